Context: an optimization exercise on an open-source flow, tuned for small area and a short achievable clock period. The choices shown serve that exercise and are no tape-out recipe. Where RTL was checked, it was by simulation tests only, not by an equivalence proof against the original. The runs stand in the order in which they began. Some may have run side by side, so a run need not build on the results above it, and the first need not be the original design. Some runs may be left out. An edit can pass the tests and still lose a function that they never use. The RTL of run 5 was laid out without a check of its function. No driver is modelled on the clock port, so clocking that relies on it looks cheaper here than on a real chip. Power and IR drop assume default switching activity.

==> flow/design.v <==
module data_memory_sized #(
  parameter int DEPTH          = 64,
  parameter int ADDR_W         = $clog2(DEPTH) + 2,
  parameter bit CLEAR_ON_RESET = 1'b1
) (
  input  logic              clk,
  input  logic              rst_n,
  input  logic              mem_read,
  input  logic              mem_write,
  input  logic [1:0]        size,
  input  logic              load_unsigned,
  input  logic [ADDR_W-1:0] address,
  input  logic [31:0]       write_data,
  output logic [31:0]       read_data,
  output logic              read_valid,
  output logic              misaligned,
  output logic              busy
);
  localparam int IDX_W = ADDR_W - 2;
  typedef enum logic {IDLE, FILL} state_t;
  state_t           state, state_nxt;
  logic [IDX_W-1:0] cnt, cnt_nxt;
  logic             fill_we;
  logic [31:0]      mem [DEPTH];
  logic [IDX_W-1:0] idx;
  logic [1:0]       ofs;
  logic             aligned;
  logic             ld, st_we, err;
  logic [3:0]       be;
  logic [31:0]      wlane;
  logic [31:0]      word, shifted, ext;
  always_ff @(posedge clk or negedge rst_n) begin
    if (!rst_n) begin
      state <= CLEAR_ON_RESET ? FILL : IDLE;
      cnt   <= '0;
    end else begin
      state <= state_nxt;
      cnt   <= cnt_nxt;
    end
  end
  always_comb begin
    state_nxt = state;
    cnt_nxt   = cnt;
    fill_we   = 1'b0;
    unique case (state)
      FILL: begin
        fill_we = 1'b1;
        cnt_nxt = cnt + 1'b1;
        if (cnt == IDX_W'(DEPTH - 1)) state_nxt = IDLE;
      end
      IDLE: ;
      default: state_nxt = IDLE;
    endcase
  end
  assign busy = (state == FILL);
  always_comb begin
    idx = address[ADDR_W-1:2];
    ofs = address[1:0];
    unique case (size)
      2'b00:   aligned = 1'b1;
      2'b01:   aligned = ~ofs[0];
      2'b10:   aligned = (ofs == 2'b00);
      default: aligned = 1'b0;
    endcase
    ld    = mem_read & ~busy;
    st_we = mem_write & ~busy & aligned;
    err   = (mem_read | mem_write) & ~busy & ~aligned;
  end
  always_comb begin
    be    = 4'b0000;
    wlane = write_data;
    unique case (size)
      2'b00: begin
        be    = 4'b0001 << ofs;
        wlane = {4{write_data[7:0]}};
      end
      2'b01: begin
        be    = ofs[1] ? 4'b1100 : 4'b0011;
        wlane = {2{write_data[15:0]}};
      end
      2'b10:   be = 4'b1111;
      default: be = 4'b0000;
    endcase
  end
  always_ff @(posedge clk) begin
    if (fill_we) begin
      mem[cnt] <= '0;
    end else if (st_we) begin
      for (int unsigned b = 0; b < 4; b++)
        if (be[b]) mem[idx][8*b +: 8] <= wlane[8*b +: 8];
    end
  end
  always_comb begin
    word    = mem[idx];
    shifted = word >> {ofs, 3'b000};
    unique case (size)
      2'b00:   ext = {{24{~load_unsigned & shifted[7]}}, shifted[7:0]};
      2'b01:   ext = {{16{~load_unsigned & shifted[15]}}, shifted[15:0]};
      default: ext = shifted;
    endcase
  end
  always_ff @(posedge clk or negedge rst_n) begin
    if (!rst_n) begin
      read_data  <= '0;
      read_valid <= 1'b0;
      misaligned <= 1'b0;
    end else begin
      read_valid <= ld;
      misaligned <= err;
      if (ld) read_data <= aligned ? ext : '0;
    end
  end
endmodule
==> flow/run.sh <==
#!/bin/bash
# synth_recipe.tcl (not shown) runs the flow's synth.tcl, then flattens the netlist and writes it again
# the make line also repeats each setting of config.mk as NAME=value (left out here)
make -C /OpenROAD-flow-scripts/flow DESIGN_CONFIG=/design/flow/config.mk WORK_HOME=/design/flow/orfs CLKGATE_MAP_FILE= SYNTH_SCRIPT=/design/flow/synth_recipe.tcl finish
==> flow/config.mk <==
export PLATFORM = sky130hd
export DESIGN_NAME = data_memory_sized
export DESIGN_NICKNAME = data_memory_sized
export VERILOG_FILES = /design/flow/design.v
export SDC_FILE = /design/flow/constraint.sdc
export NUM_CORES = 4
export LEC_CHECK = 0
export CAP_MARGIN = 20
export CORE_MARGIN = 2
export CORE_UTILIZATION = 40
export SLEW_MARGIN = 20
==> flow/constraint.sdc <==
create_clock -name core_clock -period 5.0 [get_ports {clk}]
set_input_delay 1.0000 -clock core_clock [delete_from_list [all_inputs] [get_ports {clk}]]
set_output_delay 1.0000 -clock core_clock [all_outputs]
set_load 0.01 [all_outputs]
==> results of run 1 <==
-- area by class of cell --
cell class | count | area [um^2] | area share (%)
Antenna cell | 1 | 2.50 | 0.00260
Clock buffer | 259 | 5460 | 5.66
Clock inverter | 121 | 1340 | 1.39
Inverter | 12 | 50.0 | 0.0519
Multi-Input combinational cell | 1544 | 18600 | 19.3
Sequential cell | 2089 | 62500 | 64.9
Tap cell | 2688 | 3360 | 3.49
Timing Repair Buffer | 585 | 5090 | 5.28
-- per-layer routing --
metal	share of wire (%)	GRT usage (%)	wire length (um)
met5	0	0	0
met4	4.5	8.90	9980
met3	7.0	3.80	15600
met2	49	33.9	108000
met1	40	28.6	88900
-- logic make-up (layout without fill, tap and decap cells) --
kind of cell               count (synthesis)  after routing  synth area share [%]
DFF                                     2089           2089                  76.0
muxes                                    668            668                  16.1
and+or+nand+nor                          534            534                  3.10
AOI/OAI and AO/OA                        334            334                  2.90
buffers and inverters                    288            977                  1.84
xor gates and xnor gates                   7              7                0.0745
adders and majority gates                  1              1                0.0152
other                                      0              1                     0
-- synth_stat cells, types with 28 or more instances --
master	instances	share of area [%]
a221oi_1	47	0.50
nand2_1	87	0.40
nor2_1	143	0.65
edfxtp_1	2048	75
buf_2	35	0.21
mux2i_1	133	1.6
clkbuf_1	163	0.74
buf_6	28	0.38
mux4_2	521	14
a21oi_1	51	0.31
o21ai_0	60	0.37
buf_4	36	0.33
nor3_1	183	1.1
a22oi_1	62	0.57
dfrtp_1	40	1.2
-- power by group through the flow --
stage	clock [W]	sequential, W	combinational (W)
finish	0.0156	0.0193	0.00213
global route	0.0165	0.0193	0.00222
CTS	0.0158	0.0193	0.00213
detailed placement	0	0.0197	0.00213
global placement	0	0.0197	0.00211
floorplan	0	0.0197	0.00110
-- flip-flops by register name, indices dropped and copies added, names as in the netlist --
register,cells
mem,2048
misaligned,1
cnt,6
read_valid,1
state,1
read_data,32
-- through the flow --
stage / hold slack, ns / setup WS [ns] / setup TNS [ns]
2_1_floorplan: 0.462 / 0.515 / 0
3_3_place_gp: 0.470 / -0.401 / -91.54
3_5_place_dp: 0.474 / -0.363 / -92.42
4_1_cts: 0.311 / 0.503 / 0
5_1_grt: 0.165 / 0.393 / 0
6_report: 0.152 / 0.470 / 0
-- worst max-delay path by stage --
stage          slack (ns)     from                     to
4_1_cts              0.50  size[0]   mem[54][6]$_DFFE_PP_
6_report             0.47  size[0]  mem[49][20]$_DFFE_PP_
3_3_place_gp        -0.40  size[0]   mem[55][3]$_DFFE_PP_
5_1_grt              0.39  size[0]   mem[53][6]$_DFFE_PP_
3_5_place_dp        -0.36  size[0]   mem[54][6]$_DFFE_PP_
2_1_floorplan        0.51  size[0]   mem[0][12]$_DFFE_PP_
==> results.ini, run 1 <==
[cells_and_area]
drive_above_1_share_pct=30.6
final_core_util_pct=47.1
n_fill_cell=16700
nets=4485
area_growth_pct=17.2
mostFrequentLayoutCells=edfxtp_1 (2,048), mux4_2 (521), buf_4 (465), clkbuf_16 (210), nor3_1 (180)
final_area_um2=96400
final_common_cell=edfxtp_1
instances_no_fill=7299

[drt]
vias=42200
drt_wl_total_um=222000
drc=0
first_pass_iters=6
vias_per_cell=5.78
post_drt_wl_per_cell_um=30.5
drt_iter0_drc=5094
antenna_left=0

[clock_tree]
clkTransAtPathRegs_ns=0.06
clock-sinks=2089
ctsHoldBuffers=0
cts_resized=0
cts_buffer_depth=3
insertion_delay_ns=0.86
cts_buffers=205
cts_root_buf=clkbuf_16
post-cts-setup-buffers=0
cts_tree=done
h-tree-depth=4

[worst_setup_path]
reg2reg_depth=7
critPathCaptureType=flip-flop
path_max_fanout=14
cp.arrival_ns=5.08
crit-reg2reg-launch=state$_DFF_PN1_
crit_path_start_kind=input pin
cp.required_ns=5.55
slowest_stage=o21ai_0
max_stage_delay_ns=0.80
cp_top_family=simple AND/OR/NAND/NOR gates
r2r_slack_ns=1.40
critPathBufInv=3
cp_common_cell=buf_4
reg2reg_to=mem[49][20]$_DFFE_PP_
worstPathCellList=clkdlybuf4s50_1 -> o21a_1 -> o21ai_0 -> and3b_1 -> buf_4 -> mux2_2 -> nor3_1 -> nand2b_1 -> nor2_1 -> buf_4
path_class=in2reg
path_depth=10

[power]
power.total_w=0.0371
p_int_w=0.0291
cellLeakagePower_nw=28.7
p_sw_share_pct=21.6
seqPwrFrac_pct=52.1
pwr-share-clk_pct=42.2
vdd_drop_max_mv=0.377
p_sw_w=0.00800
powerDensity_nw_per_um2=385
comb_power_share_pct=5.7

[synth]
synth_edf_count=2048
ys_seq_area_share_pct=76.0
synth_area_per_cell_um2=21.0
syn_area_um2=82300
synth_seq_cells=2089
yosysUniqueCellTypes=64
synth-main-ff-cell=edfxtp_1
synth_cells=3921
synth_nets=3969
ys.warnings.count=1
synth-async-reset-ratio_pct=1.96

[timing]
report.final.slew_viol_count=0
fmax_mhz=221
finalCriticalPeriod_ns=4.53
hold_viol=0
setup_viol=0
max_slew_margin_pct=23.4
tightest_slew_ns=1.14
fin_worst_skew_ns=0.0439
post-route-period-util_pct=90.6
rsz0062_at_grt=false

[die]
core_area_um2=205000
initial_core_util_pct=40.2
rows=166
die_area_um2=209000
die_h_um=458
die_w_um=458
ios=82

[placement]
gp_congestion=0.884
dpl.hpwl_um=143000
dp.cells=6917
portBuffers=81
placed_area_um2=89600

[global_routing]
grt_max_degree=65
antenna_found_initial=2
grt_pass1_vias=42500
grt_pass1_wl_um=317000
overflow=0
grt_usage_pct=21.1

[outcome]
status=finished clean

[hold_path]
hold_class=in2async

[run]
maxCapViolations=0

==> inputs of run 2 (changes only) <==
==> flow/design.v (replaced) <==
module data_memory_sized #(
  parameter int DEPTH          = 64,
  parameter int ADDR_W         = $clog2(DEPTH) + 2,
  parameter bit CLEAR_ON_RESET = 1'b1
) (
  input  logic              clk,
  input  logic              rst_n,
  input  logic              mem_read,
  input  logic              mem_write,
  input  logic [1:0]        size,
  input  logic              load_unsigned,
  input  logic [ADDR_W-1:0] address,
  input  logic [31:0]       write_data,
  output logic [31:0]       read_data,
  output logic              read_valid,
  output logic              misaligned,
  output logic              busy
);
  localparam int IDX_W = ADDR_W - 2;
  logic [IDX_W-1:0] cnt;
  logic             fill;
  always_ff @(posedge clk or negedge rst_n) begin
    if (!rst_n) begin
      fill <= CLEAR_ON_RESET;
      cnt  <= '0;
    end else if (fill) begin
      cnt <= cnt + 1'b1;
      if (cnt == IDX_W'(DEPTH - 1)) fill <= 1'b0;
    end
  end
  assign busy = fill;
  logic [IDX_W-1:0] idx;
  logic [1:0]       ofs;
  logic             aligned, ld, st;
  logic [3:0]       be;
  logic [31:0]      wlane, wd;
  always_comb begin
    idx = address[ADDR_W-1:2];
    ofs = address[1:0];
    case (size)
      2'b00:   aligned = 1'b1;
      2'b01:   aligned = ~ofs[0];
      2'b10:   aligned = (ofs == 2'b00);
      default: aligned = 1'b0;
    endcase
    ld = mem_read & ~fill;
    st = mem_write & ~fill & aligned;
    case (size)
      2'b00:   be = 4'b0001 << ofs;
      2'b01:   be = ofs[1] ? 4'b1100 : 4'b0011;
      2'b10:   be = 4'b1111;
      default: be = 4'b0000;
    endcase
    case (size)
      2'b00:   wlane = {4{write_data[7:0]}};
      2'b01:   wlane = {2{write_data[15:0]}};
      default: wlane = write_data;
    endcase
    wd = fill ? 32'd0 : wlane;
  end
  logic [31:0] mem [DEPTH];
  always_ff @(posedge clk) begin
    for (int w = 0; w < DEPTH; w++)
      for (int b = 0; b < 4; b++)
        if (fill || (st && be[b] && idx == IDX_W'(w)))
          mem[w][8*b +: 8] <= wd[8*b +: 8];
  end
  logic [31:0] rword;
  logic [1:0]  rofs, rsize;
  logic        runs;
  always_ff @(posedge clk or negedge rst_n) begin
    if (!rst_n) begin
      rword      <= '0;
      rofs       <= '0;
      rsize      <= '0;
      runs       <= 1'b0;
      read_valid <= 1'b0;
      misaligned <= 1'b0;
    end else begin
      read_valid <= ld;
      misaligned <= (mem_read | mem_write) & ~fill & ~aligned;
      if (ld) begin
        rword <= aligned ? mem[idx] : 32'd0;
        rofs  <= ofs;
        rsize <= size;
        runs  <= load_unsigned;
      end
    end
  end
  logic [7:0] b0, b1;
  logic       sgn;
  always_comb begin
    case (rofs)
      2'd0:    b0 = rword[7:0];
      2'd1:    b0 = rword[15:8];
      2'd2:    b0 = rword[23:16];
      default: b0 = rword[31:24];
    endcase
    b1  = rofs[1] ? rword[31:24] : rword[15:8];
    sgn = ~runs & (rsize == 2'b00 ? b0[7] : b1[7]);
    read_data[7:0]   = b0;
    read_data[15:8]  = (rsize == 2'b00) ? {8{sgn}} : b1;
    read_data[31:16] = (rsize == 2'b10) ? rword[31:16] : {16{sgn}};
  end
endmodule
==> results.ini, run 2 <==
[drt]
vias=58200  ; +38%
first_pass_iters=8  ; +2
vias_per_cell=7.08  ; +22%
post_drt_wl_per_cell_um=48.5  ; +59%
drc=0  ; unchanged
antenna_left=0  ; unchanged
drt_iter0_drc=12900  ; +150%
drt_wl_total_um=399000  ; +79%

[synth]
yosysTopAreaCell=edfxtp_1
synth_area_leaders=edfxtp_1 (77%), a22oi_1 (6.6%), o21bai_1 (2.4%), dfrtp_1 (1.4%), and3_1 (1.2%)
yosysUniqueCellTypes=80  ; +25%
syn_area_um2=80200  ; -2.5%
synthTopCellsByCount=edfxtp_1 (2,048), a22oi_1 (706), o21bai_1 (256)
ys.warnings.count=2  ; +1
synth_area_per_cell_um2=16.8  ; -20%
synth_nets=4815  ; +21%
synth.most_common_cell=edfxtp_1
synth_seq_cells=2094  ; +0.24%
synth-async-reset-ratio_pct=2.20  ; +0.23 points
synth_edf_count=2048  ; unchanged
synth_cells=4767  ; +22%
ys_seq_area_share_pct=78.1  ; +2.1 points
synth-main-ff-cell=edfxtp_1
yosysTopAreaCellShare_pct=76.7  ; +1.9 points

[global_routing]
overflow=0  ; unchanged
grt_pass1_wl_um=515000  ; +62%
use_met3_pct=16.8  ; +13 points
grtUsageMet2_pct=53.3  ; +19 points
grt_max_degree=134  ; +110%
grt_pass1_vias=52700  ; +24%
antenna_found_initial=41  ; +39
grt_use_met1_pct=47.4  ; +19 points
grt_busiest_layer=met2
grt_usage_pct=38.4  ; +17 points

[die]
rows=164  ; -1.2%
die_area_um2=204000  ; -2.5%
die_w_um=452  ; -1.3%
core_area_um2=199000  ; -2.5%
die_h_um=452  ; -1.3%
initial_core_util_pct=40.2  ; about the same
ios=82  ; unchanged

[clock_tree]
cts_tree=done
clkTransAtPathRegs_ns=0.06  ; about the same
cts_buffers=208  ; +1.5%
post-cts-setup-buffers=0  ; unchanged
h-tree-depth=4  ; unchanged
insertion_delay_ns=0.92  ; +0.06 ns
clock-sinks=2094  ; +0.24%
ctsHoldBuffers=0  ; unchanged
cts_root_buf=clkbuf_16
cts_resized=0  ; unchanged
cts_buffer_depth=3  ; unchanged

[cells_and_area]
reg_top3=mem: 2048 flops, rword: 32 flops, cnt: 6 flops
drive_above_1_share_pct=20.5  ; -10 points
largest-register=mem
area_growth_pct=19.7
final_area_um2=96000  ; -0.43%
largest_reg_flops=2048  ; unchanged
mostFrequentLayoutCells=edfxtp_1 (2,048), a22oi_1 (706), buf_4 (606), o21bai_1 (253), nand2_1 (231)
multi_input_area_um2=17000  ; -8.6%
n_fill_cell=16900  ; +1.2%
register_area_um2=62700  ; +0.21%
nets=5419  ; +21%
final_common_cell=edfxtp_1

[placement]
placed_area_um2=89000  ; -0.60%
portBuffers=81  ; unchanged
gp_congestion=1.09  ; +23%
dpl.hpwl_um=265000  ; +85%

[worst_setup_path]
cp.required_ns=4.00  ; -1.55 ns
reg2reg_to=mem[32][12]$_DFFE_PP_
path_max_fanout=16  ; +2
reg2reg_depth=6  ; -1
max_stage_delay_ns=0.79  ; about the same
r2r_slack_ns=1.67  ; +0.27 ns
crit_start=rword[15]$_DFFE_PN0P_
critPathCaptureType=primary output
worstPathCellList=mux4_2 -> nand2_1 -> a21oi_2 -> a21o_1 -> clkdlybuf4s50_1
crit_path_start_kind=flip-flop
crit-reg2reg-launch=fill$_DFF_PN1_
cp.arrival_ns=3.44  ; -1.64 ns
slowest_stage=dfrtp_1
crit_path_end=read_data[20]
path_class=reg2out

[power]
vdd_drop_max_mv=0.389  ; +3.2%
powerDensity_nw_per_um2=391  ; +1.5%
cellLeakagePower_nw=31.7  ; +10%
power.total_w=0.0375  ; +1.1%

[run]
maxCapViolations=0  ; unchanged

[timing]
finalCriticalPeriod_ns=4.44  ; -0.0895 ns
tightest_slew_ns=1.31  ; +0.174 ns
post-route-period-util_pct=88.8  ; -1.8 points
fin_setup_tns_ns=0  ; unchanged
fin_worst_skew_ns=0.0412  ; -0.00270 ns
rsz0062_at_grt=false
report.final.slew_viol_count=0  ; unchanged
max_slew_margin_pct=12.3  ; -11 points
setup_viol=0  ; unchanged
holdWs_ns=0.242  ; +0.0903 ns
hold_viol=0  ; unchanged
fmax_mhz=225  ; +2.0%

[outcome]
status=finished clean

[hold_path]
hold_class=in2async

-- run 2: worst min path at each step --
stage,start,end,cells past startpoint
floorplan,cnt[5]$_DFFE_PN0P_,cnt[5]$_DFFE_PN0P_,1
detailed placement,cnt[5]$_DFFE_PN0P_,cnt[5]$_DFFE_PN0P_,1
finish,rst_n,cnt[0]$_DFFE_PN0P_,1
global placement,cnt[4]$_DFFE_PN0P_,cnt[4]$_DFFE_PN0P_,1
CTS,rst_n,rword[4]$_DFFE_PN0P_,1
global route,rst_n,cnt[0]$_DFFE_PN0P_,1
-- run 2: per-layer routing --
| metal | vias to the layer above | routed length, um |
|---|---|---|
| met3 | 1545 | 67500 |
| met2 | 6441 | 163000 |
| met1 | 29300 | 132000 |
| li1 | 20900 | - |
| met5 | - | 270 |
| met4 | 32 | 36300 |
-- run 2: layout make-up --
class / instances / share of cell area [%]
well taps: 2656 / 3.46
inverters: 2 / 0.00782
repair buffers: 726 / 6.39
multi-input cells: 2339 / 17.7
clock inverters: 121 / 1.32
flip-flops and latches: 2094 / 65.3
diodes: 22 / 0.0574
clock buffers: 267 / 5.80
-- run 2: report_power, final --
group | internal (W) | switching, W
Combinational | 0.000489 | 0.00144
Sequential | 0.0194 | 0.000176
Clock | 0.00892 | 0.00702
Total | 0.0289 | 0.00864
-- run 2: critical path, delay by kind of cell (launching register included) --
kind	cells	cell delay (ns)
flops	1	0.79
buf+inv	1	0.53
simple gates	1	0.09
compound gates	2	0.71
mux	1	0.43
-- run 2: through the flow --
stage,std cells,setup WS (ns),util [%]
floorplan,4767,0.980,-
finish,8227,0.559,48.1
detailed placement,7815,0.120,44.6
global placement,7811,0.0954,44.6
global route,8207,0.403,48.1
CTS,8203,0.303,48.1
-- run 2: cell families (layout without fill, tap and decap cells) --
| kind of cell | Yosys count | after routing | synth area share, % |
|---|---|---|---|
| flops | 2094 | 2094 | 78.1 |
| compound gates | 1335 | 1335 | 12.6 |
| simple gates | 894 | 894 | 5.94 |
| buf+inv | 334 | 1116 | 1.79 |
| mux | 103 | 103 | 1.46 |
| xor+xnor | 6 | 6 | 0.0655 |
| fa+ha+maj | 1 | 1 | 0.0156 |
| other cells | 0 | 22 | 0 |
==> inputs of run 3 (changes only) <==
--- a/flow/design.v
+++ b/flow/design.v
@@ -65,41 +65,32 @@
         if (fill || (st && be[b] && idx == IDX_W'(w)))
           mem[w][8*b +: 8] <= wd[8*b +: 8];
   end
-  logic [31:0] rword;
-  logic [1:0]  rofs, rsize;
-  logic        runs;
+  logic [31:0] word, ext;
+  logic [7:0]  b0, b1;
+  logic        sgn;
+  always_comb begin
+    word = mem[idx];
+    case (ofs)
+      2'd0:    b0 = word[7:0];
+      2'd1:    b0 = word[15:8];
+      2'd2:    b0 = word[23:16];
+      default: b0 = word[31:24];
+    endcase
+    b1  = ofs[1] ? word[31:24] : word[15:8];
+    sgn = ~load_unsigned & (size == 2'b00 ? b0[7] : b1[7]);
+    ext[7:0]   = b0;
+    ext[15:8]  = (size == 2'b00) ? {8{sgn}} : b1;
+    ext[31:16] = (size == 2'b10) ? word[31:16] : {16{sgn}};
+  end
   always_ff @(posedge clk or negedge rst_n) begin
     if (!rst_n) begin
-      rword      <= '0;
-      rofs       <= '0;
-      rsize      <= '0;
-      runs       <= 1'b0;
+      read_data  <= '0;
       read_valid <= 1'b0;
       misaligned <= 1'b0;
     end else begin
       read_valid <= ld;
       misaligned <= (mem_read | mem_write) & ~fill & ~aligned;
-      if (ld) begin
-        rword <= aligned ? mem[idx] : 32'd0;
-        rofs  <= ofs;
-        rsize <= size;
-        runs  <= load_unsigned;
-      end
+      if (ld) read_data <= aligned ? ext : 32'd0;
     end
   end
-  logic [7:0] b0, b1;
-  logic       sgn;
-  always_comb begin
-    case (rofs)
-      2'd0:    b0 = rword[7:0];
-      2'd1:    b0 = rword[15:8];
-      2'd2:    b0 = rword[23:16];
-      default: b0 = rword[31:24];
-    endcase
-    b1  = rofs[1] ? rword[31:24] : rword[15:8];
-    sgn = ~runs & (rsize == 2'b00 ? b0[7] : b1[7]);
-    read_data[7:0]   = b0;
-    read_data[15:8]  = (rsize == 2'b00) ? {8{sgn}} : b1;
-    read_data[31:16] = (rsize == 2'b10) ? rword[31:16] : {16{sgn}};
-  end
 endmodule
==> results.ini, run 3 <==
[outcome]
status=finished clean

[clock_tree]
post-cts-setup-buffers=0  ; unchanged
ctsHoldBuffers=0  ; unchanged
cts_buffer_depth=3  ; unchanged
cts_root_buf=clkbuf_16
insertion_delay_ns=0.88  ; -0.04 ns
clkTransAtPathRegs_ns=0.06  ; about the same
cts_tree=done
cts_buffers=200  ; -3.8%
h-tree-depth=4  ; unchanged
cts_resized=0  ; unchanged
clock-sinks=2089  ; -0.24%

[timing]
report.final.slew_viol_count=0  ; unchanged
fmax_mhz=211  ; -6.1%
finalCriticalPeriod_ns=4.73  ; +0.288 ns
post-route-period-util_pct=94.6  ; +5.8 points
tightest_slew_ns=1.16  ; -0.155 ns
setup_viol=0  ; unchanged
setup_ws_ns=0.271  ; -0.288 ns
rsz0062_at_grt=false
fin_worst_skew_ns=0.0274  ; -0.0139 ns
fin_setup_tns_ns=0  ; unchanged
hold_viol=0  ; unchanged
max_slew_margin_pct=20.7  ; +8.4 points

[synth]
synth_edf_count=2048  ; unchanged
synth_area_per_cell_um2=15.2  ; -9.4%
synth.most_common_cell=edfxtp_1
synth-async-reset-ratio_pct=1.96  ; -0.23 points
synthTopCellsByCount=edfxtp_1 (2,048), nand3_1 (962), a22oi_1 (431)
synth_area_leaders=edfxtp_1 (76%), nand3_1 (5.9%), a22oi_1 (4.0%), nand4_1 (2.5%), o21bai_1 (1.8%)
synth_nets=5389  ; +12%
syn_area_um2=81400  ; +1.5%
yosysTopAreaCell=edfxtp_1
synth_cells=5341  ; +12%
synth-main-ff-cell=edfxtp_1
ys_seq_area_share_pct=76.8  ; -1.3 points
yosysUniqueCellTypes=71  ; -11%
synth_seq_cells=2089  ; -0.24%
ys.warnings.count=2  ; unchanged
yosysTopAreaCellShare_pct=75.6  ; -1.1 points

[cells_and_area]
largest_reg_flops=2048  ; unchanged
reg_top3=mem: 2048 flops, read_data: 32 flops, cnt: 6 flops
mostFrequentLayoutCells=edfxtp_1 (2,048), nand3_1 (962), buf_4 (545), a22oi_1 (431), nand4_1 (325)
final_core_util_pct=47.6  ; -0.49 points
final_common_cell=edfxtp_1
nets=5849  ; +7.9%
n_fill_cell=17200  ; +2.2%
drive_above_1_share_pct=16.6  ; -3.9 points
area_growth_pct=18.3
largest-register=mem

[drt]
vias_per_cell=6.76  ; -4.5%
vias=58500  ; +0.37%
dr_wl_met2_um=148000  ; -9.1%
antenna_left=0  ; unchanged
dr_wl_met3_um=54700  ; -19%
drt_wl_total_um=351000  ; -12%
post_drt_wl_per_cell_um=40.6  ; -16%
top_layer=met5
wl_met1_um=123000  ; -6.1%
drc=0  ; unchanged
drt_iter0_drc=12300  ; -4.8%
first_pass_iters=6  ; -2

[worst_setup_path]
cp.arrival_ns=5.46  ; +2.02 ns
slowest_stage=a2111oi_0
cp_common_cell=buf_4
critPathBufInv=6  ; +5
path_max_fanout=19  ; +3
worstPathCellList=clkdlybuf4s50_1 -> buf_4 -> nor2b_4 -> buf_12 -> buf_12 -> and3_1 -> a2111oi_0 -> buf_4 -> nand3_1 -> nor4_1 -> nand4_1 -> buf_4 -> a32oi_1 -> nand4_1
path_depth=14  ; +9
cp.required_ns=5.73  ; +1.73 ns
cp_top_family=buffers and inverters
reg2reg_depth=9  ; +3
crit_path_start_kind=input pin
max_stage_delay_ns=0.99  ; +0.20 ns
critPathCaptureType=flip-flop
path_class=in2reg

[global_routing]
grt_usage_pct=33.3  ; -5.1 points
overflow=0  ; unchanged
grt_pass1_wl_um=465000  ; -9.6%
grt_pass1_vias=53000  ; +0.42%
antenna_found_initial=26  ; -37%
grt_max_degree=169  ; +26%

[power]
p_int_w=0.0281  ; -2.7%
p_sw_share_pct=22.7  ; -0.36 points
vdd_drop_max_mv=0.371  ; -4.8%
pwr-share-clk_pct=41.0  ; -1.5 points
comb_power_share_pct=5.4  ; +0.2 points
powerDensity_nw_per_um2=377  ; -3.5%
seqPwrFrac_pct=53.6  ; +1.3 points
cellLeakagePower_nw=31.8  ; +0.57%
p_sw_w=0.00824  ; -4.7%

[die]
rows=165  ; +0.61%
die_area_um2=207000  ; +1.4%
die_h_um=455  ; +0.72%
ios=82  ; unchanged
core_area_um2=202000  ; +1.3%
initial_core_util_pct=40.3  ; +0.048 points
die_w_um=455  ; +0.72%

[placement]
gp_congestion=1.01  ; -7.7%
portBuffers=81  ; unchanged
dpl.hpwl_um=227000  ; -14%
pre_cts_slack_ns=-0.476  ; -0.596 ns

[hold_path]
hold_class=in2async

[run]
maxCapViolations=0  ; unchanged

## run 3: cell types whose count changed after synthesis, moves of 69 or more
cell      change
clkbuf_1     +96
nor2_1       -79
nand3_1     +910
nand4_1     +191
nand2_1      -69
a22oi_1     -275
## run 3: per-stage QoR
step                      instance area [um^2]  total power [W]  std cells  hold WS [ns]
after global placement                   89900           0.0217       8268         0.457
after detailed placement                 89900           0.0217       8269         0.457
final                                    96300           0.0363       8648         0.161
after global routing                     96300           0.0369       8642         0.179
after floorplan                          81400           0.0206       5341         0.441
after CTS                                96200           0.0362       8639         0.353
## run 3: kinds of logic after synthesis
group / after synthesis / share of synthesized area, %
xor+xnor: 6 / 0.0646
buf+inv: 452 / 2.23
compound gates: 890 / 8.17
flops: 2089 / 76.8
mux: 26 / 0.324
fa+ha+maj: 1 / 0.0154
simple gates: 1877 / 12.4
## run 3: path summary, 6_finish.rpt
kind	from	endpoint	slack [ns]
worst min-delay path	rst_n	read_data[31]$_DFFE_PN0P_	0.16
worst min register to register	cnt[5]$_DFFE_PN0P_	cnt[5]$_DFFE_PN0P_	0.47
min in group core_clock	cnt[5]$_DFFE_PN0P_	cnt[5]$_DFFE_PN0P_	0.47
worst max-delay path	address[3]	read_data[20]$_DFFE_PN0P_	0.27
max in group asynchronous	rst_n	read_data[16]$_DFFE_PN0P_	4.43
worst max register to register	mem[11][1]$_DFFE_PP_	read_data[1]$_DFFE_PN0P_	1.60
## run 3: final cells by class
cell class	instances	area (um^2)	share of cell area, %
clock inverters	106	945	0.981
repair buffers	699	6380	6.63
inverters	11	41.3	0.0429
flip-flops and latches	2089	62500	65.0
well taps	2672	3340	3.47
multi-input cells	2800	17600	18.3
diodes	7	17.5	0.0182
clock buffers	264	5360	5.57
## run 3: power groups by stage
stage | clock network [W] | registers, W | logic (W)
floorplan | 0 | 0.0198 | 0.000738
global placement | 0 | 0.0198 | 0.00184
detailed placement | 0 | 0.0198 | 0.00186
CTS | 0.0149 | 0.0195 | 0.00187
global route | 0.0155 | 0.0195 | 0.00197
finish | 0.0149 | 0.0195 | 0.00196
## run 3: per-layer routing
layer | track usage (%) | vias up
met5 | 0.620 | -
met4 | 18.5 | 28
met3 | 11.1 | 1094
met2 | 47.6 | 5349
met1 | 44.5 | 29500
li1 | - | 22500
==> inputs of run 4 (changes only) <==
--- a/flow/config.mk
+++ b/flow/config.mk
@@ -7,5 +7,8 @@
 export LEC_CHECK = 0
 export CAP_MARGIN = 20
 export CORE_MARGIN = 2
-export CORE_UTILIZATION = 40
+export CORE_UTILIZATION = 65
+export CTS_CLUSTER_DIAMETER = 60
+export CTS_CLUSTER_SIZE = 30
+export SETUP_SLACK_MARGIN = 2.0
 export SLEW_MARGIN = 20
==> results.ini, run 4 <==
[outcome]
status=finished clean

[worst_setup_path]
crit_start=address[6]
cp.required_ns=5.72  ; about the same
crit-reg2reg-launch=fill$_DFF_PN1_
crit_path_start_kind=input pin
max_stage_delay_ns=0.64  ; -0.35 ns
cp.arrival_ns=3.99  ; -1.47 ns
path_max_fanout=11  ; -8
critPathCaptureType=flip-flop
path_class=in2reg
worstPathCellList=buf_16 -> buf_8 -> nor4b_4 -> buf_6 -> buf_12 -> and2_1 -> buf_6 -> a22oi_1 -> nand4_1 -> or4_4 -> or4_4 -> a32oi_1 -> nand4_1
slowest_stage=or4_4

[synth]
synth_cells=5341  ; unchanged
yosysUniqueCellTypes=71  ; unchanged
synth_area_leaders=edfxtp_1 (76%), nand3_1 (5.9%), a22oi_1 (4.0%), nand4_1 (2.5%), o21bai_1 (1.8%)
synth_edf_count=2048  ; unchanged
synth_nets=5389  ; unchanged
synth_seq_cells=2089  ; unchanged
synthTopCellsByCount=edfxtp_1 (2,048), nand3_1 (962), a22oi_1 (431)
yosysTopAreaCell=edfxtp_1
synth-async-reset-ratio_pct=1.96  ; unchanged
syn_area_um2=81400  ; unchanged
synth.most_common_cell=edfxtp_1
synth-main-ff-cell=edfxtp_1
ys_seq_area_share_pct=76.8  ; unchanged
ys.warnings.count=2  ; unchanged
synth_area_per_cell_um2=15.2  ; unchanged
yosysTopAreaCellShare_pct=75.6  ; unchanged

[drt]
drt_iter0_drc=14800  ; +20%
first_pass_iters=7  ; +1
drc=0  ; unchanged
antenna_left=0  ; unchanged
drt_wl_total_um=355000  ; +1.3%
post_drt_wl_per_cell_um=47.0  ; +16%
vias_per_cell=8.16  ; +21%
vias=61600  ; +5.5%

[clock_tree]
h-tree-depth=4  ; unchanged
cts_tree=done
cts_buffers=137  ; -32%
clkTransAtPathRegs_ns=0.08  ; +0.02 ns
cts_buffer_depth=3  ; unchanged
cts_root_buf=clkbuf_16
clock-sinks=2089  ; unchanged
insertion_delay_ns=0.86  ; -0.02 ns

[timing]
tightest_slew_ns=1.22  ; +0.0559 ns
fmax_mhz=306  ; +45%
report.final.slew_viol_count=0  ; unchanged
post-route-period-util_pct=65.5  ; -29 points
setup_viol=0  ; unchanged
max_slew_margin_pct=18.8  ; -1.9 points
fin_setup_tns_ns=0  ; unchanged
hold_viol=0  ; unchanged
rsz0062_at_grt=true
finalCriticalPeriod_ns=3.27  ; -1.46 ns
fin_worst_skew_ns=0.0499  ; +0.0225 ns

[power]
p_sw_w=0.00811  ; -1.6%
p_sw_share_pct=23.8  ; +1.1 points
seqPwrFrac_pct=57.0  ; +3.4 points
cellLeakagePower_nw=33.5  ; +5.2%
pwr-share-clk_pct=36.1  ; -4.9 points
powerDensity_nw_per_um2=340  ; -9.8%
p_int_w=0.0260  ; -7.4%
vdd_drop_max_mv=0.440  ; +19%
comb_power_share_pct=7.0  ; +1.6 points

[cells_and_area]
largest-register=mem
area_growth_pct=23.3
nets=5846  ; -0.051%
largest_reg_flops=2048  ; unchanged
reg_top3=mem: 2048 flops, read_data: 32 flops, cnt: 6 flops
mostFrequentLayoutCells=edfxtp_1 (2,048), nand3_1 (947), a22oi_1 (393), buf_4 (379), nand4_1 (325)
final_common_cell=edfxtp_1
final_core_util_pct=80.9  ; +33 points
drive_above_1_share_pct=24.9  ; +8.3 points

[global_routing]
antenna_found_initial=21  ; -19%
grt_pass1_wl_um=462000  ; -0.69%
grt_pass1_vias=55400  ; +4.7%
grt_max_degree=90  ; -47%
overflow=0  ; unchanged
grt_usage_pct=54.5  ; +21 points

[die]
die_w_um=358  ; -21%
die_area_um2=128000  ; -38%
initial_core_util_pct=65.6  ; +25 points
ios=82  ; unchanged
rows=129  ; -22%
core_area_um2=124000  ; -39%
die_h_um=358  ; -21%

[placement]
gp_congestion=1.06  ; +5.4%
dpl.hpwl_um=212000  ; -6.8%
portBuffers=81  ; unchanged

[hold_path]
hold_class=in2async

[run]
maxCapViolations=0  ; unchanged

[run 4: worst paths after layout]
| path | end | slack (ns) | cells after the start |
|---|---|---|---|
| setup / recovery | read_data[17]$_DFFE_PN0P_ | 1.73 | 13 |
| hold / removal | cnt[2]$_DFFE_PN0P_ | 0.16 | 1 |
| setup reg to reg | mem[53][5]$_DFFE_PP_ | 1.98 | 5 |
| hold reg to reg | cnt[5]$_DFFE_PN0P_ | 0.47 | 1 |
| max in group asynchronous | read_data[1]$_DFFE_PN0P_ | 4.40 | 1 |
| min in group core_clock | cnt[5]$_DFFE_PN0P_ | 0.47 | 1 |
[run 4: logic make-up after synthesis]
logic type	count (synthesis)	share of synthesized area (%)
XOR/XNOR	6	0.0646
buffers and inverters	452	2.23
flip-flops	2089	76.8
multiplexers	26	0.324
AO/OA/AOI/OAI	890	8.17
AND/OR/NAND/NOR	1877	12.4
adder cells (fa/ha/maj)	1	0.0154
[run 4: metrics by stage]
step / hold slack [ns] / instance area [um^2] / total power [W] / std cells / setup WS, ns
finish: 0.161 / 100000 / 0.0341 / 7557 / 1.73
global route: 0.192 / 100000 / 0.0345 / 7538 / 1.77
CTS: 0.357 / 97700 / 0.0336 / 7413 / 1.85
detailed placement: 0.459 / 88900 / 0.0217 / 6981 / 0.116
global placement: 0.458 / 88900 / 0.0216 / 6981 / 0.0544
floorplan: 0.441 / 84800 / 0.0207 / 5341 / 1.71
[run 4: repair_timing]
item,CTS,global route
pin swaps,120,158
gates resized for setup,336,161
setup buffers,159,113
cloned,32,8
endpoints found under the setup margin,1568,649
hold buffers,0,0
[run 4: layout make-up]
type / instances / area (um^2)
antenna: 20 / 50.0
clock buffer: 149 / 3570
clock inverter: 92 / 1080
fill: 6332 / 23700
inverter: 11 / 41.3
multi-input combinational: 2807 / 21600
sequential: 2089 / 62500
tap: 1637 / 2050
timing repair buffer: 752 / 9390
[run 4: metal layers]
metal  routed length, um  track usage (%)  up-vias  part of all wire (%)
met5                 287            0.704        -                 0.081
li1                    -                -    22500                     -
met3               73400             27.3     1952                    21
met1              106000             69.8    29700                    30
met2              140000             72.8     7525                    39
met4               35100             37.3       28                   9.9
[run 4: worst max-delay path: cells and delay by family]
family | cells | cell delay [ns]
buffers and inverters | 5 | 0.73
and+or+nand+nor | 6 | 1.79
AOI/OAI and AO/OA | 2 | 0.45
[run 4: power groups by stage]
stage                     sequential (W)  clock (W)  combinational, W
final                             0.0194     0.0123           0.00238
after global routing              0.0194     0.0127           0.00234
after CTS                         0.0194     0.0121           0.00211
after detailed placement          0.0198          0           0.00184
after global placement            0.0198          0           0.00182
after floorplan                   0.0198          0          0.000867
==> inputs of run 5 (changes only) <==
--- a/flow/design.v
+++ b/flow/design.v
@@ -1,3 +1,38 @@
+module dm_ao8 (
+  input  logic [7:0] d,
+  input  logic [7:0] s,
+  output logic       y
+);
+  assign y = |(d & s);
+endmodule
+module dm_ext (
+  input  logic [31:0] word,
+  input  logic [31:0] q,
+  input  logic        ld,
+  input  logic        aligned,
+  input  logic [1:0]  size,
+  input  logic [1:0]  ofs,
+  input  logic        load_unsigned,
+  output logic [31:0] d
+);
+  logic [7:0]  b0, b1;
+  logic        sgn;
+  logic [31:0] ext;
+  always_comb begin
+    case (ofs)
+      2'd0:    b0 = word[7:0];
+      2'd1:    b0 = word[15:8];
+      2'd2:    b0 = word[23:16];
+      default: b0 = word[31:24];
+    endcase
+    b1  = ofs[1] ? word[31:24] : word[15:8];
+    sgn = ~load_unsigned & (size == 2'b00 ? b0[7] : b1[7]);
+    ext[7:0]   = b0;
+    ext[15:8]  = (size == 2'b00) ? {8{sgn}} : b1;
+    ext[31:16] = (size == 2'b10) ? word[31:16] : {16{sgn}};
+    d = ld ? (aligned ? ext : 32'd0) : q;
+  end
+endmodule
 module data_memory_sized #(
   parameter int DEPTH          = 64,
   parameter int ADDR_W         = $clog2(DEPTH) + 2,
@@ -17,6 +52,7 @@
   output logic              busy
 );
   localparam int IDX_W = ADDR_W - 2;
+  localparam int NGRP  = (DEPTH + 7) / 8;
   logic [IDX_W-1:0] cnt;
   logic             fill;
   always_ff @(posedge clk or negedge rst_n) begin
@@ -65,32 +101,42 @@
         if (fill || (st && be[b] && idx == IDX_W'(w)))
           mem[w][8*b +: 8] <= wd[8*b +: 8];
   end
-  logic [31:0] word, ext;
-  logic [7:0]  b0, b1;
-  logic        sgn;
+  logic [7:0]  lo, hi;
+  logic [31:0] word, rd_d;
   always_comb begin
-    word = mem[idx];
-    case (ofs)
-      2'd0:    b0 = word[7:0];
-      2'd1:    b0 = word[15:8];
-      2'd2:    b0 = word[23:16];
-      default: b0 = word[31:24];
-    endcase
-    b1  = ofs[1] ? word[31:24] : word[15:8];
-    sgn = ~load_unsigned & (size == 2'b00 ? b0[7] : b1[7]);
-    ext[7:0]   = b0;
-    ext[15:8]  = (size == 2'b00) ? {8{sgn}} : b1;
-    ext[31:16] = (size == 2'b10) ? word[31:16] : {16{sgn}};
+    for (int i = 0; i < 8; i++) begin
+      lo[i] = (idx[2:0] == 3'(i));
+      hi[i] = (idx[IDX_W-1:3] == (IDX_W-3)'(i));
+    end
   end
+  for (genvar k = 0; k < 32; k++) begin : g_bit
+    logic [7:0] grp;
+    for (genvar g = 0; g < 8; g++) begin : g_grp
+      logic [7:0] col;
+      for (genvar i = 0; i < 8; i++) begin : g_w
+        if (8 * g + i < DEPTH) begin : g_in
+          assign col[i] = mem[8*g+i][k];
+        end else begin : g_none
+          assign col[i] = 1'b0;
+        end
+      end
+      dm_ao8 u_grp (.d(col), .s(lo), .y(grp[g]));
+    end
+    dm_ao8 u_word (.d(grp), .s(hi), .y(word[k]));
+  end
+  dm_ext u_ext (
+    .word(word), .q(read_data), .ld(ld), .aligned(aligned), .size(size),
+    .ofs(ofs), .load_unsigned(load_unsigned), .d(rd_d)
+  );
   always_ff @(posedge clk or negedge rst_n) begin
     if (!rst_n) begin
       read_data  <= '0;
       read_valid <= 1'b0;
       misaligned <= 1'b0;
     end else begin
+      read_data  <= rd_d;
       read_valid <= ld;
       misaligned <= (mem_read | mem_write) & ~fill & ~aligned;
-      if (ld) read_data <= aligned ? ext : 32'd0;
     end
   end
 endmodule
--- a/flow/config.mk
+++ b/flow/config.mk
@@ -10,5 +10,6 @@
 export CORE_UTILIZATION = 65
 export CTS_CLUSTER_DIAMETER = 60
 export CTS_CLUSTER_SIZE = 30
-export SETUP_SLACK_MARGIN = 2.0
+export SETUP_SLACK_MARGIN = 2.5
 export SLEW_MARGIN = 20
+export SYNTH_HIERARCHICAL = 1
==> results.ini, run 5 <==
[global_routing]
antenna_found_initial=13  ; -38%
grt_pass1_vias=45200  ; -18%
grt_usage_pct=39.4  ; -15 points
grt_max_degree=69  ; -23%
overflow=0  ; unchanged
grt_pass1_wl_um=334000  ; -28%

[power]
powerDensity_nw_per_um2=369  ; +8.4%
cellLeakagePower_nw=29.9  ; -11%
power.total_w=0.0342  ; +0.28%
vdd_drop_max_mv=0.399  ; -9.4%

[worst_setup_path]
cp.required_ns=5.65  ; -0.07 ns
worstPathCellList=buf_12 -> buf_8 -> nor2b_4 -> and2_4 -> buf_16 -> a22oi_1 -> nand4_1 -> a22oi_1 -> nand4_1 -> buf_6 -> mux4_2 -> nor3b_4 -> a221o_1
slowest_stage=mux4_2
cp.arrival_ns=3.98  ; about the same
critPathBufInv=4  ; -1
max_stage_delay_ns=0.48  ; -0.16 ns
cp_top_family=simple AND/OR/NAND/NOR gates
crit_path_start_kind=input pin
critPathCaptureType=flip-flop
crit_start=address[4]
path_max_fanout=7  ; -4
path_class=in2reg
crit-reg2reg-launch=mem[53][15]$_DFFE_PP_
r2r_slack_ns=2.38  ; +0.40 ns

[timing]
max_slew_margin_pct=23.5  ; +4.7 points
finalCriticalPeriod_ns=3.34  ; +0.0644 ns
holdWs_ns=0.404  ; +0.243 ns
post-route-period-util_pct=66.7  ; +1.3 points
report.final.slew_viol_count=0  ; unchanged
tightest_slew_ns=1.12  ; -0.0994 ns
fmax_mhz=300  ; -1.9%
fin_worst_skew_ns=0.0342  ; -0.0156 ns
rsz0062_at_grt=true
fin_setup_tns_ns=0  ; unchanged
hold_viol=0  ; unchanged
setup_viol=0  ; unchanged

[die]
ios=82  ; unchanged
rows=126  ; -2.3%
die_h_um=349  ; -2.4%
die_area_um2=122000  ; -4.8%
core_area_um2=118000  ; -4.7%
die_w_um=349  ; -2.4%
initial_core_util_pct=65.6  ; -0.082 points

[clock_tree]
cts_root_buf=clkbuf_16
clkTransAtPathRegs_ns=0.08  ; about the same
cts_buffer_depth=3  ; unchanged
ctsHoldBuffers=0  ; unchanged
cts_buffers=137  ; unchanged
insertion_delay_ns=0.78  ; -0.08 ns
cts_tree=done
h-tree-depth=4  ; unchanged
clock-sinks=2089  ; unchanged

[synth]
syn_area_um2=77400  ; -4.9%
synth_cells=4212  ; -21%
yosysUniqueCellTypes=51  ; -28%
ys_seq_area_share_pct=80.8  ; +3.9 points
yosysTopAreaCell=edfxtp_1
synth.most_common_cell=edfxtp_1
synth-main-ff-cell=edfxtp_1
synth_edf_count=2048  ; unchanged
synth-async-reset-ratio_pct=1.96  ; unchanged
synth_area_per_cell_um2=18.4  ; +21%
synthTopCellsByCount=edfxtp_1 (2,048), a22oi_1 (1,153), nand4_1 (291)
synth_seq_cells=2089  ; unchanged
synth_nets=4260  ; -21%
yosysTopAreaCellShare_pct=79.4  ; +3.9 points
synth_area_leaders=edfxtp_1 (79%), a22oi_1 (11%), nand4_1 (2.4%), o21bai_1 (1.7%), dfrtp_1 (1.3%)
ys.warnings.count=9  ; +7

[placement]
gp_congestion=0.931  ; -12%
dp.cells=6137  ; -12%
dpl.hpwl_um=138000  ; -35%
portBuffers=81  ; unchanged

[drt]
post_drt_wl_per_cell_um=37.0  ; -21%
drc=0  ; unchanged
antenna_left=0  ; unchanged
drt_wl_total_um=243000  ; -32%
vias_per_cell=7.43  ; -8.9%
first_pass_iters=6  ; -1
vias=48900  ; -21%
drt_iter0_drc=8142  ; -45%

[cells_and_area]
largest-register=mem
area_growth_pct=19.8
nets=4968  ; -15%
largest_reg_flops=2048  ; unchanged
final_common_cell=edfxtp_1
drive_above_1_share_pct=24.8  ; -0.12 points
instances_no_fill=6583  ; -13%
reg_top3=mem: 2048 flops, read_data: 32 flops, cnt: 6 flops
mostFrequentLayoutCells=edfxtp_1 (2,048), a22oi_1 (998), buf_4 (417), nand4_1 (291), o21bai_1 (173)
final_core_util_pct=78.5  ; -2.4 points

[outcome]
status=finished clean

[hold_path]
hold_class=in2async

[run]
maxCapViolations=0  ; unchanged

run 5: area by class of cell:
cell class / instances / area (um^2)
flip-flops and latches: 2089 / 62500
fillers: 6309 / 25300
multi-input cells: 2022 / 16600
repair buffers: 640 / 6680
clock buffers: 152 / 3650
well taps: 1536 / 1920
clock inverters: 96 / 1180
inverters: 30 / 113
diodes: 18 / 45.0
run 5: power by group:
| part | switching (W) | total, W | leakage [nW] | internal (W) |
|---|---|---|---|---|
| registers | 0.0000552 | 0.0194 | 18.8 | 0.0194 |
| clock network | 0.00619 | 0.0123 | 2.33 | 0.00614 |
| logic | 0.00168 | 0.00245 | 8.71 | 0.000776 |
| total | 0.00792 | 0.0342 | 29.9 | 0.0263 |
run 5: logic make-up after synthesis:
logic type / share of synthesized area [%]
AOI/OAI and AO/OA: 14.2
xor gates and xnor gates: 0.0679
adders and majority gates: 0.0162
buffers and inverters: 0.642
DFF: 80.8
muxes: 0.734
and+or+nand+nor: 3.55
run 5: path summary, 6_finish.rpt:
| path | to | cells after the start |
|---|---|---|
| max reg2reg | read_data[15]$_DFF_PN0_ | 8 |
| min in group core_clock | cnt[5]$_DFFE_PN0P_ | 1 |
| min reg2reg | cnt[5]$_DFFE_PN0P_ | 1 |
| max | read_data[15]$_DFF_PN0_ | 13 |
| min | cnt[2]$_DFFE_PN0P_ | 1 |
| max in group asynchronous | read_data[2]$_DFF_PN0_ | 1 |
run 5: per-layer routing:
metal | vias up | GRT usage [%] | routed length, um
met3 | 671 | 13.4 | 35200
met4 | 10 | 18.1 | 14200
met5 | - | 0.440 | 131
li1 | 19700 | - | -
met2 | 3687 | 57.2 | 107000
met1 | 24800 | 54.6 | 86700
run 5: what timing repair did:
action / 4_1_cts / 5_1_grt
pin swaps: 121 / 62
cloned: 40 / 9
endpoints found under the setup margin: 3721 / 1309
setup buffers: 104 / 27
gates resized for setup: 509 / 131
run 5: per-stage QoR:
| stage | worst slack, ns | cell area, um^2 |
|---|---|---|
| 2_1_floorplan | -0.680 | 77700 |
| 3_3_place_gp | -0.0522 | 83600 |
| 3_5_place_dp | -0.0930 | 83600 |
| 4_1_cts | 1.92 | 91900 |
| 5_1_grt | 1.74 | 92700 |
| 6_report | 1.66 | 92700 |
run 5: per-module statistics from Yosys (local to each module, per instance):
module / area [um^2] / cells inside
dm_ao8: 36.3 / 5
data_memory_sized: 66000 / 2638
dm_ext: 926 / 134
==> inputs of run 6 (changes only) <==
==> flow/design.v (replaced) <==
module dm_dec3 (
  input  logic [2:0] a,
  output logic [7:0] y
);
  always_comb
    for (int i = 0; i < 8; i++) y[i] = (a == 3'(i));
endmodule
module dm_dec3n (
  input  logic [2:0] a,
  output logic [7:0] y_n
);
  always_comb
    for (int i = 0; i < 8; i++) y_n[i] = (a != 3'(i));
endmodule
module dm_ao8 (
  input  logic [7:0] d,
  input  logic [7:0] s,
  output logic       y
);
  assign y = |(d & s);
endmodule
module dm_en (
  input  logic nw,
  input  logic nb,
  output logic en
);
  assign en = ~(nw | nb);
endmodule
module dm_wl (
  input  logic lo_n,
  input  logic hi_n,
  output logic y
);
  assign y = ~(lo_n | hi_n);
endmodule
module dm_or8 (
  input  logic [7:0] d,
  output logic       y
);
  assign y = |d;
endmodule
module dm_ext (
  input  logic [31:0] word,
  input  logic [3:0]  sw1,     
  input  logic [3:0]  sw2,     
  input  logic [3:0]  sw3,     
  input  logic [31:0] q,
  input  logic [3:0]  s,       
  input  logic        t1,      
  input  logic        t3,      
  input  logic [3:0]  sb,      
  input  logic        u,       
  input  logic [3:0]  sbh,     
  input  logic        hold,
  output logic [31:0] d
);
  always_comb begin
    for (int k = 0; k < 8; k++)
      d[k] = (s[0] & word[k]) | (s[1] & word[8+k]) | (s[2] & word[16+k]) |
             (s[3] & word[24+k]) | (hold & q[k]);
    for (int k = 8; k < 16; k++)
      d[k] = (t1 & word[k]) | (t3 & word[16+k]) | (hold & q[k]) |
             (|(sb & sw1));
    for (int k = 16; k < 24; k++)
      d[k] = (u & word[k]) | (hold & q[k]) | (|(sbh & sw2));
    for (int k = 24; k < 32; k++)
      d[k] = (u & word[k]) | (hold & q[k]) | (|(sbh & sw3));
  end
endmodule
module data_memory_sized #(
  parameter int DEPTH          = 64,
  parameter int ADDR_W         = $clog2(DEPTH) + 2,
  parameter bit CLEAR_ON_RESET = 1'b1
) (
  input  logic              clk,
  input  logic              rst_n,
  input  logic              mem_read,
  input  logic              mem_write,
  input  logic [1:0]        size,
  input  logic              load_unsigned,
  input  logic [ADDR_W-1:0] address,
  input  logic [31:0]       write_data,
  output logic [31:0]       read_data,
  output logic              read_valid,
  output logic              misaligned,
  output logic              busy
);
  localparam int IDX_W = ADDR_W - 2;
  logic [IDX_W-1:0] cnt;
  logic             fill, idle;
  always_ff @(posedge clk or negedge rst_n) begin
    if (!rst_n) begin
      fill <= CLEAR_ON_RESET;
      cnt  <= '0;
    end else if (fill) begin
      cnt <= cnt + 1'b1;
      if (cnt == IDX_W'(DEPTH - 1)) fill <= 1'b0;
    end
  end
  always_ff @(posedge clk or negedge rst_n) begin
    if (!rst_n)                                  idle <= ~CLEAR_ON_RESET;
    else if (fill && cnt == IDX_W'(DEPTH - 1))   idle <= 1'b1;
  end
  assign busy = ~idle;
  logic [5:0]  idx;
  logic [1:0]  ofs;
  logic        aligned, ld, st, lda;
  logic        sz_b, sz_h, sz_w;
  logic [3:0]  be;
  logic [31:0] wlane, wd;
  always_comb begin
    idx  = address[7:2];
    ofs  = address[1:0];
    sz_b = (size == 2'b00);
    sz_h = (size == 2'b01);
    sz_w = (size == 2'b10);
    aligned = sz_b | (sz_h & ~ofs[0]) | (sz_w & (ofs == 2'b00));
    ld  = mem_read & ~fill;
    lda = ld & aligned;
    st  = mem_write & ~fill & aligned;
    case (size)
      2'b00:   be = 4'b0001 << ofs;
      2'b01:   be = ofs[1] ? 4'b1100 : 4'b0011;
      2'b10:   be = 4'b1111;
      default: be = 4'b0000;
    endcase
    case (size)
      2'b00:   wlane = {4{write_data[7:0]}};
      2'b01:   wlane = {2{write_data[15:0]}};
      default: wlane = write_data;
    endcase
    wd = fill ? 32'd0 : wlane;
  end
  logic [31:0] mem [64];
  logic [7:0]  wlo, whi;
  logic [63:0] nwsel;
  logic [3:0]  nbsel;
  logic [3:0]  en [64];
  dm_dec3 u_wlo (.a(idx[2:0]), .y(wlo));
  dm_dec3 u_whi (.a(idx[5:3]), .y(whi));
  always_comb begin
    for (int w = 0; w < 64; w++) nwsel[w] = ~((whi[w/8] & wlo[w%8]) | fill);
    for (int b = 0; b < 4; b++)  nbsel[b] = ~((st & be[b]) | fill);
  end
  for (genvar w = 0; w < 64; w++) begin : g_wen
    for (genvar b = 0; b < 4; b++) begin : g_b
      dm_en u_en (.nw(nwsel[w]), .nb(nbsel[b]), .en(en[w][b]));
    end
  end
  always_ff @(posedge clk) begin
    for (int w = 0; w < 64; w++)
      for (int b = 0; b < 4; b++)
        if (en[w][b]) mem[w][8*b +: 8] <= wd[8*b +: 8];
  end
  logic [7:0]  rlo_n, rhi_n;
  logic [63:0] wl;
  logic [31:0] word, rd_d;
  logic [7:0]  part [32];
  logic [3:0]  sw1, sw2, sw3;
  dm_dec3n u_rlo (.a(idx[2:0]), .y_n(rlo_n));
  dm_dec3n u_rhi (.a(idx[5:3]), .y_n(rhi_n));
  for (genvar w = 0; w < 64; w++) begin : g_wl
    dm_wl u_wl (.lo_n(rlo_n[w%8]), .hi_n(rhi_n[w/8]), .y(wl[w]));
  end
  for (genvar k = 0; k < 32; k++) begin : g_bit
    for (genvar g = 0; g < 8; g++) begin : g_grp
      logic [7:0] col;
      for (genvar i = 0; i < 8; i++) begin : g_w
        assign col[i] = mem[8*g+i][k];
      end
      dm_ao8 u_grp (.d(col), .s(wl[8*g +: 8]), .y(part[k][g]));
    end
    dm_or8 u_word (.d(part[k]), .y(word[k]));
  end
  for (genvar j = 0; j < 4; j++) begin : g_sw
    dm_or8 u_sw1 (.d(part[8*j+7]), .y(sw1[j]));
    dm_or8 u_sw2 (.d(part[8*j+7]), .y(sw2[j]));
    dm_or8 u_sw3 (.d(part[8*j+7]), .y(sw3[j]));
  end
  logic [3:0] s, ss, sb;
  logic       t1, t3, u;
  always_comb begin
    for (int j = 0; j < 4; j++) begin
      s[j]  = lda & (ofs == 2'(j));
      ss[j] = lda & ~load_unsigned &
              ((sz_b & (ofs == 2'(j))) | (sz_h & (j % 2 == 1) & (ofs == 2'(j - 1))));
      sb[j] = ss[j] & sz_b;
    end
    t1 = lda & ((sz_h & ~ofs[1]) | sz_w);
    t3 = lda & sz_h & ofs[1];
    u  = lda & sz_w;
  end
  dm_ext u_ext (
    .word(word), .sw1(sw1), .sw2(sw2), .sw3(sw3), .q(read_data), .s(s),
    .t1(t1), .t3(t3), .sb(sb), .u(u), .sbh(ss), .hold(~ld), .d(rd_d)
  );
  always_ff @(posedge clk or negedge rst_n) begin
    if (!rst_n) begin
      read_data  <= '0;
      read_valid <= 1'b0;
      misaligned <= 1'b0;
    end else begin
      read_data  <= rd_d;
      read_valid <= ld;
      misaligned <= (mem_read | mem_write) & ~fill & ~aligned;
    end
  end
endmodule
--- a/flow/config.mk
+++ b/flow/config.mk
@@ -10,6 +10,6 @@
 export CORE_UTILIZATION = 65
 export CTS_CLUSTER_DIAMETER = 60
 export CTS_CLUSTER_SIZE = 30
-export SETUP_SLACK_MARGIN = 2.5
+export SETUP_SLACK_MARGIN = 2.2
 export SLEW_MARGIN = 20
 export SYNTH_HIERARCHICAL = 1
==> results.ini, run 6 <==
[die]
die_h_um=346  ; -0.95%
core_area_um2=116000  ; -1.7%
ios=82  ; unchanged
initial_core_util_pct=65.4  ; -0.13 points
die_w_um=346  ; -0.95%
rows=125  ; -0.79%
die_area_um2=120000  ; -1.9%

[power]
p_int_w=0.0258  ; -1.7%
cellLeakagePower_nw=28.7  ; -3.9%
comb_power_share_pct=5.6  ; -1.6 points
p_sw_share_pct=22.5  ; -0.60 points
power.total_w=0.0334  ; -2.5%
pwr-share-clk_pct=35.9  ; about the same
powerDensity_nw_per_um2=360  ; -2.6%
vdd_drop_max_mv=0.678  ; +70%
seqPwrFrac_pct=58.5  ; +1.7 points
p_sw_w=0.00752  ; -5.0%

[synth]
yosysUniqueCellTypes=42  ; -18%
yosysTopAreaCell=edfxtp_1
synth_nets=4223  ; -0.87%
synth_seq_cells=2090  ; +0.048%
ys.warnings.count=14  ; +5
synth-main-ff-cell=edfxtp_1
ys_seq_area_share_pct=82.4  ; +1.6 points
synth_cells=4175  ; -0.88%
syn_area_um2=75900  ; -1.9%
synth_edf_count=2048  ; unchanged
synth-async-reset-ratio_pct=2.01  ; +0.047 points
synth.most_common_cell=edfxtp_1
synthTopCellsByCount=edfxtp_1 (2,048), a22oi_1 (1,049), nor2_1 (347)
synth_area_leaders=edfxtp_1 (81%), a22oi_1 (10%), nand4_1 (2.1%), nor2_1 (1.7%), dfrtp_1 (1.4%)
yosysTopAreaCellShare_pct=81.0  ; +1.5 points
synth_area_per_cell_um2=18.2  ; -1.0%

[global_routing]
grt_max_degree=65  ; -5.8%
grt_pass1_wl_um=329000  ; -1.5%
antenna_found_initial=10  ; -3
overflow=0  ; unchanged
grt_pass1_vias=44300  ; -2.1%
grt_usage_pct=39.5  ; +0.042 points

[cells_and_area]
mostFrequentLayoutCells=edfxtp_1 (2,048), a22oi_1 (920), buf_4 (400), nand4_1 (258), nor2_4 (241)
final_core_util_pct=80.0  ; +1.4 points
largest_reg_flops=2048  ; unchanged
drive_above_1_share_pct=29.1  ; +4.3 points
final_common_cell=edfxtp_1
area_growth_pct=22.2
nets=4967  ; -0.020%
largest-register=mem
n_fill_cell=6079  ; -3.6%
reg_top3=mem: 2048 flops, read_data: 32 flops, cnt: 6 flops

[worst_setup_path]
path_max_fanout=7  ; unchanged
crit-reg2reg-launch=fill$_DFF_PN1_
cp.arrival_ns=3.62  ; -0.36 ns
reg2reg_depth=7  ; -1
r2r_slack_ns=2.34  ; -0.04 ns
path_class=in2reg
critPathCaptureType=flip-flop
crit_start=address[5]
cp.required_ns=5.62  ; -0.03 ns
crit_path_start_kind=input pin
reg2reg_to=read_data[8]$_DFF_PN0_

[timing]
tightest_slew_ns=1.35  ; +0.236 ns
fin_worst_skew_ns=0.0295  ; -0.00478 ns
setup_ws_ns=2.00  ; +0.342 ns
finalCriticalPeriod_ns=3.00  ; -0.342 ns
post-route-period-util_pct=59.9  ; -6.8 points
report.final.slew_viol_count=0  ; unchanged
fmax_mhz=334  ; +11%
hold_viol=0  ; unchanged
holdWs_ns=0.327  ; -0.0772 ns
fin_setup_tns_ns=0  ; unchanged
rsz0062_at_grt=true
setup_viol=0  ; unchanged
max_slew_margin_pct=9.86  ; -14 points

[drt]
drt_iter0_drc=8014  ; -1.6%
antenna_left=0  ; unchanged
vias=48400  ; -1.1%
first_pass_iters=10  ; +4
drt_wl_total_um=245000  ; +0.75%
post_drt_wl_per_cell_um=37.4  ; +1.2%
drc=0  ; unchanged
vias_per_cell=7.38  ; -0.66%

[placement]
gp_congestion=0.974  ; +4.6%
portBuffers=81  ; unchanged
pre_cts_slack_ns=-0.264  ; -0.171 ns
dpl.hpwl_um=153000  ; +10%

[clock_tree]
cts_buffer_depth=3  ; unchanged
cts_tree=done
h-tree-depth=4  ; unchanged
cts_buffers=137  ; unchanged
insertion_delay_ns=0.77  ; about the same
clock-sinks=2090  ; +0.048%
cts_root_buf=clkbuf_16
ctsHoldBuffers=0  ; unchanged
clkTransAtPathRegs_ns=0.08  ; about the same

[hold_path]
hold_class=in2async

[outcome]
status=finished clean

[run]
maxCapViolations=0  ; unchanged

-- run 6: changes by cell type in the layout (fill, tap and decap cells not counted), moves of 39 or more --
cell      previous run  this run
nor2_1               9        48
nor2_4              37       241
a21oi_1              3        44
nor2_2              11        71
o21bai_1           173         0
a22oi_1            998       920
nor4_2               0        39
a21o_2              55         0
-- run 6: kinds of logic (layout without fill, tap and decap cells) --
kind of cell,Yosys count,in the layout,synth area share (%)
AND/OR/NAND/NOR,846,859,5.62
multiplexers,26,26,0.358
XOR/XNOR,7,7,0.0807
flip-flops,2090,2090,82.4
other,0,8,0
buffers and inverters,52,885,0.316
adder cells (fa/ha/maj),1,1,0.0165
AO/OA/AOI/OAI,1153,1156,11.2
-- run 6: what timing repair did --
item / CTS / global route
pin swaps: 155 / 184
gates cloned: 15 / 13
endpoints found under the setup margin: 2892 / 463
resized for setup: 733 / 258
setup buffers: 151 / 112
-- run 6: final cells by class --
class,count,area [um^2],share of cell area [%]
tap,1524,1910,2.06
clock inverter,96,1130,1.21
clock buffer,148,3550,3.83
antenna,8,20.0,0.0216
sequential,2090,62600,67.5
multi-input combinational,2049,17200,18.5
timing repair buffer,636,6350,6.84
inverter,5,21.3,0.0229
-- run 6: per-stage QoR --
stage	cell area, um^2	instances
global placement	81200	6004
floorplan	76200	4175
global route	92800	6550
finish	92800	6556
detailed placement	81300	6009
CTS	90200	6419
-- run 6: metal layers --
layer	GRT usage, %	vias to the layer above	share of wire [%]
met3	10.8	765	14
li1	-	19400	-
met1	55.1	24200	34
met5	0	-	0.030
met2	57.4	4016	44
met4	21.6	12	7.2
-- run 6: Yosys stat by module, one instance, submodules excluded --
module             area (um^2)  times used
data_memory_sized        63800           1
dm_ao8                    36.3         256
dm_en                     3.75         256
dm_wl                     3.75          64
dm_dec3n                  60.1           2
dm_ext                     631           1
dm_or8                    16.3          44
dm_dec3                   65.1           2
-- run 6: how the worst max path moves through the flow --
stage / endpoint / slack [ns] / cells past startpoint
floorplan: read_data[10]$_DFF_PN0_ / 1.81 / 8
global placement: read_data[18]$_DFF_PN0_ / -0.19 / 12
detailed placement: read_data[8]$_DFF_PN0_ / -0.26 / 14
CTS: read_data[8]$_DFF_PN0_ / 2.13 / 12
global route: read_data[8]$_DFF_PN0_ / 1.96 / 14
finish: read_data[19]$_DFF_PN0_ / 2.00 / 11
-- run 6: critical path, stage by stage --
cell and delay, ns:
buf_6 0.11, or3b_4 0.29, buf_4 0.22, nor2_4 0.12
buf_4 0.19, a22oi_1 0.20, nand4_1 0.35, nor4_4 0.59
nand2_2 0.20, a22oi_2 0.23, nand3_1 0.10
-- run 6: power groups by stage --
stage               logic [W]  registers (W)  clock network, W
floorplan            0.000555         0.0198                 0
global placement      0.00141         0.0199                 0
detailed placement    0.00144         0.0199                 0
CTS                   0.00165         0.0195            0.0120
global route          0.00190         0.0195            0.0126
finish                0.00187         0.0195            0.0120
==> inputs of run 7 (changes only) <==
==> flow/flow/run.sh (new file) <==
#!/bin/bash
# Standard layout, except that the port buffers are buf_4 cells: the default pick
# (a delay cell) cannot be resized later under the platform's footprint matching.
set -euo pipefail
bash standard.sh finish 'BUFFER_PORTS_ARGS=-buffer_cell sky130_fd_sc_hd__buf_4' > make.log 2>&1
==> flow/standard.sh (new file) <==
#!/bin/bash
# synth_recipe.tcl (not shown) runs the flow's synth.tcl, then flattens the netlist and writes it again
# the make line also repeats each setting of config.mk as NAME=value (left out here)
make -C /OpenROAD-flow-scripts/flow DESIGN_CONFIG=/design/flow/config.mk WORK_HOME=/design/flow/orfs CLKGATE_MAP_FILE= SYNTH_SCRIPT=/design/flow/synth_recipe.tcl "${@:-finish}"
removed: flow/run.sh
==> results.ini, run 7 <==
[clock_tree]
insertion_delay_ns=0.78  ; about the same
h-tree-depth=4  ; unchanged
ctsHoldBuffers=0  ; unchanged
cts_buffer_depth=3  ; unchanged
cts_buffers=141  ; +2.9%
clock-sinks=2090  ; unchanged
cts_tree=done
clkTransAtPathRegs_ns=0.09  ; about the same
cts_root_buf=clkbuf_16

[run]
maxCapViolations=0  ; unchanged

[synth]
synth_seq_cells=2090  ; unchanged
synth_cells=4175  ; unchanged
synthTopCellsByCount=edfxtp_1 (2,048), a22oi_1 (1,049), nor2_1 (347)
synth_adder_area_share_pct=0.0165  ; unchanged
yosysTopAreaCell=edfxtp_1
ys_seq_area_share_pct=82.4  ; unchanged
synth_mux_area_share_pct=0.358  ; unchanged
synth_compound_area_share_pct=11.2  ; unchanged
synth_edf_count=2048  ; unchanged
yosysTopAreaCellShare_pct=81.0  ; unchanged
ys.warnings.count=14  ; unchanged
synth-async-reset-ratio_pct=2.01  ; unchanged
synth.most_common_cell=edfxtp_1
yosysUniqueCellTypes=42  ; unchanged
synth-xor-area-share_pct=0.0807  ; unchanged
synth_area_leaders=edfxtp_1 (81%), a22oi_1 (10%), nand4_1 (2.1%), nor2_1 (1.7%), dfrtp_1 (1.4%)
synth_comb_area_leader=compound AO/OA/AOI/OAI gates
synth-main-ff-cell=edfxtp_1
synth_area_per_cell_um2=18.2  ; unchanged
synth_nets=4223  ; unchanged
synth-simple-area-share_pct=5.62  ; unchanged
syn_area_um2=75900  ; unchanged

[power]
p_sw_share_pct=22.5  ; -0.030 points
vdd_drop_max_mv=0.388  ; -43%
p_sw_w=0.00749  ; -0.39%
pwr-share-clk_pct=36.0  ; about the same
powerDensity_nw_per_um2=368  ; +2.3%
comb_power_share_pct=5.4  ; -0.2 points
seqPwrFrac_pct=58.6  ; about the same
p_int_w=0.0258  ; -0.21%
cellLeakagePower_nw=27.9  ; -2.7%

[drt]
antenna_left=0  ; unchanged
first_pass_iters=7  ; -3
drc=0  ; unchanged
vias_per_cell=7.33  ; -0.68%
drt_wl_total_um=236000  ; -3.8%
post_drt_wl_per_cell_um=36.8  ; -1.6%
drt_iter0_drc=8213  ; +2.5%
vias=47000  ; -2.9%

[timing]
tightest_slew_ns=1.42  ; +0.0654 ns
fin_worst_skew_ns=0.0249  ; -0.00457 ns
hold_viol=0  ; unchanged
rsz0062_at_grt=true
fmax_mhz=335  ; +0.47%
setup_viol=0  ; unchanged
fin_setup_tns_ns=0  ; unchanged
finalCriticalPeriod_ns=2.98  ; -0.0139 ns
report.final.slew_viol_count=0  ; unchanged
post-route-period-util_pct=59.6  ; -0.28 points
max_slew_margin_pct=5.50  ; -4.4 points

[outcome]
status=finished clean

[worst_setup_path]
slowest_stage=nor2_1
reg2reg_depth=3  ; -4
path_class=in2reg
critPathCaptureType=flip-flop
crit_path_start_kind=input pin
path_depth=5  ; -6
worstPathCellList=buf_12 -> buf_4 -> nor3b_4 -> a21oi_1 -> nor2_1
cp.arrival_ns=3.38  ; -0.24 ns
cp_top_family=simple AND/OR/NAND/NOR gates
r2r_slack_ns=2.12  ; -0.22 ns
cp.required_ns=5.40  ; -0.22 ns
path_max_fanout=8  ; +1
max_stage_delay_ns=0.75  ; +0.16 ns
critPathBufInv=2  ; -1

[die]
die_h_um=346  ; unchanged
ios=82  ; unchanged
initial_core_util_pct=65.4  ; unchanged
core_area_um2=116000  ; unchanged
rows=125  ; unchanged
die_area_um2=120000  ; unchanged
die_w_um=346  ; unchanged

[hold_path]
hold_class=in2async

[cells_and_area]
drive_above_1_share_pct=26.3  ; -2.8 points
mostFrequentLayoutCells=edfxtp_1 (2,048), a22oi_1 (886), buf_4 (350), nand4_1 (258), a22oi_2 (168)
largest_reg_flops=2048  ; unchanged
nets=4821  ; -2.9%
area_growth_pct=19.1
reg_top3=mem: 2048 flops, read_data: 32 flops, cnt: 6 flops
largest-register=mem
final_common_cell=edfxtp_1
instances_no_fill=6408  ; -2.3%

[placement]
dp.cells=5927  ; -1.4%
dpl.hpwl_um=150000  ; -1.8%
gp_congestion=0.990  ; +1.6%
portBuffers=81  ; unchanged

[global_routing]
grt_pass1_wl_um=321000  ; -2.5%
antenna_found_initial=9  ; -1
grt_usage_pct=38.3  ; -1.1 points
overflow=0  ; unchanged
grt_pass1_vias=43400  ; -2.0%
grt_max_degree=65  ; unchanged

[run 7: timing repair]
action / 4_1_cts / 5_1_grt
gates cloned: 9 / 10
endpoints found under the setup margin: 1212 / 1154
setup buffers: 140 / 68
pin swaps: 127 / 178
gates resized for setup: 270 / 395
[run 7: per-stage QoR]
| step | util [%] | hold slack [ns] | area (um^2) | total power (W) | worst slack [ns] |
|---|---|---|---|---|---|
| after global placement | 69.2 | 0.443 | 80300 | 0.0213 | 0.471 |
| after detailed placement | 69.2 | 0.455 | 80300 | 0.0213 | 0.403 |
| after global routing | 77.9 | 0.272 | 90400 | 0.0339 | 2.02 |
| after floorplan | - | 0.441 | 76200 | 0.0204 | 1.81 |
| after CTS | 75.7 | 0.227 | 87900 | 0.0330 | 2.08 |
| final | 77.9 | 0.243 | 90500 | 0.0333 | 2.02 |
[run 7: worst paths after layout]
check / start / endpoint
max in group asynchronous: rst_n / read_data[9]$_DFF_PN0_
min in group core_clock: idle$_DFFE_PN0P_ / idle$_DFFE_PN0P_
hold reg to reg: idle$_DFFE_PN0P_ / idle$_DFFE_PN0P_
hold / removal: rst_n / cnt[3]$_DFFE_PN0P_
setup / recovery: address[4] / mem[9][2]$_DFFE_PP_
setup reg to reg: fill$_DFF_PN1_ / mem[26][1]$_DFFE_PP_
[run 7: power by group through the flow]
stage               combinational (W)  sequential [W]  clock [W]
floorplan                    0.000555          0.0198          0
global placement              0.00138          0.0199          0
detailed placement            0.00141          0.0199          0
CTS                           0.00156          0.0195     0.0120
global route                  0.00181          0.0195     0.0126
finish                        0.00178          0.0195     0.0120
[run 7: layer usage]
layer  up-vias  global-route usage, %  wire length (um)
met4        16                   17.9             14200
met3       642                   9.25             31600
met5         -                  0.640               167
met2      3570                   56.5            105000
li1      19000                      -                 -
met1     23700                   55.1             84700
[run 7: per-module statistics from Yosys (local to each module, per instance), a selection]
| module | copies in the design | cells inside | cell area (um^2) | flip-flops and latches |
|---|---|---|---|---|
| dm_dec3 | 2 | 8 | 65.1 | 0 |
| dm_en | 256 | 1 | 3.75 | 0 |
| dm_ext | 1 | 89 | 631 | 0 |
| dm_dec3n | 2 | 8 | 60.1 | 0 |
| data_memory_sized | 1 | 2322 | 63800 | 2090 |
| dm_or8 | 44 | 3 | 16.3 | 0 |
[run 7: kinds of logic after synthesis]
kind of cell,after synthesis
AO/OA/AOI/OAI,1153
XOR/XNOR,7
adder cells (fa/ha/maj),1
buffers and inverters,52
flip-flops,2090
multiplexers,26
AND/OR/NAND/NOR,846
[run 7: final cells by class]
type / instances / area (um^2)
Antenna cell: 6 / 15.0
Tap cell: 1524 / 1910
Sequential cell: 2090 / 62600
Clock buffer: 154 / 3620
Multi-Input combinational cell: 2041 / 16300
Inverter: 5 / 20.0
Clock inverter: 94 / 1010
Timing Repair Buffer: 494 / 5030
Fill cell: 6308 / 25600
==> inputs of run 8 (changes only) <==
--- a/flow/design.v
+++ b/flow/design.v
@@ -33,39 +33,50 @@
 );
   assign y = ~(lo_n | hi_n);
 endmodule
+module dm_nor2 (
+  input  logic a,
+  input  logic b,
+  output logic y
+);
+  assign y = ~(a | b);
+endmodule
+module dm_nand4 (
+  input  logic [3:0] a,
+  output logic       y
+);
+  assign y = ~&a;
+endmodule
 module dm_or8 (
   input  logic [7:0] d,
   output logic       y
 );
-  assign y = |d;
-endmodule
-module dm_ext (
-  input  logic [31:0] word,
-  input  logic [3:0]  sw1,     
-  input  logic [3:0]  sw2,     
-  input  logic [3:0]  sw3,     
-  input  logic [31:0] q,
-  input  logic [3:0]  s,       
-  input  logic        t1,      
-  input  logic        t3,      
-  input  logic [3:0]  sb,      
-  input  logic        u,       
-  input  logic [3:0]  sbh,     
-  input  logic        hold,
-  output logic [31:0] d
-);
-  always_comb begin
-    for (int k = 0; k < 8; k++)
-      d[k] = (s[0] & word[k]) | (s[1] & word[8+k]) | (s[2] & word[16+k]) |
-             (s[3] & word[24+k]) | (hold & q[k]);
-    for (int k = 8; k < 16; k++)
-      d[k] = (t1 & word[k]) | (t3 & word[16+k]) | (hold & q[k]) |
-             (|(sb & sw1));
-    for (int k = 16; k < 24; k++)
-      d[k] = (u & word[k]) | (hold & q[k]) | (|(sbh & sw2));
-    for (int k = 24; k < 32; k++)
-      d[k] = (u & word[k]) | (hold & q[k]) | (|(sbh & sw3));
-  end
+  logic [3:0] n;
+  for (genvar i = 0; i < 4; i++) begin : g_n
+    dm_nor2 u_n (.a(d[2*i]), .b(d[2*i+1]), .y(n[i]));
+  end
+  dm_nand4 u_y (.a(n), .y(y));
+endmodule
+module dm_aoi22 (
+  input  logic a,
+  input  logic b,
+  input  logic c,
+  input  logic d,
+  output logic y
+);
+  assign y = ~((a & b) | (c & d));
+endmodule
+module dm_nand2 (
+  input  logic a,
+  input  logic b,
+  output logic y
+);
+  assign y = ~(a & b);
+endmodule
+module dm_nand3 (
+  input  logic [2:0] a,
+  output logic       y
+);
+  assign y = ~&a;
 endmodule
 module data_memory_sized #(
   parameter int DEPTH          = 64,
@@ -152,15 +163,18 @@
       for (int b = 0; b < 4; b++)
         if (en[w][b]) mem[w][8*b +: 8] <= wd[8*b +: 8];
   end
-  logic [7:0]  rlo_n, rhi_n;
-  logic [63:0] wl;
   logic [31:0] word, rd_d;
   logic [7:0]  part [32];
   logic [3:0]  sw1, sw2, sw3;
-  dm_dec3n u_rlo (.a(idx[2:0]), .y_n(rlo_n));
-  dm_dec3n u_rhi (.a(idx[5:3]), .y_n(rhi_n));
-  for (genvar w = 0; w < 64; w++) begin : g_wl
-    dm_wl u_wl (.lo_n(rlo_n[w%8]), .hi_n(rhi_n[w/8]), .y(wl[w]));
+  logic [7:0]  rlo_n [4];
+  logic [7:0]  rhi_n [4];
+  logic [63:0] wl [4];
+  for (genvar c = 0; c < 4; c++) begin : g_rdec
+    dm_dec3n u_rlo (.a(idx[2:0]), .y_n(rlo_n[c]));
+    dm_dec3n u_rhi (.a(idx[5:3]), .y_n(rhi_n[c]));
+    for (genvar w = 0; w < 64; w++) begin : g_wl
+      dm_wl u_wl (.lo_n(rlo_n[c][w%8]), .hi_n(rhi_n[c][w/8]), .y(wl[c][w]));
+    end
   end
   for (genvar k = 0; k < 32; k++) begin : g_bit
     for (genvar g = 0; g < 8; g++) begin : g_grp
@@ -168,7 +182,7 @@
       for (genvar i = 0; i < 8; i++) begin : g_w
         assign col[i] = mem[8*g+i][k];
       end
-      dm_ao8 u_grp (.d(col), .s(wl[8*g +: 8]), .y(part[k][g]));
+      dm_ao8 u_grp (.d(col), .s(wl[k/8][8*g +: 8]), .y(part[k][g]));
     end
     dm_or8 u_word (.d(part[k]), .y(word[k]));
   end
@@ -190,10 +204,35 @@
     t3 = lda & sz_h & ofs[1];
     u  = lda & sz_w;
   end
-  dm_ext u_ext (
-    .word(word), .sw1(sw1), .sw2(sw2), .sw3(sw3), .q(read_data), .s(s),
-    .t1(t1), .t3(t3), .sb(sb), .u(u), .sbh(ss), .hold(~ld), .d(rd_d)
-  );
+  logic        hold;
+  logic [31:0] hq_n, a0_n, a1_n;
+  logic [1:0]  sg1_n, sg2_n, sg3_n;
+  assign hold = ~ld;
+  for (genvar k = 0; k < 32; k++) begin : g_hq
+    dm_nand2 u_hq (.a(hold), .b(read_data[k]), .y(hq_n[k]));
+  end
+  for (genvar h = 0; h < 2; h++) begin : g_sg
+    dm_aoi22 u_sg1 (.a(sb[2*h]), .b(sw1[2*h]), .c(sb[2*h+1]), .d(sw1[2*h+1]), .y(sg1_n[h]));
+    dm_aoi22 u_sg2 (.a(ss[2*h]), .b(sw2[2*h]), .c(ss[2*h+1]), .d(sw2[2*h+1]), .y(sg2_n[h]));
+    dm_aoi22 u_sg3 (.a(ss[2*h]), .b(sw3[2*h]), .c(ss[2*h+1]), .d(sw3[2*h+1]), .y(sg3_n[h]));
+  end
+  for (genvar k = 0; k < 8; k++) begin : g_b0
+    dm_aoi22 u_a0 (.a(s[0]), .b(word[k]), .c(s[1]), .d(word[8+k]), .y(a0_n[k]));
+    dm_aoi22 u_a1 (.a(s[2]), .b(word[16+k]), .c(s[3]), .d(word[24+k]), .y(a1_n[k]));
+    dm_nand3 u_d (.a({a0_n[k], a1_n[k], hq_n[k]}), .y(rd_d[k]));
+  end
+  for (genvar k = 8; k < 16; k++) begin : g_b1
+    dm_aoi22 u_a0 (.a(t1), .b(word[k]), .c(t3), .d(word[16+k]), .y(a0_n[k]));
+    dm_nand4 u_d (.a({a0_n[k], hq_n[k], sg1_n}), .y(rd_d[k]));
+  end
+  for (genvar k = 16; k < 32; k++) begin : g_b23
+    dm_aoi22 u_a0 (.a(u), .b(word[k]), .c(hold), .d(read_data[k]), .y(a0_n[k]));
+    if (k < 24) begin : g_2
+      dm_nand3 u_d (.a({a0_n[k], sg2_n}), .y(rd_d[k]));
+    end else begin : g_3
+      dm_nand3 u_d (.a({a0_n[k], sg3_n}), .y(rd_d[k]));
+    end
+  end
   always_ff @(posedge clk or negedge rst_n) begin
     if (!rst_n) begin
       read_data  <= '0;
--- a/flow/config.mk
+++ b/flow/config.mk
@@ -10,6 +10,6 @@
 export CORE_UTILIZATION = 65
 export CTS_CLUSTER_DIAMETER = 60
 export CTS_CLUSTER_SIZE = 30
-export SETUP_SLACK_MARGIN = 2.2
-export SLEW_MARGIN = 20
+export SETUP_SLACK_MARGIN = 2.4
+export SLEW_MARGIN = 60
 export SYNTH_HIERARCHICAL = 1
==> results.ini, run 8 <==
[outcome]
status=finished clean

[timing]
setup_ws_ns=2.28  ; +0.261 ns
tightest_slew_ns=0.659  ; -0.759 ns
hold_viol=0  ; unchanged
max_slew_margin_pct=56.1  ; +51 points
report.final.slew_viol_count=0  ; unchanged
rsz0062_at_grt=true
setup_viol=0  ; unchanged
finalCriticalPeriod_ns=2.72  ; -0.261 ns
fin_setup_tns_ns=0  ; unchanged
fin_worst_skew_ns=0.0370  ; +0.0121 ns
post-route-period-util_pct=54.4  ; -5.2 points
fmax_mhz=368  ; +9.6%

[drt]
vias=48500  ; +3.2%
antenna_left=0  ; unchanged
vias_per_cell=7.25  ; -1.1%
drt_wl_total_um=236000  ; +0.27%
post_drt_wl_per_cell_um=35.4  ; -3.9%
first_pass_iters=6  ; -1
drc=0  ; unchanged
drt_iter0_drc=8212  ; -0.012%

[power]
vdd_drop_max_mv=0.410  ; +5.7%
cellLeakagePower_nw=27.7  ; -0.69%
powerDensity_nw_per_um2=365  ; -0.78%
power.total_w=0.0336  ; +1.1%

[clock_tree]
clock-sinks=2090  ; unchanged
cts_root_buf=clkbuf_16
h-tree-depth=4  ; unchanged
cts_buffers=132  ; -6.4%
clkTransAtPathRegs_ns=0.09  ; about the same
cts_buffer_depth=3  ; unchanged
ctsHoldBuffers=0  ; unchanged
insertion_delay_ns=0.80  ; +0.02 ns
cts_tree=done

[placement]
gp_congestion=0.940  ; -5.1%
pre_cts_slack_ns=0.568  ; +0.165 ns
portBuffers=81  ; unchanged
dpl.hpwl_um=157000  ; +4.8%

[synth]
synth_edf_count=2048  ; unchanged
syn_area_um2=77500  ; +2.0%
yosysTopAreaCell=edfxtp_1
synth-async-reset-ratio_pct=2.01  ; unchanged
synth_seq_cells=2090  ; unchanged
yosysTopAreaCellShare_pct=79.4  ; -1.6 points
synth.most_common_cell=edfxtp_1
synth_nets=4560  ; +8.0%
synth_area_leaders=edfxtp_1 (79%), a22oi_1 (9.9%), nor2_1 (3.4%), nand4_1 (2.5%), dfrtp_1 (1.3%)
ys_seq_area_share_pct=80.8  ; -1.6 points
ys.warnings.count=16  ; +2
synth_cells=4512  ; +8.1%
yosysUniqueCellTypes=42  ; unchanged
synth-main-ff-cell=edfxtp_1
synthTopCellsByCount=edfxtp_1 (2,048), a22oi_1 (1,024), nor2_1 (710)
synth_area_per_cell_um2=17.2  ; -5.6%

[global_routing]
grtUsageMet2_pct=54.0  ; -2.5 points
grt_usage_pct=38.4  ; +0.11 points
grt_busiest_layer=met1
grt_use_met1_pct=54.2  ; -0.90 points
grt_pass1_wl_um=326000  ; +1.6%
antenna_found_initial=6  ; -3
grt_max_degree=65  ; unchanged
overflow=0  ; unchanged
grt_pass1_vias=44900  ; +3.5%
use_met3_pct=12.3  ; +3.1 points

[cells_and_area]
mostFrequentLayoutCells=edfxtp_1 (2,048), a22oi_1 (975), nor2_2 (334), nand4_1 (310), buf_4 (267)
area_growth_pct=19.0
drive_above_1_share_pct=28.0  ; +1.7 points
largest-register=mem
nets=5092  ; +5.6%
largest_reg_flops=2048  ; unchanged
final_common_cell=edfxtp_1
register_area_um2=62600  ; about the same
reg_top3=mem: 2048 flops, read_data: 32 flops, cnt: 6 flops
n_fill_cell=6423  ; +1.8%
multi_input_area_um2=18300  ; +12%

[die]
ios=82  ; unchanged
core_area_um2=118000  ; +1.8%
rows=126  ; +0.80%
die_area_um2=122000  ; +2.0%
initial_core_util_pct=65.6  ; +0.17 points
die_h_um=349  ; +0.99%
die_w_um=349  ; +0.99%

[worst_setup_path]
r2r_slack_ns=2.46  ; +0.34 ns
critPathCaptureType=flip-flop
path_class=in2reg
cp_common_cell=nand4_1
cp.arrival_ns=3.40  ; +0.02 ns
path_max_fanout=18  ; +10
cp_top_family=simple AND/OR/NAND/NOR gates
cp.required_ns=5.68  ; +0.28 ns
worstPathCellList=buf_16 -> buf_12 -> buf_16 -> or3b_4 -> nor2_4 -> a22oi_1 -> nand4_1 -> nor2_1 -> nand4_1 -> buf_4 -> a22oi_2 -> nand4_1
critPathBufInv=4  ; +2
slowest_stage=or3b_4
max_stage_delay_ns=0.33  ; -0.42 ns
crit_path_start_kind=input pin

[run]
maxCapViolations=0  ; unchanged

[hold_path]
hold_class=in2async

[run 8: changes by cell type after synthesis, moves of 9 or more]
cell / change
a22oi_2: +41
a22oi_1: -25
buf_1: -9
nor4_1: -87
nor2_1: +363
nand2_1: -34
nand3b_1: +18
nand4_1: +52
a222oi_1: -16
or3b_1: +18
[run 8: through the flow]
step,area [um^2],cells,utilization (%),hold slack [ns]
3_3_place_gp,81200,6190,68.8,0.447
6_report,92200,6687,78.1,0.121
2_1_floorplan,77700,4512,-,0.442
5_1_grt,92200,6685,78.0,0.145
4_1_cts,90200,6621,76.4,0.112
3_5_place_dp,83600,6293,70.8,0.444
[run 8: area by class of cell]
class                      count  share of cell area (%)
sequential                  2090                    67.9
multi-input combinational   2379                    19.9
timing repair buffer         436                    4.94
clock buffer                 141                    3.79
tap                         1536                    2.09
clock inverter                98                    1.40
inverter                       5                  0.0231
antenna                        2                 0.00543
[run 8: per-module statistics from Yosys (local to each module, per instance), excerpt]
module             area (um^2)  flip-flops and latches
dm_nor2                   3.75                       0
dm_nand4                  6.26                       0
data_memory_sized        63900                    2090
dm_aoi22                  12.5                       0
dm_nand2                  3.75                       0
dm_ao8                    36.3                       0
dm_dec3n                  60.1                       0
dm_en                     3.75                       0
dm_dec3                   65.1                       0
dm_wl                     3.75                       0
[run 8: what timing repair did]
action | CTS | global route
setup buffers | 82 | 54
resized for setup | 253 | 250
setup endpoints to repair | 1047 | 500
pin swaps | 64 | 71
cloned | 7 | 4
[run 8: logic make-up after synthesis]
group,after synthesis,share of synthesized area (%)
XOR/XNOR,7,0.0792
multiplexers,26,0.351
adder cells (fa/ha/maj),1,0.0162
buffers and inverters,43,0.250
flip-flops,2090,80.8
AND/OR/NAND/NOR,1192,7.32
AO/OA/AOI/OAI,1153,11.2
[run 8: per-layer routing]
metal  part of all wire [%]  wire length (um)
met2                     43            102000
met3                     14             34000
met1                     36             84800
met4                    6.4             15000
met5                   0.13               300
[run 8: worst reg2reg max path: stages (launching register included)]
cell     delay [ns]
dfstp_4        0.73
buf_12         0.18
buf_16         0.23
buf_16         0.31
a21oi_4        0.13
buf_6          0.23
nor2_2         0.40
[run 8: final timing paths]
| path | from | end | depth (start not counted) |
|---|---|---|---|
| max | address[7] | read_data[14]$_DFF_PN0_ | 12 |
| min | rst_n | read_valid$_DFF_PN0_ | 1 |
| max reg2reg | fill$_DFF_PN1_ | mem[31][9]$_DFFE_PP_ | 6 |
| min reg2reg | idle$_DFFE_PN0P_ | idle$_DFFE_PN0P_ | 2 |
| max in group asynchronous | rst_n | fill$_DFF_PN1_ | 1 |
| min in group core_clock | idle$_DFFE_PN0P_ | idle$_DFFE_PN0P_ | 2 |
[run 8: power breakdown]
part | total [W] | internal, W | switching [W]
Combinational | 0.00196 | 0.000541 | 0.00142
Clock | 0.0122 | 0.00596 | 0.00626
Sequential | 0.0195 | 0.0194 | 0.0000773
Total | 0.0336 | 0.0259 | 0.00776
==> inputs of run 9 (changes only) <==
--- a/flow/design.v
+++ b/flow/design.v
@@ -7,10 +7,13 @@
 endmodule
 module dm_dec3n (
   input  logic [2:0] a,
+  input  logic [2:0] a_n,
   output logic [7:0] y_n
 );
-  always_comb
-    for (int i = 0; i < 8; i++) y_n[i] = (a != 3'(i));
+  for (genvar i = 0; i < 8; i++) begin : g_y
+    dm_nand3 u_y (.a({i[2] ? a[2] : a_n[2], i[1] ? a[1] : a_n[1], i[0] ? a[0] : a_n[0]}),
+                  .y(y_n[i]));
+  end
 endmodule
 module dm_ao8 (
   input  logic [7:0] d,
@@ -170,8 +173,8 @@
   logic [7:0]  rhi_n [4];
   logic [63:0] wl [4];
   for (genvar c = 0; c < 4; c++) begin : g_rdec
-    dm_dec3n u_rlo (.a(idx[2:0]), .y_n(rlo_n[c]));
-    dm_dec3n u_rhi (.a(idx[5:3]), .y_n(rhi_n[c]));
+    dm_dec3n u_rlo (.a(idx[2:0]), .a_n(~idx[2:0]), .y_n(rlo_n[c]));
+    dm_dec3n u_rhi (.a(idx[5:3]), .a_n(~idx[5:3]), .y_n(rhi_n[c]));
     for (genvar w = 0; w < 64; w++) begin : g_wl
       dm_wl u_wl (.lo_n(rlo_n[c][w%8]), .hi_n(rhi_n[c][w/8]), .y(wl[c][w]));
     end
--- a/flow/config.mk
+++ b/flow/config.mk
@@ -10,6 +10,6 @@
 export CORE_UTILIZATION = 65
 export CTS_CLUSTER_DIAMETER = 60
 export CTS_CLUSTER_SIZE = 30
-export SETUP_SLACK_MARGIN = 2.4
+export SETUP_SLACK_MARGIN = 2.5
 export SLEW_MARGIN = 60
 export SYNTH_HIERARCHICAL = 1
==> results.ini, run 9 <==
[timing]
tightest_slew_ns=0.703  ; +0.0438 ns
post-route-period-util_pct=55.7  ; +1.3 points
rsz0062_at_grt=true
hold_viol=0  ; unchanged
max_slew_margin_pct=52.2  ; -3.8 points
report.final.slew_viol_count=0  ; unchanged
fin_setup_tns_ns=0  ; unchanged
finalCriticalPeriod_ns=2.79  ; +0.0645 ns
setup_viol=0  ; unchanged
fin_worst_skew_ns=0.0496  ; +0.0126 ns
fmax_mhz=359  ; -2.3%
setup_ws_ns=2.21  ; -0.0645 ns

[synth]
synth_seq_cells=2090  ; unchanged
yosysTopAreaCell=edfxtp_1
synthTopCellsByCount=edfxtp_1 (2,048), a22oi_1 (1,024), nor2_1 (710)
synth_area_leaders=edfxtp_1 (80%), a22oi_1 (9.9%), nor2_1 (3.4%), nand4_1 (2.5%), dfrtp_1 (1.3%)
syn_area_um2=77300  ; -0.18%
synth_edf_count=2048  ; unchanged
synth_nets=4566  ; +0.13%
synth-main-ff-cell=edfxtp_1
synth-async-reset-ratio_pct=2.01  ; unchanged
ys.warnings.count=15  ; -1
yosysUniqueCellTypes=40  ; -4.8%
synth_cells=4518  ; +0.13%
ys_seq_area_share_pct=80.9  ; +0.14 points
synth_area_per_cell_um2=17.1  ; -0.31%
synth.most_common_cell=edfxtp_1
yosysTopAreaCellShare_pct=79.5  ; +0.14 points

[cells_and_area]
largest-register=mem
final_common_cell=edfxtp_1
reg_top3=mem: 2048 flops, read_data: 32 flops, cnt: 6 flops
n_fill_cell=6119  ; -4.7%
mostFrequentLayoutCells=edfxtp_1 (2,048), a22oi_1 (916), buf_4 (317), nand4_1 (310), nor2_2 (304)
nets=5160  ; +1.3%
multi_input_area_um2=19300  ; +5.1%
area_growth_pct=21.8
largest_reg_flops=2048  ; unchanged
drive_above_1_share_pct=31.0  ; +3.0 points
register_area_um2=62600  ; about the same

[run]
maxCapViolations=0  ; unchanged

[drt]
drt_wl_total_um=239000  ; +0.92%
drt_iter0_drc=7511  ; -8.5%
antenna_left=0  ; unchanged
vias=48800  ; +0.76%
vias_per_cell=7.22  ; -0.37%
post_drt_wl_per_cell_um=35.3  ; -0.22%
first_pass_iters=6  ; unchanged
drc=0  ; unchanged

[die]
ios=82  ; unchanged
core_area_um2=118000  ; unchanged
die_h_um=349  ; about the same
rows=126  ; unchanged
initial_core_util_pct=65.5  ; -0.12 points
die_w_um=349  ; about the same
die_area_um2=122000  ; -0.17%

[global_routing]
grt_pass1_wl_um=329000  ; +1.0%
grtUsageMet2_pct=55.5  ; +1.5 points
grt_usage_pct=38.9  ; +0.42 points
grt_use_met1_pct=54.1  ; -0.10 points
overflow=0  ; unchanged
grt_busiest_layer=met2
antenna_found_initial=9  ; +3
use_met3_pct=12.1  ; -0.28 points
grt_pass1_vias=45500  ; +1.3%
grt_max_degree=65  ; unchanged

[clock_tree]
cts_buffer_depth=3  ; unchanged
clkTransAtPathRegs_ns=0.10  ; about the same
cts_tree=done
cts_root_buf=clkbuf_16
insertion_delay_ns=0.81  ; about the same
h-tree-depth=4  ; unchanged
clock-sinks=2090  ; unchanged
cts_buffers=135  ; +2.3%
ctsHoldBuffers=0  ; unchanged

[worst_setup_path]
path_max_fanout=8  ; -10
crit_path_start_kind=input pin
cp.arrival_ns=3.43  ; +0.03 ns
r2r_slack_ns=2.47  ; about the same
reg2reg_depth=8  ; +2
cp.required_ns=5.64  ; -0.04 ns
reg2reg_to=mem[18][4]$_DFFE_PP_
critPathCaptureType=flip-flop
path_class=in2reg
crit-reg2reg-launch=fill$_DFF_PN1_

[placement]
gp_congestion=0.936  ; -0.45%
portBuffers=81  ; unchanged
dpl.hpwl_um=156000  ; -0.62%
pre_cts_slack_ns=0.723  ; +0.155 ns

[power]
powerDensity_nw_per_um2=364  ; -0.20%
cellLeakagePower_nw=28.4  ; +2.5%
power.total_w=0.0343  ; +2.0%
vdd_drop_max_mv=0.388  ; -5.2%

[outcome]
status=finished clean

[hold_path]
hold_class=in2async

## run 9: changes by cell type after synthesis, sizes merged
cell	before	now
nand3	33	89
nand3b	24	0
or3b	24	0
or3	10	2
inv	5	11
buf	24	29
clkbuf	14	9
## run 9: per-layer routing
layer,vias to the layer above,part of all wire (%)
met5,-,0.072
li1,20100,-
met1,24500,35
met4,10,6.3
met2,3585,44
met3,669,15
## run 9: where the power goes
part / total (W) / switching [W] / internal (W) / leakage, nW
sequential: 0.0195 / 0.0000681 / 0.0194 / 18.8
combinational: 0.00210 / 0.00152 / 0.000580 / 7.15
clock: 0.0128 / 0.00621 / 0.00656 / 2.43
## run 9: area by class of cell
class                      instances  share of cell area, %
clock buffer                     148                   3.86
tap                             1536                   2.04
clock inverter                    99                   1.53
sequential                      2090                   66.4
timing repair buffer             495                   5.57
antenna                            5                 0.0133
multi-input combinational       2379                   20.4
inverter                          11                  0.133
## run 9: critical path, cell delays in order
cell and delay, ns:
buf_16 0.13, buf_12 0.16, nand3_4 0.08, buf_12 0.17, buf_4 0.14, nor2_4 0.06
a22oi_2 0.23, nand4_1 0.23, nor2_1 0.20, nand4_1 0.50, a22oi_2 0.39, nand3_1 0.11
## run 9: cells by family after synthesis
kind of cell | count (synthesis) | share of synthesized area [%]
muxes | 26 | 0.351
buffers and inverters | 49 | 0.280
and+or+nand+nor | 1192 | 7.13
AOI/OAI and AO/OA | 1153 | 11.2
DFF | 2090 | 80.9
xor gates and xnor gates | 7 | 0.0793
adders and majority gates | 1 | 0.0162
## run 9: worst max-delay path by stage
stage	depth (start not counted)	to	start	slack, ns
2_1_floorplan	4	mem[0][16]$_DFFE_PP_	size[1]	1.52
3_3_place_gp	10	read_data[13]$_DFF_PN0_	address[4]	0.60
3_5_place_dp	10	read_data[9]$_DFF_PN0_	address[5]	0.72
4_1_cts	12	read_data[11]$_DFF_PN0_	address[5]	2.39
5_1_grt	13	read_data[18]$_DFF_PN0_	address[5]	2.25
6_report	12	read_data[2]$_DFF_PN0_	address[2]	2.21
## run 9: stage by stage
step / instances / hold WS [ns] / utilization, % / cell area, um^2
after floorplan: 4518 / 0.442 / - / 77500
after global placement: 6273 / 0.442 / 69.1 / 81600
after detailed placement: 6347 / 0.461 / 70.8 / 83600
after CTS: 6688 / 0.137 / 78.5 / 92700
after global routing: 6760 / 0.0583 / 79.8 / 94200
final: 6763 / 0.0705 / 79.8 / 94200
## run 9: Yosys stat by module, one instance, submodules excluded, a selection
module,cells,times used,cell area (um^2)
dm_nand4,1,52,6.26
dm_wl,1,256,3.75
dm_ao8,5,256,36.3
dm_nand2,1,16,3.75
data_memory_sized,2332,1,63900
dm_en,1,256,3.75
dm_dec3,8,2,65.1
dm_nor2,1,176,3.75
dm_aoi22,1,46,12.5
dm_nand3,1,88,5.00
## run 9: repair_timing
action | in CTS | in global routing
resized for setup | 703 | 171
setup buffers | 85 | 58
pin swaps | 138 | 108
gates cloned | 9 | 6
setup endpoints to repair | 2587 | 891
==> inputs of run 10 (changes only) <==
--- a/flow/design.v
+++ b/flow/design.v
@@ -7,13 +7,10 @@
 endmodule
 module dm_dec3n (
   input  logic [2:0] a,
-  input  logic [2:0] a_n,
   output logic [7:0] y_n
 );
-  for (genvar i = 0; i < 8; i++) begin : g_y
-    dm_nand3 u_y (.a({i[2] ? a[2] : a_n[2], i[1] ? a[1] : a_n[1], i[0] ? a[0] : a_n[0]}),
-                  .y(y_n[i]));
-  end
+  always_comb
+    for (int i = 0; i < 8; i++) y_n[i] = (a != 3'(i));
 endmodule
 module dm_ao8 (
   input  logic [7:0] d,
@@ -173,8 +170,8 @@
   logic [7:0]  rhi_n [4];
   logic [63:0] wl [4];
   for (genvar c = 0; c < 4; c++) begin : g_rdec
-    dm_dec3n u_rlo (.a(idx[2:0]), .a_n(~idx[2:0]), .y_n(rlo_n[c]));
-    dm_dec3n u_rhi (.a(idx[5:3]), .a_n(~idx[5:3]), .y_n(rhi_n[c]));
+    dm_dec3n u_rlo (.a(idx[2:0]), .y_n(rlo_n[c]));
+    dm_dec3n u_rhi (.a(idx[5:3]), .y_n(rhi_n[c]));
     for (genvar w = 0; w < 64; w++) begin : g_wl
       dm_wl u_wl (.lo_n(rlo_n[c][w%8]), .hi_n(rhi_n[c][w/8]), .y(wl[c][w]));
     end
--- a/flow/config.mk
+++ b/flow/config.mk
@@ -13,3 +13,4 @@
 export SETUP_SLACK_MARGIN = 2.5
 export SLEW_MARGIN = 60
 export SYNTH_HIERARCHICAL = 1
+export TNS_END_PERCENT = 10
==> results.ini, run 10 <==
[hold_path]
hold_class=in2async

[die]
die_area_um2=122000  ; +0.17%
core_area_um2=118000  ; unchanged
ios=82  ; unchanged
die_h_um=349  ; about the same
initial_core_util_pct=65.6  ; +0.12 points
rows=126  ; unchanged
die_w_um=349  ; about the same

[synth]
synth-main-ff-cell=edfxtp_1
synth_cells=4512  ; -0.13%
synth_area_per_cell_um2=17.2  ; +0.31%
synth.most_common_cell=edfxtp_1
ys.warnings.count=16  ; +1
yosysTopAreaCell=edfxtp_1
yosysTopAreaCellShare_pct=79.4  ; -0.14 points
synth_edf_count=2048  ; unchanged
synth-async-reset-ratio_pct=2.01  ; unchanged
synth_nets=4560  ; -0.13%
synth_area_leaders=edfxtp_1 (79%), a22oi_1 (9.9%), nor2_1 (3.4%), nand4_1 (2.5%), dfrtp_1 (1.3%)
syn_area_um2=77500  ; +0.18%
synthTopCellsByCount=edfxtp_1 (2,048), a22oi_1 (1,024), nor2_1 (710)
ys_seq_area_share_pct=80.8  ; -0.14 points
synth_seq_cells=2090  ; unchanged
yosysUniqueCellTypes=42  ; +5.0%

[timing]
report.final.slew_viol_count=0  ; unchanged
max_slew_margin_pct=53.0  ; +0.76 points
hold_viol=0  ; unchanged
rsz0062_at_grt=true
holdWs_ns=0.121  ; +0.0508 ns
post-route-period-util_pct=53.5  ; -2.2 points
finalCriticalPeriod_ns=2.67  ; -0.112 ns
setup_viol=0  ; unchanged
fin_setup_tns_ns=0  ; unchanged
fin_worst_skew_ns=0.0410  ; -0.00861 ns
tightest_slew_ns=0.705  ; +0.00254 ns
fmax_mhz=374  ; +4.2%

[worst_setup_path]
cp.required_ns=5.43  ; -0.21 ns
critPathBufInv=5  ; +1
max_stage_delay_ns=0.41  ; -0.09 ns
slowest_stage=nor2_2
cp.arrival_ns=3.10  ; -0.33 ns
reg2reg_depth=6  ; -2
path_class=in2reg
crit-reg2reg-launch=fill$_DFF_PN1_
path_depth=8  ; -4
crit_start=address[5]
cp_top_family=buffers and inverters
path_max_fanout=9  ; +1
critPathCaptureType=flip-flop
crit_path_start_kind=input pin
worstPathCellList=buf_16 -> buf_8 -> buf_4 -> nor3b_1 -> buf_4 -> a21oi_2 -> buf_4 -> nor2_2
cp_common_cell=buf_4

[global_routing]
grt_usage_pct=38.6  ; -0.24 points
overflow=0  ; unchanged
grt_pass1_vias=45300  ; -0.47%
grt_pass1_wl_um=327000  ; -0.56%
grt_max_degree=65  ; unchanged
antenna_found_initial=9  ; unchanged

[cells_and_area]
instances_no_fill=6737  ; -0.38%
register_area_um2=62600  ; about the same
final_common_cell=edfxtp_1
reg_top3=mem: 2048 flops, read_data: 32 flops, cnt: 6 flops
final_core_util_pct=77.9  ; -1.9 points
n_fill_cell=6493  ; +6.1%
drive_above_1_share_pct=28.7  ; -2.3 points
mostFrequentLayoutCells=edfxtp_1 (2,048), a22oi_1 (973), nor2_2 (431), buf_4 (314), nand4_1 (310)
area_growth_pct=18.8
final_area_um2=92000  ; -2.3%
largest-register=mem
multi_input_area_um2=17800  ; -7.8%
nets=5137  ; -0.45%
largest_reg_flops=2048  ; unchanged

[drt]
first_pass_iters=6  ; unchanged
vias=48400  ; -0.85%
drt_wl_total_um=237000  ; -0.60%
drt_iter0_drc=7670  ; +2.1%
drc=0  ; unchanged
vias_per_cell=7.19  ; -0.46%
post_drt_wl_per_cell_um=35.2  ; -0.22%
antenna_left=0  ; unchanged

[placement]
portBuffers=81  ; unchanged
dpl.hpwl_um=154000  ; -1.6%
placed_area_um2=83400  ; -0.30%
dp.cells=6299  ; -0.76%
gp_congestion=0.925  ; -1.2%

[clock_tree]
insertion_delay_ns=0.81  ; about the same
cts_tree=done
cts_buffers=134  ; -0.74%
clock-sinks=2090  ; unchanged
cts_root_buf=clkbuf_16
h-tree-depth=4  ; unchanged
cts_buffer_depth=3  ; unchanged
clkTransAtPathRegs_ns=0.11  ; about the same

[outcome]
status=finished clean

[run]
maxCapViolations=0  ; unchanged

[power]
vdd_drop_max_mv=0.404  ; +4.0%
cellLeakagePower_nw=28.0  ; -1.4%
powerDensity_nw_per_um2=367  ; +0.72%

run 10: cell count changes after synthesis, sizes merged:
cell / previous run / this run
nand3: 89 / 33
nand3b: 0 / 24
or3b: 0 / 24
or3: 2 / 10
inv: 11 / 5
buf: 29 / 24
clkbuf: 9 / 14
run 10: metrics by stage:
step           power (W)  setup slack [ns]
2_1_floorplan     0.0205              1.52
3_3_place_gp      0.0213             0.696
3_5_place_dp      0.0214             0.671
4_1_cts           0.0336              2.42
5_1_grt           0.0344              2.36
6_report          0.0338              2.33
run 10: per-module statistics from Yosys (local to each module, per instance), excerpt:
module | cells | cell area, um^2
dm_nor2 | 1 | 3.75
dm_dec3n | 8 | 60.1
dm_wl | 1 | 3.75
dm_nand3 | 1 | 5.00
dm_nand2 | 1 | 3.75
dm_aoi22 | 1 | 12.5
data_memory_sized | 2326 | 63900
dm_en | 1 | 3.75
dm_nand4 | 1 | 6.26
dm_dec3 | 8 | 65.1
dm_ao8 | 5 | 36.3
run 10: power breakdown:
part / switching, W / leakage, nW / internal [W]
logic: 0.00140 / 6.82 / 0.000549
clock network: 0.00618 / 2.36 / 0.00617
registers: 0.0000772 / 18.8 / 0.0194
total: 0.00766 / 28.0 / 0.0261
run 10: area by class of cell:
class                           count  share of cell area (%)
Antenna cell                        4                  0.0109
Multi-Input combinational cell   2379                    19.3
Clock inverter                     91                    1.30
Clock buffer                      153                    4.00
Timing Repair Buffer              479                    5.28
Sequential cell                  2090                    68.0
Tap cell                         1536                    2.09
Inverter                            5                  0.0231
run 10: cell families (layout without fill, tap and decap cells):
kind of cell,after synthesis,count (layout),share of synthesized area [%]
other cells,0,4,0
compound gates,1153,1153,11.2
flops,2090,2090,80.8
buf+inv,43,728,0.250
xor+xnor,7,7,0.0792
simple gates,1192,1192,7.32
mux,26,26,0.351
fa+ha+maj,1,1,0.0162
run 10: final timing paths:
check / endpoint / slack, ns
max reg2reg: mem[20][0]$_DFFE_PP_ / 2.40
min in group core_clock: idle$_DFFE_PN0P_ / 0.46
max: mem[20][0]$_DFFE_PP_ / 2.33
min: read_data[18]$_DFF_PN0_ / 0.12
min reg2reg: idle$_DFFE_PN0P_ / 0.46
max in group asynchronous: fill$_DFF_PN1_ / 4.46
run 10: routing by layer:
metal	vias to the layer above	global-route usage, %	wire, um
met3	636	12.8	33400
met2	3544	55.2	104000
met4	4	20.9	15100
li1	20000	-	-
met5	-	0	28
met1	24300	53.2	84300
run 10: repair_timing:
action / in CTS / in global routing
setup buffers: 105 / 65
gates resized for setup: 285 / 165
endpoints found under the setup margin: 2044 / 541
hold buffers: 0 / 0
cloned: 9 / 4
pin swaps: 86 / 80
==> inputs of run 11 (changes only) <==
--- a/flow/design.v
+++ b/flow/design.v
@@ -18,6 +18,24 @@
   output logic       y
 );
   assign y = |(d & s);
+endmodule
+module dm_bsel (
+  input  logic       mem_write,
+  input  logic       fill,
+  input  logic [1:0] size,
+  input  logic [1:0] ofs,
+  output logic [3:0] nb
+);
+  logic [3:0] be;
+  always_comb begin
+    case (size)
+      2'b00:   be = 4'b0001 << ofs;
+      2'b01:   be = ofs[0] ? 4'b0000 : (ofs[1] ? 4'b1100 : 4'b0011);
+      2'b10:   be = (ofs == 2'b00) ? 4'b1111 : 4'b0000;
+      default: be = 4'b0000;
+    endcase
+    nb = ~((be & {4{mem_write}}) | {4{fill}});
+  end
 endmodule
 module dm_en (
   input  logic nw,
@@ -115,9 +133,8 @@
   assign busy = ~idle;
   logic [5:0]  idx;
   logic [1:0]  ofs;
-  logic        aligned, ld, st, lda;
+  logic        aligned, ld, lda;
   logic        sz_b, sz_h, sz_w;
-  logic [3:0]  be;
   logic [31:0] wlane, wd;
   always_comb begin
     idx  = address[7:2];
@@ -128,13 +145,6 @@
     aligned = sz_b | (sz_h & ~ofs[0]) | (sz_w & (ofs == 2'b00));
     ld  = mem_read & ~fill;
     lda = ld & aligned;
-    st  = mem_write & ~fill & aligned;
-    case (size)
-      2'b00:   be = 4'b0001 << ofs;
-      2'b01:   be = ofs[1] ? 4'b1100 : 4'b0011;
-      2'b10:   be = 4'b1111;
-      default: be = 4'b0000;
-    endcase
     case (size)
       2'b00:   wlane = {4{write_data[7:0]}};
       2'b01:   wlane = {2{write_data[15:0]}};
@@ -145,17 +155,18 @@
   logic [31:0] mem [64];
   logic [7:0]  wlo, whi;
   logic [63:0] nwsel;
-  logic [3:0]  nbsel;
+  logic [3:0]  nbsel [8];
   logic [3:0]  en [64];
   dm_dec3 u_wlo (.a(idx[2:0]), .y(wlo));
   dm_dec3 u_whi (.a(idx[5:3]), .y(whi));
-  always_comb begin
+  always_comb
     for (int w = 0; w < 64; w++) nwsel[w] = ~((whi[w/8] & wlo[w%8]) | fill);
-    for (int b = 0; b < 4; b++)  nbsel[b] = ~((st & be[b]) | fill);
+  for (genvar g = 0; g < 8; g++) begin : g_bsel
+    dm_bsel u_bsel (.mem_write(mem_write), .fill(fill), .size(size), .ofs(ofs), .nb(nbsel[g]));
   end
   for (genvar w = 0; w < 64; w++) begin : g_wen
     for (genvar b = 0; b < 4; b++) begin : g_b
-      dm_en u_en (.nw(nwsel[w]), .nb(nbsel[b]), .en(en[w][b]));
+      dm_en u_en (.nw(nwsel[w]), .nb(nbsel[w/8][b]), .en(en[w][b]));
     end
   end
   always_ff @(posedge clk) begin
@@ -206,15 +217,19 @@
   end
   logic        hold;
   logic [31:0] hq_n, a0_n, a1_n;
-  logic [1:0]  sg1_n, sg2_n, sg3_n;
+  logic [1:0]  sg1_n [2];
+  logic [1:0]  sg2_n [2];
+  logic [1:0]  sg3_n [2];
   assign hold = ~ld;
   for (genvar k = 0; k < 32; k++) begin : g_hq
     dm_nand2 u_hq (.a(hold), .b(read_data[k]), .y(hq_n[k]));
   end
-  for (genvar h = 0; h < 2; h++) begin : g_sg
-    dm_aoi22 u_sg1 (.a(sb[2*h]), .b(sw1[2*h]), .c(sb[2*h+1]), .d(sw1[2*h+1]), .y(sg1_n[h]));
-    dm_aoi22 u_sg2 (.a(ss[2*h]), .b(sw2[2*h]), .c(ss[2*h+1]), .d(sw2[2*h+1]), .y(sg2_n[h]));
-    dm_aoi22 u_sg3 (.a(ss[2*h]), .b(sw3[2*h]), .c(ss[2*h+1]), .d(sw3[2*h+1]), .y(sg3_n[h]));
+  for (genvar c = 0; c < 2; c++) begin : g_sgc
+    for (genvar h = 0; h < 2; h++) begin : g_sg
+      dm_aoi22 u_sg1 (.a(sb[2*h]), .b(sw1[2*h]), .c(sb[2*h+1]), .d(sw1[2*h+1]), .y(sg1_n[c][h]));
+      dm_aoi22 u_sg2 (.a(ss[2*h]), .b(sw2[2*h]), .c(ss[2*h+1]), .d(sw2[2*h+1]), .y(sg2_n[c][h]));
+      dm_aoi22 u_sg3 (.a(ss[2*h]), .b(sw3[2*h]), .c(ss[2*h+1]), .d(sw3[2*h+1]), .y(sg3_n[c][h]));
+    end
   end
   for (genvar k = 0; k < 8; k++) begin : g_b0
     dm_aoi22 u_a0 (.a(s[0]), .b(word[k]), .c(s[1]), .d(word[8+k]), .y(a0_n[k]));
@@ -223,14 +238,14 @@
   end
   for (genvar k = 8; k < 16; k++) begin : g_b1
     dm_aoi22 u_a0 (.a(t1), .b(word[k]), .c(t3), .d(word[16+k]), .y(a0_n[k]));
-    dm_nand4 u_d (.a({a0_n[k], hq_n[k], sg1_n}), .y(rd_d[k]));
+    dm_nand4 u_d (.a({a0_n[k], hq_n[k], sg1_n[(k/4)%2]}), .y(rd_d[k]));
   end
   for (genvar k = 16; k < 32; k++) begin : g_b23
     dm_aoi22 u_a0 (.a(u), .b(word[k]), .c(hold), .d(read_data[k]), .y(a0_n[k]));
     if (k < 24) begin : g_2
-      dm_nand3 u_d (.a({a0_n[k], sg2_n}), .y(rd_d[k]));
+      dm_nand3 u_d (.a({a0_n[k], sg2_n[(k/4)%2]}), .y(rd_d[k]));
     end else begin : g_3
-      dm_nand3 u_d (.a({a0_n[k], sg3_n}), .y(rd_d[k]));
+      dm_nand3 u_d (.a({a0_n[k], sg3_n[(k/4)%2]}), .y(rd_d[k]));
     end
   end
   always_ff @(posedge clk or negedge rst_n) begin
==> results.ini, run 11 <==
[drt]
antenna_left=0  ; unchanged
drc=0  ; unchanged
first_pass_iters=7  ; +1
drt_wl_total_um=242000  ; +2.2%
post_drt_wl_per_cell_um=34.8  ; -1.0%
drt_iter0_drc=8184  ; +6.7%
vias=49700  ; +2.7%
vias_per_cell=7.15  ; -0.49%

[synth]
synth_nets=4670  ; +2.4%
synth_cells=4622  ; +2.4%
ys.warnings.count=21  ; +5
yosysTopAreaCell=edfxtp_1
synth-async-reset-ratio_pct=2.01  ; unchanged
synth_area_per_cell_um2=16.9  ; -1.4%
synth-main-ff-cell=edfxtp_1
ys_seq_area_share_pct=80.0  ; -0.76 points
synth_area_leaders=edfxtp_1 (79%), a22oi_1 (9.8%), nor2_1 (3.5%), nand4_1 (2.5%), dfrtp_1 (1.3%)
yosysUniqueCellTypes=40  ; -4.8%
synth_seq_cells=2090  ; unchanged
synthTopCellsByCount=edfxtp_1 (2,048), a22oi_1 (1,024), nor2_1 (720)
synth_edf_count=2048  ; unchanged
yosysTopAreaCellShare_pct=78.6  ; -0.75 points
synth.most_common_cell=edfxtp_1
syn_area_um2=78200  ; +0.95%

[global_routing]
grt_usage_pct=38.7  ; +0.039 points
overflow=0  ; unchanged
antenna_found_initial=9  ; unchanged
grt_max_degree=65  ; unchanged
grt_pass1_wl_um=332000  ; +1.4%
grt_pass1_vias=46000  ; +1.5%

[clock_tree]
clock-sinks=2090  ; unchanged
ctsHoldBuffers=0  ; unchanged
cts_tree=done
cts_root_buf=clkbuf_16
clkTransAtPathRegs_ns=0.08  ; -0.03 ns
h-tree-depth=4  ; unchanged
cts_buffer_depth=3  ; unchanged
insertion_delay_ns=0.82  ; about the same
cts_buffers=140  ; +4.5%

[die]
core_area_um2=120000  ; +1.3%
ios=82  ; unchanged
rows=127  ; +0.79%
die_w_um=351  ; +0.47%
initial_core_util_pct=65.4  ; -0.25 points
die_h_um=351  ; +0.47%
die_area_um2=123000  ; +0.94%

[worst_setup_path]
path_max_fanout=20  ; +11
crit_path_start_kind=input pin
max_stage_delay_ns=0.53  ; +0.12 ns
r2r_slack_ns=2.39  ; about the same
cp.arrival_ns=3.40  ; +0.30 ns
reg2reg_to=mem[46][25]$_DFFE_PP_
slowest_stage=or3b_4
worstPathCellList=clkbuf_16 -> or3b_4 -> nor2_1 -> a22oi_1 -> nand4_1 -> buf_4 -> nor2_1 -> nand4_1 -> buf_4 -> a22oi_2 -> nand3_1
critPathCaptureType=flip-flop
crit-reg2reg-launch=fill$_DFF_PN1_
cp.required_ns=5.74  ; +0.31 ns
path_class=in2reg
reg2reg_depth=6  ; unchanged

[cells_and_area]
n_fill_cell=6659  ; +2.6%
largest_reg_flops=2048  ; unchanged
mostFrequentLayoutCells=edfxtp_1 (2,048), a22oi_1 (988), nor2_2 (400), buf_4 (335), nand4_1 (310)
drive_above_1_share_pct=27.7  ; -1.0 points
final_area_um2=92900  ; +0.95%
area_growth_pct=18.8  ; about the same
nets=5267  ; +2.5%
final_common_cell=edfxtp_1
reg_top3=mem: 2048 flops, read_data: 32 flops, cnt: 6 flops
largest-register=mem

[timing]
setup_viol=0  ; unchanged
tightest_slew_ns=0.655  ; -0.0500 ns
hold_viol=0  ; unchanged
fin_setup_tns_ns=0  ; unchanged
fmax_mhz=376  ; +0.60%
post-route-period-util_pct=53.2  ; -0.32 points
rsz0062_at_grt=true
max_slew_margin_pct=56.2  ; +3.2 points
fin_worst_skew_ns=0.0420  ; +0.00106 ns
report.final.slew_viol_count=0  ; unchanged
finalCriticalPeriod_ns=2.66  ; -0.0160 ns

[placement]
dpl.hpwl_um=163000  ; +5.9%
placed_area_um2=84900  ; +1.8%
gp_congestion=1.00  ; +8.2%
portBuffers=81  ; unchanged

[hold_path]
hold_class=in2async

[power]
vdd_drop_max_mv=0.388  ; -4.0%
cellLeakagePower_nw=28.4  ; +1.3%
powerDensity_nw_per_um2=368  ; +0.16%

[run]
maxCapViolations=0  ; unchanged

[outcome]
status=finished clean

-- run 11: cell types whose count changed in the layout (fill, tap and decap cells not counted), moves of 10 or more --
cell | before | now
a22oi_1 | 973 | 988
nor2_1 | 203 | 250
a31oi_4 | 1 | 12
a21oi_1 | 1 | 14
nand2_1 | 38 | 51
nor2_2 | 431 | 400
buf_6 | 87 | 77
nand3_1 | 10 | 25
nand3_2 | 20 | 8
buf_4 | 314 | 335
-- run 11: what timing repair did --
item | in CTS | in global routing
pin swaps | 75 | 53
resized for setup | 192 | 115
setup endpoints to repair | 1286 | 260
cloned | 4 | 6
setup buffers | 98 | 46
-- run 11: routing by layer --
| metal | vias to the layer above | GRT usage, % | wire (um) | share of wire (%) |
|---|---|---|---|---|
| met5 | - | 0.863 | 267 | 0.11 |
| met2 | 3572 | 55.1 | 105000 | 43 |
| met4 | 16 | 19.5 | 14700 | 6.1 |
| met3 | 652 | 12.2 | 34600 | 14 |
| met1 | 25000 | 54.3 | 88200 | 36 |
| li1 | 20500 | - | - | - |
-- run 11: critical path: cells and delay by family --
kind,cells,cell delay (ns)
buffers and inverters,3,0.55
and+or+nand+nor,6,1.49
AOI/OAI and AO/OA,2,0.33
-- run 11: worst max-delay path by stage --
| stage | slack (ns) | startpoint | end | depth (start not counted) |
|---|---|---|---|---|
| 4_1_cts | 2.44 | read_data[29]$_DFF_PN0_ | read_data[29] | 1 |
| 6_report | 2.34 | address[3] | read_data[16]$_DFF_PN0_ | 11 |
| 3_3_place_gp | 0.67 | address[4] | read_data[18]$_DFF_PN0_ | 9 |
| 2_1_floorplan | 1.89 | write_data[1] | mem[0][1]$_DFFE_PP_ | 1 |
| 5_1_grt | 2.36 | address[3] | read_data[14]$_DFF_PN0_ | 13 |
| 3_5_place_dp | 0.70 | address[5] | read_data[16]$_DFF_PN0_ | 10 |
-- run 11: through the flow --
| stage | total power (W) | util (%) | worst slack (ns) | hold slack [ns] | instances |
|---|---|---|---|---|---|
| after global routing | 0.0348 | 77.6 | 2.36 | 0.117 | 6949 |
| after global placement | 0.0214 | 68.9 | 0.668 | 0.459 | 6444 |
| after floorplan | 0.0205 | - | 1.89 | 0.463 | 4622 |
| after CTS | 0.0340 | 76.5 | 2.44 | 0.0839 | 6891 |
| after detailed placement | 0.0215 | 71.0 | 0.702 | 0.463 | 6530 |
| final | 0.0341 | 77.6 | 2.34 | 0.0992 | 6954 |
-- run 11: final cells by class --
cell class	instances	area [um^2]	share of cell area, %
diodes	6	15.0	0.0162
clock buffers	154	3770	4.06
clock inverters	105	1290	1.39
inverters	11	41.3	0.0445
multi-input cells	2487	18300	19.7
flip-flops and latches	2090	62600	67.4
well taps	1612	2020	2.17
repair buffers	489	4850	5.22
-- run 11: cells by family (layout without fill, tap and decap cells) --
| group | count (synthesis) | in the layout | share of synthesized area [%] |
|---|---|---|---|
| AO/OA/AOI/OAI | 1202 | 1202 | 11.6 |
| XOR/XNOR | 14 | 14 | 0.157 |
| adder cells (fa/ha/maj) | 1 | 1 | 0.0160 |
| buffers and inverters | 45 | 759 | 0.264 |
| flip-flops | 2090 | 2090 | 80.0 |
| multiplexers | 41 | 41 | 0.552 |
| other | 0 | 6 | 0 |
| AND/OR/NAND/NOR | 1229 | 1229 | 7.45 |
-- run 11: report_power, final --
part	switching [W]	internal, W	leakage [nW]
registers	0.0000800	0.0194	18.8
clock network	0.00627	0.00637	2.44
logic	0.00144	0.000580	7.10
-- run 11: Yosys stat by module (local to each module, per instance), excerpt --
module	cells	cell area [um^2]
data_memory_sized	2310	63800
dm_aoi22	1	12.5
dm_nand2	1	3.75
dm_dec3	8	65.1
dm_nand4	1	6.26
dm_nand3	1	5.00
dm_ao8	5	36.3
dm_en	1	3.75
dm_wl	1	3.75
dm_bsel	15	96.3
dm_dec3n	8	60.1
dm_nor2	1	3.75
==> inputs of run 12 (changes only) <==
--- a/flow/config.mk
+++ b/flow/config.mk
@@ -8,7 +8,7 @@
 export CAP_MARGIN = 20
 export CORE_MARGIN = 2
 export CORE_UTILIZATION = 65
-export CTS_CLUSTER_DIAMETER = 60
+export CTS_CLUSTER_DIAMETER = 70
 export CTS_CLUSTER_SIZE = 30
 export SETUP_SLACK_MARGIN = 2.5
 export SLEW_MARGIN = 60
==> results.ini, run 12 <==
[outcome]
status=finished clean

[synth]
yosysUniqueCellTypes=40  ; unchanged
synthTopCellsByCount=edfxtp_1 (2,048), a22oi_1 (1,024), nor2_1 (720)
synth_cells=4622  ; unchanged
ys.warnings.count=21  ; unchanged
yosysTopAreaCellShare_pct=78.6  ; unchanged
synth_nets=4670  ; unchanged
synth_area_leaders=edfxtp_1 (79%), a22oi_1 (9.8%), nor2_1 (3.5%), nand4_1 (2.5%), dfrtp_1 (1.3%)
ys_seq_area_share_pct=80.0  ; unchanged
yosysTopAreaCell=edfxtp_1
synth.most_common_cell=edfxtp_1
synth-async-reset-ratio_pct=2.01  ; unchanged
synth_area_per_cell_um2=16.9  ; unchanged
synth_seq_cells=2090  ; unchanged
syn_area_um2=78200  ; unchanged
synth_edf_count=2048  ; unchanged
synth-main-ff-cell=edfxtp_1

[placement]
gp_congestion=1.00  ; unchanged
pre_cts_slack_ns=0.702  ; unchanged
placed_area_um2=84900  ; unchanged
portBuffers=81  ; unchanged
dpl.hpwl_um=163000  ; unchanged

[global_routing]
grt_pass1_vias=45800  ; -0.52%
antenna_found_initial=13  ; +4
grt_pass1_wl_um=332000  ; +0.12%
grtUsageMet2_pct=55.5  ; +0.45 points
grt_max_degree=65  ; unchanged
use_met3_pct=11.2  ; -1.1 points
grt_usage_pct=38.7  ; +0.059 points
grt_use_met1_pct=55.0  ; +0.64 points
grt_busiest_layer=met2
overflow=0  ; unchanged

[run]
maxCapViolations=0  ; unchanged

[timing]
fin_worst_skew_ns=0.0265  ; -0.0156 ns
rsz0062_at_grt=true
hold_viol=0  ; unchanged
finalCriticalPeriod_ns=2.71  ; +0.0555 ns
tightest_slew_ns=0.673  ; +0.0182 ns
max_slew_margin_pct=55.0  ; -1.2 points
setup_ws_ns=2.29  ; -0.0555 ns
fin_setup_tns_ns=0  ; unchanged
setup_viol=0  ; unchanged
report.final.slew_viol_count=0  ; unchanged
fmax_mhz=369  ; -2.0%
post-route-period-util_pct=54.3  ; +1.1 points

[cells_and_area]
mostFrequentLayoutCells=edfxtp_1 (2,048), a22oi_1 (971), nor2_2 (384), buf_4 (338), nand4_1 (310)
reg_top3=mem: 2048 flops, read_data: 32 flops, cnt: 6 flops
n_fill_cell=6802  ; +2.1%
final_area_um2=91900  ; -1.1%
area_growth_pct=17.5
nets=5239  ; -0.53%
multi_input_area_um2=18500  ; +0.97%
largest-register=mem
drive_above_1_share_pct=27.1  ; -0.62 points
register_area_um2=62600  ; about the same
final_common_cell=edfxtp_1
largest_reg_flops=2048  ; unchanged

[worst_setup_path]
r2r_slack_ns=2.40  ; about the same
cp_common_cell=buf_4
cp_top_family=buffers and inverters
path_depth=13  ; +2
reg2reg_to=mem[46][31]$_DFFE_PP_
reg2reg_depth=6  ; unchanged
worstPathCellList=clkbuf_16 -> nand3b_1 -> buf_12 -> buf_4 -> nor2_2 -> a22oi_2 -> nand4_1 -> buf_4 -> nor2_1 -> nand4_1 -> buf_4 -> a22oi_2 -> nand3_1
max_stage_delay_ns=0.26  ; -0.27 ns
crit_start=address[3]
path_class=in2reg
crit_path_end=read_data[7]$_DFF_PN0_
critPathCaptureType=flip-flop
path_max_fanout=20  ; unchanged
critPathBufInv=5  ; +2
cp.required_ns=5.62  ; -0.12 ns
cp.arrival_ns=3.34  ; -0.06 ns
crit-reg2reg-launch=fill$_DFF_PN1_
crit_path_start_kind=input pin
slowest_stage=nand4_1

[clock_tree]
cts_root_buf=clkbuf_16
insertion_delay_ns=0.78  ; -0.04 ns
cts_buffer_depth=3  ; unchanged
clock-sinks=2090  ; unchanged
h-tree-depth=3  ; -1
clkTransAtPathRegs_ns=0.10  ; +0.02 ns
ctsHoldBuffers=0  ; unchanged
cts_tree=done
cts_buffers=105  ; -25%

[die]
die_w_um=351  ; unchanged
rows=127  ; unchanged
die_area_um2=123000  ; unchanged
initial_core_util_pct=65.4  ; unchanged
die_h_um=351  ; unchanged
core_area_um2=120000  ; unchanged
ios=82  ; unchanged

[drt]
drt_wl_total_um=241000  ; -0.48%
post_drt_wl_per_cell_um=35.0  ; +0.37%
first_pass_iters=7  ; unchanged
drc=0  ; unchanged
vias_per_cell=7.18  ; +0.33%
vias=49500  ; -0.52%
drt_iter0_drc=8232  ; +0.59%
antenna_left=0  ; unchanged

[power]
power.total_w=0.0321  ; -6.0%
cellLeakagePower_nw=27.8  ; -2.0%
powerDensity_nw_per_um2=349  ; -4.9%
vdd_drop_max_mv=0.412  ; +6.2%

[hold_path]
hold_class=in2async

-- run 12: kinds of logic after synthesis --
kind of cell	synth area share, %
buffers and inverters	0.264
DFF	80.0
AOI/OAI and AO/OA	11.6
adders and majority gates	0.0160
and+or+nand+nor	7.45
xor gates and xnor gates	0.157
muxes	0.552
-- run 12: what timing repair did --
action	in CTS	in global routing
hold endpoints to repair	0	0
pin swaps	94	60
gates cloned	6	4
setup endpoints to repair	1529	219
setup buffers	112	40
gates resized for setup	261	104
-- run 12: how the worst min path moves through the flow --
stage	start	end	cells after the start
after floorplan	cnt[5]$_DFFE_PN0P_	cnt[5]$_DFFE_PN0P_	1
after global placement	idle$_DFFE_PN0P_	idle$_DFFE_PN0P_	2
after detailed placement	idle$_DFFE_PN0P_	idle$_DFFE_PN0P_	2
after CTS	rst_n	cnt[4]$_DFFE_PN0P_	1
after global routing	rst_n	cnt[0]$_DFFE_PN0P_	1
final	rst_n	cnt[0]$_DFFE_PN0P_	1
-- run 12: worst register-to-register path, cell delays in order (launching register included) --
cell and delay, ns:
dfstp_4 0.68, buf_16 0.20, buf_12 0.27, buf_12 0.27, a21oi_1 0.18, buf_4 0.30
nor2_2 0.38
-- run 12: layout make-up --
class,instances,area share [%]
Inverter,11,0.0449
Antenna cell,9,0.0245
Sequential cell,2090,68.1
Clock inverter,76,1.17
Tap cell,1612,2.20
Timing Repair Buffer,496,5.34
Clock buffer,114,2.99
Multi-Input combinational cell,2487,20.1
-- run 12: metal layers --
metal,vias up,share of wire [%]
met5,-,0.039
met4,8,6.4
met3,675,14
met2,3449,43
met1,25000,36
li1,20400,-
-- run 12: metrics by stage --
stage | instances | util (%) | hold WS (ns)
CTS | 6838 | 75.9 | 0.124
detailed placement | 6530 | 71.0 | 0.463
floorplan | 4622 | - | 0.463
global placement | 6444 | 68.9 | 0.459
global route | 6887 | 76.8 | 0.145
finish | 6895 | 76.8 | 0.137
-- run 12: per-module statistics from Yosys (local to each module, per instance), a selection --
module	flops+latches	cells inside	times used	area, um^2
dm_nor2	0	1	176	3.75
dm_aoi22	0	1	52	12.5
dm_nand4	0	1	52	6.26
dm_dec3	0	8	2	65.1
data_memory_sized	2090	2310	1	63800
dm_wl	0	1	256	3.75
dm_bsel	0	15	8	96.3
dm_ao8	0	5	256	36.3
dm_nand2	0	1	16	3.75
dm_dec3n	0	8	8	60.1
dm_nand3	0	1	24	5.00
dm_en	0	1	256	3.75
-- run 12: power breakdown --
group | switching [W] | total, W | internal [W] | leakage (nW)
clock | 0.00599 | 0.0106 | 0.00461 | 1.84
combinational | 0.00145 | 0.00203 | 0.000586 | 7.12
sequential | 0.0000807 | 0.0195 | 0.0194 | 18.9
total | 0.00752 | 0.0321 | 0.0246 | 27.8
==> inputs of run 13 (changes only) <==
==> flow/design.v: back to that of run 8 <==
==> flow/flow/run.sh (replaced) <==
#!/bin/bash
# Standard layout, except that the port buffers are buf_4 cells (the default pick,
# a delay cell, cannot be resized later under the platform's footprint matching),
# and the timing repair after global routing sees 25% more wire RC.
set -euo pipefail
bash standard.sh finish 'BUFFER_PORTS_ARGS=-buffer_cell sky130_fd_sc_hd__buf_4' \
  "PRE_GLOBAL_ROUTE_TCL=$PWD/flow/scale_rc.tcl" > make.log 2>&1
==> flow/flow/scale_rc.tcl (new file) <==
# Wire RC for the optimisation steps, 25% above the platform's estimate, so that
# timing repair leaves margin for the detailed routing's parasitics.
set rc_scale 1.25
foreach {layer c r} {
  li1  1.499e-04   7.176e-02
  met1 1.72375E-04 8.929e-04
  met2 1.36233E-04 8.929e-04
  met3 2.14962E-04 1.567e-04
  met4 1.48128E-04 1.567e-04
  met5 1.54087E-04 1.781e-05
} {
  set_layer_rc -layer $layer -capacitance [expr {$c * $rc_scale}] -resistance [expr {$r * $rc_scale}]
}
set_wire_rc -signal -layer met1
set_wire_rc -clock -layer met3
--- a/flow/config.mk
+++ b/flow/config.mk
@@ -8,7 +8,7 @@
 export CAP_MARGIN = 20
 export CORE_MARGIN = 2
 export CORE_UTILIZATION = 65
-export CTS_CLUSTER_DIAMETER = 70
+export CTS_CLUSTER_DIAMETER = 60
 export CTS_CLUSTER_SIZE = 30
 export SETUP_SLACK_MARGIN = 2.5
 export SLEW_MARGIN = 60
==> results.ini, run 13 <==
[outcome]
status=finished clean

[power]
cellLeakagePower_nw=28.6  ; +2.8%
power.total_w=0.0339  ; +5.7%
powerDensity_nw_per_um2=363  ; +3.8%
vdd_drop_max_mv=0.408  ; -0.90%

[clock_tree]
clock-sinks=2090  ; unchanged
cts_tree=done
cts_root_buf=clkbuf_16
clkTransAtPathRegs_ns=0.10  ; about the same
insertion_delay_ns=0.81  ; +0.03 ns
cts_buffers=134  ; +28%
cts_buffer_depth=3  ; unchanged
h-tree-depth=4  ; +1
ctsHoldBuffers=0  ; unchanged

[drt]
dr_wl_met3_um=34600  ; +2.3%
wl_met1_um=84900  ; -3.1%
post_drt_wl_per_cell_um=35.6  ; +1.9%
antenna_left=0  ; unchanged
vias=49200  ; -0.56%
top_layer=met5
vias_per_cell=7.23  ; +0.76%
drt_iter0_drc=7952  ; -3.4%
drt_wl_total_um=242000  ; +0.56%
drc=0  ; unchanged
dr_wl_met2_um=107000  ; +2.7%
first_pass_iters=10  ; +3

[synth]
synth_seq_cells=2090  ; unchanged
ys.warnings.count=16  ; -24%
synth-main-ff-cell=edfxtp_1
synth_edf_count=2048  ; unchanged
yosysUniqueCellTypes=42  ; +5.0%
synth_area_leaders=edfxtp_1 (79%), a22oi_1 (9.9%), nor2_1 (3.4%), nand4_1 (2.5%), dfrtp_1 (1.3%)
synth_area_per_cell_um2=17.2  ; +1.5%
synth-async-reset-ratio_pct=2.01  ; unchanged
synthTopCellsByCount=edfxtp_1 (2,048), a22oi_1 (1,024), nor2_1 (710)
synth_cells=4512  ; -2.4%
synth_nets=4560  ; -2.4%
syn_area_um2=77500  ; -0.94%
yosysTopAreaCellShare_pct=79.4  ; +0.75 points
synth.most_common_cell=edfxtp_1
ys_seq_area_share_pct=80.8  ; +0.76 points
yosysTopAreaCell=edfxtp_1

[run]
maxCapViolations=0  ; unchanged

[global_routing]
antenna_found_initial=10  ; -3
grt_pass1_wl_um=328000  ; -1.4%
overflow=0  ; unchanged
grt_usage_pct=38.6  ; -0.089 points
grt_pass1_vias=45300  ; -0.99%
grt_max_degree=65  ; unchanged

[cells_and_area]
nets=5200  ; -0.74%
largest_reg_flops=2048  ; unchanged
reg_top3=mem: 2048 flops, read_data: 32 flops, cnt: 6 flops
mostFrequentLayoutCells=edfxtp_1 (2,048), a22oi_1 (942), nor2_2 (439), buf_4 (338), nand4_1 (310)
largest-register=mem
drive_above_1_share_pct=31.1  ; +4.1 points
final_common_cell=edfxtp_1
area_growth_pct=20.7

[worst_setup_path]
crit_path_start_kind=input pin
path_class=in2reg
cp.arrival_ns=3.30  ; -0.04 ns
r2r_slack_ns=2.61  ; +0.21 ns
cp.required_ns=5.66  ; +0.04 ns
critPathCaptureType=flip-flop
path_max_fanout=8  ; -60%

[timing]
fin_worst_skew_ns=0.0364  ; +0.00992 ns
fin_setup_tns_ns=0  ; unchanged
finalCriticalPeriod_ns=2.64  ; -0.0718 ns
tightest_slew_ns=0.669  ; -0.00433 ns
rsz0062_at_grt=true
fmax_mhz=379  ; +2.7%
report.final.slew_viol_count=0  ; unchanged
post-route-period-util_pct=52.8  ; -1.4 points
hold_viol=0  ; unchanged
holdWs_ns=0.144  ; +0.00726 ns
max_slew_margin_pct=55.4  ; +0.39 points
setup_viol=0  ; unchanged

[placement]
portBuffers=81  ; unchanged
dpl.hpwl_um=154000  ; -5.5%
gp_congestion=0.925  ; -7.6%

[die]
die_w_um=349  ; -0.47%
initial_core_util_pct=65.6  ; +0.25 points
die_h_um=349  ; -0.47%
rows=126  ; -0.79%
ios=82  ; unchanged
die_area_um2=122000  ; -0.94%
core_area_um2=118000  ; -1.3%

[hold_path]
hold_class=in2async

## run 13: changes by cell type in the layout (fill, tap and decap cells not counted), moves of 21 or more
| cell | before | now |
|---|---|---|
| a22oi_1 | 971 | 942 |
| nor2_1 | 254 | 154 |
| a22oi_2 | 105 | 128 |
| clkbuf_16 | 113 | 153 |
| nor2_2 | 384 | 439 |
| nor2_4 | 83 | 119 |
| buf_12 | 25 | 46 |
## run 13: power breakdown
| part | internal [W] | total, W | switching [W] |
|---|---|---|---|
| clock | 0.00617 | 0.0124 | 0.00621 |
| combinational | 0.000621 | 0.00208 | 0.00146 |
| sequential | 0.0194 | 0.0195 | 0.0000806 |
## run 13: cell type report
cell class / count / area (um^2)
Sequential cell: 2090 / 62600
Fill cell: 6263 / 24600
Multi-Input combinational cell: 2379 / 18300
Timing Repair Buffer: 542 / 5780
Clock buffer: 153 / 3680
Tap cell: 1536 / 1920
Clock inverter: 91 / 1190
Antenna cell: 9 / 22.5
Inverter: 5 / 21.3
## run 13: routing by layer
layer	GRT usage, %	vias to the layer above
met3	12.8	698
met4	20.9	4
met2	55.2	3726
li1	-	20100
met1	53.3	24600
met5	0	-
## run 13: worst max-delay path: stages
cell and delay, ns:
buf_16 0.14, or3b_4 0.30, buf_12 0.14, buf_4 0.12
nor2_4 0.06, a22oi_2 0.23, nand4_1 0.12, buf_6 0.16
buf_4 0.15, nor2_2 0.10, nand4_1 0.19, a22oi_2 0.25
buf_6 0.21, nand3_1 0.11
## run 13: what timing repair did
action / 4_1_cts / 5_1_grt
gates cloned: 9 / 8
pin swaps: 86 / 118
setup buffers: 105 / 113
endpoints found under the setup margin: 2044 / 1636
resized for setup: 285 / 238
## run 13: path summary, 6_finish.rpt
check                                 start                 endpoint  cells past startpoint
max in group asynchronous             rst_n           fill$_DFF_PN1_                      1
hold / removal                        rst_n  read_data[19]$_DFF_PN0_                      1
min in group core_clock    idle$_DFFE_PN0P_         idle$_DFFE_PN0P_                      2
setup / recovery                 address[3]  read_data[29]$_DFF_PN0_                     14
hold reg to reg            idle$_DFFE_PN0P_         idle$_DFFE_PN0P_                      2
setup reg to reg             fill$_DFF_PN1_    mem[47][15]$_DFFE_PP_                      7
## run 13: cells by family after synthesis
group / count (synthesis) / synth area share, %
flops: 2090 / 80.8
simple gates: 1192 / 7.32
compound gates: 1153 / 11.2
buf+inv: 43 / 0.250
mux: 26 / 0.351
xor+xnor: 7 / 0.0792
fa+ha+maj: 1 / 0.0162
## run 13: stage by stage
step,setup slack (ns),utilization [%],std cells,cell area [um^2]
finish,2.36,79.2,6805,93500
global route,2.20,79.2,6797,93500
CTS,2.42,76.6,6657,90400
detailed placement,0.671,70.6,6299,83400
global placement,0.696,68.9,6217,81400
floorplan,1.52,-,4512,77600
## run 13: Yosys stat by module, one instance, submodules excluded, excerpt
module	flip-flops and latches	copies in the design	cells	cell area (um^2)
dm_aoi22	0	46	1	12.5
dm_nor2	0	176	1	3.75
dm_wl	0	256	1	3.75
dm_dec3n	0	8	8	60.1
dm_nand4	0	52	1	6.26
dm_ao8	0	256	5	36.3
dm_nand2	0	16	1	3.75
dm_dec3	0	2	8	65.1
dm_nand3	0	24	1	5.00
data_memory_sized	2090	1	2326	63900
dm_en	0	256	1	3.75
==> inputs of run 14 (changes only) <==
==> flow/flow/run.sh (replaced) <==
#!/bin/bash
# Standard layout, except that the port buffers are buf_4 cells (the default pick,
# a delay cell, cannot be resized later under the platform's footprint matching),
# and clock tree synthesis and the timing repairs after it see 25% more wire RC.
set -euo pipefail
bash standard.sh finish 'BUFFER_PORTS_ARGS=-buffer_cell sky130_fd_sc_hd__buf_4' \
  "PRE_CTS_TCL=$PWD/flow/scale_rc.tcl" "PRE_GLOBAL_ROUTE_TCL=$PWD/flow/scale_rc.tcl" > make.log 2>&1
==> results.ini, run 14 <==
[power]
cellLeakagePower_nw=28.4  ; -0.62%
powerDensity_nw_per_um2=363  ; about the same
comb_power_share_pct=6.1  ; about the same
p_int_w=0.0262  ; about the same
p_sw_w=0.00768  ; -0.82%
p_sw_share_pct=22.7  ; -0.14 points
pwr-share-clk_pct=36.4  ; about the same
seqPwrFrac_pct=57.5  ; about the same
vdd_drop_max_mv=0.381  ; -6.7%

[cells_and_area]
instances_no_fill=6770  ; -0.51%
largest-register=mem
reg_top3=mem: 2048 flops, read_data: 32 flops, cnt: 6 flops
mostFrequentLayoutCells=edfxtp_1 (2,048), a22oi_1 (923), nor2_2 (446), nand4_1 (310), buf_4 (309)
drive_above_1_share_pct=31.1  ; -0.052 points
largest_reg_flops=2048  ; unchanged
nets=5167  ; -0.63%
final_common_cell=edfxtp_1
area_growth_pct=20.4

[die]
ios=82  ; unchanged
core_area_um2=118000  ; unchanged
die_area_um2=122000  ; unchanged
initial_core_util_pct=65.6  ; unchanged
die_h_um=349  ; unchanged
die_w_um=349  ; unchanged
rows=126  ; unchanged

[hold_path]
hold_class=in2async

[synth]
ys.warnings.count=16  ; unchanged
yosysTopAreaCell=edfxtp_1
synthTopCellsByCount=edfxtp_1 (2,048), a22oi_1 (1,024), nor2_1 (710)
yosysUniqueCellTypes=42  ; unchanged
synth.most_common_cell=edfxtp_1
synth_edf_count=2048  ; unchanged
syn_area_um2=77500  ; unchanged
synth-main-ff-cell=edfxtp_1
ys_seq_area_share_pct=80.8  ; unchanged
synth-async-reset-ratio_pct=2.01  ; unchanged
yosysTopAreaCellShare_pct=79.4  ; unchanged
synth_nets=4560  ; unchanged
synth_area_per_cell_um2=17.2  ; unchanged
synth_seq_cells=2090  ; unchanged
synth_cells=4512  ; unchanged
synth_area_leaders=edfxtp_1 (79%), a22oi_1 (9.9%), nor2_1 (3.4%), nand4_1 (2.5%), dfrtp_1 (1.3%)

[drt]
vias=48500  ; -1.3%
post_drt_wl_per_cell_um=35.3  ; -0.93%
antenna_left=0  ; unchanged
drt_wl_total_um=239000  ; -1.4%
vias_per_cell=7.17  ; -0.82%
drt_iter0_drc=7504  ; -5.6%
first_pass_iters=6  ; -4
drc=0  ; unchanged

[global_routing]
antenna_found_initial=6  ; -4
grt_pass1_vias=45500  ; +0.39%
grt_pass1_wl_um=327000  ; -0.11%
grt_max_degree=65  ; unchanged
overflow=0  ; unchanged
grt_usage_pct=38.6  ; about the same

[timing]
setup_viol=0  ; unchanged
max_slew_margin_pct=59.3  ; +3.9 points
rsz0062_at_grt=true
report.final.slew_viol_count=0  ; unchanged
post-route-period-util_pct=54.0  ; +1.2 points
finalCriticalPeriod_ns=2.70  ; +0.0577 ns
fmax_mhz=371  ; -2.1%
fin_setup_tns_ns=0  ; unchanged
fin_worst_skew_ns=0.0419  ; +0.00550 ns
hold_viol=0  ; unchanged
tightest_slew_ns=0.611  ; -0.0581 ns

[clock_tree]
ctsHoldBuffers=0  ; unchanged
clock-sinks=2090  ; unchanged
insertion_delay_ns=0.81  ; about the same
cts_buffers=134  ; unchanged
clkTransAtPathRegs_ns=0.10  ; about the same
cts_tree=done

[worst_setup_path]
critPathBufInv=5  ; -1
crit_path_start_kind=input pin
slowest_stage=nand4_1
cp_top_family=simple AND/OR/NAND/NOR gates
path_class=in2reg
cp.required_ns=5.69  ; +0.03 ns
worstPathCellList=buf_16 -> buf_12 -> or3b_4 -> buf_6 -> nor2_4 -> buf_4 -> buf_6 -> a22oi_2 -> nand4_1 -> nor2_2 -> nand4_1 -> a22oi_2 -> nand3_1
critPathCaptureType=flip-flop
path_max_fanout=7  ; -1
max_stage_delay_ns=0.41  ; +0.11 ns
cp.arrival_ns=3.39  ; +0.09 ns

[placement]
gp_congestion=0.925  ; unchanged
dp.cells=6299  ; unchanged
dpl.hpwl_um=154000  ; unchanged
portBuffers=81  ; unchanged

[run]
maxCapViolations=0  ; unchanged

[outcome]
status=finished clean

run 14: cell count changes in the layout (fill, tap and decap cells not counted), moves of 3 or more:
cell,change
a22oi_1,-19
a22oi_2,+19
buf_4,-29
buf_6,+3
clkbuf_16,-3
nor2_2,+7
nor2_4,-5
run 14: repair_timing:
item                                     CTS  global route
resized for setup                        450           122
cloned                                     9             5
setup buffers                            149            42
endpoints found under the setup margin  2871          1262
pin swaps                                152            72
run 14: power by group through the flow:
stage / sequential (W) / combinational [W] / clock, W
floorplan: 0.0198 / 0.000611 / 0
global placement: 0.0199 / 0.00146 / 0
detailed placement: 0.0199 / 0.00158 / 0
CTS: 0.0195 / 0.00202 / 0.0129
global route: 0.0195 / 0.00228 / 0.0137
finish: 0.0195 / 0.00205 / 0.0123
run 14: cells by family after synthesis:
logic type / Yosys count / share of synthesized area [%]
flops: 2090 / 80.8
simple gates: 1192 / 7.32
compound gates: 1153 / 11.2
buf+inv: 43 / 0.250
mux: 26 / 0.351
xor+xnor: 7 / 0.0792
fa+ha+maj: 1 / 0.0162
run 14: modules after synthesis, one instance, submodules excluded, excerpt:
module             cell area (um^2)  copies in the design  flip-flops and latches  cells
dm_en                          3.75                   256                       0      1
data_memory_sized             63900                     1                    2090   2326
dm_wl                          3.75                   256                       0      1
dm_nand2                       3.75                    16                       0      1
dm_nor2                        3.75                   176                       0      1
dm_dec3n                       60.1                     8                       0      8
run 14: metrics by stage:
stage	worst slack, ns	utilization (%)	cell area, um^2	hold slack, ns	power, W
floorplan	1.52	-	77600	0.442	0.0205
global placement	0.696	68.9	81400	0.442	0.0213
detailed placement	0.671	70.6	83400	0.445	0.0214
CTS	2.35	77.5	91500	0.0642	0.0344
global route	2.21	79.0	93200	0.0883	0.0355
finish	2.30	79.0	93300	0.132	0.0338
run 14: layout make-up:
type | instances | area, um^2
Antenna cell | 7 | 17.5
Fill cell | 6311 | 24800
Tap cell | 1536 | 1920
Timing Repair Buffer | 509 | 5470
Multi-Input combinational cell | 2379 | 18400
Inverter | 5 | 21.3
Clock buffer | 153 | 3680
Sequential cell | 2090 | 62600
Clock inverter | 91 | 1190
run 14: per-layer routing:
metal / routed length [um] / global-route usage [%]
met5: 135 / 0
met1: 84300 / 53.4
met2: 105000 / 55.4
met3: 33600 / 12.1
met4: 15900 / 21.4
run 14: path summary, 6_finish.rpt:
kind | slack, ns | cells after the start | to | start
min in group core_clock | 0.46 | 2 | idle$_DFFE_PN0P_ | idle$_DFFE_PN0P_
min | 0.13 | 1 | read_data[18]$_DFF_PN0_ | rst_n
min reg2reg | 0.46 | 2 | idle$_DFFE_PN0P_ | idle$_DFFE_PN0P_
max | 2.30 | 13 | read_data[3]$_DFF_PN0_ | address[7]
max reg2reg | 2.46 | 7 | read_data[13]$_DFF_PN0_ | fill$_DFF_PN1_
max in group asynchronous | 4.48 | 1 | fill$_DFF_PN1_ | rst_n

## re-timing with driven ports
In the flow no input, the clock included, has a driving cell. The finished layouts below were timed again as built, in two steps. Step 1 sets driving cells, clkbuf_16 on the clock port and buf_2 on the other inputs (assumed; they add their load-dependent delay and slew). Step 2 times the ports against the registers' clock, not the clock port: input delays grow and output delays shrink by t, the midpoint of the rising clock arrivals with the driver on. Slacks: ideal ports / drivers / drivers and shift; pairs: ideal ports / drivers.
| run | t, ns | setup slack, ns | hold WS [ns] | latest minus earliest clock arrival (ns) |
|---|---|---|---|---|
| run 1 | 0.913 | 0.470 / 0.521 / -0.392 | 0.152 / 0.096 / 0.483 | 0.048 / 0.048 |
| run 2 | 1.001 | 0.559 / 0.455 / -0.158 | 0.242 / 0.161 / 0.478 | 0.052 / 0.052 |
| run 3 | 0.941 | 0.271 / 0.326 / -0.614 | 0.161 / 0.110 / 0.468 | 0.038 / 0.039 |
| run 4 | 0.922 | 1.727 / 1.615 / 0.693 | 0.161 / 0.099 / 0.470 | 0.052 / 0.052 |
| run 5 | 0.843 | 1.663 / 1.692 / 0.849 | 0.404 / 0.347 / 0.487 | 0.041 / 0.040 |
| run 6 | 0.843 | 2.005 / 1.878 / 1.035 | 0.327 / 0.260 / 0.475 | 0.037 / 0.037 |
| run 7 | 0.839 | 2.019 / 1.910 / 1.072 | 0.243 / 0.204 / 0.473 | 0.031 / 0.031 |
| run 8 | 0.870 | 2.279 / 2.044 / 1.174 | 0.121 / 0.086 / 0.455 | 0.042 / 0.042 |
| run 9 | 0.863 | 2.215 / 2.234 / 1.371 | 0.070 / 0.032 / 0.480 | 0.054 / 0.054 |
| run 10 | 0.865 | 2.326 / 2.056 / 1.191 | 0.121 / 0.088 / 0.457 | 0.042 / 0.042 |
| run 11 | 0.883 | 2.342 / 2.172 / 1.289 | 0.099 / 0.058 / 0.476 | 0.043 / 0.042 |
| run 12 | 0.851 | 2.287 / 1.974 / 1.123 | 0.137 / 0.092 / 0.477 | 0.034 / 0.034 |
| run 13 | 0.869 | 2.359 / 1.977 / 1.108 | 0.144 / 0.103 / 0.457 | 0.038 / 0.038 |
| run 14 | 0.863 | 2.301 / 2.028 / 1.166 | 0.132 / 0.094 / 0.456 | 0.043 / 0.043 |
Met with ideal ports but missed after step 2: setup timing in run 1, run 2 and run 3. The setup slack of run 13, which loses most, moves by -0.382 ns with the drivers and by -1.251 ns with both steps.
